This design comes from an exercise in tuning for small area, a short achievable clock period and few clock cycles per item on the open sky130 flow, not from production work.
RTL that was checked went through simulation tests only; none was proved equivalent to the original.
Runs are listed by start time; runs that overlapped did not see each other's results, and the first one shown may already differ from the original design.
Some runs may be left out. An edit can pass the tests and still lose a function that they never use.
For runs 3 to 5, only the layout was checked, not whether the RTL still works.

**run.sh**
```bash
#!/bin/bash
# synth_recipe.tcl (not shown) runs the flow's synth.tcl, then flattens the netlist and writes it again
# the make line also repeats each setting of config.mk as NAME=value (left out here)
make -C /OpenROAD-flow-scripts/flow DESIGN_CONFIG=/design/flow/config.mk WORK_HOME=/design/flow/orfs CLKGATE_MAP_FILE= SYNTH_SCRIPT=/design/flow/synth_recipe.tcl finish
```
**design.v**
```verilog
`timescale 1ns/10ps
package fp_log_pkg;
  typedef logic [32-1:0] fp32_t;
  typedef logic signed [8:0] exp_t;   
  typedef logic [4-1:0] tbl_idx_t;
  typedef enum logic {
    OP_MUL,
    OP_ADD
  } fpu_op_e;
  typedef enum logic [1:0] {
    SER_IDLE,
    SER_REQ,
    SER_WAIT
  } series_state_e;
  typedef enum logic [1:0] {
    EXP_IDLE,
    EXP_REQ,
    EXP_WAIT,
    EXP_HOLD
  } exp_state_e;
endpackage
`timescale 1ns/10ps
module fp_unit (
  input logic clk,
  input logic rst_n,
  input  logic                req,    
  input  fp_log_pkg::fpu_op_e op,
  input  fp_log_pkg::fp32_t   a,
  input  fp_log_pkg::fp32_t   b,
  output logic                gnt,    
  output logic                done,   
  output fp_log_pkg::fp32_t   result
);
  fp_log_pkg::fp32_t mul_res;
  fp_log_pkg::fp32_t add_res;
  assign gnt = req;   
  always_comb begin
    logic [8-1:0] ea;
    logic [8-1:0] eb;
    logic [47:0] prod;
    logic [23-1:0] frac;
    fp_log_pkg::exp_t em;
    ea = a[30:23];
    eb = b[30:23];
    prod = {1'b1, a[22:0]} * {1'b1, b[22:0]};
    em = fp_log_pkg::exp_t'(ea) - 127 + fp_log_pkg::exp_t'(eb) - 127;
    if (prod[47]) begin
      frac = prod[46:24];
      em = em + 1;
    end else begin
      frac = prod[45:23];
    end
    if (ea == '0 || eb == '0 || em < -126) begin
      mul_res = '0;   
    end else begin
      mul_res = {a[31] ^ b[31], 8'(em + 127), frac};
    end
  end
  always_comb begin
    fp_log_pkg::fp32_t big;
    fp_log_pkg::fp32_t smaller;
    logic [7:0] d;
    logic [26:0] sa;
    logic [26:0] sb;
    logic [27:0] sum;
    logic [27:0] norm;
    logic [4:0] lead;
    logic signed [9:0] ez;
    if (a[30:0] < b[30:0]) begin
      big = b;
      smaller = a;
    end else begin
      big = a;
      smaller = b;
    end
    d = big[30:23] - smaller[30:23];
    sa = {big[30:23] != '0, big[22:0], 3'b000};
    sb = {smaller[30:23] != '0, smaller[22:0], 3'b000};
    sb = (d > 8'd26) ? '0 : sb >> d;
    if (big[31] != smaller[31]) begin
      sum = {1'b0, sa} - {1'b0, sb};
    end else begin
      sum = {1'b0, sa} + {1'b0, sb};
    end
    lead = '0;
    for (int k = 0; k < 28; k++) begin
      if (sum[k]) lead = k[4:0];
    end
    norm = sum << (5'd27 - lead);
    ez = $signed({2'b00, big[30:23]}) + $signed({5'b00000, lead}) - 10'sd26;
    if (sum == '0 || ez <= 0) begin
      add_res = '0;   
    end else begin
      add_res = {big[31], ez[7:0], norm[26:4]};
    end
  end
  always_ff @(posedge clk or negedge rst_n) begin
    if (!rst_n) begin
      done <= 1'b0;
    end else begin
      done <= req;
    end
  end
  always_ff @(posedge clk) begin
    if (req) result <= (op == fp_log_pkg::OP_MUL) ? mul_res : add_res;
  end
endmodule
`timescale 1ns/10ps
module fpu_arbiter (
  input logic clk,
  input logic rst_n,
  input  logic                s_req,
  input  fp_log_pkg::fpu_op_e s_op,
  input  fp_log_pkg::fp32_t   s_a,
  input  fp_log_pkg::fp32_t   s_b,
  output logic                s_gnt,
  output logic                s_done,
  output fp_log_pkg::fp32_t   s_result,
  input  logic                e_req,
  input  fp_log_pkg::fpu_op_e e_op,
  input  fp_log_pkg::fp32_t   e_a,
  input  fp_log_pkg::fp32_t   e_b,
  output logic                e_gnt,
  output logic                e_done,
  output fp_log_pkg::fp32_t   e_result,
  output logic                u_req,
  output fp_log_pkg::fpu_op_e u_op,
  output fp_log_pkg::fp32_t   u_a,
  output fp_log_pkg::fp32_t   u_b,
  input  logic                u_gnt,
  input  logic                u_done,
  input  fp_log_pkg::fp32_t   u_result
);
  logic busy_q;
  logic owner_q;   
  logic last_q;    
  logic grant_s;
  logic grant_e;
  assign grant_s = !busy_q && s_req && (!e_req || last_q);
  assign grant_e = !busy_q && e_req && (!s_req || !last_q);
  assign u_req = grant_s | grant_e;
  assign u_op  = grant_e ? e_op : s_op;
  assign u_a   = grant_e ? e_a : s_a;
  assign u_b   = grant_e ? e_b : s_b;
  assign s_gnt = grant_s & u_gnt;
  assign e_gnt  = grant_e & u_gnt;
  assign s_done   = u_done && !owner_q;
  assign e_done   = u_done && owner_q;
  assign s_result = u_result;
  assign e_result = u_result;
  always_ff @(posedge clk or negedge rst_n) begin
    if (!rst_n) begin
      busy_q  <= 1'b0;
      owner_q <= 1'b0;
      last_q  <= 1'b1;   
    end else if (u_req && u_gnt) begin
      busy_q  <= 1'b1;
      owner_q <= grant_e;
      last_q  <= grant_e;
    end else if (u_done) begin
      busy_q <= 1'b0;
    end
  end
endmodule
`timescale 1ns/10ps
module series_eval (
  input  logic                clk,
  input  logic                rst_n,
  input  logic                start,
  input  fp_log_pkg::fp32_t    sig,
  input  fp_log_pkg::tbl_idx_t idx,
  input  fp_log_pkg::fp32_t    exp_val,
  input  logic                exp_valid,
  output logic                fpu_req,
  output fp_log_pkg::fpu_op_e fpu_op,
  output fp_log_pkg::fp32_t   fpu_a,
  output fp_log_pkg::fp32_t   fpu_b,
  input  logic                fpu_gnt,
  input  logic                fpu_done,
  input  fp_log_pkg::fp32_t   fpu_result,
  output fp_log_pkg::fp32_t    sum,
  output logic                done
);
  localparam logic [3:0] LAST_STEP = 4'd10;
  fp_log_pkg::series_state_e state;
  logic [3:0] step;
  fp_log_pkg::fp32_t sig_q;
  fp_log_pkg::tbl_idx_t idx_q;
  fp_log_pkg::fp32_t acc;
  fp_log_pkg::fp32_t t_q;   
  fp_log_pkg::fp32_t recip;
  fp_log_pkg::fp32_t ln_tbl;
  always_comb begin
    case (idx_q)
      4'd0:  recip = 32'h3f800000;
      4'd1:  recip = 32'h3f70f0f0;
      4'd2:  recip = 32'h3f638e38;
      4'd3:  recip = 32'h3f579435;
      4'd4:  recip = 32'h3f4ccccc;
      4'd5:  recip = 32'h3f430c30;
      4'd6:  recip = 32'h3f3a2e8b;
      4'd7:  recip = 32'h3f321642;
      4'd8:  recip = 32'h3f2aaaaa;
      4'd9:  recip = 32'h3f23d70a;
      4'd10: recip = 32'h3f1d89d8;
      4'd11: recip = 32'h3f17b425;
      4'd12: recip = 32'h3f124924;
      4'd13: recip = 32'h3f0d3dcb;
      4'd14: recip = 32'h3f088888;
      default: recip = 32'h3f042108;
    endcase
  end
  always_comb begin
    case (idx_q)
      4'd0:  ln_tbl = 32'h00000000;
      4'd1:  ln_tbl = 32'h3d785186;
      4'd2:  ln_tbl = 32'h3df1383d;
      4'd3:  ln_tbl = 32'h3e2ff983;
      4'd4:  ln_tbl = 32'h3e647fbe;
      4'd5:  ln_tbl = 32'h3e8b3ae5;
      4'd6:  ln_tbl = 32'h3ea30c5e;
      4'd7:  ln_tbl = 32'h3eb9cebe;
      4'd8:  ln_tbl = 32'h3ecf991f;
      4'd9:  ln_tbl = 32'h3ee47fbe;
      4'd10: ln_tbl = 32'h3ef8947b;
      4'd11: ln_tbl = 32'h3f05f397;
      4'd12: ln_tbl = 32'h3f0f42fa;
      4'd13: ln_tbl = 32'h3f183eb9;
      4'd14: ln_tbl = 32'h3f20ec7f;
      default: ln_tbl = 32'h3f295169;
    endcase
  end
  always_comb begin
    fpu_op = fp_log_pkg::OP_ADD;
    fpu_a  = acc;
    fpu_b  = t_q;
    case (step)
      4'd0: begin
        fpu_op = fp_log_pkg::OP_MUL;
        fpu_a  = sig_q;
        fpu_b  = recip;
      end
      4'd1: fpu_b = {1'b1, 31'(32'h3f800000)};   
      4'd2: begin
        fpu_op = fp_log_pkg::OP_MUL;
        fpu_b  = 32'hbe800000;
      end
      4'd3: fpu_b = 32'h3eaaaaab;
      4'd5: fpu_b = 32'hbf000000;
      4'd7: fpu_b = 32'h3f800000;
      4'd4, 4'd6, 4'd8: fpu_op = fp_log_pkg::OP_MUL;   
      4'd9: fpu_b = ln_tbl;
      default: fpu_b = exp_val;
    endcase
  end
  assign fpu_req = (state == fp_log_pkg::SER_REQ) && (step != LAST_STEP || exp_valid);
  always_ff @(posedge clk or negedge rst_n) begin
    if (!rst_n) begin
      state <= fp_log_pkg::SER_IDLE;
      step  <= '0;
      done  <= 1'b0;
    end else begin
      done <= 1'b0;
      case (state)
        fp_log_pkg::SER_IDLE: if (start) begin
          step  <= '0;
          state <= fp_log_pkg::SER_REQ;
        end
        fp_log_pkg::SER_REQ: if (fpu_req && fpu_gnt) state <= fp_log_pkg::SER_WAIT;
        default: if (fpu_done) begin
          if (step == LAST_STEP) begin
            done  <= 1'b1;
            state <= fp_log_pkg::SER_IDLE;
          end else begin
            step  <= step + 4'd1;
            state <= fp_log_pkg::SER_REQ;
          end
        end
      endcase
    end
  end
  always_ff @(posedge clk) begin
    if (state == fp_log_pkg::SER_IDLE && start) begin
      sig_q <= sig;
      idx_q <= idx;
    end
    if (state == fp_log_pkg::SER_WAIT && fpu_done) begin
      acc <= fpu_result;
      if (step == 4'd1) t_q <= fpu_result;
      if (step == LAST_STEP) sum <= fpu_result;
    end
  end
endmodule
`timescale 1ns/10ps
module exponent_term (
  input  logic             clk,
  input  logic             rst_n,
  input  logic             start,
  input  fp_log_pkg::exp_t  exp,
  output logic                fpu_req,
  output fp_log_pkg::fpu_op_e fpu_op,
  output fp_log_pkg::fp32_t   fpu_a,
  output fp_log_pkg::fp32_t   fpu_b,
  input  logic                fpu_gnt,
  input  logic                fpu_done,
  input  fp_log_pkg::fp32_t   fpu_result,
  output fp_log_pkg::fp32_t exp_val,
  output logic             exp_valid
);
  fp_log_pkg::exp_state_e state;
  fp_log_pkg::fp32_t e_float;
  fp_log_pkg::fp32_t e_conv;
  always_comb begin
    logic [8:0] mag;
    logic [3:0] pos;
    logic [31:0] sh;
    mag = exp[8] ? 9'(-exp) : 9'(exp);
    pos = '0;
    for (int k = 0; k < 9; k++) begin
      if (mag[k]) pos = k[3:0];
    end
    sh = 32'(mag) << (5'd23 - 5'(pos));
    e_conv = {exp[8], 8'(127 + pos), sh[22:0]};
  end
  assign fpu_req = (state == fp_log_pkg::EXP_REQ);
  assign fpu_op  = fp_log_pkg::OP_MUL;
  assign fpu_a   = e_float;
  assign fpu_b   = 32'h3f317218;
  always_ff @(posedge clk or negedge rst_n) begin
    if (!rst_n) begin
      state     <= fp_log_pkg::EXP_IDLE;
      exp_valid <= 1'b0;
    end else if (start && (state == fp_log_pkg::EXP_IDLE || state == fp_log_pkg::EXP_HOLD)) begin
      exp_valid <= (exp == '0);   
      state     <= (exp == '0) ? fp_log_pkg::EXP_HOLD : fp_log_pkg::EXP_REQ;
    end else if (state == fp_log_pkg::EXP_REQ && fpu_gnt) begin
      state <= fp_log_pkg::EXP_WAIT;
    end else if (state == fp_log_pkg::EXP_WAIT && fpu_done) begin
      exp_valid <= 1'b1;
      state     <= fp_log_pkg::EXP_HOLD;
    end
  end
  always_ff @(posedge clk) begin
    if (start && (state == fp_log_pkg::EXP_IDLE || state == fp_log_pkg::EXP_HOLD)) begin
      e_float <= e_conv;
      exp_val <= '0;
    end else if (state == fp_log_pkg::EXP_WAIT && fpu_done) begin
      exp_val <= fpu_result;
    end
  end
endmodule
`timescale 1ns/10ps
module fp_log (
  input  logic              clk,
  input  logic              rst_n,
  input  logic              start,
  input  fp_log_pkg::fp32_t  x,
  output fp_log_pkg::fp32_t  result,
  output logic              done,
  output logic              busy
);
  logic [8-1:0] ex;
  logic [23-1:0] fr;
  logic special;
  logic launch;
  fp_log_pkg::fp32_t spec_val;
  fp_log_pkg::fp32_t sig;
  fp_log_pkg::fp32_t exp_val;
  fp_log_pkg::fp32_t sum;
  fp_log_pkg::exp_t e;
  fp_log_pkg::tbl_idx_t idx;
  logic exp_valid;
  logic ser_done;
  logic    s_req, s_gnt, s_done;
  fp_log_pkg::fpu_op_e s_op;
  fp_log_pkg::fp32_t   s_a, s_b, s_result;
  logic    e_req, e_gnt, e_done;
  fp_log_pkg::fpu_op_e e_op;
  fp_log_pkg::fp32_t   e_a, e_b, e_result;
  logic    u_req, u_gnt, u_done;
  fp_log_pkg::fpu_op_e u_op;
  fp_log_pkg::fp32_t   u_a, u_b, u_result;
  assign ex  = x[30:23];
  assign fr  = x[22:0];
  assign sig = {1'b0, 8'(127), fr};   
  assign e   = fp_log_pkg::exp_t'(ex) - 127;
  assign idx = fr[23-1 -: 4];
  assign special = (ex == '0) || x[31] || (ex == '1);
  always_comb begin
    if (ex == '1 && fr != '0) spec_val = 32'h7fc00000;
    else if (ex == '0)        spec_val = 32'hff800000;
    else if (x[31])           spec_val = 32'h7fc00000;
    else                      spec_val = 32'h7f800000;
  end
  assign launch = start && !busy && !special;
  always_ff @(posedge clk or negedge rst_n) begin
    if (!rst_n) begin
      busy <= 1'b0;
      done <= 1'b0;
    end else begin
      done <= (start && !busy && special) || ser_done;
      if (start && !busy) busy <= 1'b1;
      else if (done)      busy <= 1'b0;
    end
  end
  always_ff @(posedge clk) begin
    if (start && !busy && special) result <= spec_val;
    else if (ser_done)             result <= sum;
  end
  series_eval i_series (
    .clk, .rst_n, .start(launch), .sig, .idx, .exp_val, .exp_valid,
    .fpu_req(s_req), .fpu_op(s_op), .fpu_a(s_a), .fpu_b(s_b), .fpu_gnt(s_gnt),
    .fpu_done(s_done), .fpu_result(s_result), .sum, .done(ser_done)
  );
  exponent_term i_exp (
    .clk, .rst_n, .start(launch), .exp(e), .fpu_req(e_req), .fpu_op(e_op), .fpu_a(e_a), .fpu_b(e_b),
    .fpu_gnt(e_gnt), .fpu_done(e_done), .fpu_result(e_result), .exp_val, .exp_valid
  );
  fpu_arbiter i_arb (
    .clk, .rst_n, .s_req, .s_op, .s_a, .s_b, .s_gnt, .s_done, .s_result,
    .e_req, .e_op, .e_a, .e_b, .e_gnt, .e_done, .e_result,
    .u_req, .u_op, .u_a, .u_b, .u_gnt, .u_done, .u_result
  );
  fp_unit i_fpu (
    .clk, .rst_n, .req(u_req), .op(u_op), .a(u_a), .b(u_b), .gnt(u_gnt), .done(u_done),
    .result(u_result)
  );
endmodule
```
**constraint.sdc**
```tcl
create_clock -name core_clock -period 14.5 [get_ports {clk}]
set_input_delay 2.9000 -clock core_clock [delete_from_list [all_inputs] [get_ports {clk}]]
set_output_delay 2.9000 -clock core_clock [all_outputs]
set_load 0.01 [all_outputs]
```
**config.mk**
```make
export PLATFORM = sky130hd
export DESIGN_NAME = fp_log
export DESIGN_NICKNAME = fp_log
export VERILOG_FILES = /design/flow/design.v
export SDC_FILE = /design/flow/constraint.sdc
export NUM_CORES = 4
export LEC_CHECK = 0
export CAP_MARGIN = 20
export CORE_MARGIN = 2
export CORE_UTILIZATION = 40
export PLACE_DENSITY = 0.6
export SLEW_MARGIN = 20
```
==> results.tsv, run 1 <==
metric	value	unit
outcome	no timing/DRC/antenna violations	
Yosys reg bits	312	
clk latency of the worst-skew pair	0.58	ns
DRC viols	0	
Post-synth EDFFs	213	
worst-margin pin slew	1.25	ns
Worst Hold Class	flop to flop	
Required @ worst endpoint	14.89	ns
DRT iter0 DRCs	3955	
synth top area cells	fa_1, edfxtp_1, ha_1, nand2_1, inv_1	
Initial Util	0.402	
Core Area	0.103	mm^2
reg2reg end	i_fpu.result[14]	
Netlist Area Pre-Place	0.0415	mm^2
Site Rows	118	
Die ar.	0.106	mm^2
pin count of the biggest net entering global routing	63	
first-pass GRT wire length	236000	um
worst clock skew	0.0303	ns
# fillers	10200	
hold endpoint	i_exp.exp_val[11]	
Hold Slack	0.455	ns
Die Y	326	um
most frequent cell after synthesis	nand2_1	
initial antenna violation count	7	
asr flop ratio synth	0.0513	
R2R setup slack	0.60	ns
Area growth, synth to finish	12.7	%
GP Congestion	0.979	
total gr overflow	0	
gr usage total	0.293	
ratio of cells with drive above 1 in the final layout	0.108	
Synth cell types	115	
CP arrival	14.29	ns
setup total negative slack	0	ns
number of CTS-inserted buffers	29	
IO buf count	68	
Achievable Freq	71.9	MHz
Critical Path Fanout Max	19	
Slowest cell on crit path	or4_4	
Critical Path Max Stage Delay	0.59	ns
clock tree buffer depth	3	
relative slew slack	0.160	
Hold Fails Final Rpt	0	
Die X	326	um
Synth warnings	5	
CTS tree	built	
htree depth	1	
Final Max Tran Viols	0	
CP Class	flop to flop	
Mapped Cells	4832	
routed vias	37000	
DRT Wirelength	159000	um
Setup crit start	i_series.step[0]	
I/O pins	69	
mean post-synth cell area	8.59	um^2
wire per inst	25.0	um
min cycle time layout	13.90	ns
Hold Crit Depth	2	
fin nets	5806	
Final setup viols	0	
worst-case reg-to-reg path depth	63	
main flop type after synthesis	edfxtp_1	
clock sink count	312	
critical path launch point type	flop	
Vias/cell	5.81	
post-route ant nets	0	
Seq/Total Area, Yosys	0.204	
clock-pin transition on the worst setup and hold timing paths	0.07	ns
cts hold-fix bufs	0	
Final HPWL DP	124000	um
Max-cap violations	0	
period utilisation layout	0.959	
Yosys top cell by area	fa_1	
critical hold path startpoint	i_exp.exp_val[11]	
clock root buffer	clkbuf_16	
vias in the first global route	35900	
Pre-antenna DRT Iters	6	
Crit. End Element	flop	
top-area cell type share of the netlist area	0.234	
launching point of the worst reg2reg path	i_series.step[0]	
Post-synth top cells	nand2_1, inv_1, fa_1, nor2_1, ha_1	
## layout by cell type (no fill, tap or decap), types with 25 or more instances in the layout
cell and count:
nand2_1 706, inv_1 631, fa_1 484, nor2_1 412, ha_1 318, buf_4 274, a21oi_1 238, edfxtp_1 213
o21ai_0 184, nand3_1 103, nor3_1 88, dfxtp_1 83, clkdlybuf4s50_1 68, mux2i_1 65, xnor2_1 56, and2_1 43
o211ai_1 43, o21a_1 40, a211oi_1 39, a21o_1 39, nand2b_1 36, nor2b_1 35, and3_1 33, clkbuf_16 32
or3_1 31, mux2_2 27, nand3b_1 26, a31oi_1 25
## worst max path at each step
stage                                  end  slack [ns]  depth (start not counted)
after floorplan           i_fpu.result[14]        0.02                         76
after global placement    i_fpu.result[14]       -0.11                         65
after detailed placement  i_fpu.result[14]       -0.26                         65
after CTS                 i_fpu.result[14]        0.06                         63
after global routing      i_fpu.result[14]       -0.08                         66
final                     i_fpu.result[14]        0.60                         63
## state kept, by name, summed over array words and instances, names as in the netlist, 2 cells and up
signal / flops
i_series.sum: 32
i_exp.exp_val: 32
i_series.t_q: 32
i_series.ln_tbl: 27
i_fpu.result: 32
i_series.recip: 24
i_series.state: 2
i_exp.e_float: 30
i_series.idx_q: 4
i_exp.state: 2
i_series.sig_q: 19
result: 32
i_series.step: 4
i_series.acc: 32
## cell families after synthesis
group                    after synthesis  share of synthesized area
AO/OA/AOI/OAI                        944                      0.151
XOR/XNOR                              82                     0.0175
adder cells (fa/ha/maj)              809                      0.332
buffers and inverters                929                     0.0862
flip-flops                           312                      0.204
multiplexers                         109                     0.0306
other                                  2                   0.000181
AND/OR/NAND/NOR                     1645                      0.178
## routing by layer
layer | routed length, um | part of all wire | GRT usage | up-vias
met4 | 8000 | 0.050 | 0.120 | 2
met2 | 69900 | 0.44 | 0.451 | 1779
met5 | 13 | 0.000082 | 0 | -
li1 | - | - | - | 16400
met1 | 67100 | 0.42 | 0.413 | 18300
met3 | 14400 | 0.091 | 0.0445 | 395
## metrics by stage
step	std cells	area [um^2]	worst slack (ns)	utilization
after floorplan	4846	41700	0.0155	-
after global placement	6286	45100	-0.111	0.437
after detailed placement	6286	45100	-0.260	0.437
after CTS	6341	46100	0.0570	0.447
after global routing	6364	46800	-0.0760	0.453
final	6366	46800	0.600	0.453
## worst max-delay path: cells and delay by family (launching register included)
family	cells	cell delay, ns
AND/OR/NAND/NOR	14	2.63
adder cells (fa/ha/maj)	8	2.23
flip-flops	1	0.44
multiplexers	2	0.52
AO/OA/AOI/OAI	27	6.15
buffers and inverters	12	1.73
## area by class of cell
cell class	count	area, um^2	share of cell area
multi-input cells	3606	30200	0.645
flip-flops and latches	312	8460	0.181
repair buffers	355	2940	0.0628
inverters	658	2470	0.0529
well taps	1380	1730	0.0369
clock buffers	37	818	0.0175
clock inverters	16	170	0.00364
diodes	2	5.00	0.000107
## timing repair
action	in CTS	in global routing
endpoints found under the setup margin	21	32
pin swaps	1	25
gates cloned	0	2
setup buffers	2	21
gates resized for setup	7	105
Testbench counts, summed over its fixed seeds: cycles 423,868, items 16,000.
Power of run 1 is left out: the tool's default activity adds up to more than one toggle a clock period on the data nets, which glitch-free logic cannot reach.
==> inputs of run 2 (changes only) <==
==> design.v (replaced) <==
`timescale 1ns/10ps
package fp_log_pkg;
  typedef logic [32-1:0] fp32_t;
  typedef logic signed [8:0] exp_t;   
  typedef logic [4-1:0] tbl_idx_t;
  typedef enum logic {
    OP_MUL,
    OP_ADD
  } fpu_op_e;
  typedef enum logic [1:0] {
    SER_IDLE,
    SER_REQ,
    SER_WAIT
  } series_state_e;
  typedef enum logic [1:0] {
    EXP_IDLE,
    EXP_REQ,
    EXP_WAIT,
    EXP_HOLD
  } exp_state_e;
endpackage
module fp_log_mac (
  input  logic [23:0] x,
  input  logic [21:0] y,
  input  logic [49:0] c,
  output logic [49:0] q
);
  wire op0 = ~y[1] & (y[0] ^ 1'b0);
  wire on0 = y[1] & (y[0] ^ 1'b0);
  wire tp0 = ~y[1] & y[0] & 1'b0;
  wire tn0 = y[1] & ~y[0] & ~1'b0;
  wire neg0 = y[1] & ~(y[0] & 1'b0);
  wire p0_0 = (op0 & x[0]) | (on0 & ~x[0]) | tn0;
  wire p0_1 = (op0 & x[1]) | (on0 & ~x[1]) | (tp0 & x[0]) | (tn0 & ~x[0]);
  wire p0_2 = (op0 & x[2]) | (on0 & ~x[2]) | (tp0 & x[1]) | (tn0 & ~x[1]);
  wire p0_3 = (op0 & x[3]) | (on0 & ~x[3]) | (tp0 & x[2]) | (tn0 & ~x[2]);
  wire p0_4 = (op0 & x[4]) | (on0 & ~x[4]) | (tp0 & x[3]) | (tn0 & ~x[3]);
  wire p0_5 = (op0 & x[5]) | (on0 & ~x[5]) | (tp0 & x[4]) | (tn0 & ~x[4]);
  wire p0_6 = (op0 & x[6]) | (on0 & ~x[6]) | (tp0 & x[5]) | (tn0 & ~x[5]);
  wire p0_7 = (op0 & x[7]) | (on0 & ~x[7]) | (tp0 & x[6]) | (tn0 & ~x[6]);
  wire p0_8 = (op0 & x[8]) | (on0 & ~x[8]) | (tp0 & x[7]) | (tn0 & ~x[7]);
  wire p0_9 = (op0 & x[9]) | (on0 & ~x[9]) | (tp0 & x[8]) | (tn0 & ~x[8]);
  wire p0_10 = (op0 & x[10]) | (on0 & ~x[10]) | (tp0 & x[9]) | (tn0 & ~x[9]);
  wire p0_11 = (op0 & x[11]) | (on0 & ~x[11]) | (tp0 & x[10]) | (tn0 & ~x[10]);
  wire p0_12 = (op0 & x[12]) | (on0 & ~x[12]) | (tp0 & x[11]) | (tn0 & ~x[11]);
  wire p0_13 = (op0 & x[13]) | (on0 & ~x[13]) | (tp0 & x[12]) | (tn0 & ~x[12]);
  wire p0_14 = (op0 & x[14]) | (on0 & ~x[14]) | (tp0 & x[13]) | (tn0 & ~x[13]);
  wire p0_15 = (op0 & x[15]) | (on0 & ~x[15]) | (tp0 & x[14]) | (tn0 & ~x[14]);
  wire p0_16 = (op0 & x[16]) | (on0 & ~x[16]) | (tp0 & x[15]) | (tn0 & ~x[15]);
  wire p0_17 = (op0 & x[17]) | (on0 & ~x[17]) | (tp0 & x[16]) | (tn0 & ~x[16]);
  wire p0_18 = (op0 & x[18]) | (on0 & ~x[18]) | (tp0 & x[17]) | (tn0 & ~x[17]);
  wire p0_19 = (op0 & x[19]) | (on0 & ~x[19]) | (tp0 & x[18]) | (tn0 & ~x[18]);
  wire p0_20 = (op0 & x[20]) | (on0 & ~x[20]) | (tp0 & x[19]) | (tn0 & ~x[19]);
  wire p0_21 = (op0 & x[21]) | (on0 & ~x[21]) | (tp0 & x[20]) | (tn0 & ~x[20]);
  wire p0_22 = (op0 & x[22]) | (on0 & ~x[22]) | (tp0 & x[21]) | (tn0 & ~x[21]);
  wire p0_23 = (op0 & x[23]) | (on0 & ~x[23]) | (tp0 & x[22]) | (tn0 & ~x[22]);
  wire p0_24 = on0 | (tp0 & x[23]) | (tn0 & ~x[23]);
  wire p0_25 = ~neg0;
  wire op1 = ~y[3] & (y[2] ^ y[1]);
  wire on1 = y[3] & (y[2] ^ y[1]);
  wire tp1 = ~y[3] & y[2] & y[1];
  wire tn1 = y[3] & ~y[2] & ~y[1];
  wire neg1 = y[3] & ~(y[2] & y[1]);
  wire p1_0 = (op1 & x[0]) | (on1 & ~x[0]) | tn1;
  wire p1_1 = (op1 & x[1]) | (on1 & ~x[1]) | (tp1 & x[0]) | (tn1 & ~x[0]);
  wire p1_2 = (op1 & x[2]) | (on1 & ~x[2]) | (tp1 & x[1]) | (tn1 & ~x[1]);
  wire p1_3 = (op1 & x[3]) | (on1 & ~x[3]) | (tp1 & x[2]) | (tn1 & ~x[2]);
  wire p1_4 = (op1 & x[4]) | (on1 & ~x[4]) | (tp1 & x[3]) | (tn1 & ~x[3]);
  wire p1_5 = (op1 & x[5]) | (on1 & ~x[5]) | (tp1 & x[4]) | (tn1 & ~x[4]);
  wire p1_6 = (op1 & x[6]) | (on1 & ~x[6]) | (tp1 & x[5]) | (tn1 & ~x[5]);
  wire p1_7 = (op1 & x[7]) | (on1 & ~x[7]) | (tp1 & x[6]) | (tn1 & ~x[6]);
  wire p1_8 = (op1 & x[8]) | (on1 & ~x[8]) | (tp1 & x[7]) | (tn1 & ~x[7]);
  wire p1_9 = (op1 & x[9]) | (on1 & ~x[9]) | (tp1 & x[8]) | (tn1 & ~x[8]);
  wire p1_10 = (op1 & x[10]) | (on1 & ~x[10]) | (tp1 & x[9]) | (tn1 & ~x[9]);
  wire p1_11 = (op1 & x[11]) | (on1 & ~x[11]) | (tp1 & x[10]) | (tn1 & ~x[10]);
  wire p1_12 = (op1 & x[12]) | (on1 & ~x[12]) | (tp1 & x[11]) | (tn1 & ~x[11]);
  wire p1_13 = (op1 & x[13]) | (on1 & ~x[13]) | (tp1 & x[12]) | (tn1 & ~x[12]);
  wire p1_14 = (op1 & x[14]) | (on1 & ~x[14]) | (tp1 & x[13]) | (tn1 & ~x[13]);
  wire p1_15 = (op1 & x[15]) | (on1 & ~x[15]) | (tp1 & x[14]) | (tn1 & ~x[14]);
  wire p1_16 = (op1 & x[16]) | (on1 & ~x[16]) | (tp1 & x[15]) | (tn1 & ~x[15]);
  wire p1_17 = (op1 & x[17]) | (on1 & ~x[17]) | (tp1 & x[16]) | (tn1 & ~x[16]);
  wire p1_18 = (op1 & x[18]) | (on1 & ~x[18]) | (tp1 & x[17]) | (tn1 & ~x[17]);
  wire p1_19 = (op1 & x[19]) | (on1 & ~x[19]) | (tp1 & x[18]) | (tn1 & ~x[18]);
  wire p1_20 = (op1 & x[20]) | (on1 & ~x[20]) | (tp1 & x[19]) | (tn1 & ~x[19]);
  wire p1_21 = (op1 & x[21]) | (on1 & ~x[21]) | (tp1 & x[20]) | (tn1 & ~x[20]);
  wire p1_22 = (op1 & x[22]) | (on1 & ~x[22]) | (tp1 & x[21]) | (tn1 & ~x[21]);
  wire p1_23 = (op1 & x[23]) | (on1 & ~x[23]) | (tp1 & x[22]) | (tn1 & ~x[22]);
  wire p1_24 = on1 | (tp1 & x[23]) | (tn1 & ~x[23]);
  wire p1_25 = ~neg1;
  wire op2 = ~y[5] & (y[4] ^ y[3]);
  wire on2 = y[5] & (y[4] ^ y[3]);
  wire tp2 = ~y[5] & y[4] & y[3];
  wire tn2 = y[5] & ~y[4] & ~y[3];
  wire neg2 = y[5] & ~(y[4] & y[3]);
  wire p2_0 = (op2 & x[0]) | (on2 & ~x[0]) | tn2;
  wire p2_1 = (op2 & x[1]) | (on2 & ~x[1]) | (tp2 & x[0]) | (tn2 & ~x[0]);
  wire p2_2 = (op2 & x[2]) | (on2 & ~x[2]) | (tp2 & x[1]) | (tn2 & ~x[1]);
  wire p2_3 = (op2 & x[3]) | (on2 & ~x[3]) | (tp2 & x[2]) | (tn2 & ~x[2]);
  wire p2_4 = (op2 & x[4]) | (on2 & ~x[4]) | (tp2 & x[3]) | (tn2 & ~x[3]);
  wire p2_5 = (op2 & x[5]) | (on2 & ~x[5]) | (tp2 & x[4]) | (tn2 & ~x[4]);
  wire p2_6 = (op2 & x[6]) | (on2 & ~x[6]) | (tp2 & x[5]) | (tn2 & ~x[5]);
  wire p2_7 = (op2 & x[7]) | (on2 & ~x[7]) | (tp2 & x[6]) | (tn2 & ~x[6]);
  wire p2_8 = (op2 & x[8]) | (on2 & ~x[8]) | (tp2 & x[7]) | (tn2 & ~x[7]);
  wire p2_9 = (op2 & x[9]) | (on2 & ~x[9]) | (tp2 & x[8]) | (tn2 & ~x[8]);
  wire p2_10 = (op2 & x[10]) | (on2 & ~x[10]) | (tp2 & x[9]) | (tn2 & ~x[9]);
  wire p2_11 = (op2 & x[11]) | (on2 & ~x[11]) | (tp2 & x[10]) | (tn2 & ~x[10]);
  wire p2_12 = (op2 & x[12]) | (on2 & ~x[12]) | (tp2 & x[11]) | (tn2 & ~x[11]);
  wire p2_13 = (op2 & x[13]) | (on2 & ~x[13]) | (tp2 & x[12]) | (tn2 & ~x[12]);
  wire p2_14 = (op2 & x[14]) | (on2 & ~x[14]) | (tp2 & x[13]) | (tn2 & ~x[13]);
  wire p2_15 = (op2 & x[15]) | (on2 & ~x[15]) | (tp2 & x[14]) | (tn2 & ~x[14]);
  wire p2_16 = (op2 & x[16]) | (on2 & ~x[16]) | (tp2 & x[15]) | (tn2 & ~x[15]);
  wire p2_17 = (op2 & x[17]) | (on2 & ~x[17]) | (tp2 & x[16]) | (tn2 & ~x[16]);
  wire p2_18 = (op2 & x[18]) | (on2 & ~x[18]) | (tp2 & x[17]) | (tn2 & ~x[17]);
  wire p2_19 = (op2 & x[19]) | (on2 & ~x[19]) | (tp2 & x[18]) | (tn2 & ~x[18]);
  wire p2_20 = (op2 & x[20]) | (on2 & ~x[20]) | (tp2 & x[19]) | (tn2 & ~x[19]);
  wire p2_21 = (op2 & x[21]) | (on2 & ~x[21]) | (tp2 & x[20]) | (tn2 & ~x[20]);
  wire p2_22 = (op2 & x[22]) | (on2 & ~x[22]) | (tp2 & x[21]) | (tn2 & ~x[21]);
  wire p2_23 = (op2 & x[23]) | (on2 & ~x[23]) | (tp2 & x[22]) | (tn2 & ~x[22]);
  wire p2_24 = on2 | (tp2 & x[23]) | (tn2 & ~x[23]);
  wire p2_25 = ~neg2;
  wire op3 = ~y[7] & (y[6] ^ y[5]);
  wire on3 = y[7] & (y[6] ^ y[5]);
  wire tp3 = ~y[7] & y[6] & y[5];
  wire tn3 = y[7] & ~y[6] & ~y[5];
  wire neg3 = y[7] & ~(y[6] & y[5]);
  wire p3_0 = (op3 & x[0]) | (on3 & ~x[0]) | tn3;
  wire p3_1 = (op3 & x[1]) | (on3 & ~x[1]) | (tp3 & x[0]) | (tn3 & ~x[0]);
  wire p3_2 = (op3 & x[2]) | (on3 & ~x[2]) | (tp3 & x[1]) | (tn3 & ~x[1]);
  wire p3_3 = (op3 & x[3]) | (on3 & ~x[3]) | (tp3 & x[2]) | (tn3 & ~x[2]);
  wire p3_4 = (op3 & x[4]) | (on3 & ~x[4]) | (tp3 & x[3]) | (tn3 & ~x[3]);
  wire p3_5 = (op3 & x[5]) | (on3 & ~x[5]) | (tp3 & x[4]) | (tn3 & ~x[4]);
  wire p3_6 = (op3 & x[6]) | (on3 & ~x[6]) | (tp3 & x[5]) | (tn3 & ~x[5]);
  wire p3_7 = (op3 & x[7]) | (on3 & ~x[7]) | (tp3 & x[6]) | (tn3 & ~x[6]);
  wire p3_8 = (op3 & x[8]) | (on3 & ~x[8]) | (tp3 & x[7]) | (tn3 & ~x[7]);
  wire p3_9 = (op3 & x[9]) | (on3 & ~x[9]) | (tp3 & x[8]) | (tn3 & ~x[8]);
  wire p3_10 = (op3 & x[10]) | (on3 & ~x[10]) | (tp3 & x[9]) | (tn3 & ~x[9]);
  wire p3_11 = (op3 & x[11]) | (on3 & ~x[11]) | (tp3 & x[10]) | (tn3 & ~x[10]);
  wire p3_12 = (op3 & x[12]) | (on3 & ~x[12]) | (tp3 & x[11]) | (tn3 & ~x[11]);
  wire p3_13 = (op3 & x[13]) | (on3 & ~x[13]) | (tp3 & x[12]) | (tn3 & ~x[12]);
  wire p3_14 = (op3 & x[14]) | (on3 & ~x[14]) | (tp3 & x[13]) | (tn3 & ~x[13]);
  wire p3_15 = (op3 & x[15]) | (on3 & ~x[15]) | (tp3 & x[14]) | (tn3 & ~x[14]);
  wire p3_16 = (op3 & x[16]) | (on3 & ~x[16]) | (tp3 & x[15]) | (tn3 & ~x[15]);
  wire p3_17 = (op3 & x[17]) | (on3 & ~x[17]) | (tp3 & x[16]) | (tn3 & ~x[16]);
  wire p3_18 = (op3 & x[18]) | (on3 & ~x[18]) | (tp3 & x[17]) | (tn3 & ~x[17]);
  wire p3_19 = (op3 & x[19]) | (on3 & ~x[19]) | (tp3 & x[18]) | (tn3 & ~x[18]);
  wire p3_20 = (op3 & x[20]) | (on3 & ~x[20]) | (tp3 & x[19]) | (tn3 & ~x[19]);
  wire p3_21 = (op3 & x[21]) | (on3 & ~x[21]) | (tp3 & x[20]) | (tn3 & ~x[20]);
  wire p3_22 = (op3 & x[22]) | (on3 & ~x[22]) | (tp3 & x[21]) | (tn3 & ~x[21]);
  wire p3_23 = (op3 & x[23]) | (on3 & ~x[23]) | (tp3 & x[22]) | (tn3 & ~x[22]);
  wire p3_24 = on3 | (tp3 & x[23]) | (tn3 & ~x[23]);
  wire p3_25 = ~neg3;
  wire op4 = ~y[9] & (y[8] ^ y[7]);
  wire on4 = y[9] & (y[8] ^ y[7]);
  wire tp4 = ~y[9] & y[8] & y[7];
  wire tn4 = y[9] & ~y[8] & ~y[7];
  wire neg4 = y[9] & ~(y[8] & y[7]);
  wire p4_0 = (op4 & x[0]) | (on4 & ~x[0]) | tn4;
  wire p4_1 = (op4 & x[1]) | (on4 & ~x[1]) | (tp4 & x[0]) | (tn4 & ~x[0]);
  wire p4_2 = (op4 & x[2]) | (on4 & ~x[2]) | (tp4 & x[1]) | (tn4 & ~x[1]);
  wire p4_3 = (op4 & x[3]) | (on4 & ~x[3]) | (tp4 & x[2]) | (tn4 & ~x[2]);
  wire p4_4 = (op4 & x[4]) | (on4 & ~x[4]) | (tp4 & x[3]) | (tn4 & ~x[3]);
  wire p4_5 = (op4 & x[5]) | (on4 & ~x[5]) | (tp4 & x[4]) | (tn4 & ~x[4]);
  wire p4_6 = (op4 & x[6]) | (on4 & ~x[6]) | (tp4 & x[5]) | (tn4 & ~x[5]);
  wire p4_7 = (op4 & x[7]) | (on4 & ~x[7]) | (tp4 & x[6]) | (tn4 & ~x[6]);
  wire p4_8 = (op4 & x[8]) | (on4 & ~x[8]) | (tp4 & x[7]) | (tn4 & ~x[7]);
  wire p4_9 = (op4 & x[9]) | (on4 & ~x[9]) | (tp4 & x[8]) | (tn4 & ~x[8]);
  wire p4_10 = (op4 & x[10]) | (on4 & ~x[10]) | (tp4 & x[9]) | (tn4 & ~x[9]);
  wire p4_11 = (op4 & x[11]) | (on4 & ~x[11]) | (tp4 & x[10]) | (tn4 & ~x[10]);
  wire p4_12 = (op4 & x[12]) | (on4 & ~x[12]) | (tp4 & x[11]) | (tn4 & ~x[11]);
  wire p4_13 = (op4 & x[13]) | (on4 & ~x[13]) | (tp4 & x[12]) | (tn4 & ~x[12]);
  wire p4_14 = (op4 & x[14]) | (on4 & ~x[14]) | (tp4 & x[13]) | (tn4 & ~x[13]);
  wire p4_15 = (op4 & x[15]) | (on4 & ~x[15]) | (tp4 & x[14]) | (tn4 & ~x[14]);
  wire p4_16 = (op4 & x[16]) | (on4 & ~x[16]) | (tp4 & x[15]) | (tn4 & ~x[15]);
  wire p4_17 = (op4 & x[17]) | (on4 & ~x[17]) | (tp4 & x[16]) | (tn4 & ~x[16]);
  wire p4_18 = (op4 & x[18]) | (on4 & ~x[18]) | (tp4 & x[17]) | (tn4 & ~x[17]);
  wire p4_19 = (op4 & x[19]) | (on4 & ~x[19]) | (tp4 & x[18]) | (tn4 & ~x[18]);
  wire p4_20 = (op4 & x[20]) | (on4 & ~x[20]) | (tp4 & x[19]) | (tn4 & ~x[19]);
  wire p4_21 = (op4 & x[21]) | (on4 & ~x[21]) | (tp4 & x[20]) | (tn4 & ~x[20]);
  wire p4_22 = (op4 & x[22]) | (on4 & ~x[22]) | (tp4 & x[21]) | (tn4 & ~x[21]);
  wire p4_23 = (op4 & x[23]) | (on4 & ~x[23]) | (tp4 & x[22]) | (tn4 & ~x[22]);
  wire p4_24 = on4 | (tp4 & x[23]) | (tn4 & ~x[23]);
  wire p4_25 = ~neg4;
  wire op5 = ~y[11] & (y[10] ^ y[9]);
  wire on5 = y[11] & (y[10] ^ y[9]);
  wire tp5 = ~y[11] & y[10] & y[9];
  wire tn5 = y[11] & ~y[10] & ~y[9];
  wire neg5 = y[11] & ~(y[10] & y[9]);
  wire p5_0 = (op5 & x[0]) | (on5 & ~x[0]) | tn5;
  wire p5_1 = (op5 & x[1]) | (on5 & ~x[1]) | (tp5 & x[0]) | (tn5 & ~x[0]);
  wire p5_2 = (op5 & x[2]) | (on5 & ~x[2]) | (tp5 & x[1]) | (tn5 & ~x[1]);
  wire p5_3 = (op5 & x[3]) | (on5 & ~x[3]) | (tp5 & x[2]) | (tn5 & ~x[2]);
  wire p5_4 = (op5 & x[4]) | (on5 & ~x[4]) | (tp5 & x[3]) | (tn5 & ~x[3]);
  wire p5_5 = (op5 & x[5]) | (on5 & ~x[5]) | (tp5 & x[4]) | (tn5 & ~x[4]);
  wire p5_6 = (op5 & x[6]) | (on5 & ~x[6]) | (tp5 & x[5]) | (tn5 & ~x[5]);
  wire p5_7 = (op5 & x[7]) | (on5 & ~x[7]) | (tp5 & x[6]) | (tn5 & ~x[6]);
  wire p5_8 = (op5 & x[8]) | (on5 & ~x[8]) | (tp5 & x[7]) | (tn5 & ~x[7]);
  wire p5_9 = (op5 & x[9]) | (on5 & ~x[9]) | (tp5 & x[8]) | (tn5 & ~x[8]);
  wire p5_10 = (op5 & x[10]) | (on5 & ~x[10]) | (tp5 & x[9]) | (tn5 & ~x[9]);
  wire p5_11 = (op5 & x[11]) | (on5 & ~x[11]) | (tp5 & x[10]) | (tn5 & ~x[10]);
  wire p5_12 = (op5 & x[12]) | (on5 & ~x[12]) | (tp5 & x[11]) | (tn5 & ~x[11]);
  wire p5_13 = (op5 & x[13]) | (on5 & ~x[13]) | (tp5 & x[12]) | (tn5 & ~x[12]);
  wire p5_14 = (op5 & x[14]) | (on5 & ~x[14]) | (tp5 & x[13]) | (tn5 & ~x[13]);
  wire p5_15 = (op5 & x[15]) | (on5 & ~x[15]) | (tp5 & x[14]) | (tn5 & ~x[14]);
  wire p5_16 = (op5 & x[16]) | (on5 & ~x[16]) | (tp5 & x[15]) | (tn5 & ~x[15]);
  wire p5_17 = (op5 & x[17]) | (on5 & ~x[17]) | (tp5 & x[16]) | (tn5 & ~x[16]);
  wire p5_18 = (op5 & x[18]) | (on5 & ~x[18]) | (tp5 & x[17]) | (tn5 & ~x[17]);
  wire p5_19 = (op5 & x[19]) | (on5 & ~x[19]) | (tp5 & x[18]) | (tn5 & ~x[18]);
  wire p5_20 = (op5 & x[20]) | (on5 & ~x[20]) | (tp5 & x[19]) | (tn5 & ~x[19]);
  wire p5_21 = (op5 & x[21]) | (on5 & ~x[21]) | (tp5 & x[20]) | (tn5 & ~x[20]);
  wire p5_22 = (op5 & x[22]) | (on5 & ~x[22]) | (tp5 & x[21]) | (tn5 & ~x[21]);
  wire p5_23 = (op5 & x[23]) | (on5 & ~x[23]) | (tp5 & x[22]) | (tn5 & ~x[22]);
  wire p5_24 = on5 | (tp5 & x[23]) | (tn5 & ~x[23]);
  wire p5_25 = ~neg5;
  wire op6 = ~y[13] & (y[12] ^ y[11]);
  wire on6 = y[13] & (y[12] ^ y[11]);
  wire tp6 = ~y[13] & y[12] & y[11];
  wire tn6 = y[13] & ~y[12] & ~y[11];
  wire neg6 = y[13] & ~(y[12] & y[11]);
  wire p6_0 = (op6 & x[0]) | (on6 & ~x[0]) | tn6;
  wire p6_1 = (op6 & x[1]) | (on6 & ~x[1]) | (tp6 & x[0]) | (tn6 & ~x[0]);
  wire p6_2 = (op6 & x[2]) | (on6 & ~x[2]) | (tp6 & x[1]) | (tn6 & ~x[1]);
  wire p6_3 = (op6 & x[3]) | (on6 & ~x[3]) | (tp6 & x[2]) | (tn6 & ~x[2]);
  wire p6_4 = (op6 & x[4]) | (on6 & ~x[4]) | (tp6 & x[3]) | (tn6 & ~x[3]);
  wire p6_5 = (op6 & x[5]) | (on6 & ~x[5]) | (tp6 & x[4]) | (tn6 & ~x[4]);
  wire p6_6 = (op6 & x[6]) | (on6 & ~x[6]) | (tp6 & x[5]) | (tn6 & ~x[5]);
  wire p6_7 = (op6 & x[7]) | (on6 & ~x[7]) | (tp6 & x[6]) | (tn6 & ~x[6]);
  wire p6_8 = (op6 & x[8]) | (on6 & ~x[8]) | (tp6 & x[7]) | (tn6 & ~x[7]);
  wire p6_9 = (op6 & x[9]) | (on6 & ~x[9]) | (tp6 & x[8]) | (tn6 & ~x[8]);
  wire p6_10 = (op6 & x[10]) | (on6 & ~x[10]) | (tp6 & x[9]) | (tn6 & ~x[9]);
  wire p6_11 = (op6 & x[11]) | (on6 & ~x[11]) | (tp6 & x[10]) | (tn6 & ~x[10]);
  wire p6_12 = (op6 & x[12]) | (on6 & ~x[12]) | (tp6 & x[11]) | (tn6 & ~x[11]);
  wire p6_13 = (op6 & x[13]) | (on6 & ~x[13]) | (tp6 & x[12]) | (tn6 & ~x[12]);
  wire p6_14 = (op6 & x[14]) | (on6 & ~x[14]) | (tp6 & x[13]) | (tn6 & ~x[13]);
  wire p6_15 = (op6 & x[15]) | (on6 & ~x[15]) | (tp6 & x[14]) | (tn6 & ~x[14]);
  wire p6_16 = (op6 & x[16]) | (on6 & ~x[16]) | (tp6 & x[15]) | (tn6 & ~x[15]);
  wire p6_17 = (op6 & x[17]) | (on6 & ~x[17]) | (tp6 & x[16]) | (tn6 & ~x[16]);
  wire p6_18 = (op6 & x[18]) | (on6 & ~x[18]) | (tp6 & x[17]) | (tn6 & ~x[17]);
  wire p6_19 = (op6 & x[19]) | (on6 & ~x[19]) | (tp6 & x[18]) | (tn6 & ~x[18]);
  wire p6_20 = (op6 & x[20]) | (on6 & ~x[20]) | (tp6 & x[19]) | (tn6 & ~x[19]);
  wire p6_21 = (op6 & x[21]) | (on6 & ~x[21]) | (tp6 & x[20]) | (tn6 & ~x[20]);
  wire p6_22 = (op6 & x[22]) | (on6 & ~x[22]) | (tp6 & x[21]) | (tn6 & ~x[21]);
  wire p6_23 = (op6 & x[23]) | (on6 & ~x[23]) | (tp6 & x[22]) | (tn6 & ~x[22]);
  wire p6_24 = on6 | (tp6 & x[23]) | (tn6 & ~x[23]);
  wire p6_25 = ~neg6;
  wire op7 = ~y[15] & (y[14] ^ y[13]);
  wire on7 = y[15] & (y[14] ^ y[13]);
  wire tp7 = ~y[15] & y[14] & y[13];
  wire tn7 = y[15] & ~y[14] & ~y[13];
  wire neg7 = y[15] & ~(y[14] & y[13]);
  wire p7_0 = (op7 & x[0]) | (on7 & ~x[0]) | tn7;
  wire p7_1 = (op7 & x[1]) | (on7 & ~x[1]) | (tp7 & x[0]) | (tn7 & ~x[0]);
  wire p7_2 = (op7 & x[2]) | (on7 & ~x[2]) | (tp7 & x[1]) | (tn7 & ~x[1]);
  wire p7_3 = (op7 & x[3]) | (on7 & ~x[3]) | (tp7 & x[2]) | (tn7 & ~x[2]);
  wire p7_4 = (op7 & x[4]) | (on7 & ~x[4]) | (tp7 & x[3]) | (tn7 & ~x[3]);
  wire p7_5 = (op7 & x[5]) | (on7 & ~x[5]) | (tp7 & x[4]) | (tn7 & ~x[4]);
  wire p7_6 = (op7 & x[6]) | (on7 & ~x[6]) | (tp7 & x[5]) | (tn7 & ~x[5]);
  wire p7_7 = (op7 & x[7]) | (on7 & ~x[7]) | (tp7 & x[6]) | (tn7 & ~x[6]);
  wire p7_8 = (op7 & x[8]) | (on7 & ~x[8]) | (tp7 & x[7]) | (tn7 & ~x[7]);
  wire p7_9 = (op7 & x[9]) | (on7 & ~x[9]) | (tp7 & x[8]) | (tn7 & ~x[8]);
  wire p7_10 = (op7 & x[10]) | (on7 & ~x[10]) | (tp7 & x[9]) | (tn7 & ~x[9]);
  wire p7_11 = (op7 & x[11]) | (on7 & ~x[11]) | (tp7 & x[10]) | (tn7 & ~x[10]);
  wire p7_12 = (op7 & x[12]) | (on7 & ~x[12]) | (tp7 & x[11]) | (tn7 & ~x[11]);
  wire p7_13 = (op7 & x[13]) | (on7 & ~x[13]) | (tp7 & x[12]) | (tn7 & ~x[12]);
  wire p7_14 = (op7 & x[14]) | (on7 & ~x[14]) | (tp7 & x[13]) | (tn7 & ~x[13]);
  wire p7_15 = (op7 & x[15]) | (on7 & ~x[15]) | (tp7 & x[14]) | (tn7 & ~x[14]);
  wire p7_16 = (op7 & x[16]) | (on7 & ~x[16]) | (tp7 & x[15]) | (tn7 & ~x[15]);
  wire p7_17 = (op7 & x[17]) | (on7 & ~x[17]) | (tp7 & x[16]) | (tn7 & ~x[16]);
  wire p7_18 = (op7 & x[18]) | (on7 & ~x[18]) | (tp7 & x[17]) | (tn7 & ~x[17]);
  wire p7_19 = (op7 & x[19]) | (on7 & ~x[19]) | (tp7 & x[18]) | (tn7 & ~x[18]);
  wire p7_20 = (op7 & x[20]) | (on7 & ~x[20]) | (tp7 & x[19]) | (tn7 & ~x[19]);
  wire p7_21 = (op7 & x[21]) | (on7 & ~x[21]) | (tp7 & x[20]) | (tn7 & ~x[20]);
  wire p7_22 = (op7 & x[22]) | (on7 & ~x[22]) | (tp7 & x[21]) | (tn7 & ~x[21]);
  wire p7_23 = (op7 & x[23]) | (on7 & ~x[23]) | (tp7 & x[22]) | (tn7 & ~x[22]);
  wire p7_24 = on7 | (tp7 & x[23]) | (tn7 & ~x[23]);
  wire p7_25 = ~neg7;
  wire op8 = ~y[17] & (y[16] ^ y[15]);
  wire on8 = y[17] & (y[16] ^ y[15]);
  wire tp8 = ~y[17] & y[16] & y[15];
  wire tn8 = y[17] & ~y[16] & ~y[15];
  wire neg8 = y[17] & ~(y[16] & y[15]);
  wire p8_0 = (op8 & x[0]) | (on8 & ~x[0]) | tn8;
  wire p8_1 = (op8 & x[1]) | (on8 & ~x[1]) | (tp8 & x[0]) | (tn8 & ~x[0]);
  wire p8_2 = (op8 & x[2]) | (on8 & ~x[2]) | (tp8 & x[1]) | (tn8 & ~x[1]);
  wire p8_3 = (op8 & x[3]) | (on8 & ~x[3]) | (tp8 & x[2]) | (tn8 & ~x[2]);
  wire p8_4 = (op8 & x[4]) | (on8 & ~x[4]) | (tp8 & x[3]) | (tn8 & ~x[3]);
  wire p8_5 = (op8 & x[5]) | (on8 & ~x[5]) | (tp8 & x[4]) | (tn8 & ~x[4]);
  wire p8_6 = (op8 & x[6]) | (on8 & ~x[6]) | (tp8 & x[5]) | (tn8 & ~x[5]);
  wire p8_7 = (op8 & x[7]) | (on8 & ~x[7]) | (tp8 & x[6]) | (tn8 & ~x[6]);
  wire p8_8 = (op8 & x[8]) | (on8 & ~x[8]) | (tp8 & x[7]) | (tn8 & ~x[7]);
  wire p8_9 = (op8 & x[9]) | (on8 & ~x[9]) | (tp8 & x[8]) | (tn8 & ~x[8]);
  wire p8_10 = (op8 & x[10]) | (on8 & ~x[10]) | (tp8 & x[9]) | (tn8 & ~x[9]);
  wire p8_11 = (op8 & x[11]) | (on8 & ~x[11]) | (tp8 & x[10]) | (tn8 & ~x[10]);
  wire p8_12 = (op8 & x[12]) | (on8 & ~x[12]) | (tp8 & x[11]) | (tn8 & ~x[11]);
  wire p8_13 = (op8 & x[13]) | (on8 & ~x[13]) | (tp8 & x[12]) | (tn8 & ~x[12]);
  wire p8_14 = (op8 & x[14]) | (on8 & ~x[14]) | (tp8 & x[13]) | (tn8 & ~x[13]);
  wire p8_15 = (op8 & x[15]) | (on8 & ~x[15]) | (tp8 & x[14]) | (tn8 & ~x[14]);
  wire p8_16 = (op8 & x[16]) | (on8 & ~x[16]) | (tp8 & x[15]) | (tn8 & ~x[15]);
  wire p8_17 = (op8 & x[17]) | (on8 & ~x[17]) | (tp8 & x[16]) | (tn8 & ~x[16]);
  wire p8_18 = (op8 & x[18]) | (on8 & ~x[18]) | (tp8 & x[17]) | (tn8 & ~x[17]);
  wire p8_19 = (op8 & x[19]) | (on8 & ~x[19]) | (tp8 & x[18]) | (tn8 & ~x[18]);
  wire p8_20 = (op8 & x[20]) | (on8 & ~x[20]) | (tp8 & x[19]) | (tn8 & ~x[19]);
  wire p8_21 = (op8 & x[21]) | (on8 & ~x[21]) | (tp8 & x[20]) | (tn8 & ~x[20]);
  wire p8_22 = (op8 & x[22]) | (on8 & ~x[22]) | (tp8 & x[21]) | (tn8 & ~x[21]);
  wire p8_23 = (op8 & x[23]) | (on8 & ~x[23]) | (tp8 & x[22]) | (tn8 & ~x[22]);
  wire p8_24 = on8 | (tp8 & x[23]) | (tn8 & ~x[23]);
  wire p8_25 = ~neg8;
  wire op9 = ~y[19] & (y[18] ^ y[17]);
  wire on9 = y[19] & (y[18] ^ y[17]);
  wire tp9 = ~y[19] & y[18] & y[17];
  wire tn9 = y[19] & ~y[18] & ~y[17];
  wire neg9 = y[19] & ~(y[18] & y[17]);
  wire p9_0 = (op9 & x[0]) | (on9 & ~x[0]) | tn9;
  wire p9_1 = (op9 & x[1]) | (on9 & ~x[1]) | (tp9 & x[0]) | (tn9 & ~x[0]);
  wire p9_2 = (op9 & x[2]) | (on9 & ~x[2]) | (tp9 & x[1]) | (tn9 & ~x[1]);
  wire p9_3 = (op9 & x[3]) | (on9 & ~x[3]) | (tp9 & x[2]) | (tn9 & ~x[2]);
  wire p9_4 = (op9 & x[4]) | (on9 & ~x[4]) | (tp9 & x[3]) | (tn9 & ~x[3]);
  wire p9_5 = (op9 & x[5]) | (on9 & ~x[5]) | (tp9 & x[4]) | (tn9 & ~x[4]);
  wire p9_6 = (op9 & x[6]) | (on9 & ~x[6]) | (tp9 & x[5]) | (tn9 & ~x[5]);
  wire p9_7 = (op9 & x[7]) | (on9 & ~x[7]) | (tp9 & x[6]) | (tn9 & ~x[6]);
  wire p9_8 = (op9 & x[8]) | (on9 & ~x[8]) | (tp9 & x[7]) | (tn9 & ~x[7]);
  wire p9_9 = (op9 & x[9]) | (on9 & ~x[9]) | (tp9 & x[8]) | (tn9 & ~x[8]);
  wire p9_10 = (op9 & x[10]) | (on9 & ~x[10]) | (tp9 & x[9]) | (tn9 & ~x[9]);
  wire p9_11 = (op9 & x[11]) | (on9 & ~x[11]) | (tp9 & x[10]) | (tn9 & ~x[10]);
  wire p9_12 = (op9 & x[12]) | (on9 & ~x[12]) | (tp9 & x[11]) | (tn9 & ~x[11]);
  wire p9_13 = (op9 & x[13]) | (on9 & ~x[13]) | (tp9 & x[12]) | (tn9 & ~x[12]);
  wire p9_14 = (op9 & x[14]) | (on9 & ~x[14]) | (tp9 & x[13]) | (tn9 & ~x[13]);
  wire p9_15 = (op9 & x[15]) | (on9 & ~x[15]) | (tp9 & x[14]) | (tn9 & ~x[14]);
  wire p9_16 = (op9 & x[16]) | (on9 & ~x[16]) | (tp9 & x[15]) | (tn9 & ~x[15]);
  wire p9_17 = (op9 & x[17]) | (on9 & ~x[17]) | (tp9 & x[16]) | (tn9 & ~x[16]);
  wire p9_18 = (op9 & x[18]) | (on9 & ~x[18]) | (tp9 & x[17]) | (tn9 & ~x[17]);
  wire p9_19 = (op9 & x[19]) | (on9 & ~x[19]) | (tp9 & x[18]) | (tn9 & ~x[18]);
  wire p9_20 = (op9 & x[20]) | (on9 & ~x[20]) | (tp9 & x[19]) | (tn9 & ~x[19]);
  wire p9_21 = (op9 & x[21]) | (on9 & ~x[21]) | (tp9 & x[20]) | (tn9 & ~x[20]);
  wire p9_22 = (op9 & x[22]) | (on9 & ~x[22]) | (tp9 & x[21]) | (tn9 & ~x[21]);
  wire p9_23 = (op9 & x[23]) | (on9 & ~x[23]) | (tp9 & x[22]) | (tn9 & ~x[22]);
  wire p9_24 = on9 | (tp9 & x[23]) | (tn9 & ~x[23]);
  wire p9_25 = ~neg9;
  wire op10 = ~y[21] & (y[20] ^ y[19]);
  wire on10 = y[21] & (y[20] ^ y[19]);
  wire tp10 = ~y[21] & y[20] & y[19];
  wire tn10 = y[21] & ~y[20] & ~y[19];
  wire neg10 = y[21] & ~(y[20] & y[19]);
  wire p10_0 = (op10 & x[0]) | (on10 & ~x[0]) | tn10;
  wire p10_1 = (op10 & x[1]) | (on10 & ~x[1]) | (tp10 & x[0]) | (tn10 & ~x[0]);
  wire p10_2 = (op10 & x[2]) | (on10 & ~x[2]) | (tp10 & x[1]) | (tn10 & ~x[1]);
  wire p10_3 = (op10 & x[3]) | (on10 & ~x[3]) | (tp10 & x[2]) | (tn10 & ~x[2]);
  wire p10_4 = (op10 & x[4]) | (on10 & ~x[4]) | (tp10 & x[3]) | (tn10 & ~x[3]);
  wire p10_5 = (op10 & x[5]) | (on10 & ~x[5]) | (tp10 & x[4]) | (tn10 & ~x[4]);
  wire p10_6 = (op10 & x[6]) | (on10 & ~x[6]) | (tp10 & x[5]) | (tn10 & ~x[5]);
  wire p10_7 = (op10 & x[7]) | (on10 & ~x[7]) | (tp10 & x[6]) | (tn10 & ~x[6]);
  wire p10_8 = (op10 & x[8]) | (on10 & ~x[8]) | (tp10 & x[7]) | (tn10 & ~x[7]);
  wire p10_9 = (op10 & x[9]) | (on10 & ~x[9]) | (tp10 & x[8]) | (tn10 & ~x[8]);
  wire p10_10 = (op10 & x[10]) | (on10 & ~x[10]) | (tp10 & x[9]) | (tn10 & ~x[9]);
  wire p10_11 = (op10 & x[11]) | (on10 & ~x[11]) | (tp10 & x[10]) | (tn10 & ~x[10]);
  wire p10_12 = (op10 & x[12]) | (on10 & ~x[12]) | (tp10 & x[11]) | (tn10 & ~x[11]);
  wire p10_13 = (op10 & x[13]) | (on10 & ~x[13]) | (tp10 & x[12]) | (tn10 & ~x[12]);
  wire p10_14 = (op10 & x[14]) | (on10 & ~x[14]) | (tp10 & x[13]) | (tn10 & ~x[13]);
  wire p10_15 = (op10 & x[15]) | (on10 & ~x[15]) | (tp10 & x[14]) | (tn10 & ~x[14]);
  wire p10_16 = (op10 & x[16]) | (on10 & ~x[16]) | (tp10 & x[15]) | (tn10 & ~x[15]);
  wire p10_17 = (op10 & x[17]) | (on10 & ~x[17]) | (tp10 & x[16]) | (tn10 & ~x[16]);
  wire p10_18 = (op10 & x[18]) | (on10 & ~x[18]) | (tp10 & x[17]) | (tn10 & ~x[17]);
  wire p10_19 = (op10 & x[19]) | (on10 & ~x[19]) | (tp10 & x[18]) | (tn10 & ~x[18]);
  wire p10_20 = (op10 & x[20]) | (on10 & ~x[20]) | (tp10 & x[19]) | (tn10 & ~x[19]);
  wire p10_21 = (op10 & x[21]) | (on10 & ~x[21]) | (tp10 & x[20]) | (tn10 & ~x[20]);
  wire p10_22 = (op10 & x[22]) | (on10 & ~x[22]) | (tp10 & x[21]) | (tn10 & ~x[21]);
  wire p10_23 = (op10 & x[23]) | (on10 & ~x[23]) | (tp10 & x[22]) | (tn10 & ~x[22]);
  wire p10_24 = on10 | (tp10 & x[23]) | (tn10 & ~x[23]);
  wire p10_25 = ~neg10;
  wire w1 = p0_14 ^ p1_12;
  wire w2 = p0_14 & p1_12;
  wire w3 = p0_15 ^ p1_13;
  wire w4 = p0_15 & p1_13;
  wire w5 = p0_16 ^ p1_14 ^ p2_12;
  wire w6 = (p0_16 & p1_14) | (p0_16 & p2_12) | (p1_14 & p2_12);
  wire w7 = p3_10 ^ p4_8;
  wire w8 = p3_10 & p4_8;
  wire w9 = p0_17 ^ p1_15 ^ p2_13;
  wire w10 = (p0_17 & p1_15) | (p0_17 & p2_13) | (p1_15 & p2_13);
  wire w11 = p3_11 ^ p4_9;
  wire w12 = p3_11 & p4_9;
  wire w13 = p0_18 ^ p1_16 ^ p2_14;
  wire w14 = (p0_18 & p1_16) | (p0_18 & p2_14) | (p1_16 & p2_14);
  wire w15 = p3_12 ^ p4_10 ^ p5_8;
  wire w16 = (p3_12 & p4_10) | (p3_12 & p5_8) | (p4_10 & p5_8);
  wire w17 = p6_6 ^ p7_4;
  wire w18 = p6_6 & p7_4;
  wire w19 = p0_19 ^ p1_17 ^ p2_15;
  wire w20 = (p0_19 & p1_17) | (p0_19 & p2_15) | (p1_17 & p2_15);
  wire w21 = p3_13 ^ p4_11 ^ p5_9;
  wire w22 = (p3_13 & p4_11) | (p3_13 & p5_9) | (p4_11 & p5_9);
  wire w23 = p6_7 ^ p7_5;
  wire w24 = p6_7 & p7_5;
  wire w25 = p0_20 ^ p1_18 ^ p2_16;
  wire w26 = (p0_20 & p1_18) | (p0_20 & p2_16) | (p1_18 & p2_16);
  wire w27 = p3_14 ^ p4_12 ^ p5_10;
  wire w28 = (p3_14 & p4_12) | (p3_14 & p5_10) | (p4_12 & p5_10);
  wire w29 = p6_8 ^ p7_6 ^ p8_4;
  wire w30 = (p6_8 & p7_6) | (p6_8 & p8_4) | (p7_6 & p8_4);
  wire w31 = p9_2 ^ p10_0;
  wire w32 = p9_2 & p10_0;
  wire w33 = p0_21 ^ p1_19 ^ p2_17;
  wire w34 = (p0_21 & p1_19) | (p0_21 & p2_17) | (p1_19 & p2_17);
  wire w35 = p3_15 ^ p4_13 ^ p5_11;
  wire w36 = (p3_15 & p4_13) | (p3_15 & p5_11) | (p4_13 & p5_11);
  wire w37 = p6_9 ^ p7_7 ^ p8_5;
  wire w38 = (p6_9 & p7_7) | (p6_9 & p8_5) | (p7_7 & p8_5);
  wire w39 = p9_3 ^ p10_1;
  wire w40 = p9_3 & p10_1;
  wire w41 = p0_22 ^ p1_20 ^ p2_18;
  wire w42 = (p0_22 & p1_20) | (p0_22 & p2_18) | (p1_20 & p2_18);
  wire w43 = p3_16 ^ p4_14 ^ p5_12;
  wire w44 = (p3_16 & p4_14) | (p3_16 & p5_12) | (p4_14 & p5_12);
  wire w45 = p6_10 ^ p7_8 ^ p8_6;
  wire w46 = (p6_10 & p7_8) | (p6_10 & p8_6) | (p7_8 & p8_6);
  wire w47 = p9_4 ^ p10_2;
  wire w48 = p9_4 & p10_2;
  wire w49 = p0_23 ^ p1_21 ^ p2_19;
  wire w50 = (p0_23 & p1_21) | (p0_23 & p2_19) | (p1_21 & p2_19);
  wire w51 = p3_17 ^ p4_15 ^ p5_13;
  wire w52 = (p3_17 & p4_15) | (p3_17 & p5_13) | (p4_15 & p5_13);
  wire w53 = p6_11 ^ p7_9 ^ p8_7;
  wire w54 = (p6_11 & p7_9) | (p6_11 & p8_7) | (p7_9 & p8_7);
  wire w55 = p9_5 ^ p10_3;
  wire w56 = p9_5 & p10_3;
  wire w57 = p0_24 ^ p1_22 ^ p2_20;
  wire w58 = (p0_24 & p1_22) | (p0_24 & p2_20) | (p1_22 & p2_20);
  wire w59 = p3_18 ^ p4_16 ^ p5_14;
  wire w60 = (p3_18 & p4_16) | (p3_18 & p5_14) | (p4_16 & p5_14);
  wire w61 = p6_12 ^ p7_10 ^ p8_8;
  wire w62 = (p6_12 & p7_10) | (p6_12 & p8_8) | (p7_10 & p8_8);
  wire w63 = p9_6 ^ p10_4;
  wire w64 = p9_6 & p10_4;
  wire w65 = p0_25 ^ p1_23 ^ p2_21;
  wire w66 = (p0_25 & p1_23) | (p0_25 & p2_21) | (p1_23 & p2_21);
  wire w67 = p3_19 ^ p4_17 ^ p5_15;
  wire w68 = (p3_19 & p4_17) | (p3_19 & p5_15) | (p4_17 & p5_15);
  wire w69 = p6_13 ^ p7_11 ^ p8_9;
  wire w70 = (p6_13 & p7_11) | (p6_13 & p8_9) | (p7_11 & p8_9);
  wire w71 = p9_7 ^ p10_5;
  wire w72 = p9_7 & p10_5;
  wire w73 = p1_24 ^ p2_22 ^ p3_20;
  wire w74 = (p1_24 & p2_22) | (p1_24 & p3_20) | (p2_22 & p3_20);
  wire w75 = p4_18 ^ p5_16 ^ p6_14;
  wire w76 = (p4_18 & p5_16) | (p4_18 & p6_14) | (p5_16 & p6_14);
  wire w77 = p7_12 ^ p8_10 ^ p9_8;
  wire w78 = (p7_12 & p8_10) | (p7_12 & p9_8) | (p8_10 & p9_8);
  wire w79 = p1_25 ^ p2_23 ^ p3_21;
  wire w80 = (p1_25 & p2_23) | (p1_25 & p3_21) | (p2_23 & p3_21);
  wire w81 = p4_19 ^ p5_17 ^ p6_15;
  wire w82 = (p4_19 & p5_17) | (p4_19 & p6_15) | (p5_17 & p6_15);
  wire w83 = p7_13 ^ p8_11;
  wire w84 = p7_13 & p8_11;
  wire w85 = p2_24 ^ p3_22 ^ p4_20;
  wire w86 = (p2_24 & p3_22) | (p2_24 & p4_20) | (p3_22 & p4_20);
  wire w87 = p5_18 ^ p6_16 ^ p7_14;
  wire w88 = (p5_18 & p6_16) | (p5_18 & p7_14) | (p6_16 & p7_14);
  wire w89 = p2_25 ^ p3_23 ^ p4_21;
  wire w90 = (p2_25 & p3_23) | (p2_25 & p4_21) | (p3_23 & p4_21);
  wire w91 = p5_19 ^ p6_17;
  wire w92 = p5_19 & p6_17;
  wire w93 = p3_24 ^ p4_22 ^ p5_20;
  wire w94 = (p3_24 & p4_22) | (p3_24 & p5_20) | (p4_22 & p5_20);
  wire w95 = p3_25 ^ p4_23;
  wire w96 = p3_25 & p4_23;
  wire w97 = p0_8 ^ p1_6;
  wire w98 = p0_8 & p1_6;
  wire w99 = p0_9 ^ p1_7;
  wire w100 = p0_9 & p1_7;
  wire w101 = p0_10 ^ p1_8 ^ p2_6;
  wire w102 = (p0_10 & p1_8) | (p0_10 & p2_6) | (p1_8 & p2_6);
  wire w103 = p3_4 ^ p4_2;
  wire w104 = p3_4 & p4_2;
  wire w105 = p0_11 ^ p1_9 ^ p2_7;
  wire w106 = (p0_11 & p1_9) | (p0_11 & p2_7) | (p1_9 & p2_7);
  wire w107 = p3_5 ^ p4_3;
  wire w108 = p3_5 & p4_3;
  wire w109 = p0_12 ^ p1_10 ^ p2_8;
  wire w110 = (p0_12 & p1_10) | (p0_12 & p2_8) | (p1_10 & p2_8);
  wire w111 = p3_6 ^ p4_4 ^ p5_2;
  wire w112 = (p3_6 & p4_4) | (p3_6 & p5_2) | (p4_4 & p5_2);
  wire w113 = p6_0 ^ neg6;
  wire w114 = p6_0 & neg6;
  wire w115 = p0_13 ^ p1_11 ^ p2_9;
  wire w116 = (p0_13 & p1_11) | (p0_13 & p2_9) | (p1_11 & p2_9);
  wire w117 = p3_7 ^ p4_5 ^ p5_3;
  wire w118 = (p3_7 & p4_5) | (p3_7 & p5_3) | (p4_5 & p5_3);
  wire w119 = p6_1 ^ c[13];
  wire w120 = p6_1 & c[13];
  wire w121 = w1 ^ p2_10 ^ p3_8;
  wire w122 = (w1 & p2_10) | (w1 & p3_8) | (p2_10 & p3_8);
  wire w123 = p4_6 ^ p5_4 ^ p6_2;
  wire w124 = (p4_6 & p5_4) | (p4_6 & p6_2) | (p5_4 & p6_2);
  wire w125 = p7_0 ^ neg7 ^ c[14];
  wire w126 = (p7_0 & neg7) | (p7_0 & c[14]) | (neg7 & c[14]);
  wire w127 = w2 ^ w3 ^ p2_11;
  wire w128 = (w2 & w3) | (w2 & p2_11) | (w3 & p2_11);
  wire w129 = p3_9 ^ p4_7 ^ p5_5;
  wire w130 = (p3_9 & p4_7) | (p3_9 & p5_5) | (p4_7 & p5_5);
  wire w131 = p6_3 ^ p7_1 ^ c[15];
  wire w132 = (p6_3 & p7_1) | (p6_3 & c[15]) | (p7_1 & c[15]);
  wire w133 = w4 ^ w5 ^ w7;
  wire w134 = (w4 & w5) | (w4 & w7) | (w5 & w7);
  wire w135 = p5_6 ^ p6_4 ^ p7_2;
  wire w136 = (p5_6 & p6_4) | (p5_6 & p7_2) | (p6_4 & p7_2);
  wire w137 = p8_0 ^ neg8 ^ c[16];
  wire w138 = (p8_0 & neg8) | (p8_0 & c[16]) | (neg8 & c[16]);
  wire w139 = w6 ^ w8 ^ w9;
  wire w140 = (w6 & w8) | (w6 & w9) | (w8 & w9);
  wire w141 = w11 ^ p5_7 ^ p6_5;
  wire w142 = (w11 & p5_7) | (w11 & p6_5) | (p5_7 & p6_5);
  wire w143 = p7_3 ^ p8_1 ^ c[17];
  wire w144 = (p7_3 & p8_1) | (p7_3 & c[17]) | (p8_1 & c[17]);
  wire w145 = w10 ^ w12 ^ w13;
  wire w146 = (w10 & w12) | (w10 & w13) | (w12 & w13);
  wire w147 = w15 ^ w17 ^ p8_2;
  wire w148 = (w15 & w17) | (w15 & p8_2) | (w17 & p8_2);
  wire w149 = p9_0 ^ neg9 ^ c[18];
  wire w150 = (p9_0 & neg9) | (p9_0 & c[18]) | (neg9 & c[18]);
  wire w151 = w14 ^ w16 ^ w18;
  wire w152 = (w14 & w16) | (w14 & w18) | (w16 & w18);
  wire w153 = w19 ^ w21 ^ w23;
  wire w154 = (w19 & w21) | (w19 & w23) | (w21 & w23);
  wire w155 = p8_3 ^ p9_1 ^ c[19];
  wire w156 = (p8_3 & p9_1) | (p8_3 & c[19]) | (p9_1 & c[19]);
  wire w157 = w20 ^ w22 ^ w24;
  wire w158 = (w20 & w22) | (w20 & w24) | (w22 & w24);
  wire w159 = w25 ^ w27 ^ w29;
  wire w160 = (w25 & w27) | (w25 & w29) | (w27 & w29);
  wire w161 = w31 ^ neg10 ^ c[20];
  wire w162 = (w31 & neg10) | (w31 & c[20]) | (neg10 & c[20]);
  wire w163 = w26 ^ w28 ^ w30;
  wire w164 = (w26 & w28) | (w26 & w30) | (w28 & w30);
  wire w165 = w32 ^ w33 ^ w35;
  wire w166 = (w32 & w33) | (w32 & w35) | (w33 & w35);
  wire w167 = w37 ^ w39 ^ c[21];
  wire w168 = (w37 & w39) | (w37 & c[21]) | (w39 & c[21]);
  wire w169 = w34 ^ w36 ^ w38;
  wire w170 = (w34 & w36) | (w34 & w38) | (w36 & w38);
  wire w171 = w40 ^ w41 ^ w43;
  wire w172 = (w40 & w41) | (w40 & w43) | (w41 & w43);
  wire w173 = w45 ^ w47 ^ c[22];
  wire w174 = (w45 & w47) | (w45 & c[22]) | (w47 & c[22]);
  wire w175 = w42 ^ w44 ^ w46;
  wire w176 = (w42 & w44) | (w42 & w46) | (w44 & w46);
  wire w177 = w48 ^ w49 ^ w51;
  wire w178 = (w48 & w49) | (w48 & w51) | (w49 & w51);
  wire w179 = w53 ^ w55 ^ c[23];
  wire w180 = (w53 & w55) | (w53 & c[23]) | (w55 & c[23]);
  wire w181 = w50 ^ w52 ^ w54;
  wire w182 = (w50 & w52) | (w50 & w54) | (w52 & w54);
  wire w183 = w56 ^ w57 ^ w59;
  wire w184 = (w56 & w57) | (w56 & w59) | (w57 & w59);
  wire w185 = w61 ^ w63 ^ c[24];
  wire w186 = (w61 & w63) | (w61 & c[24]) | (w63 & c[24]);
  wire w187 = w58 ^ w60 ^ w62;
  wire w188 = (w58 & w60) | (w58 & w62) | (w60 & w62);
  wire w189 = w64 ^ w65 ^ w67;
  wire w190 = (w64 & w65) | (w64 & w67) | (w65 & w67);
  wire w191 = w69 ^ w71 ^ c[25];
  wire w192 = (w69 & w71) | (w69 & c[25]) | (w71 & c[25]);
  wire w193 = w66 ^ w68 ^ w70;
  wire w194 = (w66 & w68) | (w66 & w70) | (w68 & w70);
  wire w195 = w72 ^ w73 ^ w75;
  wire w196 = (w72 & w73) | (w72 & w75) | (w73 & w75);
  wire w197 = w77 ^ p10_6 ^ c[26];
  wire w198 = (w77 & p10_6) | (w77 & c[26]) | (p10_6 & c[26]);
  wire w199 = w74 ^ w76 ^ w78;
  wire w200 = (w74 & w76) | (w74 & w78) | (w76 & w78);
  wire w201 = w79 ^ w81 ^ w83;
  wire w202 = (w79 & w81) | (w79 & w83) | (w81 & w83);
  wire w203 = p9_9 ^ p10_7 ^ c[27];
  wire w204 = (p9_9 & p10_7) | (p9_9 & c[27]) | (p10_7 & c[27]);
  wire w205 = w80 ^ w82 ^ w84;
  wire w206 = (w80 & w82) | (w80 & w84) | (w82 & w84);
  wire w207 = w85 ^ w87 ^ p8_12;
  wire w208 = (w85 & w87) | (w85 & p8_12) | (w87 & p8_12);
  wire w209 = p9_10 ^ p10_8 ^ c[28];
  wire w210 = (p9_10 & p10_8) | (p9_10 & c[28]) | (p10_8 & c[28]);
  wire w211 = w86 ^ w88 ^ w89;
  wire w212 = (w86 & w88) | (w86 & w89) | (w88 & w89);
  wire w213 = w91 ^ p7_15 ^ p8_13;
  wire w214 = (w91 & p7_15) | (w91 & p8_13) | (p7_15 & p8_13);
  wire w215 = p9_11 ^ p10_9 ^ c[29];
  wire w216 = (p9_11 & p10_9) | (p9_11 & c[29]) | (p10_9 & c[29]);
  wire w217 = w90 ^ w92 ^ w93;
  wire w218 = (w90 & w92) | (w90 & w93) | (w92 & w93);
  wire w219 = p6_18 ^ p7_16 ^ p8_14;
  wire w220 = (p6_18 & p7_16) | (p6_18 & p8_14) | (p7_16 & p8_14);
  wire w221 = p9_12 ^ p10_10 ^ c[30];
  wire w222 = (p9_12 & p10_10) | (p9_12 & c[30]) | (p10_10 & c[30]);
  wire w223 = w94 ^ w95 ^ p5_21;
  wire w224 = (w94 & w95) | (w94 & p5_21) | (w95 & p5_21);
  wire w225 = p6_19 ^ p7_17 ^ p8_15;
  wire w226 = (p6_19 & p7_17) | (p6_19 & p8_15) | (p7_17 & p8_15);
  wire w227 = p9_13 ^ p10_11 ^ c[31];
  wire w228 = (p9_13 & p10_11) | (p9_13 & c[31]) | (p10_11 & c[31]);
  wire w229 = w96 ^ p4_24 ^ p5_22;
  wire w230 = (w96 & p4_24) | (w96 & p5_22) | (p4_24 & p5_22);
  wire w231 = p6_20 ^ p7_18 ^ p8_16;
  wire w232 = (p6_20 & p7_18) | (p6_20 & p8_16) | (p7_18 & p8_16);
  wire w233 = p9_14 ^ p10_12 ^ c[32];
  wire w234 = (p9_14 & p10_12) | (p9_14 & c[32]) | (p10_12 & c[32]);
  wire w235 = p4_25 ^ p5_23 ^ p6_21;
  wire w236 = (p4_25 & p5_23) | (p4_25 & p6_21) | (p5_23 & p6_21);
  wire w237 = p7_19 ^ p8_17 ^ p9_15;
  wire w238 = (p7_19 & p8_17) | (p7_19 & p9_15) | (p8_17 & p9_15);
  wire w239 = p10_13 ^ c[33];
  wire w240 = p10_13 & c[33];
  wire w241 = p5_24 ^ p6_22 ^ p7_20;
  wire w242 = (p5_24 & p6_22) | (p5_24 & p7_20) | (p6_22 & p7_20);
  wire w243 = p8_18 ^ p9_16 ^ p10_14;
  wire w244 = (p8_18 & p9_16) | (p8_18 & p10_14) | (p9_16 & p10_14);
  wire w245 = p5_25 ^ p6_23 ^ p7_21;
  wire w246 = (p5_25 & p6_23) | (p5_25 & p7_21) | (p6_23 & p7_21);
  wire w247 = p8_19 ^ p9_17;
  wire w248 = p8_19 & p9_17;
  wire w249 = p6_24 ^ p7_22 ^ p8_20;
  wire w250 = (p6_24 & p7_22) | (p6_24 & p8_20) | (p7_22 & p8_20);
  wire w251 = p6_25 ^ p7_23;
  wire w252 = p6_25 & p7_23;
  wire w253 = p0_4 ^ p1_2;
  wire w254 = p0_4 & p1_2;
  wire w255 = p0_5 ^ p1_3;
  wire w256 = p0_5 & p1_3;
  wire w257 = p0_6 ^ p1_4 ^ p2_2;
  wire w258 = (p0_6 & p1_4) | (p0_6 & p2_2) | (p1_4 & p2_2);
  wire w259 = p3_0 ^ neg3;
  wire w260 = p3_0 & neg3;
  wire w261 = p0_7 ^ p1_5 ^ p2_3;
  wire w262 = (p0_7 & p1_5) | (p0_7 & p2_3) | (p1_5 & p2_3);
  wire w263 = p3_1 ^ c[7];
  wire w264 = p3_1 & c[7];
  wire w265 = w97 ^ p2_4 ^ p3_2;
  wire w266 = (w97 & p2_4) | (w97 & p3_2) | (p2_4 & p3_2);
  wire w267 = p4_0 ^ neg4 ^ c[8];
  wire w268 = (p4_0 & neg4) | (p4_0 & c[8]) | (neg4 & c[8]);
  wire w269 = w98 ^ w99 ^ p2_5;
  wire w270 = (w98 & w99) | (w98 & p2_5) | (w99 & p2_5);
  wire w271 = p3_3 ^ p4_1 ^ c[9];
  wire w272 = (p3_3 & p4_1) | (p3_3 & c[9]) | (p4_1 & c[9]);
  wire w273 = w100 ^ w101 ^ w103;
  wire w274 = (w100 & w101) | (w100 & w103) | (w101 & w103);
  wire w275 = p5_0 ^ neg5 ^ c[10];
  wire w276 = (p5_0 & neg5) | (p5_0 & c[10]) | (neg5 & c[10]);
  wire w277 = w102 ^ w104 ^ w105;
  wire w278 = (w102 & w104) | (w102 & w105) | (w104 & w105);
  wire w279 = w107 ^ p5_1 ^ c[11];
  wire w280 = (w107 & p5_1) | (w107 & c[11]) | (p5_1 & c[11]);
  wire w281 = w106 ^ w108 ^ w109;
  wire w282 = (w106 & w108) | (w106 & w109) | (w108 & w109);
  wire w283 = w111 ^ w113 ^ c[12];
  wire w284 = (w111 & w113) | (w111 & c[12]) | (w113 & c[12]);
  wire w285 = w110 ^ w112 ^ w114;
  wire w286 = (w110 & w112) | (w110 & w114) | (w112 & w114);
  wire w287 = w115 ^ w117 ^ w119;
  wire w288 = (w115 & w117) | (w115 & w119) | (w117 & w119);
  wire w289 = w116 ^ w118 ^ w120;
  wire w290 = (w116 & w118) | (w116 & w120) | (w118 & w120);
  wire w291 = w121 ^ w123 ^ w125;
  wire w292 = (w121 & w123) | (w121 & w125) | (w123 & w125);
  wire w293 = w122 ^ w124 ^ w126;
  wire w294 = (w122 & w124) | (w122 & w126) | (w124 & w126);
  wire w295 = w127 ^ w129 ^ w131;
  wire w296 = (w127 & w129) | (w127 & w131) | (w129 & w131);
  wire w297 = w128 ^ w130 ^ w132;
  wire w298 = (w128 & w130) | (w128 & w132) | (w130 & w132);
  wire w299 = w133 ^ w135 ^ w137;
  wire w300 = (w133 & w135) | (w133 & w137) | (w135 & w137);
  wire w301 = w134 ^ w136 ^ w138;
  wire w302 = (w134 & w136) | (w134 & w138) | (w136 & w138);
  wire w303 = w139 ^ w141 ^ w143;
  wire w304 = (w139 & w141) | (w139 & w143) | (w141 & w143);
  wire w305 = w140 ^ w142 ^ w144;
  wire w306 = (w140 & w142) | (w140 & w144) | (w142 & w144);
  wire w307 = w145 ^ w147 ^ w149;
  wire w308 = (w145 & w147) | (w145 & w149) | (w147 & w149);
  wire w309 = w146 ^ w148 ^ w150;
  wire w310 = (w146 & w148) | (w146 & w150) | (w148 & w150);
  wire w311 = w151 ^ w153 ^ w155;
  wire w312 = (w151 & w153) | (w151 & w155) | (w153 & w155);
  wire w313 = w152 ^ w154 ^ w156;
  wire w314 = (w152 & w154) | (w152 & w156) | (w154 & w156);
  wire w315 = w157 ^ w159 ^ w161;
  wire w316 = (w157 & w159) | (w157 & w161) | (w159 & w161);
  wire w317 = w158 ^ w160 ^ w162;
  wire w318 = (w158 & w160) | (w158 & w162) | (w160 & w162);
  wire w319 = w163 ^ w165 ^ w167;
  wire w320 = (w163 & w165) | (w163 & w167) | (w165 & w167);
  wire w321 = w164 ^ w166 ^ w168;
  wire w322 = (w164 & w166) | (w164 & w168) | (w166 & w168);
  wire w323 = w169 ^ w171 ^ w173;
  wire w324 = (w169 & w171) | (w169 & w173) | (w171 & w173);
  wire w325 = w170 ^ w172 ^ w174;
  wire w326 = (w170 & w172) | (w170 & w174) | (w172 & w174);
  wire w327 = w175 ^ w177 ^ w179;
  wire w328 = (w175 & w177) | (w175 & w179) | (w177 & w179);
  wire w329 = w176 ^ w178 ^ w180;
  wire w330 = (w176 & w178) | (w176 & w180) | (w178 & w180);
  wire w331 = w181 ^ w183 ^ w185;
  wire w332 = (w181 & w183) | (w181 & w185) | (w183 & w185);
  wire w333 = w182 ^ w184 ^ w186;
  wire w334 = (w182 & w184) | (w182 & w186) | (w184 & w186);
  wire w335 = w187 ^ w189 ^ w191;
  wire w336 = (w187 & w189) | (w187 & w191) | (w189 & w191);
  wire w337 = w188 ^ w190 ^ w192;
  wire w338 = (w188 & w190) | (w188 & w192) | (w190 & w192);
  wire w339 = w193 ^ w195 ^ w197;
  wire w340 = (w193 & w195) | (w193 & w197) | (w195 & w197);
  wire w341 = w194 ^ w196 ^ w198;
  wire w342 = (w194 & w196) | (w194 & w198) | (w196 & w198);
  wire w343 = w199 ^ w201 ^ w203;
  wire w344 = (w199 & w201) | (w199 & w203) | (w201 & w203);
  wire w345 = w200 ^ w202 ^ w204;
  wire w346 = (w200 & w202) | (w200 & w204) | (w202 & w204);
  wire w347 = w205 ^ w207 ^ w209;
  wire w348 = (w205 & w207) | (w205 & w209) | (w207 & w209);
  wire w349 = w206 ^ w208 ^ w210;
  wire w350 = (w206 & w208) | (w206 & w210) | (w208 & w210);
  wire w351 = w211 ^ w213 ^ w215;
  wire w352 = (w211 & w213) | (w211 & w215) | (w213 & w215);
  wire w353 = w212 ^ w214 ^ w216;
  wire w354 = (w212 & w214) | (w212 & w216) | (w214 & w216);
  wire w355 = w217 ^ w219 ^ w221;
  wire w356 = (w217 & w219) | (w217 & w221) | (w219 & w221);
  wire w357 = w218 ^ w220 ^ w222;
  wire w358 = (w218 & w220) | (w218 & w222) | (w220 & w222);
  wire w359 = w223 ^ w225 ^ w227;
  wire w360 = (w223 & w225) | (w223 & w227) | (w225 & w227);
  wire w361 = w224 ^ w226 ^ w228;
  wire w362 = (w224 & w226) | (w224 & w228) | (w226 & w228);
  wire w363 = w229 ^ w231 ^ w233;
  wire w364 = (w229 & w231) | (w229 & w233) | (w231 & w233);
  wire w365 = w230 ^ w232 ^ w234;
  wire w366 = (w230 & w232) | (w230 & w234) | (w232 & w234);
  wire w367 = w235 ^ w237 ^ w239;
  wire w368 = (w235 & w237) | (w235 & w239) | (w237 & w239);
  wire w369 = w236 ^ w238 ^ w240;
  wire w370 = (w236 & w238) | (w236 & w240) | (w238 & w240);
  wire w371 = w241 ^ w243 ^ c[34];
  wire w372 = (w241 & w243) | (w241 & c[34]) | (w243 & c[34]);
  wire w373 = w242 ^ w244 ^ w245;
  wire w374 = (w242 & w244) | (w242 & w245) | (w244 & w245);
  wire w375 = w247 ^ p10_15 ^ c[35];
  wire w376 = (w247 & p10_15) | (w247 & c[35]) | (p10_15 & c[35]);
  wire w377 = w246 ^ w248 ^ w249;
  wire w378 = (w246 & w248) | (w246 & w249) | (w248 & w249);
  wire w379 = p9_18 ^ p10_16 ^ c[36];
  wire w380 = (p9_18 & p10_16) | (p9_18 & c[36]) | (p10_16 & c[36]);
  wire w381 = w250 ^ w251 ^ p8_21;
  wire w382 = (w250 & w251) | (w250 & p8_21) | (w251 & p8_21);
  wire w383 = p9_19 ^ p10_17 ^ c[37];
  wire w384 = (p9_19 & p10_17) | (p9_19 & c[37]) | (p10_17 & c[37]);
  wire w385 = w252 ^ p7_24 ^ p8_22;
  wire w386 = (w252 & p7_24) | (w252 & p8_22) | (p7_24 & p8_22);
  wire w387 = p9_20 ^ p10_18 ^ c[38];
  wire w388 = (p9_20 & p10_18) | (p9_20 & c[38]) | (p10_18 & c[38]);
  wire w389 = p7_25 ^ p8_23 ^ p9_21;
  wire w390 = (p7_25 & p8_23) | (p7_25 & p9_21) | (p8_23 & p9_21);
  wire w391 = p10_19 ^ c[39];
  wire w392 = p10_19 & c[39];
  wire w393 = p8_24 ^ p9_22 ^ p10_20;
  wire w394 = (p8_24 & p9_22) | (p8_24 & p10_20) | (p9_22 & p10_20);
  wire w395 = p8_25 ^ p9_23;
  wire w396 = p8_25 & p9_23;
  wire w397 = p0_2 ^ p1_0;
  wire w398 = p0_2 & p1_0;
  wire w399 = p0_3 ^ p1_1;
  wire w400 = p0_3 & p1_1;
  wire w401 = w253 ^ p2_0 ^ neg2;
  wire w402 = (w253 & p2_0) | (w253 & neg2) | (p2_0 & neg2);
  wire w403 = w254 ^ w255 ^ p2_1;
  wire w404 = (w254 & w255) | (w254 & p2_1) | (w255 & p2_1);
  wire w405 = w256 ^ w257 ^ w259;
  wire w406 = (w256 & w257) | (w256 & w259) | (w257 & w259);
  wire w407 = w258 ^ w260 ^ w261;
  wire w408 = (w258 & w260) | (w258 & w261) | (w260 & w261);
  wire w409 = w262 ^ w264 ^ w265;
  wire w410 = (w262 & w264) | (w262 & w265) | (w264 & w265);
  wire w411 = w266 ^ w268 ^ w269;
  wire w412 = (w266 & w268) | (w266 & w269) | (w268 & w269);
  wire w413 = w270 ^ w272 ^ w273;
  wire w414 = (w270 & w272) | (w270 & w273) | (w272 & w273);
  wire w415 = w274 ^ w276 ^ w277;
  wire w416 = (w274 & w276) | (w274 & w277) | (w276 & w277);
  wire w417 = w278 ^ w280 ^ w281;
  wire w418 = (w278 & w280) | (w278 & w281) | (w280 & w281);
  wire w419 = w282 ^ w284 ^ w285;
  wire w420 = (w282 & w284) | (w282 & w285) | (w284 & w285);
  wire w421 = w286 ^ w288 ^ w289;
  wire w422 = (w286 & w288) | (w286 & w289) | (w288 & w289);
  wire w423 = w290 ^ w292 ^ w293;
  wire w424 = (w290 & w292) | (w290 & w293) | (w292 & w293);
  wire w425 = w294 ^ w296 ^ w297;
  wire w426 = (w294 & w296) | (w294 & w297) | (w296 & w297);
  wire w427 = w298 ^ w300 ^ w301;
  wire w428 = (w298 & w300) | (w298 & w301) | (w300 & w301);
  wire w429 = w302 ^ w304 ^ w305;
  wire w430 = (w302 & w304) | (w302 & w305) | (w304 & w305);
  wire w431 = w306 ^ w308 ^ w309;
  wire w432 = (w306 & w308) | (w306 & w309) | (w308 & w309);
  wire w433 = w310 ^ w312 ^ w313;
  wire w434 = (w310 & w312) | (w310 & w313) | (w312 & w313);
  wire w435 = w314 ^ w316 ^ w317;
  wire w436 = (w314 & w316) | (w314 & w317) | (w316 & w317);
  wire w437 = w318 ^ w320 ^ w321;
  wire w438 = (w318 & w320) | (w318 & w321) | (w320 & w321);
  wire w439 = w322 ^ w324 ^ w325;
  wire w440 = (w322 & w324) | (w322 & w325) | (w324 & w325);
  wire w441 = w326 ^ w328 ^ w329;
  wire w442 = (w326 & w328) | (w326 & w329) | (w328 & w329);
  wire w443 = w330 ^ w332 ^ w333;
  wire w444 = (w330 & w332) | (w330 & w333) | (w332 & w333);
  wire w445 = w334 ^ w336 ^ w337;
  wire w446 = (w334 & w336) | (w334 & w337) | (w336 & w337);
  wire w447 = w338 ^ w340 ^ w341;
  wire w448 = (w338 & w340) | (w338 & w341) | (w340 & w341);
  wire w449 = w342 ^ w344 ^ w345;
  wire w450 = (w342 & w344) | (w342 & w345) | (w344 & w345);
  wire w451 = w346 ^ w348 ^ w349;
  wire w452 = (w346 & w348) | (w346 & w349) | (w348 & w349);
  wire w453 = w350 ^ w352 ^ w353;
  wire w454 = (w350 & w352) | (w350 & w353) | (w352 & w353);
  wire w455 = w354 ^ w356 ^ w357;
  wire w456 = (w354 & w356) | (w354 & w357) | (w356 & w357);
  wire w457 = w358 ^ w360 ^ w361;
  wire w458 = (w358 & w360) | (w358 & w361) | (w360 & w361);
  wire w459 = w362 ^ w364 ^ w365;
  wire w460 = (w362 & w364) | (w362 & w365) | (w364 & w365);
  wire w461 = w366 ^ w368 ^ w369;
  wire w462 = (w366 & w368) | (w366 & w369) | (w368 & w369);
  wire w463 = w370 ^ w372 ^ w373;
  wire w464 = (w370 & w372) | (w370 & w373) | (w372 & w373);
  wire w465 = w374 ^ w376 ^ w377;
  wire w466 = (w374 & w376) | (w374 & w377) | (w376 & w377);
  wire w467 = w378 ^ w380 ^ w381;
  wire w468 = (w378 & w380) | (w378 & w381) | (w380 & w381);
  wire w469 = w382 ^ w384 ^ w385;
  wire w470 = (w382 & w384) | (w382 & w385) | (w384 & w385);
  wire w471 = w386 ^ w388 ^ w389;
  wire w472 = (w386 & w388) | (w386 & w389) | (w388 & w389);
  wire w473 = w390 ^ w392 ^ w393;
  wire w474 = (w390 & w392) | (w390 & w393) | (w392 & w393);
  wire w475 = w394 ^ w395 ^ p10_21;
  wire w476 = (w394 & w395) | (w394 & p10_21) | (w395 & p10_21);
  wire w477 = w396 ^ p9_24 ^ p10_22;
  wire w478 = (w396 & p9_24) | (w396 & p10_22) | (p9_24 & p10_22);
  wire w479 = p9_25 ^ p10_23;
  wire w480 = p9_25 & p10_23;
  wire w481 = p0_0 ^ neg0;
  wire w482 = p0_0 & neg0;
  wire w483 = p0_1 ^ c[1];
  wire w484 = p0_1 & c[1];
  wire w485 = w397 ^ neg1 ^ c[2];
  wire w486 = (w397 & neg1) | (w397 & c[2]) | (neg1 & c[2]);
  wire w487 = w398 ^ w399 ^ c[3];
  wire w488 = (w398 & w399) | (w398 & c[3]) | (w399 & c[3]);
  wire w489 = w400 ^ w401 ^ c[4];
  wire w490 = (w400 & w401) | (w400 & c[4]) | (w401 & c[4]);
  wire w491 = w402 ^ w403 ^ c[5];
  wire w492 = (w402 & w403) | (w402 & c[5]) | (w403 & c[5]);
  wire w493 = w404 ^ w405 ^ c[6];
  wire w494 = (w404 & w405) | (w404 & c[6]) | (w405 & c[6]);
  wire w495 = w406 ^ w407 ^ w263;
  wire w496 = (w406 & w407) | (w406 & w263) | (w407 & w263);
  wire w497 = w408 ^ w409 ^ w267;
  wire w498 = (w408 & w409) | (w408 & w267) | (w409 & w267);
  wire w499 = w410 ^ w411 ^ w271;
  wire w500 = (w410 & w411) | (w410 & w271) | (w411 & w271);
  wire w501 = w412 ^ w413 ^ w275;
  wire w502 = (w412 & w413) | (w412 & w275) | (w413 & w275);
  wire w503 = w414 ^ w415 ^ w279;
  wire w504 = (w414 & w415) | (w414 & w279) | (w415 & w279);
  wire w505 = w416 ^ w417 ^ w283;
  wire w506 = (w416 & w417) | (w416 & w283) | (w417 & w283);
  wire w507 = w418 ^ w419 ^ w287;
  wire w508 = (w418 & w419) | (w418 & w287) | (w419 & w287);
  wire w509 = w420 ^ w421 ^ w291;
  wire w510 = (w420 & w421) | (w420 & w291) | (w421 & w291);
  wire w511 = w422 ^ w423 ^ w295;
  wire w512 = (w422 & w423) | (w422 & w295) | (w423 & w295);
  wire w513 = w424 ^ w425 ^ w299;
  wire w514 = (w424 & w425) | (w424 & w299) | (w425 & w299);
  wire w515 = w426 ^ w427 ^ w303;
  wire w516 = (w426 & w427) | (w426 & w303) | (w427 & w303);
  wire w517 = w428 ^ w429 ^ w307;
  wire w518 = (w428 & w429) | (w428 & w307) | (w429 & w307);
  wire w519 = w430 ^ w431 ^ w311;
  wire w520 = (w430 & w431) | (w430 & w311) | (w431 & w311);
  wire w521 = w432 ^ w433 ^ w315;
  wire w522 = (w432 & w433) | (w432 & w315) | (w433 & w315);
  wire w523 = w434 ^ w435 ^ w319;
  wire w524 = (w434 & w435) | (w434 & w319) | (w435 & w319);
  wire w525 = w436 ^ w437 ^ w323;
  wire w526 = (w436 & w437) | (w436 & w323) | (w437 & w323);
  wire w527 = w438 ^ w439 ^ w327;
  wire w528 = (w438 & w439) | (w438 & w327) | (w439 & w327);
  wire w529 = w440 ^ w441 ^ w331;
  wire w530 = (w440 & w441) | (w440 & w331) | (w441 & w331);
  wire w531 = w442 ^ w443 ^ w335;
  wire w532 = (w442 & w443) | (w442 & w335) | (w443 & w335);
  wire w533 = w444 ^ w445 ^ w339;
  wire w534 = (w444 & w445) | (w444 & w339) | (w445 & w339);
  wire w535 = w446 ^ w447 ^ w343;
  wire w536 = (w446 & w447) | (w446 & w343) | (w447 & w343);
  wire w537 = w448 ^ w449 ^ w347;
  wire w538 = (w448 & w449) | (w448 & w347) | (w449 & w347);
  wire w539 = w450 ^ w451 ^ w351;
  wire w540 = (w450 & w451) | (w450 & w351) | (w451 & w351);
  wire w541 = w452 ^ w453 ^ w355;
  wire w542 = (w452 & w453) | (w452 & w355) | (w453 & w355);
  wire w543 = w454 ^ w455 ^ w359;
  wire w544 = (w454 & w455) | (w454 & w359) | (w455 & w359);
  wire w545 = w456 ^ w457 ^ w363;
  wire w546 = (w456 & w457) | (w456 & w363) | (w457 & w363);
  wire w547 = w458 ^ w459 ^ w367;
  wire w548 = (w458 & w459) | (w458 & w367) | (w459 & w367);
  wire w549 = w460 ^ w461 ^ w371;
  wire w550 = (w460 & w461) | (w460 & w371) | (w461 & w371);
  wire w551 = w462 ^ w463 ^ w375;
  wire w552 = (w462 & w463) | (w462 & w375) | (w463 & w375);
  wire w553 = w464 ^ w465 ^ w379;
  wire w554 = (w464 & w465) | (w464 & w379) | (w465 & w379);
  wire w555 = w466 ^ w467 ^ w383;
  wire w556 = (w466 & w467) | (w466 & w383) | (w467 & w383);
  wire w557 = w468 ^ w469 ^ w387;
  wire w558 = (w468 & w469) | (w468 & w387) | (w469 & w387);
  wire w559 = w470 ^ w471 ^ w391;
  wire w560 = (w470 & w471) | (w470 & w391) | (w471 & w391);
  wire w561 = w472 ^ w473 ^ c[40];
  wire w562 = (w472 & w473) | (w472 & c[40]) | (w473 & c[40]);
  wire w563 = w474 ^ w475 ^ c[41];
  wire w564 = (w474 & w475) | (w474 & c[41]) | (w475 & c[41]);
  wire w565 = w476 ^ w477 ^ c[42];
  wire w566 = (w476 & w477) | (w476 & c[42]) | (w477 & c[42]);
  wire w567 = w478 ^ w479 ^ c[43];
  wire w568 = (w478 & w479) | (w478 & c[43]) | (w479 & c[43]);
  wire w569 = w480 ^ p10_24 ^ c[44];
  wire w570 = (w480 & p10_24) | (w480 & c[44]) | (p10_24 & c[44]);
  wire w571 = p10_25 ^ c[45];
  wire w572 = p10_25 & c[45];
  wire [49:0] r0 = {c[49], c[48], c[47], w572, w570, w568, w566, w564, w562, w560, w558, w556, w554, w552, w550, w548, w546, w544, w542, w540, w538, w536, w534, w532, w530, w528, w526, w524, w522, w520, w518, w516, w514, w512, w510, w508, w506, w504, w502, w500, w498, w496, w494, w492, w490, w488, w486, w484, w482, w481};
  wire [49:0] r1 = {1'b0, 1'b0, 1'b0, c[46], w571, w569, w567, w565, w563, w561, w559, w557, w555, w553, w551, w549, w547, w545, w543, w541, w539, w537, w535, w533, w531, w529, w527, w525, w523, w521, w519, w517, w515, w513, w511, w509, w507, w505, w503, w501, w499, w497, w495, w493, w491, w489, w487, w485, w483, c[0]};
  assign q = r0 + r1;
endmodule
`timescale 1ns/10ps
module fp_log (
  input  logic        clk,
  input  logic        rst_n,
  input  logic        start,
  input  logic [31:0] x,
  output logic [31:0] result,
  output logic        done,
  output logic        busy
);
  localparam logic [49:0] MAC_K = 50'h3d55556000000;
  function automatic logic [23:0] recip_sig(input logic [3:0] i);
    case (i)
      4'd1:  recip_sig = 24'hf0f0f0;
      4'd2:  recip_sig = 24'he38e38;
      4'd3:  recip_sig = 24'hd79435;
      4'd4:  recip_sig = 24'hcccccc;
      4'd5:  recip_sig = 24'hc30c30;
      4'd6:  recip_sig = 24'hba2e8b;
      4'd7:  recip_sig = 24'hb21642;
      4'd8:  recip_sig = 24'haaaaaa;
      4'd9:  recip_sig = 24'ha3d70a;
      4'd10: recip_sig = 24'h9d89d8;
      4'd11: recip_sig = 24'h97b425;
      4'd12: recip_sig = 24'h924924;
      4'd13: recip_sig = 24'h8d3dcb;
      4'd14: recip_sig = 24'h888888;
      4'd15: recip_sig = 24'h842108;
      default: recip_sig = 24'h800000;
    endcase
  endfunction
  function automatic logic [49:0] recip_base(input logic [3:0] i);
    case (i)
      4'd1:  recip_base = 50'(64'(24'h880000) * 64'h f0f0f0) + MAC_K;
      4'd2:  recip_base = 50'(64'(24'h900000) * 64'h e38e38) + MAC_K;
      4'd3:  recip_base = 50'(64'(24'h980000) * 64'h d79435) + MAC_K;
      4'd4:  recip_base = 50'(64'(24'ha00000) * 64'h cccccc) + MAC_K;
      4'd5:  recip_base = 50'(64'(24'ha80000) * 64'h c30c30) + MAC_K;
      4'd6:  recip_base = 50'(64'(24'hb00000) * 64'h ba2e8b) + MAC_K;
      4'd7:  recip_base = 50'(64'(24'hb80000) * 64'h b21642) + MAC_K;
      4'd8:  recip_base = 50'(64'(24'hc00000) * 64'h aaaaaa) + MAC_K;
      4'd9:  recip_base = 50'(64'(24'hc80000) * 64'h a3d70a) + MAC_K;
      4'd10: recip_base = 50'(64'(24'hd00000) * 64'h 9d89d8) + MAC_K;
      4'd11: recip_base = 50'(64'(24'hd80000) * 64'h 97b425) + MAC_K;
      4'd12: recip_base = 50'(64'(24'he00000) * 64'h 924924) + MAC_K;
      4'd13: recip_base = 50'(64'(24'he80000) * 64'h 8d3dcb) + MAC_K;
      4'd14: recip_base = 50'(64'(24'hf00000) * 64'h 888888) + MAC_K;
      4'd15: recip_base = 50'(64'(24'hf80000) * 64'h 842108) + MAC_K;
      default: recip_base = (50'd1 << 47) + MAC_K;
    endcase
  endfunction
  function automatic logic [31:0] ln_tab(input logic [3:0] i);
    case (i)
      4'd1:  ln_tab = 32'h3d785186;
      4'd2:  ln_tab = 32'h3df1383d;
      4'd3:  ln_tab = 32'h3e2ff983;
      4'd4:  ln_tab = 32'h3e647fbe;
      4'd5:  ln_tab = 32'h3e8b3ae5;
      4'd6:  ln_tab = 32'h3ea30c5e;
      4'd7:  ln_tab = 32'h3eb9cebe;
      4'd8:  ln_tab = 32'h3ecf991f;
      4'd9:  ln_tab = 32'h3ee47fbe;
      4'd10: ln_tab = 32'h3ef8947b;
      4'd11: ln_tab = 32'h3f05f397;
      4'd12: ln_tab = 32'h3f0f42fa;
      4'd13: ln_tab = 32'h3f183eb9;
      4'd14: ln_tab = 32'h3f20ec7f;
      4'd15: ln_tab = 32'h3f295169;
      default: ln_tab = 32'h00000000;
    endcase
  endfunction
  function automatic logic [49:0] c3_add(input logic [3:0] i, input logic e6, input logic neg);
    case ({i, e6, neg})
      6'd0: c3_add = 50'h3d55556000000;
      6'd1: c3_add = 50'h3d55556000000;
      6'd2: c3_add = 50'h3d55556000000;
      6'd3: c3_add = 50'h3d55556000000;
      6'd4: c3_add = 50'h3e4da6e600000;
      6'd5: c3_add = 50'h3e4da6e61ffff;
      6'd6: c3_add = 50'h3dd17e2300000;
      6'd7: c3_add = 50'h3dd17e230ffff;
      6'd8: c3_add = 50'h3f37c5da00000;
      6'd9: c3_add = 50'h3f37c5da3ffff;
      6'd10: c3_add = 50'h3e468d9d00000;
      6'd11: c3_add = 50'h3e468d9d1ffff;
      6'd12: c3_add = 50'h00153b6c00000;
      6'd13: c3_add = 50'h00153b6c7ffff;
      6'd14: c3_add = 50'h3eb5486600000;
      6'd15: c3_add = 50'h3eb548663ffff;
      6'd16: c3_add = 50'h00e7545800000;
      6'd17: c3_add = 50'h00e754587ffff;
      6'd18: c3_add = 50'h3f1e54dc00000;
      6'd19: c3_add = 50'h3f1e54dc3ffff;
      6'd20: c3_add = 50'h01af2c8800000;
      6'd21: c3_add = 50'h01af2c88fffff;
      6'd22: c3_add = 50'h3f8240f400000;
      6'd23: c3_add = 50'h3f8240f47ffff;
      6'd24: c3_add = 50'h026db85000000;
      6'd25: c3_add = 50'h026db850fffff;
      6'd26: c3_add = 50'h3fe186d800000;
      6'd27: c3_add = 50'h3fe186d87ffff;
      6'd28: c3_add = 50'h0323cb5000000;
      6'd29: c3_add = 50'h0323cb50fffff;
      6'd30: c3_add = 50'h003c905800000;
      6'd31: c3_add = 50'h003c90587ffff;
      6'd32: c3_add = 50'h03d21e5800000;
      6'd33: c3_add = 50'h03d21e58fffff;
      6'd34: c3_add = 50'h0093b9dc00000;
      6'd35: c3_add = 50'h0093b9dc7ffff;
      6'd36: c3_add = 50'h0479535000000;
      6'd37: c3_add = 50'h04795350fffff;
      6'd38: c3_add = 50'h00e7545800000;
      6'd39: c3_add = 50'h00e754587ffff;
      6'd40: c3_add = 50'h0519f93800000;
      6'd41: c3_add = 50'h0519f938fffff;
      6'd42: c3_add = 50'h0137a74c00000;
      6'd43: c3_add = 50'h0137a74c7ffff;
      6'd44: c3_add = 50'h05b48ed000000;
      6'd45: c3_add = 50'h05b48ed1fffff;
      6'd46: c3_add = 50'h0184f21800000;
      6'd47: c3_add = 50'h0184f218fffff;
      6'd48: c3_add = 50'h0649850000000;
      6'd49: c3_add = 50'h06498501fffff;
      6'd50: c3_add = 50'h01cf6d3000000;
      6'd51: c3_add = 50'h01cf6d30fffff;
      6'd52: c3_add = 50'h06d940f000000;
      6'd53: c3_add = 50'h06d940f1fffff;
      6'd54: c3_add = 50'h02174b2800000;
      6'd55: c3_add = 50'h02174b28fffff;
      6'd56: c3_add = 50'h07641d5000000;
      6'd57: c3_add = 50'h07641d51fffff;
      6'd58: c3_add = 50'h025cb95800000;
      6'd59: c3_add = 50'h025cb958fffff;
      6'd60: c3_add = 50'h07ea6bf000000;
      6'd61: c3_add = 50'h07ea6bf1fffff;
      6'd62: c3_add = 50'h029fe0a800000;
      default: c3_add = 50'h029fe0a8fffff;
    endcase
  endfunction
  logic [1:0]  ph;        
  logic        spec_q;    
  logic [1:0]  spc_q;     
  logic [3:0]  iq;        
  logic signed [20:0] tq;   
  logic [31:0] evq;       
  logic [18:0] stq;       
  logic [4:0]  lzq;       
  logic [23:0] acc;       
  logic        ef;        
  logic [33:0] rq;        
  logic [2:0]  shq;       
  logic [5:0]  tshq;      
  logic [7:0]  eevq;      
  logic        sgnq;      
  logic        subq;      
  logic [7:0]  ex;
  logic [3:0]  ix;
  logic        special;
  assign ex = x[30:23];
  assign ix = x[22:19];
  assign special = (ex == 8'd0) || x[31] || (ex == 8'hff);
  logic [31:0] ev;
  always_comb begin
    logic [6:0] mag;
    logic [2:0] pos;
    logic [6:0] msig;
    logic [30:0] q;
    mag = (ex >= 8'd127) ? 7'(ex - 8'd127) : 7'(8'd127 - ex);
    pos = '0;
    for (int k = 0; k < 7; k++) begin
      if (mag[k]) pos = k[2:0];
    end
    msig = mag << (3'd6 - pos);
    q = msig * 24'hb17218;
    if (mag == '0)  ev = '0;
    else if (q[30]) ev = {ex < 8'd127, 8'(8'd127 + pos), q[29:7]};
    else            ev = {ex < 8'd127, 8'(8'd126 + pos), q[28:6]};
  end
  logic [23:0] mx;
  logic [21:0] my;
  logic [49:0] mc;
  logic [49:0] mq;
  logic [23:0] a2;
  logic [21:0] tneg;
  logic [49:0] cadd;
  assign a2   = 24'haaaaab + 24'((-tq) >>> 1);   
  assign tneg = 22'(-tq);
  assign cadd = (tq > 0) ? (50'd1 << 49) + 50'h7fffff + MAC_K : (50'd1 << 49) + MAC_K;
  always_comb begin
    case (ph)
      2'd0: begin   
        mx = recip_sig(ix);
        my = (ix == 4'd0) ? {2'b00, x[18:0], 1'b0} : {3'b000, x[18:0]};
        mc = recip_base(ix);
      end
      2'd1: begin   
        mx = a2;
        my = {tneg[20:0], 1'b0};
        mc = cadd;
      end
      2'd2: begin   
        mx = acc[23:0];
        my = tq[20] ? {tneg[20:0], 1'b0} : tneg;
        mc = cadd;
      end
      default: begin   
        mx = acc[23:0];
        my = (iq == 4'd0) ? {3'b000, stq} : 22'(tq);
        mc = c3_add(iq, ef, tq[20]);
      end
    endcase
  end
  fp_log_mac i_mac (.x(mx), .y(my), .c(mc), .q(mq));
  logic signed [20:0] tn;
  assign tn = mq[47] ? {1'b0, mq[42:24], 1'b0} : {1'b1, mq[42:23]};
  logic [19:0] ua;
  logic [19:0] un;
  logic [4:0]  lz;
  always_comb begin
    ua = tq[20] ? 20'(-tq) : 20'(tq);
    lz = '0;
    for (int k = 0; k < 20; k++) begin
      if (ua[k]) lz = 5'(19 - k);
    end
    un = ua << lz;
  end
  logic [26:0] sm;
  assign sm = mq[49:23];
  logic [2:0] sh3;
  logic [7:0] el8;
  logic [7:0] eevp;
  logic       s8;
  logic       ev0;
  always_comb begin
    logic [31:0] lnv;
    logic [7:0] el;
    lnv  = ln_tab(iq);
    el   = lnv[30:23];
    ev0  = (evq[30:23] == 8'd0);
    s8   = (iq == 4'd0) & tq[20];
    sh3  = (iq == 4'd0) ? 3'd0 : 3'(el - 8'd120 - 8'(ef));   
    el8  = (iq == 4'd0) ? 8'd121 + 8'(ef) - 8'(lzq) : el;
    eevp = ev0 ? el8 + 8'd1 : evq[30:23];
  end
  logic [31:0] fin;
  always_comb begin
    logic        l27;
    logic [3:0]  cut;
    logic [33:0] rm;
    logic [26:0] sbf;
    logic [27:0] sum;
    logic [4:0]  lead;
    logic [27:0] norm;
    logic signed [9:0] ez;
    l27 = rq[6'd27 + 6'(shq)];
    cut = 4'd3 + 4'(shq) + 4'(l27);
    rm  = rq & ~((34'd1 << cut) - 34'd1);
    sbf = 27'(rm >> tshq);
    if (subq) sum = {1'b0, evq[30:23] != 8'd0, evq[22:0], 3'b000} - {1'b0, sbf};
    else      sum = {1'b0, evq[30:23] != 8'd0, evq[22:0], 3'b000} + {1'b0, sbf};
    lead = '0;
    for (int k = 0; k < 28; k++) begin
      if (sum[k]) lead = k[4:0];
    end
    norm = sum << (5'd27 - lead);
    ez   = $signed({2'b00, eevq}) + $signed({5'b00000, lead}) - 10'sd26;
    if (sum == '0 || ez <= 0) fin = '0;
    else                      fin = {sgnq, ez[7:0], norm[26:4]};
  end
  assign result = spec_q ? {spc_q[1], 8'hff, spc_q[0], 22'd0} : fin;
  always_ff @(posedge clk or negedge rst_n) begin
    if (!rst_n) begin
      busy <= 1'b0;
      done <= 1'b0;
      ph   <= 2'd0;
    end else begin
      done <= 1'b0;
      if (!busy) begin
        if (start) begin
          if (special) done <= 1'b1;
          else begin
            busy <= 1'b1;
            ph   <= 2'd1;
          end
        end
      end else begin
        ph <= ph + 2'd1;
        if (ph == 2'd3) begin
          busy <= 1'b0;
          done <= 1'b1;
        end
      end
    end
  end
  always_ff @(posedge clk) begin
    if (!busy) begin
      spec_q <= special;
      spc_q  <= {ex == 8'd0, ex != 8'd0 && (x[31] || x[22:0] != '0)};
      iq     <= ix;
      tq     <= tn;
      evq    <= ev;
    end
    stq <= un[19:1];
    lzq <= lz;
    if (ph == 2'd1 || ph == 2'd2) begin
      acc <= sm[26] ? sm[26:3] : sm[25:2];
      ef  <= sm[26];
    end
    if (ph == 2'd3) begin
      rq   <= mq[48:15];
      shq  <= sh3;
      tshq <= 6'(sh3) + (ev0 ? 6'd1 : 6'(evq[30:23] - el8));
      eevq <= eevp;
      sgnq <= ev0 ? s8 : evq[31];
      subq <= ~ev0 & (evq[31] ^ s8);
    end
  end
endmodule
==> run 2 against run 1 <==
Net effect: via count shrank 1.2%; clock skew down 0.013 ns; maximum frequency shrank 0.50%; routed wire length is 15% lower; sequential share of layout area down 6.8 points; critical path depth fell by 19; critical path type is now flop to primary output; highest routed layer is now met4.
==> results.tsv, run 2 <==
metric	value	unit	change
Mapped Cells	4931		+2.0%
Area growth, synth to finish	8.77	%	
Largest register FFs	34		
I/O pins	69		unchanged
fin nets	5412		-6.8%
Top Registers	rq x34, evq x30, acc x24		
DRT Wirelength	135000	um	-15%
clock tree buffer depth	2		-1
launching point of the worst reg2reg path	tq[0]		
Post-synth top cells	nand2_1, inv_1, nor2_1, clkbuf_1, ha_1		
Die Y	314	um	-3.7%
ratio of cells with drive above 1 in the final layout	0.0909		-0.0170
most frequent cell after synthesis	nand2_1		
commonest non-fill, non-tap cell in the layout	nand2_1		
Initial Util	0.404		+0.00200
Netlist Area Pre-Place	0.0384	mm^2	-7.3%
CP dominant cell by count	ha_1		
clock-pin transition on the worst setup and hold timing paths	0.07	ns	about the same
top-area cell type share of the netlist area	0.142		-0.0919
clock root buffer	clkbuf_16		
mean post-synth cell area	7.80	um^2	-9.2%
Synth cell types	119		+3.5%
Setup crit start	rq[32]		
Achievable Freq	71.6	MHz	-0.50%
Largest Register	rq		
R2R setup slack	2.19	ns	+1.59 ns
CTS tree	built		
IO buf count	68		unchanged
Die X	314	um	-3.7%
Final setup viols	0		unchanged
CP endpoint	result[13]		
initial antenna violation count	1		-6
total gr overflow	0		unchanged
reg2reg end	acc[21]		
min cycle time layout	13.97	ns	+0.0704 ns
Critical Path Max Stage Delay	0.52	ns	-0.07 ns
Die ar.	0.0986	mm^2	-7.3%
Synth warnings	1		-4
Required @ worst endpoint	11.60	ns	-3.29 ns
pin count of the biggest net entering global routing	67		+6.3%
asr flop ratio synth	0.0238		-0.0275
Core Area	0.0952	mm^2	-7.8%
htree depth	4		+3
Seq/Total Area, Yosys	0.123		-0.0805
Pre-antenna DRT Iters	6		unchanged
relative slew slack	0.228		+0.0676
Max-cap violations	0		unchanged
post-route ant nets	0		unchanged
outcome	no timing/DRC/antenna violations		
critical path launch point type	flop		
CP Class	flop to primary output		
first-pass GRT wire length	207000	um	-12%
Worst Hold Class	flop to flop		
Hold Fails Final Rpt	0		unchanged
Final Max Tran Viols	0		unchanged
vias in the first global route	34200		-4.8%
Site Rows	113		-4.2%
Yosys top cell by area	fa_1		
Critical Path Fanout Max	11		-8
period utilisation layout	0.963		+0.00486
Vias/cell	5.98		+3.0%
GP Congestion	0.954		-2.6%
worst-case reg-to-reg path depth	40		-37%
post-route insts no fill	6106		-4.1%
number of CTS-inserted buffers	17		-41%
DRC viols	0		unchanged
Crit. End Element	primary output		
DRT iter0 DRCs	3617		-8.5%
Yosys reg bits	168		-46%
worst-margin pin slew	1.15	ns	-0.100 ns
Slowest cell on crit path	mux4_2		
wire per inst	22.1	um	-12%
main flop type after synthesis	edfxtp_1		
CP arrival	11.07	ns	-3.22 ns
clk latency of the worst-skew pair	0.46	ns	-0.12 ns
gr usage total	0.268		-0.0258
clock sink count	168		-46%
commonest cells after routing, fill and taps aside	nand2_1, inv_1, nor2_1		
Post-synth EDFFs	136		-36%
Final HPWL DP	107000	um	-14%
worst clock skew	0.0173	ns	-0.0130 ns
placed cells	6062		-3.6%
Hold Crit Depth	1		-1
routed vias	36500		-1.2%
# fillers	9571		-5.9%
synth top area cells	fa_1, edfxtp_1, ha_1, xnor2_1, nand2_1		
critical hold path startpoint	evq[30]		
## run 2: metal layers
metal,vias up,routed length [um],GRT usage
met2,1452,62700,0.443
li1,17100,-,-
met3,235,8060,0.0253
met5,-,0,0
met4,0,7040,0.122
met1,17700,57200,0.354
## run 2: worst min-delay path by stage
stage | end
after floorplan | ph[0]
after global placement | eevq[7]
after detailed placement | eevq[7]
after CTS | eevq[7]
after global routing | eevq[7]
final | eevq[7]
## run 2: final cells by class
type                    count  area [um^2]  area share
clock inverters            12         96.3     0.00230
diodes                      1         2.50   0.0000598
multi-input cells        3893        31000       0.741
flip-flops and latches    168         4740       0.113
repair buffers            253         2130      0.0509
clock buffers              20          437      0.0104
well taps                1265         1580      0.0379
inverters                 494         1860      0.0444
## run 2: critical path, delay by kind of cell (launching register included)
kind / cells / cell delay (ns)
DFF: 1 / 0.42
buffers and inverters: 7 / 1.08
AOI/OAI and AO/OA: 15 / 2.89
muxes: 2 / 0.98
and+or+nand+nor: 14 / 3.49
adders and majority gates: 6 / 1.75
## run 2: logic make-up (layout without fill, tap and decap cells)
kind of cell | count (synthesis) | after routing | synth area share
simple gates | 1491 | 1491 | 0.176
mux | 205 | 205 | 0.0601
flops | 168 | 168 | 0.123
fa+ha+maj | 550 | 550 | 0.232
xor+xnor | 388 | 388 | 0.0886
buf+inv | 870 | 779 | 0.0875
compound gates | 1257 | 1257 | 0.232
other cells | 2 | 3 | 0.000195
## run 2: timing repair
item | 4_1_cts | 5_1_grt
resized for setup | 13 | 36
hold endpoints to repair | 0 | 0
hold buffers | 0 | 0
setup buffers | 1 | 8
setup endpoints to repair | 32 | 32
pin swaps | 1 | 6
## run 2: through the flow
| step | cell area (um^2) | utilization | hold WS [ns] | setup slack (ns) | TNS, ns |
|---|---|---|---|---|---|
| floorplan | 38400 | - | 0.474 | 1.24 | 0 |
| global placement | 41000 | 0.431 | 0.542 | -0.0451 | -0.0892 |
| detailed placement | 41000 | 0.431 | 0.533 | -0.116 | -0.486 |
| CTS | 41600 | 0.437 | 0.559 | 0.0331 | 0 |
| global route | 41800 | 0.439 | 0.610 | -0.000431 | -0.000431 |
| finish | 41800 | 0.439 | 0.557 | 0.530 | 0 |
Testbench counts for the RTL of run 2, summed over its fixed seeds: cycles 64,008, items 16,000.
Power of run 2 is left out for the same reason.
==> inputs of run 3 (changes only) <==
--- a/design.v
+++ b/design.v
@@ -24,2 +24,3 @@
   input  logic [21:0] y,
+  input  logic          sub,
   input  logic [49:0] c,
@@ -27,7 +28,10 @@
 );
-  wire op0 = ~y[1] & (y[0] ^ 1'b0);
-  wire on0 = y[1] & (y[0] ^ 1'b0);
-  wire tp0 = ~y[1] & y[0] & 1'b0;
-  wire tn0 = y[1] & ~y[0] & ~1'b0;
-  wire neg0 = y[1] & ~(y[0] & 1'b0);
+  wire one0 = y[0] ^ 1'b0;
+  wire two0 = ~(y[0] ^ 1'b0) & (y[1] ^ y[0]);
+  wire sg0 = y[1] ^ sub;
+  wire op0 = one0 & ~sg0;
+  wire on0 = one0 & sg0;
+  wire tp0 = two0 & ~sg0;
+  wire tn0 = two0 & sg0;
+  wire neg0 = (one0 | two0) & sg0;
   wire p0_0 = (op0 & x[0]) | (on0 & ~x[0]) | tn0;
@@ -58,7 +62,10 @@
   wire p0_25 = ~neg0;
-  wire op1 = ~y[3] & (y[2] ^ y[1]);
-  wire on1 = y[3] & (y[2] ^ y[1]);
-  wire tp1 = ~y[3] & y[2] & y[1];
-  wire tn1 = y[3] & ~y[2] & ~y[1];
-  wire neg1 = y[3] & ~(y[2] & y[1]);
+  wire one1 = y[2] ^ y[1];
+  wire two1 = ~(y[2] ^ y[1]) & (y[3] ^ y[2]);
+  wire sg1 = y[3] ^ sub;
+  wire op1 = one1 & ~sg1;
+  wire on1 = one1 & sg1;
+  wire tp1 = two1 & ~sg1;
+  wire tn1 = two1 & sg1;
+  wire neg1 = (one1 | two1) & sg1;
   wire p1_0 = (op1 & x[0]) | (on1 & ~x[0]) | tn1;
@@ -89,7 +96,10 @@
   wire p1_25 = ~neg1;
-  wire op2 = ~y[5] & (y[4] ^ y[3]);
-  wire on2 = y[5] & (y[4] ^ y[3]);
-  wire tp2 = ~y[5] & y[4] & y[3];
-  wire tn2 = y[5] & ~y[4] & ~y[3];
-  wire neg2 = y[5] & ~(y[4] & y[3]);
+  wire one2 = y[4] ^ y[3];
+  wire two2 = ~(y[4] ^ y[3]) & (y[5] ^ y[4]);
+  wire sg2 = y[5] ^ sub;
+  wire op2 = one2 & ~sg2;
+  wire on2 = one2 & sg2;
+  wire tp2 = two2 & ~sg2;
+  wire tn2 = two2 & sg2;
+  wire neg2 = (one2 | two2) & sg2;
   wire p2_0 = (op2 & x[0]) | (on2 & ~x[0]) | tn2;
@@ -120,7 +130,10 @@
   wire p2_25 = ~neg2;
-  wire op3 = ~y[7] & (y[6] ^ y[5]);
-  wire on3 = y[7] & (y[6] ^ y[5]);
-  wire tp3 = ~y[7] & y[6] & y[5];
-  wire tn3 = y[7] & ~y[6] & ~y[5];
-  wire neg3 = y[7] & ~(y[6] & y[5]);
+  wire one3 = y[6] ^ y[5];
+  wire two3 = ~(y[6] ^ y[5]) & (y[7] ^ y[6]);
+  wire sg3 = y[7] ^ sub;
+  wire op3 = one3 & ~sg3;
+  wire on3 = one3 & sg3;
+  wire tp3 = two3 & ~sg3;
+  wire tn3 = two3 & sg3;
+  wire neg3 = (one3 | two3) & sg3;
   wire p3_0 = (op3 & x[0]) | (on3 & ~x[0]) | tn3;
@@ -151,7 +164,10 @@
   wire p3_25 = ~neg3;
-  wire op4 = ~y[9] & (y[8] ^ y[7]);
-  wire on4 = y[9] & (y[8] ^ y[7]);
-  wire tp4 = ~y[9] & y[8] & y[7];
-  wire tn4 = y[9] & ~y[8] & ~y[7];
-  wire neg4 = y[9] & ~(y[8] & y[7]);
+  wire one4 = y[8] ^ y[7];
+  wire two4 = ~(y[8] ^ y[7]) & (y[9] ^ y[8]);
+  wire sg4 = y[9] ^ sub;
+  wire op4 = one4 & ~sg4;
+  wire on4 = one4 & sg4;
+  wire tp4 = two4 & ~sg4;
+  wire tn4 = two4 & sg4;
+  wire neg4 = (one4 | two4) & sg4;
   wire p4_0 = (op4 & x[0]) | (on4 & ~x[0]) | tn4;
@@ -182,7 +198,10 @@
   wire p4_25 = ~neg4;
-  wire op5 = ~y[11] & (y[10] ^ y[9]);
-  wire on5 = y[11] & (y[10] ^ y[9]);
-  wire tp5 = ~y[11] & y[10] & y[9];
-  wire tn5 = y[11] & ~y[10] & ~y[9];
-  wire neg5 = y[11] & ~(y[10] & y[9]);
+  wire one5 = y[10] ^ y[9];
+  wire two5 = ~(y[10] ^ y[9]) & (y[11] ^ y[10]);
+  wire sg5 = y[11] ^ sub;
+  wire op5 = one5 & ~sg5;
+  wire on5 = one5 & sg5;
+  wire tp5 = two5 & ~sg5;
+  wire tn5 = two5 & sg5;
+  wire neg5 = (one5 | two5) & sg5;
   wire p5_0 = (op5 & x[0]) | (on5 & ~x[0]) | tn5;
@@ -213,7 +232,10 @@
   wire p5_25 = ~neg5;
-  wire op6 = ~y[13] & (y[12] ^ y[11]);
-  wire on6 = y[13] & (y[12] ^ y[11]);
-  wire tp6 = ~y[13] & y[12] & y[11];
-  wire tn6 = y[13] & ~y[12] & ~y[11];
-  wire neg6 = y[13] & ~(y[12] & y[11]);
+  wire one6 = y[12] ^ y[11];
+  wire two6 = ~(y[12] ^ y[11]) & (y[13] ^ y[12]);
+  wire sg6 = y[13] ^ sub;
+  wire op6 = one6 & ~sg6;
+  wire on6 = one6 & sg6;
+  wire tp6 = two6 & ~sg6;
+  wire tn6 = two6 & sg6;
+  wire neg6 = (one6 | two6) & sg6;
   wire p6_0 = (op6 & x[0]) | (on6 & ~x[0]) | tn6;
@@ -244,7 +266,10 @@
   wire p6_25 = ~neg6;
-  wire op7 = ~y[15] & (y[14] ^ y[13]);
-  wire on7 = y[15] & (y[14] ^ y[13]);
-  wire tp7 = ~y[15] & y[14] & y[13];
-  wire tn7 = y[15] & ~y[14] & ~y[13];
-  wire neg7 = y[15] & ~(y[14] & y[13]);
+  wire one7 = y[14] ^ y[13];
+  wire two7 = ~(y[14] ^ y[13]) & (y[15] ^ y[14]);
+  wire sg7 = y[15] ^ sub;
+  wire op7 = one7 & ~sg7;
+  wire on7 = one7 & sg7;
+  wire tp7 = two7 & ~sg7;
+  wire tn7 = two7 & sg7;
+  wire neg7 = (one7 | two7) & sg7;
   wire p7_0 = (op7 & x[0]) | (on7 & ~x[0]) | tn7;
@@ -275,7 +300,10 @@
   wire p7_25 = ~neg7;
-  wire op8 = ~y[17] & (y[16] ^ y[15]);
-  wire on8 = y[17] & (y[16] ^ y[15]);
-  wire tp8 = ~y[17] & y[16] & y[15];
-  wire tn8 = y[17] & ~y[16] & ~y[15];
-  wire neg8 = y[17] & ~(y[16] & y[15]);
+  wire one8 = y[16] ^ y[15];
+  wire two8 = ~(y[16] ^ y[15]) & (y[17] ^ y[16]);
+  wire sg8 = y[17] ^ sub;
+  wire op8 = one8 & ~sg8;
+  wire on8 = one8 & sg8;
+  wire tp8 = two8 & ~sg8;
+  wire tn8 = two8 & sg8;
+  wire neg8 = (one8 | two8) & sg8;
   wire p8_0 = (op8 & x[0]) | (on8 & ~x[0]) | tn8;
@@ -306,7 +334,10 @@
   wire p8_25 = ~neg8;
-  wire op9 = ~y[19] & (y[18] ^ y[17]);
-  wire on9 = y[19] & (y[18] ^ y[17]);
-  wire tp9 = ~y[19] & y[18] & y[17];
-  wire tn9 = y[19] & ~y[18] & ~y[17];
-  wire neg9 = y[19] & ~(y[18] & y[17]);
+  wire one9 = y[18] ^ y[17];
+  wire two9 = ~(y[18] ^ y[17]) & (y[19] ^ y[18]);
+  wire sg9 = y[19] ^ sub;
+  wire op9 = one9 & ~sg9;
+  wire on9 = one9 & sg9;
+  wire tp9 = two9 & ~sg9;
+  wire tn9 = two9 & sg9;
+  wire neg9 = (one9 | two9) & sg9;
   wire p9_0 = (op9 & x[0]) | (on9 & ~x[0]) | tn9;
@@ -337,7 +368,10 @@
   wire p9_25 = ~neg9;
-  wire op10 = ~y[21] & (y[20] ^ y[19]);
-  wire on10 = y[21] & (y[20] ^ y[19]);
-  wire tp10 = ~y[21] & y[20] & y[19];
-  wire tn10 = y[21] & ~y[20] & ~y[19];
-  wire neg10 = y[21] & ~(y[20] & y[19]);
+  wire one10 = y[20] ^ y[19];
+  wire two10 = ~(y[20] ^ y[19]) & (y[21] ^ y[20]);
+  wire sg10 = y[21] ^ sub;
+  wire op10 = one10 & ~sg10;
+  wire on10 = one10 & sg10;
+  wire tp10 = two10 & ~sg10;
+  wire tn10 = two10 & sg10;
+  wire neg10 = (one10 | two10) & sg10;
   wire p10_0 = (op10 & x[0]) | (on10 & ~x[0]) | tn10;
@@ -944,2 +978,70 @@
 endmodule
+module fp_log_evmul (
+  input  logic [5:0]  m,
+  output logic [30:0] q
+);
+  wire e1 = m[0] ^ m[1];
+  wire e2 = m[0] & m[1];
+  wire e3 = m[1] ^ m[2] ^ m[3];
+  wire e4 = (m[1] & m[2]) | (m[1] & m[3]) | (m[2] & m[3]);
+  wire e5 = m[0] ^ m[2] ^ m[3];
+  wire e6 = (m[0] & m[2]) | (m[0] & m[3]) | (m[2] & m[3]);
+  wire e7 = m[1] ^ m[3] ^ m[4];
+  wire e8 = (m[1] & m[3]) | (m[1] & m[4]) | (m[3] & m[4]);
+  wire e9 = m[2] ^ m[4] ^ m[5];
+  wire e10 = (m[2] & m[4]) | (m[2] & m[5]) | (m[4] & m[5]);
+  wire e11 = m[3] ^ m[5];
+  wire e12 = m[3] & m[5];
+  wire e13 = m[0] ^ m[4];
+  wire e14 = m[0] & m[4];
+  wire e15 = m[0] ^ m[1];
+  wire e16 = m[0] & m[1];
+  wire e17 = m[1] ^ m[2];
+  wire e18 = m[1] & m[2];
+  wire e19 = m[0] ^ m[2];
+  wire e20 = m[0] & m[2];
+  wire e21 = m[1] ^ m[3];
+  wire e22 = m[1] & m[3];
+  wire e23 = m[2] ^ m[4];
+  wire e24 = m[2] & m[4];
+  wire e25 = m[3] ^ m[5];
+  wire e26 = m[3] & m[5];
+  wire e27 = m[0] ^ m[5];
+  wire e28 = m[0] & m[5];
+  wire e29 = m[1] ^ 1'b1;
+  wire e30 = m[1] & 1'b1;
+  wire e31 = m[0] ^ m[1];
+  wire e32 = m[0] & m[1];
+  wire e33 = e1 ^ m[2] ^ m[5];
+  wire e34 = (e1 & m[2]) | (e1 & m[5]) | (m[2] & m[5]);
+  wire e35 = e2 ^ e3 ^ 1'b1;
+  wire e36 = (e2 & e3) | (e2 & 1'b1) | (e3 & 1'b1);
+  wire e37 = e4 ^ e5 ^ m[4];
+  wire e38 = (e4 & e5) | (e4 & m[4]) | (e5 & m[4]);
+  wire e39 = e6 ^ e7 ^ m[5];
+  wire e40 = (e6 & e7) | (e6 & m[5]) | (e7 & m[5]);
+  wire e41 = e8 ^ e9 ^ 1'b1;
+  wire e42 = (e8 & e9) | (e8 & 1'b1) | (e9 & 1'b1);
+  wire e43 = e10 ^ e11 ^ 1'b1;
+  wire e44 = (e10 & e11) | (e10 & 1'b1) | (e11 & 1'b1);
+  wire e45 = e12 ^ e13 ^ 1'b1;
+  wire e46 = (e12 & e13) | (e12 & 1'b1) | (e13 & 1'b1);
+  wire e47 = e14 ^ e15 ^ m[5];
+  wire e48 = (e14 & e15) | (e14 & m[5]) | (e15 & m[5]);
+  wire e49 = e16 ^ e17 ^ 1'b1;
+  wire e50 = (e16 & e17) | (e16 & 1'b1) | (e17 & 1'b1);
+  wire e51 = e18 ^ e19 ^ m[3];
+  wire e52 = (e18 & e19) | (e18 & m[3]) | (e19 & m[3]);
+  wire e53 = e20 ^ e21 ^ m[4];
+  wire e54 = (e20 & e21) | (e20 & m[4]) | (e21 & m[4]);
+  wire e55 = e22 ^ e23 ^ m[5];
+  wire e56 = (e22 & e23) | (e22 & m[5]) | (e23 & m[5]);
+  wire e57 = e24 ^ e25 ^ 1'b1;
+  wire e58 = (e24 & e25) | (e24 & 1'b1) | (e25 & 1'b1);
+  wire e59 = e26 ^ m[4] ^ 1'b1;
+  wire e60 = (e26 & m[4]) | (e26 & 1'b1) | (m[4] & 1'b1);
+  wire [30:0] r0 = {1'b0, 1'b1, e60, e58, e56, e54, e52, e50, e48, e46, e44, e42, e40, e38, e36, e34, e32, e31, m[0], e30, e28, e27, m[4], m[3], m[2], m[1], m[0], m[0], 1'b0, 1'b0, 1'b0};
+  wire [30:0] r1 = {1'b0, 1'b0, m[5], e59, e57, e55, e53, e51, e49, e47, e45, e43, e41, e39, e37, e35, e33, m[4], m[3], m[2], e29, 1'b1, m[5], m[4], m[3], m[2], m[1], 1'b0, 1'b0, 1'b0, 1'b0};
+  assign q = r0 + r1;
+endmodule
 `timescale 1ns/10ps
@@ -1083,3 +1185,5 @@
   endfunction
-  logic [1:0]  ph;        
+  logic [2:0]  ph;        
+  logic        nop;       
+  logic        nrm;       
   logic        spec_q;    
@@ -1091,4 +1195,6 @@
   logic [4:0]  lzq;       
-  logic [23:0] acc;       
   logic        ef;        
+  logic [23:0] xr;        
+  logic [21:0] yr;
+  logic        subr;
   logic [33:0] rq;        
@@ -1106,2 +1212,5 @@
   logic [31:0] ev;
+  logic [6:0]  evs;
+  logic [30:0] evm;
+  fp_log_evmul i_evmul (.m(evs[5:0]), .q(evm));
   always_comb begin
@@ -1117,3 +1226,4 @@
     msig = mag << (3'd6 - pos);
-    q = msig * 24'hb17218;
+    evs = msig;
+    q = evm;
     if (mag == '0)  ev = '0;
@@ -1122,39 +1232,18 @@
   end
-  logic [23:0] mx;
-  logic [21:0] my;
   logic [49:0] mc;
   logic [49:0] mq;
-  logic [23:0] a2;
-  logic [21:0] tneg;
-  logic [49:0] cadd;
-  assign a2   = 24'haaaaab + 24'((-tq) >>> 1);   
-  assign tneg = 22'(-tq);
-  assign cadd = (tq > 0) ? (50'd1 << 49) + 50'h7fffff + MAC_K : (50'd1 << 49) + MAC_K;
   always_comb begin
     case (ph)
-      2'd0: begin   
-        mx = recip_sig(ix);
-        my = (ix == 4'd0) ? {2'b00, x[18:0], 1'b0} : {3'b000, x[18:0]};
-        mc = recip_base(ix);
-      end
-      2'd1: begin   
-        mx = a2;
-        my = {tneg[20:0], 1'b0};
-        mc = cadd;
-      end
-      2'd2: begin   
-        mx = acc[23:0];
-        my = tq[20] ? {tneg[20:0], 1'b0} : tneg;
-        mc = cadd;
-      end
-      default: begin   
-        mx = acc[23:0];
-        my = (iq == 4'd0) ? {3'b000, stq} : 22'(tq);
-        mc = c3_add(iq, ef, tq[20]);
-      end
+      3'd1:    mc = recip_base(iq);                   
+      3'd2,
+      3'd3:    mc = (tq > 0) ? (50'd1 << 49) + 50'h7fffff + MAC_K   
+                             : (50'd1 << 49) + MAC_K;
+      default: mc = c3_add(iq, ef, tq[20]);           
     endcase
   end
-  fp_log_mac i_mac (.x(mx), .y(my), .c(mc), .q(mq));
+  fp_log_mac i_mac (.x(xr), .y(yr), .sub(subr), .c(mc), .q(mq));
   logic signed [20:0] tn;
+  logic [23:0] a2;
   assign tn = mq[47] ? {1'b0, mq[42:24], 1'b0} : {1'b1, mq[42:23]};
+  assign a2 = 24'haaaaab + 24'((-tn) >>> 1);
   logic [19:0] ua;
@@ -1171,3 +1260,5 @@
   logic [26:0] sm;
+  logic [23:0] sg;
   assign sm = mq[49:23];
+  assign sg = sm[26] ? sm[26:3] : sm[25:2];
   logic [2:0] sh3;
@@ -1188,3 +1279,4 @@
   end
-  logic [31:0] fin;
+  logic [27:0] sum;
+  logic [31:0] far;
   always_comb begin
@@ -1194,6 +1286,2 @@
     logic [26:0] sbf;
-    logic [27:0] sum;
-    logic [4:0]  lead;
-    logic [27:0] norm;
-    logic signed [9:0] ez;
     l27 = rq[6'd27 + 6'(shq)];
@@ -1204,11 +1292,25 @@
     else      sum = {1'b0, evq[30:23] != 8'd0, evq[22:0], 3'b000} + {1'b0, sbf};
+    if (sum == '0)   far = '0;
+    else if (sum[27]) far = {sgnq, eevq + 8'd1, sum[26:4]};
+    else if (sum[26]) far = {sgnq, eevq, sum[25:3]};
+    else              far = {sgnq, eevq - 8'd1, sum[24:2]};
+  end
+  logic [31:0] nfin;
+  always_comb begin
+    logic [27:0] ns;
+    logic [4:0]  lead;
+    logic [27:0] norm;
+    logic signed [9:0] ez;
+    ns = rq[27:0];
     lead = '0;
     for (int k = 0; k < 28; k++) begin
-      if (sum[k]) lead = k[4:0];
+      if (ns[k]) lead = k[4:0];
     end
-    norm = sum << (5'd27 - lead);
+    norm = ns << (5'd27 - lead);
     ez   = $signed({2'b00, eevq}) + $signed({5'b00000, lead}) - 10'sd26;
-    if (sum == '0 || ez <= 0) fin = '0;
-    else                      fin = {sgnq, ez[7:0], norm[26:4]};
+    if (ns == '0 || ez <= 0) nfin = '0;
+    else                     nfin = {sgnq, ez[7:0], norm[26:4]};
   end
+  logic [31:0] fin;
+  assign fin = nrm ? nfin : far;
   assign result = spec_q ? {spc_q[1], 8'hff, spc_q[0], 22'd0} : fin;
@@ -1218,3 +1320,3 @@
       done <= 1'b0;
-      ph   <= 2'd0;
+      ph   <= 3'd0;
     end else begin
@@ -1226,3 +1328,3 @@
             busy <= 1'b1;
-            ph   <= 2'd1;
+            ph   <= 3'd1;
           end
@@ -1230,4 +1332,5 @@
       end else begin
-        ph <= ph + 2'd1;
-        if (ph == 2'd3) begin
+        ph <= ph + 3'd1;
+        if ((ph == 3'd4 && !nop) || ph == 3'd5) begin
+          ph   <= 3'd0;
           busy <= 1'b0;
@@ -1243,12 +1346,37 @@
       iq     <= ix;
-      tq     <= tn;
       evq    <= ev;
+      nop    <= (ex == 8'd126);
     end
+    if (ph == 3'd1) tq <= tn;
+    if (ph == 3'd3) ef <= sm[26];
     stq <= un[19:1];
     lzq <= lz;
-    if (ph == 2'd1 || ph == 2'd2) begin
-      acc <= sm[26] ? sm[26:3] : sm[25:2];
-      ef  <= sm[26];
+    case (ph)
+      3'd0: begin   
+        xr   <= recip_sig(ix);
+        yr   <= (ix == 4'd0) ? {2'b00, x[18:0], 1'b0} : {3'b000, x[18:0]};
+        subr <= 1'b0;
+      end
+      3'd1: begin   
+        xr   <= a2;
+        yr   <= {tn, 1'b0};
+        subr <= 1'b1;
+      end
+      3'd2: begin   
+        xr   <= sg;
+        yr   <= tq[20] ? {tq, 1'b0} : 22'(tq);
+        subr <= 1'b1;
+      end
+      default: begin   
+        xr   <= sg;
+        yr   <= (iq == 4'd0) ? {3'b000, stq} : 22'(tq);
+        subr <= 1'b0;
+      end
+    endcase
+    if (ph == 3'd5) begin
+      rq  <= {6'd0, sum};
+      nrm <= 1'b1;
     end
-    if (ph == 2'd3) begin
+    if (ph == 3'd4) begin
+      nrm  <= 1'b0;
       rq   <= mq[48:15];
==> run 3 against run 2 <==
Net effect: still clean on timing, DRC and antenna; count of clock-buffer cells in the layout up 12; synthesized cell count is 6.8% higher; hold slack better by 0.0052 ns; via count is 8.6% higher.
==> results.tsv, run 3 <==
metric	value	unit	change
worst-case reg-to-reg path depth	33		-18%
routed vias	39700		+8.6%
clock-pin transition on the worst setup and hold timing paths	0.06	ns	about the same
CP dominant cell by count	o21ai_0		
min cycle time layout	13.64	ns	-0.329 ns
Synth warnings	1		unchanged
R2R setup slack	2.70	ns	+0.51 ns
first-pass GRT wire length	236000	um	+14%
Largest Register	rq		
post-route ant nets	0		unchanged
cts hold-fix bufs	0		unchanged
commonest non-fill, non-tap cell in the layout	nor2_1		
CP arrival	10.74	ns	-0.33 ns
Core Area	0.100	mm^2	+5.2%
critical path launch point type	flop		
commonest cells after routing, fill and taps aside	nor2_1, inv_1, nand2_1		
Site Rows	116		+2.7%
worst-margin pin slew	1.11	ns	-0.0390 ns
Mapped Cells	5268		+6.8%
IO buf count	68		unchanged
setup total negative slack	0	ns	unchanged
Hold Slack	0.562	ns	+0.00517 ns
htree depth	1		-3
Final setup viols	0		unchanged
Post-synth EDFFs	113		-17%
mean post-synth cell area	7.67	um^2	-1.6%
Synth cell types	106		-11%
GP Congestion	0.989		+3.7%
Setup Buffers After CTS	0		-1
Antenna Diode Count	0		-1
Critical Path Max Stage Delay	0.56	ns	+0.04 ns
Achievable Freq	73.3	MHz	+2.4%
I/O pins	69		unchanged
Final Max Tran Viols	0		unchanged
Setup crit start	rq[27]		
pin count of the biggest net entering global routing	67		unchanged
Yosys reg bits	201		+20%
clk latency of the worst-skew pair	0.58	ns	+0.12 ns
RSZ-0062 raised after global routing	false		
relative slew slack	0.249		+0.0208
DRT Wirelength	157000	um	+16%
gr usage total	0.296		+0.0283
wire per inst	24.5	um	+11%
Pre-antenna DRT Iters	6		unchanged
Crit. End Element	primary output		
Critical Path Fanout Max	21		+10
Seq/Total Area, Yosys	0.128		+0.00478
Die Y	322	um	+2.5%
CP endpoint	result[12]		
initial antenna violation count	2		+1
Worst Hold Class	flop to flop		
Post-synth top cells	nor2_1, inv_1, nand2_1, clkbuf_1, a21oi_1		
period utilisation layout	0.941		-0.0227
Hold Fails Final Rpt	0		unchanged
Max-cap violations	0		unchanged
CP Class	flop to primary output		
vias in the first global route	37300		+9.0%
reg2reg end	xr[16]		
DRT iter0 DRCs	4628		+28%
total gr overflow	0		unchanged
asr flop ratio synth	0.0249		+0.00107
clock root buffer	clkbuf_16		
ratio of cells with drive above 1 in the final layout	0.0692		-0.0217
CTS tree	built		
worst clock skew	0.0260	ns	+0.00875 ns
Initial Util	0.403		-0.000529
DRC viols	0		unchanged
Largest register FFs	34		unchanged
Die ar.	0.104	mm^2	+5.0%
launching point of the worst reg2reg path	subr		
Slowest cell on crit path	a2111oi_1		
clock sink count	201		+20%
Final HPWL DP	119000	um	+11%
Vias/cell	6.19		+3.4%
top-area cell type share of the netlist area	0.129		-0.0129
Die X	322	um	+2.5%
Top Registers	rq x34, evq x30, xr x24		
number of CTS-inserted buffers	25		+8
clock tree buffer depth	3		+1
fin nets	5633		+4.1%
synth top area cells	fa_1, edfxtp_1, ha_1, nor2_1, xnor2_1		
most frequent cell after synthesis	nor2_1		
Netlist Area Pre-Place	0.0404	mm^2	+5.1%
Required @ worst endpoint	11.60	ns	about the same
Area growth, synth to finish	7.76	%	
main flop type after synthesis	edfxtp_1		
Yosys top cell by area	fa_1		
outcome	no timing/DRC/antenna violations		
[run 3: cell families (layout without fill, tap and decap cells)]
family,count (synthesis),count (layout),synth area share
AO/OA/AOI/OAI,1394,1394,0.245
XOR/XNOR,461,461,0.101
adder cells (fa/ha/maj),507,507,0.205
buffers and inverters,905,752,0.0843
flip-flops,201,201,0.128
multiplexers,226,226,0.0594
AND/OR/NAND/NOR,1574,1574,0.177
[run 3: what timing repair did]
action                                 CTS  global route
setup endpoints to repair                0            32
resized for setup                        0             9
endpoints found under the hold margin    0             0
[run 3: per-stage QoR]
stage | util | area, um^2 | cells | setup WS, ns
floorplan | - | 40400 | 5268 | 2.66
global placement | 0.426 | 42700 | 6368 | 1.03
detailed placement | 0.426 | 42700 | 6368 | 0.848
CTS | 0.434 | 43500 | 6413 | 0.176
global route | 0.435 | 43500 | 6413 | 0.202
finish | 0.435 | 43500 | 6413 | 0.859
[run 3: worst max-delay path: cells and delay by family (launching register included)]
kind	cells	cell delay (ns)
compound gates	16	4.36
xor+xnor	1	0.23
fa+ha+maj	4	1.29
buf+inv	4	1.09
flops	1	0.54
mux	2	0.68
simple gates	11	1.95
[run 3: layer usage]
| layer | track usage | vias up | share of wire |
|---|---|---|---|
| met5 | 0 | - | 0 |
| met4 | 0.125 | 0 | 0.048 |
| met3 | 0.0331 | 347 | 0.076 |
| met2 | 0.476 | 1871 | 0.45 |
| met1 | 0.402 | 19300 | 0.42 |
| li1 | - | 18200 | - |
[run 3: how the worst min path moves through the flow]
stage	from	endpoint	slack [ns]	cells after the start
global route	evq[30]	eevq[7]	0.59	1
detailed placement	nrm	nrm	0.54	2
finish	ph[1]	ph[1]	0.56	1
global placement	nrm	nrm	0.53	2
CTS	nrm	nrm	0.55	2
floorplan	stq[0]	yr[0]	0.47	2
[run 3: layout make-up]
| type | instances | area, um^2 |
|---|---|---|
| clock inverters | 13 | 143 |
| inverters | 490 | 1840 |
| flip-flops and latches | 201 | 5190 |
| fillers | 10300 | 56600 |
| well taps | 1298 | 1620 |
| multi-input cells | 4162 | 32300 |
| clock buffers | 32 | 662 |
| repair buffers | 217 | 1800 |
Power of run 3 is left out for the same reason.
==> inputs of run 4 (changes only) <==
--- a/design.v
+++ b/design.v
@@ -26,3 +26,5 @@
   input  logic [49:0] c,
-  output logic [49:0] q
+  output logic [49:0] q,
+  output logic [49:0] s0,    
+  output logic [49:0] s1
 );
@@ -977,2 +979,4 @@
   assign q = r0 + r1;
+  assign s0 = r0;
+  assign s1 = r1;
 endmodule
@@ -1205,2 +1209,4 @@
   logic        subq;      
+  logic [3:0]  mk0q;      
+  logic [3:0]  mk1q;      
   logic [7:0]  ex;
@@ -1234,2 +1240,3 @@
   logic [49:0] mq;
+  logic [49:0] ms0, ms1;
   always_comb begin
@@ -1243,3 +1250,3 @@
   end
-  fp_log_mac i_mac (.x(xr), .y(yr), .sub(subr), .c(mc), .q(mq));
+  fp_log_mac i_mac (.x(xr), .y(yr), .sub(subr), .c(mc), .q(mq), .s0(ms0), .s1(ms1));
   logic signed [20:0] tn;
@@ -1247,3 +1254,8 @@
   assign tn = mq[47] ? {1'b0, mq[42:24], 1'b0} : {1'b1, mq[42:23]};
-  assign a2 = 24'haaaaab + 24'((-tn) >>> 1);
+  localparam logic [49:0] A2K = (50'h12aaaac << 24) + 50'd1;
+  logic [49:0] au, av, aw;
+  assign au = ~ms0 ^ ~ms1 ^ A2K;
+  assign av = {(~ms0[48:0] & ~ms1[48:0]) | (~ms0[48:0] & A2K[48:0]) | (~ms1[48:0] & A2K[48:0]), 1'b0};
+  assign aw = au + av;
+  assign a2 = mq[47] ? aw[47:24] : (mq[23] ? 24'haaaaab : 24'haaaaac);
   logic [19:0] ua;
@@ -1263,2 +1275,12 @@
   assign sg = sm[26] ? sm[26:3] : sm[25:2];
+  function automatic logic [3:0] lowmask(input logic [3:0] n);
+    case (n)
+      4'd1: lowmask = 4'b0001;
+      4'd2: lowmask = 4'b0011;
+      4'd3: lowmask = 4'b0111;
+      4'd4: lowmask = 4'b1111;
+      default: lowmask = 4'b0000;
+    endcase
+  endfunction
+  logic [5:0] d0;
   logic [2:0] sh3;
@@ -1278,2 +1300,3 @@
     eevp = ev0 ? el8 + 8'd1 : evq[30:23];
+    d0   = ev0 ? 6'd1 : 6'(evq[30:23] - el8);
   end
@@ -1283,11 +1306,7 @@
     logic        l27;
-    logic [3:0]  cut;
-    logic [33:0] rm;
     logic [26:0] sbf;
     l27 = rq[6'd27 + 6'(shq)];
-    cut = 4'd3 + 4'(shq) + 4'(l27);
-    rm  = rq & ~((34'd1 << cut) - 34'd1);
-    sbf = 27'(rm >> tshq);
-    if (subq) sum = {1'b0, evq[30:23] != 8'd0, evq[22:0], 3'b000} - {1'b0, sbf};
-    else      sum = {1'b0, evq[30:23] != 8'd0, evq[22:0], 3'b000} + {1'b0, sbf};
+    sbf = 27'(rq >> tshq);
+    sbf[3:0] = sbf[3:0] & ~(l27 ? mk1q : mk0q);
+    sum = {1'b0, evq[30:23] != 8'd0, evq[22:0], 3'b000} + ({1'b0, sbf} ^ {28{subq}}) + 28'(subq);
     if (sum == '0)   far = '0;
@@ -1383,3 +1402,5 @@
       shq  <= sh3;
-      tshq <= 6'(sh3) + (ev0 ? 6'd1 : 6'(evq[30:23] - el8));
+      tshq <= 6'(sh3) + d0;
+      mk0q <= (d0 < 6'd3) ? lowmask(4'd3 - 4'(d0)) : 4'd0;
+      mk1q <= (d0 < 6'd4) ? lowmask(4'd4 - 4'(d0)) : 4'd0;
       eevq <= eevp;
--- a/config.mk
+++ b/config.mk
@@ -11,2 +11,3 @@
 export PLACE_DENSITY = 0.6
+export SETUP_SLACK_MARGIN = 4.5
 export SLEW_MARGIN = 20
==> run 4 against run 3 <==
Net effect: still clean on timing, DRC and antenna; via count shrank 4.9%; die area decreased by 0.33%; hold slack lost 0.061 ns; utilization up 0.26 points; cell area is 0.44% higher; critical path type unchanged.
==> results.tsv, run 4 <==
metric	value	unit	change
mean post-synth cell area	7.94	um^2	+3.5%
Yosys reg bits	209		+4.0%
Largest register FFs	34		unchanged
relative slew slack	0.204		-0.0446
outcome	no timing/DRC/antenna violations		
Yosys top cell by area	fa_1		
most frequent cell after synthesis	nor2_1		
CP arrival	6.84	ns	-3.90 ns
dpl ws	3.53	ns	+2.68 ns
wire per inst	23.5	um	-4.1%
Top Registers	rq x34, evq x30, xr x24		
Seq/Total Area, Yosys	0.135		+0.00639
Max-cap violations	0		unchanged
GRT met1 Usage	0.384		-0.0179
initial antenna violation count	5		+3
pin count of the biggest net entering global routing	62		-7.5%
critical path launch point type	flop		
Antenna Diode Count	0		unchanged
clk latency of the worst-skew pair	0.58	ns	about the same
main flop type after synthesis	edfxtp_1		
clock sink count	209		+4.0%
gr usage total	0.275		-0.0214
cts hold-fix bufs	0		unchanged
Worst Hold Class	flop to flop		
worst-margin pin slew	1.19	ns	+0.0725 ns
Die Y	321	um	-0.16%
ratio of cells with drive above 1 in the final layout	0.0755		+0.00631
Hold Slack	0.501	ns	-0.0613 ns
Required @ worst endpoint	11.60	ns	about the same
global route hottest layer	met2		
RSZ-0062 raised after global routing	false		
Achievable Freq	103	MHz	+40%
routed vias	37700		-4.9%
Final setup viols	0		unchanged
vias in the first global route	35300		-5.3%
Post-DP Area	0.0424	mm^2	-0.68%
min cycle time layout	9.74	ns	-3.90 ns
Die X	321	um	-0.16%
Final Instance Area	0.0437	mm^2	+0.44%
grt met2 use	0.430		-0.0466
clock-pin transition on the worst setup and hold timing paths	0.06	ns	about the same
fin nets	5513		-2.1%
Die ar.	0.103	mm^2	-0.33%
I/O pins	69		unchanged
commonest non-fill, non-tap cell in the layout	nor2_1		
Post-synth top cells	nor2_1, inv_1, nand2_1, clkbuf_1, ha_1		
setup total negative slack	0	ns	unchanged
DRT iter0 DRCs	3763		-19%
Crit. End Element	primary output		
post-route ant nets	0		unchanged
Post-synth EDFFs	121		+7.1%
Mapped Cells	5073		-3.7%
htree depth	1		unchanged
Initial Util	0.403		-0.000741
Hold Fails Final Rpt	0		unchanged
Final HPWL DP	111000	um	-7.0%
CP Class	flop to primary output		
Area growth, synth to finish	8.59	%	
asr flop ratio synth	0.0239		-0.000952
Pre-antenna DRT Iters	6		unchanged
grt met3 use	0.0323		-0.000836
Synth cell types	94		-11%
Site Rows	116		unchanged
CTS tree	built		
Final Max Tran Viols	0		unchanged
Core Area	0.100	mm^2	-0.14%
DRC viols	0		unchanged
total gr overflow	0		unchanged
clock tree buffer depth	3		unchanged
first-pass GRT wire length	220000	um	-6.6%
Vias/cell	6.05		-2.2%
period utilisation layout	0.672		-0.269
IO buf count	68		unchanged
top-area cell type share of the netlist area	0.129		about the same
synth top area cells	fa_1, ha_1, edfxtp_1, xnor2_1, mux2i_1		
DRT Wirelength	146000	um	-6.8%
clock root buffer	clkbuf_16		
commonest cells after routing, fill and taps aside	nor2_1, inv_1, nand2_1		
GP Congestion	0.971		-1.9%
Critical Path Fanout Max	12		-43%
worst clock skew	0.0322	ns	+0.00613 ns
Netlist Area Pre-Place	0.0403	mm^2	-0.33%
number of CTS-inserted buffers	27		+8.0%
Synth warnings	1		unchanged
Largest Register	rq		
Final WS setup	4.76	ns	+3.90 ns
==> run 4: path summary, 6_finish.rpt <==
kind,start,end,slack [ns],cells past startpoint
max,rq[27],result[23],4.76,22
min in group asynchronous,rst_n,done,2.56,1
max in group asynchronous,rst_n,ph[0],11.73,1
min,stq[0],yr[0],0.50,2
max reg2reg,subr,xr[0],4.90,25
min reg2reg,stq[0],yr[0],0.50,2
==> run 4: per-layer routing <==
metal,share of wire,vias up
met3,0.073,302
met4,0.048,6
li1,-,17500
met1,0.44,18400
met5,0.00027,-
met2,0.44,1579
==> run 4: logic make-up after synthesis <==
group,synth area share
buf+inv,0.0848
other cells,0.0000931
simple gates,0.154
fa+ha+maj,0.222
xor+xnor,0.103
compound gates,0.219
flops,0.135
mux,0.0816
==> run 4: area by class of cell <==
| type | count | area, um^2 |
|---|---|---|
| multi-input combinational | 3964 | 32100 |
| clock buffer | 39 | 771 |
| timing repair buffer | 210 | 1880 |
| tap | 1298 | 1620 |
| fill | 10000 | 56300 |
| inverter | 506 | 1910 |
| clock inverter | 11 | 72.6 |
| sequential | 209 | 5430 |
==> run 4: worst max-delay path: stages (launching register included) <==
cell and delay [ns]:
edfxtp_1 0.68, mux2i_1 0.12, mux4_2 0.56, mux2_2 0.32, a2111oi_2 0.33, xor2_1 0.24
ha_1 0.35, nand2_1 0.17, nor2_1 0.08, and4_1 0.26, nor4_4 0.31, o221ai_2 0.20
o21ai_2 0.25, buf_4 0.15, o31a_1 0.23, xor2_2 0.20, buf_6 0.18, and2_1 0.21
and2_1 0.15, nand4_1 0.15, and2_2 0.30, a221o_1 0.34, clkdlybuf4s50_1 0.48
==> run 4: repair_timing <==
item                       4_1_cts  5_1_grt
gates resized for setup         16       49
cloned                           0        3
pin swaps                        2        5
setup endpoints to repair       50       84
setup buffers                    3       10
hold endpoints to repair         0        0
==> run 4: stage by stage <==
stage / cells / utilization
2_1_floorplan: 5073 / -
5_1_grt: 6237 / 0.437
4_1_cts: 6224 / 0.434
3_3_place_gp: 6169 / 0.424
3_5_place_dp: 6171 / 0.424
6_report: 6237 / 0.437
Power of run 4 is left out for the same reason.
==> inputs of run 5 (changes only) <==
--- a/design.v
+++ b/design.v
@@ -61,4 +61,4 @@
   wire p0_22 = (op0 & x[22]) | (on0 & ~x[22]) | (tp0 & x[21]) | (tn0 & ~x[21]);
-  wire p0_23 = (op0 & x[23]) | (on0 & ~x[23]) | (tp0 & x[22]) | (tn0 & ~x[22]);
-  wire p0_24 = on0 | (tp0 & x[23]) | (tn0 & ~x[23]);
+  wire p0_23 = op0 | (tp0 & x[22]) | (tn0 & ~x[22]);
+  wire p0_24 = on0 | tp0;
   wire p0_25 = ~neg0;
@@ -95,4 +95,4 @@
   wire p1_22 = (op1 & x[22]) | (on1 & ~x[22]) | (tp1 & x[21]) | (tn1 & ~x[21]);
-  wire p1_23 = (op1 & x[23]) | (on1 & ~x[23]) | (tp1 & x[22]) | (tn1 & ~x[22]);
-  wire p1_24 = on1 | (tp1 & x[23]) | (tn1 & ~x[23]);
+  wire p1_23 = op1 | (tp1 & x[22]) | (tn1 & ~x[22]);
+  wire p1_24 = on1 | tp1;
   wire p1_25 = ~neg1;
@@ -129,4 +129,4 @@
   wire p2_22 = (op2 & x[22]) | (on2 & ~x[22]) | (tp2 & x[21]) | (tn2 & ~x[21]);
-  wire p2_23 = (op2 & x[23]) | (on2 & ~x[23]) | (tp2 & x[22]) | (tn2 & ~x[22]);
-  wire p2_24 = on2 | (tp2 & x[23]) | (tn2 & ~x[23]);
+  wire p2_23 = op2 | (tp2 & x[22]) | (tn2 & ~x[22]);
+  wire p2_24 = on2 | tp2;
   wire p2_25 = ~neg2;
@@ -163,4 +163,4 @@
   wire p3_22 = (op3 & x[22]) | (on3 & ~x[22]) | (tp3 & x[21]) | (tn3 & ~x[21]);
-  wire p3_23 = (op3 & x[23]) | (on3 & ~x[23]) | (tp3 & x[22]) | (tn3 & ~x[22]);
-  wire p3_24 = on3 | (tp3 & x[23]) | (tn3 & ~x[23]);
+  wire p3_23 = op3 | (tp3 & x[22]) | (tn3 & ~x[22]);
+  wire p3_24 = on3 | tp3;
   wire p3_25 = ~neg3;
@@ -197,4 +197,4 @@
   wire p4_22 = (op4 & x[22]) | (on4 & ~x[22]) | (tp4 & x[21]) | (tn4 & ~x[21]);
-  wire p4_23 = (op4 & x[23]) | (on4 & ~x[23]) | (tp4 & x[22]) | (tn4 & ~x[22]);
-  wire p4_24 = on4 | (tp4 & x[23]) | (tn4 & ~x[23]);
+  wire p4_23 = op4 | (tp4 & x[22]) | (tn4 & ~x[22]);
+  wire p4_24 = on4 | tp4;
   wire p4_25 = ~neg4;
@@ -231,4 +231,4 @@
   wire p5_22 = (op5 & x[22]) | (on5 & ~x[22]) | (tp5 & x[21]) | (tn5 & ~x[21]);
-  wire p5_23 = (op5 & x[23]) | (on5 & ~x[23]) | (tp5 & x[22]) | (tn5 & ~x[22]);
-  wire p5_24 = on5 | (tp5 & x[23]) | (tn5 & ~x[23]);
+  wire p5_23 = op5 | (tp5 & x[22]) | (tn5 & ~x[22]);
+  wire p5_24 = on5 | tp5;
   wire p5_25 = ~neg5;
@@ -265,4 +265,4 @@
   wire p6_22 = (op6 & x[22]) | (on6 & ~x[22]) | (tp6 & x[21]) | (tn6 & ~x[21]);
-  wire p6_23 = (op6 & x[23]) | (on6 & ~x[23]) | (tp6 & x[22]) | (tn6 & ~x[22]);
-  wire p6_24 = on6 | (tp6 & x[23]) | (tn6 & ~x[23]);
+  wire p6_23 = op6 | (tp6 & x[22]) | (tn6 & ~x[22]);
+  wire p6_24 = on6 | tp6;
   wire p6_25 = ~neg6;
@@ -299,4 +299,4 @@
   wire p7_22 = (op7 & x[22]) | (on7 & ~x[22]) | (tp7 & x[21]) | (tn7 & ~x[21]);
-  wire p7_23 = (op7 & x[23]) | (on7 & ~x[23]) | (tp7 & x[22]) | (tn7 & ~x[22]);
-  wire p7_24 = on7 | (tp7 & x[23]) | (tn7 & ~x[23]);
+  wire p7_23 = op7 | (tp7 & x[22]) | (tn7 & ~x[22]);
+  wire p7_24 = on7 | tp7;
   wire p7_25 = ~neg7;
@@ -333,4 +333,4 @@
   wire p8_22 = (op8 & x[22]) | (on8 & ~x[22]) | (tp8 & x[21]) | (tn8 & ~x[21]);
-  wire p8_23 = (op8 & x[23]) | (on8 & ~x[23]) | (tp8 & x[22]) | (tn8 & ~x[22]);
-  wire p8_24 = on8 | (tp8 & x[23]) | (tn8 & ~x[23]);
+  wire p8_23 = op8 | (tp8 & x[22]) | (tn8 & ~x[22]);
+  wire p8_24 = on8 | tp8;
   wire p8_25 = ~neg8;
@@ -367,4 +367,4 @@
   wire p9_22 = (op9 & x[22]) | (on9 & ~x[22]) | (tp9 & x[21]) | (tn9 & ~x[21]);
-  wire p9_23 = (op9 & x[23]) | (on9 & ~x[23]) | (tp9 & x[22]) | (tn9 & ~x[22]);
-  wire p9_24 = on9 | (tp9 & x[23]) | (tn9 & ~x[23]);
+  wire p9_23 = op9 | (tp9 & x[22]) | (tn9 & ~x[22]);
+  wire p9_24 = on9 | tp9;
   wire p9_25 = ~neg9;
@@ -401,4 +401,4 @@
   wire p10_22 = (op10 & x[22]) | (on10 & ~x[22]) | (tp10 & x[21]) | (tn10 & ~x[21]);
-  wire p10_23 = (op10 & x[23]) | (on10 & ~x[23]) | (tp10 & x[22]) | (tn10 & ~x[22]);
-  wire p10_24 = on10 | (tp10 & x[23]) | (tn10 & ~x[23]);
+  wire p10_23 = op10 | (tp10 & x[22]) | (tn10 & ~x[22]);
+  wire p10_24 = on10 | tp10;
   wire p10_25 = ~neg10;
@@ -1078,3 +1078,3 @@
       4'd15: recip_sig = 24'h842108;
-      default: recip_sig = 24'h800000;
+      default: recip_sig = 24'hffffff;   
     endcase
@@ -1098,3 +1098,3 @@
       4'd15: recip_base = 50'(64'(24'hf80000) * 64'h 842108) + MAC_K;
-      default: recip_base = (50'd1 << 47) + MAC_K;
+      default: recip_base = (50'd1 << 47) + 50'hffffff + MAC_K;
     endcase
@@ -1189,3 +1189,3 @@
   endfunction
-  logic [2:0]  ph;        
+  logic [1:0]  ph;        
   logic        nop;       
@@ -1201,4 +1201,2 @@
   logic [23:0] xr;        
-  logic [21:0] yr;
-  logic        subr;
   logic [33:0] rq;        
@@ -1238,2 +1236,5 @@
   end
+  logic [23:0] mx;
+  logic [21:0] my;
+  logic        msub;
   logic [49:0] mc;
@@ -1241,21 +1242,37 @@
   logic [49:0] ms0, ms1;
+  logic [23:0] a2;
+  logic [49:0] cadd;
+  assign a2   = tq[20] ? (tq[0] ? 24'haaaaab : 24'haaaaac) : 24'haaaaab - 24'(tq[20:1]);
+  assign cadd = (tq > 0) ? (50'd1 << 49) + 50'h7fffff + MAC_K : (50'd1 << 49) + MAC_K;
   always_comb begin
     case (ph)
-      3'd1:    mc = recip_base(iq);                   
-      3'd2,
-      3'd3:    mc = (tq > 0) ? (50'd1 << 49) + 50'h7fffff + MAC_K   
-                             : (50'd1 << 49) + MAC_K;
-      default: mc = c3_add(iq, ef, tq[20]);           
+      2'd0: begin   
+        mx   = recip_sig(ix);
+        my   = {3'b000, x[18:0]};
+        msub = 1'b0;
+        mc   = recip_base(ix);
+      end
+      2'd1: begin   
+        mx   = a2;
+        my   = {tq, 1'b0};
+        msub = 1'b1;
+        mc   = cadd;
+      end
+      2'd2: begin   
+        mx   = xr;
+        my   = tq[20] ? {tq, 1'b0} : 22'(tq);
+        msub = 1'b1;
+        mc   = cadd;
+      end
+      default: begin   
+        mx   = xr;
+        my   = (iq == 4'd0) ? {3'b000, stq} : 22'(tq);
+        msub = 1'b0;
+        mc   = c3_add(iq, ef, tq[20]);
+      end
     endcase
   end
-  fp_log_mac i_mac (.x(xr), .y(yr), .sub(subr), .c(mc), .q(mq), .s0(ms0), .s1(ms1));
+  fp_log_mac i_mac (.x(mx), .y(my), .sub(msub), .c(mc), .q(mq), .s0(ms0), .s1(ms1));
   logic signed [20:0] tn;
-  logic [23:0] a2;
   assign tn = mq[47] ? {1'b0, mq[42:24], 1'b0} : {1'b1, mq[42:23]};
-  localparam logic [49:0] A2K = (50'h12aaaac << 24) + 50'd1;
-  logic [49:0] au, av, aw;
-  assign au = ~ms0 ^ ~ms1 ^ A2K;
-  assign av = {(~ms0[48:0] & ~ms1[48:0]) | (~ms0[48:0] & A2K[48:0]) | (~ms1[48:0] & A2K[48:0]), 1'b0};
-  assign aw = au + av;
-  assign a2 = mq[47] ? aw[47:24] : (mq[23] ? 24'haaaaab : 24'haaaaac);
   logic [19:0] ua;
@@ -1339,3 +1356,3 @@
       done <= 1'b0;
-      ph   <= 3'd0;
+      ph   <= 2'd0;
     end else begin
@@ -1347,3 +1364,3 @@
             busy <= 1'b1;
-            ph   <= 3'd1;
+            ph   <= 2'd1;
           end
@@ -1351,5 +1368,5 @@
       end else begin
-        ph <= ph + 3'd1;
-        if ((ph == 3'd4 && !nop) || ph == 3'd5) begin
-          ph   <= 3'd0;
+        ph <= ph + 2'd1;
+        if ((ph == 2'd3 && !nop) || ph == 2'd0) begin
+          ph   <= 2'd0;
           busy <= 1'b0;
@@ -1366,45 +1383,18 @@
       evq    <= ev;
+      tq     <= tn;
       nop    <= (ex == 8'd126);
     end
-    if (ph == 3'd1) tq <= tn;
-    if (ph == 3'd3) ef <= sm[26];
     stq <= un[19:1];
     lzq <= lz;
-    case (ph)
-      3'd0: begin   
-        xr   <= recip_sig(ix);
-        yr   <= (ix == 4'd0) ? {2'b00, x[18:0], 1'b0} : {3'b000, x[18:0]};
-        subr <= 1'b0;
-      end
-      3'd1: begin   
-        xr   <= a2;
-        yr   <= {tn, 1'b0};
-        subr <= 1'b1;
-      end
-      3'd2: begin   
-        xr   <= sg;
-        yr   <= tq[20] ? {tq, 1'b0} : 22'(tq);
-        subr <= 1'b1;
-      end
-      default: begin   
-        xr   <= sg;
-        yr   <= (iq == 4'd0) ? {3'b000, stq} : 22'(tq);
-        subr <= 1'b0;
-      end
-    endcase
-    if (ph == 3'd5) begin
-      rq  <= {6'd0, sum};
-      nrm <= 1'b1;
-    end
-    if (ph == 3'd4) begin
-      nrm  <= 1'b0;
-      rq   <= mq[48:15];
-      shq  <= sh3;
-      tshq <= 6'(sh3) + d0;
-      mk0q <= (d0 < 6'd3) ? lowmask(4'd3 - 4'(d0)) : 4'd0;
-      mk1q <= (d0 < 6'd4) ? lowmask(4'd4 - 4'(d0)) : 4'd0;
-      eevq <= eevp;
-      sgnq <= ev0 ? s8 : evq[31];
-      subq <= ~ev0 & (evq[31] ^ s8);
-    end
+    xr <= sg;   
+    if (ph == 2'd2) ef <= sm[26];
+    rq   <= (busy && ph == 2'd0) ? {6'd0, sum} : mq[48:15];
+    nrm  <= busy && ph == 2'd0;
+    shq  <= sh3;
+    tshq <= 6'(sh3) + d0;
+    mk0q <= (d0 < 6'd3) ? lowmask(4'd3 - 4'(d0)) : 4'd0;
+    mk1q <= (d0 < 6'd4) ? lowmask(4'd4 - 4'(d0)) : 4'd0;
+    eevq <= eevp;
+    sgnq <= ev0 ? s8 : evq[31];
+    subq <= ~ev0 & (evq[31] ^ s8);
   end
--- a/config.mk
+++ b/config.mk
@@ -11,3 +11,3 @@
 export PLACE_DENSITY = 0.6
-export SETUP_SLACK_MARGIN = 4.5
+export SETUP_SLACK_MARGIN = 5
 export SLEW_MARGIN = 20
==> run 5 against run 4 <==
Net effect: setup slack got worse by 0.077 ns; clock skew decreased by 0.019 ns; cell count decreased by 9.8%; non-clock buffer count increased by 190; via count decreased by 7.7%; die area decreased by 14%; sequential cell count decreased by 32; global-route usage increased by 3.2 points; synthesized area decreased by 14%; critical path depth increased by 11; critical path type is now input pin to flop; largest cell class unchanged.
==> results.tsv, run 5 <==
metric	value	unit	change
commonest cells after routing, fill and taps aside	inv_1, nand2_1, nor2_1		
CP Class	input pin to flop		
Slowest cell on crit path	fa_1		
gr usage total	0.306		+0.0315
fin nets	4974		-9.8%
synth top area cells	fa_1, ha_1, xnor2_1, dfxtp_1, mux2i_1		
Die X	298	um	-7.2%
worst-margin pin slew	1.19	ns	+0.00343 ns
Die ar.	0.0890	mm^2	-14%
Final HPWL DP	103000	um	-6.6%
Area growth, synth to finish	22.8	%	
reg2reg end	xr[7]		
Critical Path Max Stage Delay	0.51	ns	-0.17 ns
clock tree buffer depth	2		-1
Worst Hold Class	flop to flop		
vias in the first global route	32600		-7.6%
Largest register FFs	34		unchanged
most frequent cell after synthesis	inv_1		
critical path launch point type	input pin		
min cycle time layout	9.82	ns	+0.0774 ns
Yosys reg bits	177		-15%
cts hold-fix bufs	0		unchanged
Synth warnings	1		unchanged
Top Registers	rq x34, evq x30, xr x23		
Max-cap violations	0		unchanged
CP endpoint	xr[7]		
Final Max Tran Viols	0		unchanged
post-route ant nets	0		unchanged
pin count of the biggest net entering global routing	65		+4.8%
clock-pin transition on the worst setup and hold timing paths	0.07	ns	about the same
Post-synth EDFFs	60		-50%
initial antenna violation count	10		+5
commonest non-fill, non-tap cell in the layout	inv_1		
Achievable Freq	102	MHz	-0.79%
Post-synth top cells	inv_1, nand2_1, nor2_1, a21oi_1, xnor2_1		
total gr overflow	0		unchanged
routed vias	34800		-7.7%
worst clock skew	0.0135	ns	-0.0187 ns
ratio of cells with drive above 1 in the final layout	0.195		+0.119
Crit. End Element	flop		
clk latency of the worst-skew pair	0.49	ns	-0.09 ns
GP Congestion	1.01		+4.2%
CTS tree	built		
Netlist Area Pre-Place	0.0346	mm^2	-14%
Yosys top cell by area	fa_1		
Hold Fails Final Rpt	0		unchanged
Seq/Total Area, Yosys	0.120		-0.0144
launching point of the worst reg2reg path	ph[1]		
DRC viols	0		unchanged
Final setup viols	0		unchanged
clock sink count	177		-15%
Setup crit start	x[19]		
Mapped Cells	4364		-14%
outcome	no timing/DRC/antenna violations		
DRT iter0 DRCs	3865		+2.7%
IO buf count	68		unchanged
Largest Register	rq		
R2R setup slack	4.95	ns	+0.05 ns
Core Area	0.0855	mm^2	-14%
CP arrival	10.19	ns	+3.35 ns
top-area cell type share of the netlist area	0.153		+0.0239
Vias/cell	6.19		+2.3%
DRT Wirelength	142000	um	-2.9%
worst-case reg-to-reg path depth	31		+24%
clock root buffer	clkbuf_16		
Synth cell types	104		+11%
Required @ worst endpoint	14.87	ns	+3.27 ns
mean post-synth cell area	7.94	um^2	about the same
setup total negative slack	0	ns	unchanged
period utilisation layout	0.677		+0.00534
Die Y	298	um	-7.2%
Critical Path Fanout Max	6		-6
Site Rows	107		-7.8%
wire per inst	25.3	um	+7.7%
relative slew slack	0.200		-0.00392
number of CTS-inserted buffers	17		-37%
I/O pins	69		unchanged
asr flop ratio synth	0.0226		-0.00132
Pre-antenna DRT Iters	8		+2
Initial Util	0.405		+0.00230
RSZ-0062 raised after global routing	true		
htree depth	4		+3
first-pass GRT wire length	209000	um	-5.4%
main flop type after synthesis	dfxtp_1		
[run 5: cell count changes after synthesis, moves of 36 or more]
cell,change
edfxtp_1,-61
o22ai_1,+67
a221o_1,-138
clkbuf_1,-69
mux2i_1,-47
inv_1,-89
a221oi_1,-38
nand2_1,-40
ha_1,-94
a21oi_1,+36
nor2_1,-254
[run 5: area by class of cell]
class,instances,area (um^2)
fill,7959,43000
multi-input combinational,3451,30600
sequential,177,4180
timing repair buffer,400,4140
inverter,420,1610
tap,1144,1430
clock buffer,18,450
clock inverter,14,119
timing repair inverter,1,7.51
antenna,1,2.50
[run 5: kinds of logic after synthesis]
group	after synthesis	synth area share
adder cells (fa/ha/maj)	472	0.228
AND/OR/NAND/NOR	1041	0.138
buffers and inverters	739	0.0812
other	1	0.000108
XOR/XNOR	450	0.114
multiplexers	260	0.0835
AO/OA/AOI/OAI	1224	0.234
flip-flops	177	0.120
[run 5: how the worst min path moves through the flow]
stage | cells after the start | end | slack, ns | from
floorplan | 1 | eevq[7] | 0.43 | evq[30]
global placement | 1 | eevq[7] | 0.53 | evq[30]
detailed placement | 1 | eevq[7] | 0.53 | evq[30]
global route | 1 | eevq[7] | 0.56 | evq[30]
CTS | 1 | eevq[7] | 0.56 | evq[30]
finish | 1 | eevq[7] | 0.54 | evq[30]
[run 5: repair_timing]
action	in CTS	in global routing
cloned	16	8
setup buffers	152	67
gates resized for setup	425	233
endpoints found under the hold margin	0	0
endpoints found under the setup margin	139	124
pin swaps	97	49
[run 5: per-layer routing]
| metal | part of all wire | global-route usage | vias up |
|---|---|---|---|
| met1 | 0.41 | 0.416 | 16800 |
| met2 | 0.41 | 0.439 | 2014 |
| met4 | 0.062 | 0.158 | 10 |
| li1 | - | - | 15600 |
| met5 | 0.00041 | 0 | - |
| met3 | 0.12 | 0.0879 | 418 |
[run 5: worst max-delay path, delay by kind of cell]
| family | cells | cell delay, ns |
|---|---|---|
| xor gates and xnor gates | 1 | 0.19 |
| muxes | 3 | 0.90 |
| buffers and inverters | 9 | 0.99 |
| AOI/OAI and AO/OA | 9 | 2.14 |
| adders and majority gates | 6 | 2.47 |
| and+or+nand+nor | 5 | 0.56 |
[run 5: per-stage QoR]
step	cell area, um^2	instances	setup WS (ns)	utilization	hold WS (ns)
after floorplan	35100	4364	4.79	-	0.433
after global placement	36700	5349	2.04	0.429	0.532
after detailed placement	36700	5349	2.00	0.429	0.532
after CTS	40800	5549	4.90	0.477	0.557
after global routing	42500	5625	4.53	0.497	0.564
final	42500	5626	4.68	0.497	0.542
Power of run 5 is left out for the same reason.
==> inputs of run 6 (changes only) <==
--- a/design.v
+++ b/design.v
@@ -61,4 +61,4 @@
   wire p0_22 = (op0 & x[22]) | (on0 & ~x[22]) | (tp0 & x[21]) | (tn0 & ~x[21]);
-  wire p0_23 = op0 | (tp0 & x[22]) | (tn0 & ~x[22]);
-  wire p0_24 = on0 | tp0;
+  wire p0_23 = (op0 & x[23]) | (on0 & ~x[23]) | (tp0 & x[22]) | (tn0 & ~x[22]);
+  wire p0_24 = on0 | (tp0 & x[23]) | (tn0 & ~x[23]);
   wire p0_25 = ~neg0;
@@ -95,4 +95,4 @@
   wire p1_22 = (op1 & x[22]) | (on1 & ~x[22]) | (tp1 & x[21]) | (tn1 & ~x[21]);
-  wire p1_23 = op1 | (tp1 & x[22]) | (tn1 & ~x[22]);
-  wire p1_24 = on1 | tp1;
+  wire p1_23 = (op1 & x[23]) | (on1 & ~x[23]) | (tp1 & x[22]) | (tn1 & ~x[22]);
+  wire p1_24 = on1 | (tp1 & x[23]) | (tn1 & ~x[23]);
   wire p1_25 = ~neg1;
@@ -129,4 +129,4 @@
   wire p2_22 = (op2 & x[22]) | (on2 & ~x[22]) | (tp2 & x[21]) | (tn2 & ~x[21]);
-  wire p2_23 = op2 | (tp2 & x[22]) | (tn2 & ~x[22]);
-  wire p2_24 = on2 | tp2;
+  wire p2_23 = (op2 & x[23]) | (on2 & ~x[23]) | (tp2 & x[22]) | (tn2 & ~x[22]);
+  wire p2_24 = on2 | (tp2 & x[23]) | (tn2 & ~x[23]);
   wire p2_25 = ~neg2;
@@ -163,4 +163,4 @@
   wire p3_22 = (op3 & x[22]) | (on3 & ~x[22]) | (tp3 & x[21]) | (tn3 & ~x[21]);
-  wire p3_23 = op3 | (tp3 & x[22]) | (tn3 & ~x[22]);
-  wire p3_24 = on3 | tp3;
+  wire p3_23 = (op3 & x[23]) | (on3 & ~x[23]) | (tp3 & x[22]) | (tn3 & ~x[22]);
+  wire p3_24 = on3 | (tp3 & x[23]) | (tn3 & ~x[23]);
   wire p3_25 = ~neg3;
@@ -197,4 +197,4 @@
   wire p4_22 = (op4 & x[22]) | (on4 & ~x[22]) | (tp4 & x[21]) | (tn4 & ~x[21]);
-  wire p4_23 = op4 | (tp4 & x[22]) | (tn4 & ~x[22]);
-  wire p4_24 = on4 | tp4;
+  wire p4_23 = (op4 & x[23]) | (on4 & ~x[23]) | (tp4 & x[22]) | (tn4 & ~x[22]);
+  wire p4_24 = on4 | (tp4 & x[23]) | (tn4 & ~x[23]);
   wire p4_25 = ~neg4;
@@ -231,4 +231,4 @@
   wire p5_22 = (op5 & x[22]) | (on5 & ~x[22]) | (tp5 & x[21]) | (tn5 & ~x[21]);
-  wire p5_23 = op5 | (tp5 & x[22]) | (tn5 & ~x[22]);
-  wire p5_24 = on5 | tp5;
+  wire p5_23 = (op5 & x[23]) | (on5 & ~x[23]) | (tp5 & x[22]) | (tn5 & ~x[22]);
+  wire p5_24 = on5 | (tp5 & x[23]) | (tn5 & ~x[23]);
   wire p5_25 = ~neg5;
@@ -265,4 +265,4 @@
   wire p6_22 = (op6 & x[22]) | (on6 & ~x[22]) | (tp6 & x[21]) | (tn6 & ~x[21]);
-  wire p6_23 = op6 | (tp6 & x[22]) | (tn6 & ~x[22]);
-  wire p6_24 = on6 | tp6;
+  wire p6_23 = (op6 & x[23]) | (on6 & ~x[23]) | (tp6 & x[22]) | (tn6 & ~x[22]);
+  wire p6_24 = on6 | (tp6 & x[23]) | (tn6 & ~x[23]);
   wire p6_25 = ~neg6;
@@ -299,4 +299,4 @@
   wire p7_22 = (op7 & x[22]) | (on7 & ~x[22]) | (tp7 & x[21]) | (tn7 & ~x[21]);
-  wire p7_23 = op7 | (tp7 & x[22]) | (tn7 & ~x[22]);
-  wire p7_24 = on7 | tp7;
+  wire p7_23 = (op7 & x[23]) | (on7 & ~x[23]) | (tp7 & x[22]) | (tn7 & ~x[22]);
+  wire p7_24 = on7 | (tp7 & x[23]) | (tn7 & ~x[23]);
   wire p7_25 = ~neg7;
@@ -333,4 +333,4 @@
   wire p8_22 = (op8 & x[22]) | (on8 & ~x[22]) | (tp8 & x[21]) | (tn8 & ~x[21]);
-  wire p8_23 = op8 | (tp8 & x[22]) | (tn8 & ~x[22]);
-  wire p8_24 = on8 | tp8;
+  wire p8_23 = (op8 & x[23]) | (on8 & ~x[23]) | (tp8 & x[22]) | (tn8 & ~x[22]);
+  wire p8_24 = on8 | (tp8 & x[23]) | (tn8 & ~x[23]);
   wire p8_25 = ~neg8;
@@ -367,4 +367,4 @@
   wire p9_22 = (op9 & x[22]) | (on9 & ~x[22]) | (tp9 & x[21]) | (tn9 & ~x[21]);
-  wire p9_23 = op9 | (tp9 & x[22]) | (tn9 & ~x[22]);
-  wire p9_24 = on9 | tp9;
+  wire p9_23 = (op9 & x[23]) | (on9 & ~x[23]) | (tp9 & x[22]) | (tn9 & ~x[22]);
+  wire p9_24 = on9 | (tp9 & x[23]) | (tn9 & ~x[23]);
   wire p9_25 = ~neg9;
@@ -401,4 +401,4 @@
   wire p10_22 = (op10 & x[22]) | (on10 & ~x[22]) | (tp10 & x[21]) | (tn10 & ~x[21]);
-  wire p10_23 = op10 | (tp10 & x[22]) | (tn10 & ~x[22]);
-  wire p10_24 = on10 | tp10;
+  wire p10_23 = (op10 & x[23]) | (on10 & ~x[23]) | (tp10 & x[22]) | (tn10 & ~x[22]);
+  wire p10_24 = on10 | (tp10 & x[23]) | (tn10 & ~x[23]);
   wire p10_25 = ~neg10;
@@ -1388,13 +1388,19 @@
     lzq <= lz;
-    xr <= sg;   
+    if (ph == 2'd1 || ph == 2'd2) xr <= sg;
     if (ph == 2'd2) ef <= sm[26];
-    rq   <= (busy && ph == 2'd0) ? {6'd0, sum} : mq[48:15];
-    nrm  <= busy && ph == 2'd0;
-    shq  <= sh3;
-    tshq <= 6'(sh3) + d0;
-    mk0q <= (d0 < 6'd3) ? lowmask(4'd3 - 4'(d0)) : 4'd0;
-    mk1q <= (d0 < 6'd4) ? lowmask(4'd4 - 4'(d0)) : 4'd0;
-    eevq <= eevp;
-    sgnq <= ev0 ? s8 : evq[31];
-    subq <= ~ev0 & (evq[31] ^ s8);
+    if (busy && ph == 2'd0) begin
+      rq  <= {6'd0, sum};
+      nrm <= 1'b1;
+    end
+    if (ph == 2'd3) begin
+      nrm  <= 1'b0;
+      rq   <= mq[48:15];
+      shq  <= sh3;
+      tshq <= 6'(sh3) + d0;
+      mk0q <= (d0 < 6'd3) ? lowmask(4'd3 - 4'(d0)) : 4'd0;
+      mk1q <= (d0 < 6'd4) ? lowmask(4'd4 - 4'(d0)) : 4'd0;
+      eevq <= eevp;
+      sgnq <= ev0 ? s8 : evq[31];
+      subq <= ~ev0 & (evq[31] ^ s8);
+    end
   end
--- a/config.mk
+++ b/config.mk
@@ -11,3 +11,2 @@
 export PLACE_DENSITY = 0.6
-export SETUP_SLACK_MARGIN = 5
 export SLEW_MARGIN = 20
==> run 6 against run 5 <==
Net effect: critical endpoint is now xr[4]; synthesized cell count is 1.1% higher; synthesized area grew 3.3%; routed wire length is 7.5% lower; setup slack got worse by 2.9 ns; maximum frequency is 23% lower; clock skew is 0.0017 ns lower; critical path depth is 4 lower; via count down 3.0%; global-route usage down 2.3 points; non-clock buffer count down 211; sequential cell count grew 1.
==> results.tsv, run 6 <==
metric	value	unit	change
Yosys reg bits	178		+0.56%
IO buf count	68		unchanged
commonest non-fill, non-tap cell in the layout	inv_1		
Achievable Freq	78.9	MHz	-23%
vias in the first global route	32200		-1.3%
Required @ worst endpoint	14.70	ns	-0.17 ns
routed vias	33700		-3.0%
htree depth	4		unchanged
Post-synth EDFFs	145		+140%
routed wl met2	59700	um	+2.6%
first-pass GRT wire length	200000	um	-4.3%
top layer in use	met5		
R2R setup slack	3.23	ns	-1.72 ns
Critical Path Max Stage Delay	0.98	ns	+0.47 ns
Pre-antenna DRT Iters	9		+1
Worst Hold Class	flop to flop		
top-area cell type share of the netlist area	0.148		-0.00487
Seq/Total Area, Yosys	0.141		+0.0205
setup total negative slack	0	ns	unchanged
GP Congestion	1.00		-1.1%
CP Buf/Inv Count	5		-4
most frequent cell after synthesis	inv_1		
Max-cap violations	0		unchanged
Site Rows	109		+1.9%
DRC viols	0		unchanged
mean post-synth cell area	8.11	um^2	+2.2%
gr usage total	0.283		-0.0231
Hold Fails Final Rpt	0		unchanged
synth top area cells	fa_1, edfxtp_1, ha_1, xnor2_1, mux2i_1		
clock-pin transition on the worst setup and hold timing paths	0.08	ns	about the same
worst clock skew	0.0118	ns	-0.00173 ns
cell count along the critical path	29		-12%
CP dominant cell by count	fa_1		
critical path launch point type	input pin		
Final HPWL DP	103000	um	about the same
routed length on met1	54400	um	-6.0%
CP endpoint	xr[4]		
clock tree buffer depth	2		unchanged
Die Y	303	um	+1.6%
met3 wire len	11400	um	-35%
initial antenna violation count	3		-7
Post-synth top cells	inv_1, nand2_1, nor2_1, a21oi_1, clkbuf_1		
period utilisation layout	0.874		+0.197
DRT iter0 DRCs	3607		-6.7%
Initial Util	0.404		-0.000708
post-route ant nets	0		unchanged
Yosys top cell by area	fa_1		
Synth warnings	1		unchanged
outcome	no timing/DRC/antenna violations		
wire per inst	24.2	um	-4.4%
clock root buffer	clkbuf_16		
Largest register FFs	34		unchanged
Slowest cell on crit path	clkdlybuf4s50_1		
Setup crit start	x[19]		
RSZ-0062 raised after global routing	false		
Core Area	0.0885	mm^2	+3.5%
Crit. End Element	flop		
CP Class	input pin to flop		
Post-DP Area	0.0378	mm^2	+3.2%
min cycle time layout	12.67	ns	+2.85 ns
relative slew slack	0.208		+0.00835
Die X	303	um	+1.6%
Critical Path Fanout Max	23		+17
cts hold-fix bufs	0		unchanged
Final Instance Area	0.0385	mm^2	-9.5%
Netlist Area Pre-Place	0.0358	mm^2	+3.3%
placed cells	5414		+1.2%
Synth cell types	102		-1.9%
worst-case reg-to-reg path depth	31		unchanged
number of CTS-inserted buffers	17		unchanged
I/O pins	69		unchanged
ratio of cells with drive above 1 in the final layout	0.0726		-0.122
asr flop ratio synth	0.0225		-0.000127
Hold Crit Depth	2		+1
post-cts gate resize count	0		-100%
# fillers	8899		+12%
Area growth, synth to finish	7.56	%	
clock sink count	178		+0.56%
Largest Register	rq		
CP arrival	12.87	ns	+2.68 ns
worst-margin pin slew	1.18	ns	-0.0106 ns
post-route insts no fill	5448		-3.2%
Die ar.	0.0919	mm^2	+3.2%
Setup Buffers After CTS	0		-100%
commonest cells after routing, fill and taps aside	inv_1, nand2_1, nor2_1		
launching point of the worst reg2reg path	iq[2]		
Vias/cell	6.19		+0.14%
delay-heaviest family, CP	adder cells		
Top Registers	rq x34, evq x30, xr x24		
DRT Wirelength	132000	um	-7.5%
Final setup viols	0		unchanged
main flop type after synthesis	edfxtp_1		
Mapped Cells	4412		+1.1%
fin nets	4784		-3.8%
pin count of the biggest net entering global routing	63		-3.1%
Final Max Tran Viols	0		unchanged
CTS tree	built		
total gr overflow	0		unchanged
clk latency of the worst-skew pair	0.45	ns	-0.04 ns
reg2reg end	xr[4]		
==> run 6: cell families (layout without fill, tap and decap cells) <==
group / Yosys count / in the layout / share of synthesized area
and+or+nand+nor: 1041 / 1041 / 0.134
buffers and inverters: 776 / 646 / 0.0824
adders and majority gates: 480 / 480 / 0.223
xor gates and xnor gates: 424 / 424 / 0.104
muxes: 245 / 245 / 0.0810
DFF: 178 / 178 / 0.141
AOI/OAI and AO/OA: 1267 / 1267 / 0.235
other: 1 / 2 / 0.000105
==> run 6: layout make-up <==
cell class / count / area (um^2) / area share
Sequential cell: 178 / 5030 / 0.131
Tap cell: 1165 / 1460 / 0.0379
Clock inverter: 15 / 199 / 0.00517
Inverter: 425 / 1600 / 0.0414
Clock buffer: 17 / 425 / 0.0111
Multi-Input combinational cell: 3458 / 28200 / 0.732
Timing Repair Buffer: 189 / 1610 / 0.0418
Antenna cell: 1 / 2.50 / 0.0000650
==> run 6: how the worst min path moves through the flow <==
stage | start | endpoint | slack (ns)
after floorplan | evq[30] | eevq[7] | 0.51
after global placement | evq[30] | eevq[7] | 0.53
after detailed placement | evq[30] | eevq[7] | 0.56
after CTS | evq[30] | eevq[7] | 0.58
after global routing | evq[30] | eevq[7] | 0.61
final | evq[30] | eevq[7] | 0.59
==> run 6: through the flow <==
stage	hold slack [ns]	utilization	worst slack, ns
2_1_floorplan	0.509	-	3.86
3_3_place_gp	0.534	0.428	1.58
3_5_place_dp	0.557	0.428	1.56
4_1_cts	0.585	0.435	2.01
5_1_grt	0.608	0.435	1.40
6_report	0.589	0.435	1.83
==> run 6: tightest hold or removal path, delay by kind of cell, from the launching register on <==
family,cells,cell delay [ns]
buffers and inverters,1,0.04
AOI/OAI and AO/OA,1,0.07
DFF,1,0.35
==> run 6: metal layers <==
| metal | GRT usage | up-vias |
|---|---|---|
| met5 | 0 | - |
| met4 | 0.122 | 4 |
| met3 | 0.0404 | 300 |
| met2 | 0.456 | 1755 |
| met1 | 0.379 | 16400 |
| li1 | - | 15300 |
Testbench counts for the RTL of run 6, summed over its fixed seeds: cycles 67,111, items 16,000.
Power of run 6 is left out for the same reason.
==> inputs of run 7 (changes only) <==
--- a/design.v
+++ b/design.v
@@ -61,4 +61,4 @@
   wire p0_22 = (op0 & x[22]) | (on0 & ~x[22]) | (tp0 & x[21]) | (tn0 & ~x[21]);
-  wire p0_23 = (op0 & x[23]) | (on0 & ~x[23]) | (tp0 & x[22]) | (tn0 & ~x[22]);
-  wire p0_24 = on0 | (tp0 & x[23]) | (tn0 & ~x[23]);
+  wire p0_23 = op0 | (tp0 & x[22]) | (tn0 & ~x[22]);
+  wire p0_24 = on0 | tp0;
   wire p0_25 = ~neg0;
@@ -95,4 +95,4 @@
   wire p1_22 = (op1 & x[22]) | (on1 & ~x[22]) | (tp1 & x[21]) | (tn1 & ~x[21]);
-  wire p1_23 = (op1 & x[23]) | (on1 & ~x[23]) | (tp1 & x[22]) | (tn1 & ~x[22]);
-  wire p1_24 = on1 | (tp1 & x[23]) | (tn1 & ~x[23]);
+  wire p1_23 = op1 | (tp1 & x[22]) | (tn1 & ~x[22]);
+  wire p1_24 = on1 | tp1;
   wire p1_25 = ~neg1;
@@ -129,4 +129,4 @@
   wire p2_22 = (op2 & x[22]) | (on2 & ~x[22]) | (tp2 & x[21]) | (tn2 & ~x[21]);
-  wire p2_23 = (op2 & x[23]) | (on2 & ~x[23]) | (tp2 & x[22]) | (tn2 & ~x[22]);
-  wire p2_24 = on2 | (tp2 & x[23]) | (tn2 & ~x[23]);
+  wire p2_23 = op2 | (tp2 & x[22]) | (tn2 & ~x[22]);
+  wire p2_24 = on2 | tp2;
   wire p2_25 = ~neg2;
@@ -163,4 +163,4 @@
   wire p3_22 = (op3 & x[22]) | (on3 & ~x[22]) | (tp3 & x[21]) | (tn3 & ~x[21]);
-  wire p3_23 = (op3 & x[23]) | (on3 & ~x[23]) | (tp3 & x[22]) | (tn3 & ~x[22]);
-  wire p3_24 = on3 | (tp3 & x[23]) | (tn3 & ~x[23]);
+  wire p3_23 = op3 | (tp3 & x[22]) | (tn3 & ~x[22]);
+  wire p3_24 = on3 | tp3;
   wire p3_25 = ~neg3;
@@ -197,4 +197,4 @@
   wire p4_22 = (op4 & x[22]) | (on4 & ~x[22]) | (tp4 & x[21]) | (tn4 & ~x[21]);
-  wire p4_23 = (op4 & x[23]) | (on4 & ~x[23]) | (tp4 & x[22]) | (tn4 & ~x[22]);
-  wire p4_24 = on4 | (tp4 & x[23]) | (tn4 & ~x[23]);
+  wire p4_23 = op4 | (tp4 & x[22]) | (tn4 & ~x[22]);
+  wire p4_24 = on4 | tp4;
   wire p4_25 = ~neg4;
@@ -231,4 +231,4 @@
   wire p5_22 = (op5 & x[22]) | (on5 & ~x[22]) | (tp5 & x[21]) | (tn5 & ~x[21]);
-  wire p5_23 = (op5 & x[23]) | (on5 & ~x[23]) | (tp5 & x[22]) | (tn5 & ~x[22]);
-  wire p5_24 = on5 | (tp5 & x[23]) | (tn5 & ~x[23]);
+  wire p5_23 = op5 | (tp5 & x[22]) | (tn5 & ~x[22]);
+  wire p5_24 = on5 | tp5;
   wire p5_25 = ~neg5;
@@ -265,4 +265,4 @@
   wire p6_22 = (op6 & x[22]) | (on6 & ~x[22]) | (tp6 & x[21]) | (tn6 & ~x[21]);
-  wire p6_23 = (op6 & x[23]) | (on6 & ~x[23]) | (tp6 & x[22]) | (tn6 & ~x[22]);
-  wire p6_24 = on6 | (tp6 & x[23]) | (tn6 & ~x[23]);
+  wire p6_23 = op6 | (tp6 & x[22]) | (tn6 & ~x[22]);
+  wire p6_24 = on6 | tp6;
   wire p6_25 = ~neg6;
@@ -299,4 +299,4 @@
   wire p7_22 = (op7 & x[22]) | (on7 & ~x[22]) | (tp7 & x[21]) | (tn7 & ~x[21]);
-  wire p7_23 = (op7 & x[23]) | (on7 & ~x[23]) | (tp7 & x[22]) | (tn7 & ~x[22]);
-  wire p7_24 = on7 | (tp7 & x[23]) | (tn7 & ~x[23]);
+  wire p7_23 = op7 | (tp7 & x[22]) | (tn7 & ~x[22]);
+  wire p7_24 = on7 | tp7;
   wire p7_25 = ~neg7;
@@ -333,4 +333,4 @@
   wire p8_22 = (op8 & x[22]) | (on8 & ~x[22]) | (tp8 & x[21]) | (tn8 & ~x[21]);
-  wire p8_23 = (op8 & x[23]) | (on8 & ~x[23]) | (tp8 & x[22]) | (tn8 & ~x[22]);
-  wire p8_24 = on8 | (tp8 & x[23]) | (tn8 & ~x[23]);
+  wire p8_23 = op8 | (tp8 & x[22]) | (tn8 & ~x[22]);
+  wire p8_24 = on8 | tp8;
   wire p8_25 = ~neg8;
@@ -367,4 +367,4 @@
   wire p9_22 = (op9 & x[22]) | (on9 & ~x[22]) | (tp9 & x[21]) | (tn9 & ~x[21]);
-  wire p9_23 = (op9 & x[23]) | (on9 & ~x[23]) | (tp9 & x[22]) | (tn9 & ~x[22]);
-  wire p9_24 = on9 | (tp9 & x[23]) | (tn9 & ~x[23]);
+  wire p9_23 = op9 | (tp9 & x[22]) | (tn9 & ~x[22]);
+  wire p9_24 = on9 | tp9;
   wire p9_25 = ~neg9;
@@ -401,4 +401,4 @@
   wire p10_22 = (op10 & x[22]) | (on10 & ~x[22]) | (tp10 & x[21]) | (tn10 & ~x[21]);
-  wire p10_23 = (op10 & x[23]) | (on10 & ~x[23]) | (tp10 & x[22]) | (tn10 & ~x[22]);
-  wire p10_24 = on10 | (tp10 & x[23]) | (tn10 & ~x[23]);
+  wire p10_23 = op10 | (tp10 & x[22]) | (tn10 & ~x[22]);
+  wire p10_24 = on10 | tp10;
   wire p10_25 = ~neg10;
@@ -1369,3 +1369,3 @@
         ph <= ph + 2'd1;
-        if ((ph == 2'd3 && !nop) || ph == 2'd0) begin
+        if ((ph == 2'd3 && !(nop && d0 < 6'd3)) || ph == 2'd0) begin
           ph   <= 2'd0;
@@ -1388,19 +1388,13 @@
     lzq <= lz;
-    if (ph == 2'd1 || ph == 2'd2) xr <= sg;
+    xr <= sg;   
     if (ph == 2'd2) ef <= sm[26];
-    if (busy && ph == 2'd0) begin
-      rq  <= {6'd0, sum};
-      nrm <= 1'b1;
-    end
-    if (ph == 2'd3) begin
-      nrm  <= 1'b0;
-      rq   <= mq[48:15];
-      shq  <= sh3;
-      tshq <= 6'(sh3) + d0;
-      mk0q <= (d0 < 6'd3) ? lowmask(4'd3 - 4'(d0)) : 4'd0;
-      mk1q <= (d0 < 6'd4) ? lowmask(4'd4 - 4'(d0)) : 4'd0;
-      eevq <= eevp;
-      sgnq <= ev0 ? s8 : evq[31];
-      subq <= ~ev0 & (evq[31] ^ s8);
-    end
+    rq   <= (busy && ph == 2'd0) ? {6'd0, sum} : mq[48:15];
+    nrm  <= busy && ph == 2'd0;
+    shq  <= sh3;
+    tshq <= 6'(sh3) + d0;
+    mk0q <= (d0 < 6'd3) ? lowmask(4'd3 - 4'(d0)) : 4'd0;
+    mk1q <= (d0 < 6'd4) ? lowmask(4'd4 - 4'(d0)) : 4'd0;
+    eevq <= eevp;
+    sgnq <= ev0 ? s8 : evq[31];
+    subq <= ~ev0 & (evq[31] ^ s8);
   end
--- a/config.mk
+++ b/config.mk
@@ -11,2 +11,3 @@
 export PLACE_DENSITY = 0.6
+export SETUP_SLACK_MARGIN = 5
 export SLEW_MARGIN = 20
==> run 7 against run 6 <==
Net effect: still clean; first-iteration DRC count rose by 20%; count of clock-buffer cells in the layout did not move; cell area rose by 12%; cell count rose by 4.4%; hold slack got worse by 0.098 ns; utilization rose by 6.9 points; sequential share of layout area fell by 3.4 points.
==> results.tsv, run 7 <==
metric	value	unit	change
FF/Latch Area	0.00418	mm^2	-17%
period utilisation layout	0.693		-0.181
total gr overflow	0		unchanged
Worst Hold Class	flop to flop		
Multi-input gate area	0.0303	mm^2	+7.6%
first-pass GRT wire length	212000	um	+6.2%
Hold Crit Depth	1		-1
worst-case reg-to-reg path depth	29		-6.5%
commonest non-fill, non-tap cell in the layout	inv_1		
Final WS setup	4.46	ns	+2.62 ns
mux cell area share after synthesis	0.0792		-0.00185
initial antenna violation count	7		+4
relative slew slack	0.176		-0.0322
Largest Register	rq		
Achievable Freq	99.6	MHz	+26%
DRT iter0 DRCs	4317		+20%
mean post-synth cell area	7.90	um^2	-2.6%
Final setup viols	0		unchanged
dpl ws	2.15	ns	+0.595 ns
I/O pins	69		unchanged
Critical Path Max Stage Delay	0.57	ns	-0.41 ns
CP Class	input pin to flop		
Vias/cell	6.19		-0.12%
Core Area	0.0853	mm^2	-3.6%
delay-heaviest family, CP	adder cells		
htree depth	4		unchanged
post-synthesis compound-gate area fraction	0.236		+0.00113
worst clock skew	0.0231	ns	+0.0114 ns
Synth cell types	102		unchanged
Crit. End Element	flop		
Slowest cell on crit path	fa_1		
largest family of logic cells by synthesized area	compound AO/OA/AOI/OAI gates		
Max-cap violations	0		unchanged
CP dominant cell by count	fa_1		
Post-synth top cells	inv_1, nand2_1, a21oi_1, nor2_1, xnor2_1		
commonest cells after routing, fill and taps aside	inv_1, nand2_1, a21oi_1		
cell count along the critical path	29		unchanged
GP Congestion	1.04		+4.5%
Synth warnings	1		unchanged
main flop type after synthesis	dfxtp_1		
Initial Util	0.405		about the same
top-area cell type share of the netlist area	0.154		+0.00550
fin nets	5033		+5.2%
placed cells	5357		-1.1%
post-synthesis xor/xnor area fraction	0.114		+0.00981
Top Registers	rq x34, evq x30, xr x23		
DRT Wirelength	146000	um	+11%
asr flop ratio synth	0.0226		+0.000127
Hold Fails Final Rpt	0		unchanged
routed vias	35200		+4.3%
CP Buf/Inv Count	6		+1
pin count of the biggest net entering global routing	69		+9.5%
IO buf count	68		unchanged
Yosys reg bits	177		-0.56%
gr usage total	0.316		+0.0334
CTS tree	built		
Pre-antenna DRT Iters	9		unchanged
CP arrival	10.43	ns	-2.44 ns
critical path launch point type	input pin		
Mapped Cells	4366		-1.0%
Site Rows	107		-1.8%
cts hold-fix bufs	0		unchanged
Final Max Tran Viols	0		unchanged
clk latency of the worst-skew pair	0.51	ns	+0.06 ns
clock-pin transition on the worst setup and hold timing paths	0.09	ns	about the same
Final HPWL DP	102000	um	-0.99%
post-route insts no fill	5687		+4.4%
synth top area cells	fa_1, ha_1, xnor2_1, dfxtp_1, edfxtp_1		
Required @ worst endpoint	14.89	ns	+0.19 ns
clock root buffer	clkbuf_16		
Die Y	298	um	-1.8%
Die X	298	um	-1.8%
ratio of cells with drive above 1 in the final layout	0.204		+0.131
Critical Path Fanout Max	6		-74%
most frequent cell after synthesis	inv_1		
DRC viols	0		unchanged
number of CTS-inserted buffers	17		unchanged
clock sink count	177		-0.56%
Die ar.	0.0886	mm^2	-3.5%
Seq/Total Area, Yosys	0.121		-0.0200
Post-synth EDFFs	60		-59%
setup total negative slack	0	ns	unchanged
# fillers	8010		-10%
RSZ-0062 raised after global routing	true		
outcome	no timing/DRC/antenna violations		
Area growth, synth to finish	24.4	%	
post-route ant nets	0		unchanged
Netlist Area Pre-Place	0.0345	mm^2	-3.6%
Yosys top cell by area	fa_1		
min cycle time layout	10.04	ns	-2.62 ns
clock tree buffer depth	2		unchanged
Largest register FFs	34		unchanged
post-synthesis adder-cell area fraction	0.229		+0.00531
wire per inst	25.6	um	+6.1%
worst-margin pin slew	1.23	ns	+0.0486 ns
vias in the first global route	33000		+2.6%
simple-gate share of the synthesized area	0.139		+0.00503
run 7: worst reg2reg max path, delay by kind of cell (launching register included):
kind            cells  cell delay (ns)
compound gates     11             3.75
flops               1             0.44
simple gates        5             1.25
xor+xnor            1             0.19
buf+inv             4             0.61
mux                 2             0.72
fa+ha+maj           6             2.53
run 7: metrics by stage:
stage	hold slack (ns)	utilization	instance area, um^2
detailed placement	0.486	0.430	36700
finish	0.491	0.503	42900
global route	0.532	0.503	42900
floorplan	0.433	-	35000
global placement	0.484	0.430	36700
CTS	0.508	0.488	41600
run 7: worst paths after layout:
path / start / endpoint / slack [ns]
worst max-delay path: x[5] / xr[12] / 4.46
worst min-delay path: evq[30] / eevq[7] / 0.49
worst max register to register: ph[0] / xr[12] / 4.89
worst min register to register: evq[30] / eevq[7] / 0.49
max in group asynchronous: rst_n / ph[1] / 11.75
min in group asynchronous: rst_n / busy / 2.59
run 7: layer usage:
layer / GRT usage / vias to the layer above / routed length [um] / part of all wire
met5: 0.00703 / - / 23 / 0.00016
met4: 0.198 / 4 / 11100 / 0.076
met3: 0.0963 / 613 / 17300 / 0.12
met2: 0.485 / 2125 / 62900 / 0.43
met1: 0.387 / 16800 / 54500 / 0.37
li1: - / 15600 / - / -
run 7: kinds of logic (layout without fill, tap and decap cells):
group,after synthesis,after routing
compound gates,1253,1255
simple gates,1049,1050
buf+inv,749,916
fa+ha+maj,472,472
xor+xnor,449,450
mux,216,219
flops,177,177
other cells,1,4
run 7: area by class of cell:
cell class                      count  share of cell area
Antenna cell                        3            0.000175
Clock buffer                       17             0.00991
Clock inverter                     15             0.00475
Inverter                          424              0.0378
Multi-Input combinational cell   3447               0.706
Sequential cell                   177              0.0972
Tap cell                         1144              0.0333
Timing Repair Buffer              460               0.111
run 7: repair_timing:
action                     in CTS  in global routing
setup endpoints to repair     139                131
gates resized for setup       441                182
gates cloned                   27                  1
pin swaps                     117                 79
setup buffers                 216                 51
Testbench counts for the RTL of run 7, summed over its fixed seeds: cycles 66,876, items 16,000.
Power of run 7 is left out for the same reason.
==> inputs of run 8 (changes only) <==
--- a/config.mk
+++ b/config.mk
@@ -7,2 +7,3 @@
 export LEC_CHECK = 0
+export ABC_AREA = 1
 export CAP_MARGIN = 20
==> run 8 against run 7 <==
Net effect: global-route usage grew 2.9 points; critical path depth shrank 2; setup slack gained 0.55 ns; critical endpoint is now tq[5]; utilization shrank 2.8 points; first-iteration DRC count grew 37%; register-to-register slack gained 0.51 ns; sequential share of layout area grew 0.39 points; largest cell class unchanged; maximum frequency grew 5.8%; cell count grew 19%.
==> results.tsv, run 8 <==
metric	value	unit	change
outcome	no timing/DRC/antenna violations		
Die Y	300	um	+0.73%
mean post-synth cell area	6.39	um^2	-19%
Post-synth top cells	nand2_1, inv_1, o21ai_0, nor2_1, a21oi_1		
setup total negative slack	0	ns	unchanged
synth top area cells	fa_1, nand2_1, inv_1, o21ai_0, ha_1		
I/O pins	69		unchanged
Synth cell types	72		-29%
delay-heaviest family, CP	adder cells		
Largest register FFs	34		unchanged
Seq/Total Area, Yosys	0.119		-0.00177
ratio of cells with drive above 1 in the final layout	0.134		-0.0699
commonest cells after routing, fill and taps aside	nand2_1, inv_1, o21ai_0		
pin count of the biggest net entering global routing	68		-1.4%
Critical Path Fanout Max	6		unchanged
Mapped Cells	5483		+26%
Final setup viols	0		unchanged
commonest non-fill, non-tap cell in the layout	nand2_1		
Top Registers	rq x34, evq x30, xr x23		
DRT iter0 DRCs	5897		+37%
first-pass GRT wire length	233000	um	+10%
vias in the first global route	37300		+13%
DRT Wirelength	161000	um	+10%
worst-margin pin slew	1.21	ns	-0.0207 ns
Yosys reg bits	177		unchanged
asr flop ratio synth	0.0226		unchanged
CP arrival	9.72	ns	-0.71 ns
Pre-antenna DRT Iters	11		+2
Slowest cell on crit path	xor2_1		
Core Area	0.0868	mm^2	+1.7%
Area growth, synth to finish	17.7	%	
Netlist Area Pre-Place	0.0350	mm^2	+1.5%
Final HPWL DP	121000	um	+18%
clock tree buffer depth	2		unchanged
CP Buf/Inv Count	8		+2
initial antenna violation count	4		-3
Hold Fails Final Rpt	0		unchanged
Required @ worst endpoint	14.73	ns	-0.16 ns
Max-cap violations	0		unchanged
CTS tree	built		
main flop type after synthesis	dfxtp_1		
top-area cell type share of the netlist area	0.151		-0.00226
DRC viols	0		unchanged
cts hold-fix bufs	0		unchanged
worst clock skew	0.0188	ns	-0.00428 ns
Achievable Freq	105	MHz	+5.8%
# fillers	9104		+14%
Crit. End Element	flop		
clock root buffer	clkbuf_16		
CP Class	input pin to flop		
clk latency of the worst-skew pair	0.53	ns	+0.02 ns
Multi-input gate area	0.0282	mm^2	-6.9%
min cycle time layout	9.49	ns	-0.552 ns
clock sink count	177		unchanged
Largest Register	rq		
post-route ant nets	0		unchanged
most frequent cell after synthesis	nand2_1		
CP dominant cell by count	fa_1		
RSZ-0062 raised after global routing	true		
Die X	300	um	+0.73%
htree depth	4		unchanged
Worst Hold Class	flop to flop		
GP Congestion	1.06		+1.9%
gr usage total	0.345		+0.0285
fin nets	6126		+22%
Vias/cell	5.93		-4.2%
Site Rows	108		+0.93%
period utilisation layout	0.655		-0.0381
Synth warnings	1		unchanged
Setup crit start	x[8]		
wire per inst	23.7	um	-7.5%
FF/Latch Area	0.00417	mm^2	-0.12%
critical hold path startpoint	evq[30]		
routed vias	40300		+14%
number of CTS-inserted buffers	17		unchanged
Die ar.	0.0899	mm^2	+1.5%
critical path launch point type	input pin		
Critical Path Max Stage Delay	0.65	ns	+0.08 ns
clock-pin transition on the worst setup and hold timing paths	0.08	ns	about the same
IO buf count	68		unchanged
Yosys top cell by area	fa_1		
launching point of the worst reg2reg path	iq[1]		
total gr overflow	0		unchanged
Initial Util	0.404		-0.000941
relative slew slack	0.196		+0.0197
Final Max Tran Viols	0		unchanged
Post-synth EDFFs	60		unchanged
[run 8: per-layer routing]
layer,global-route usage,part of all wire,vias up
met3,0.105,0.11,681
met1,0.416,0.37,18700
met2,0.537,0.43,2458
met4,0.215,0.082,4
met5,0,0.00014,-
li1,-,-,18500
[run 8: worst paths after layout]
kind / cells after the start / slack, ns / end
max in group asynchronous: 1 / 11.73 / ph[1]
hold / removal: 2 / 0.53 / eevq[7]
hold reg to reg: 2 / 0.53 / eevq[7]
min in group asynchronous: 1 / 2.58 / done
setup / recovery: 27 / 5.01 / tq[5]
setup reg to reg: 34 / 5.40 / xr[7]
[run 8: tightest hold or removal path, stage by stage, from the launching register on]
cell and delay, ns:
edfxtp_1 0.33, inv_1 0.06, o21ai_0 0.09
[run 8: what timing repair did]
| action | CTS | global route |
|---|---|---|
| setup endpoints to repair | 140 | 133 |
| setup buffers | 126 | 109 |
| gates cloned | 10 | 12 |
| resized for setup | 225 | 297 |
| pin swaps | 29 | 115 |
[run 8: logic make-up (layout without fill, tap and decap cells)]
logic type,count (synthesis),count (layout),share of synthesized area
adders and majority gates,471,471,0.225
DFF,177,177,0.119
AOI/OAI and AO/OA,1426,1426,0.242
buffers and inverters,1101,1244,0.121
muxes,15,15,0.00439
xor gates and xnor gates,158,158,0.0397
and+or+nand+nor,2134,2141,0.249
other,1,5,0.000107
[run 8: cell type report]
cell class                      count  area share
Timing Repair inverter             12     0.00209
Timing Repair Buffer              384      0.0817
Sequential cell                   177       0.101
Multi-Input combinational cell   4212       0.684
Tap cell                         1155      0.0351
Clock inverter                     13     0.00407
Antenna cell                        4    0.000243
Clock buffer                       19      0.0110
Inverter                          816      0.0802
[run 8: per-stage QoR]
step	setup slack (ns)	cell area, um^2	util	std cells	hold WS, ns
finish	5.01	41200	0.475	6792	0.528
global route	4.90	41200	0.475	6788	0.572
floorplan	5.26	35000	-	5483	0.420
global placement	2.76	36700	0.422	6499	0.506
CTS	5.00	39100	0.450	6667	0.541
detailed placement	2.68	36700	0.422	6499	0.512
Power of run 8 is left out for the same reason.

==> re-timing with driven ports <==
In the flow no input, the clock included, has a driving cell. The finished layouts below were timed again as built, in two steps. Step 1: set_driving_cell puts a clkbuf_16 on clk and a buf_2 on each other input, an assumption about the parent block. Step 2 adds t to the input delays and takes it off the output delays; t is the mean of the earliest and latest rising clock arrival at the registers after step 1. Input paths then give back, and output paths get back, about the clock's delay inside the block. Three values: ideal, step 1, step 2; two values: the first two.
run	t (ns)	slack for setup (ns)	clock arrival spread, ns	cell pins on the clock port's net
run 1	0.614	0.600 / 0.600 / 0.600	0.031 / 0.030	1
run 2	0.518	0.530 / 0.463 / 0.736	0.019 / 0.019	1
run 3	0.623	0.859 / 0.804 / 1.427	0.026 / 0.027	1
run 4	0.631	4.762 / 4.696 / 4.377	0.033 / 0.033	1
run 5	0.542	4.685 / 4.662 / 4.120	0.014 / 0.015	1
run 6	0.496	1.831 / 1.767 / 1.271	0.012 / 0.012	1
run 7	0.560	4.455 / 4.497 / 3.937	0.023 / 0.023	1
run 8	0.585	5.007 / 5.045 / 4.459	0.019 / 0.019	1
After both steps setup and hold are still met in every run listed. The setup slack of run 5, which loses most, moves by -0.023 ns with the drivers and by -0.565 ns with both steps.
